Source: an optimization exercise on an open RTL-to-GDS flow (aim: small area and a short achievable clock period). Production flows keep margins and buffers that such runs may drop.
RTL that was checked went through simulation tests only; none was proved equivalent to the original.
The runs stand in the order in which they began. Some may have run side by side, so a run need not build on the results above it, and the first need not be the original design.
Not every run is shown, and edits may drop behaviour that the tests do not exercise.
Only the layout flow was run in runs 6, 7, 9, 10, 12 and 14 to 18; the RTL was not checked for function there.
Power and IR drop assume default switching activity.

File: flow/run.sh
#!/bin/bash
# synth_recipe.tcl (not shown) runs the flow's synth.tcl, then flattens the netlist and writes it again
# the make line also repeats each setting of config.mk as NAME=value (left out here)
make -C /OpenROAD-flow-scripts/flow DESIGN_CONFIG=/design/flow/config.mk WORK_HOME=/design/flow/orfs CLKGATE_MAP_FILE= SYNTH_SCRIPT=/design/flow/synth_recipe.tcl finish
File: flow/config.mk
export PLATFORM = sky130hd
export DESIGN_NAME = traffic_generator
export DESIGN_NICKNAME = traffic_generator
export VERILOG_FILES = /design/flow/design.v
export SDC_FILE = /design/flow/constraint.sdc
export NUM_CORES = 4
export LEC_CHECK = 0
export CAP_MARGIN = 20
export CORE_MARGIN = 2
export CORE_UTILIZATION = 40
export SLEW_MARGIN = 20
File: flow/design.v
`default_nettype none
`default_nettype wire
`default_nettype none
package tg_proto_pkg;
	typedef logic [8-1:0] byte_t;
	localparam byte_t WRITE_START = 8'hFF;
	localparam byte_t READ_START = 8'hFE;
	localparam byte_t DONE_BYTE = 8'h1E;
	typedef enum logic [2:0] {
		ST_IDLE,
		ST_ADDR,
		ST_LEN,
		ST_WR_DATA,
		ST_WR_CMD,
		ST_RD_CMD,
		ST_RD_WAIT
	} parser_state_t;
endpackage
`default_nettype wire
`default_nettype none
package tg_mcb_pkg;
	typedef enum logic [2:0] {
		MCB_WRITE = 3'd0,
		MCB_READ = 3'd1,
		MCB_WRITE_AP = 3'd2,
		MCB_READ_AP = 3'd3
	} mcb_instr_t;
	typedef logic [30-1:0] mcb_addr_t;
	typedef logic [32-1:0] mcb_word_t;
	typedef logic [6-1:0] mcb_bl_t;
endpackage
`default_nettype wire
`timescale 1ns/1ps
`default_nettype none
module sync_fifo #(
	parameter int width = 8,
	parameter int depth = 16
) (
	input logic clk,
	input logic reset,
	input logic push,
	input logic pop,
	input logic [width-1:0] push_data,
	output logic [width-1:0] pop_data,
	output logic empty
);
	localparam int ptr_w = $clog2(depth);
	logic [width-1:0] mem [depth];
	logic [ptr_w-1:0] wr_ptr;
	logic [ptr_w-1:0] rd_ptr;
	logic [ptr_w:0] count;
	logic do_push;
	logic do_pop;
	assign do_push = push && (count != (ptr_w + 1)'(depth));
	assign do_pop = pop && !empty;
	assign empty = (count == '0);
	assign pop_data = mem[rd_ptr];
	always_ff @(posedge clk) begin
		if (do_push) begin
			mem[wr_ptr] <= push_data;
		end
	end
	always_ff @(posedge clk) begin
		if (reset) begin
			wr_ptr <= '0;
			rd_ptr <= '0;
			count <= '0;
		end else begin
			if (do_push) begin
				wr_ptr <= (wr_ptr == ptr_w'(depth - 1)) ? '0 : wr_ptr + 1'b1;
			end
			if (do_pop) begin
				rd_ptr <= (rd_ptr == ptr_w'(depth - 1)) ? '0 : rd_ptr + 1'b1;
			end
			count <= count + do_push - do_pop;
		end
	end
endmodule
`default_nettype wire
`timescale 1ns/1ps
`default_nettype none
module cmd_parser (
	input logic clk,
	input logic reset,
	input logic rx_done_tick,
	input tg_proto_pkg::byte_t rx_data_out,
	input logic in_drained,
	input logic cmd_full,
	input logic read_done,
	output logic in_push,
	output tg_mcb_pkg::mcb_word_t in_word,
	output logic cmd_en,
	output tg_mcb_pkg::mcb_instr_t cmd_instr,
	output tg_mcb_pkg::mcb_bl_t cmd_bl,
	output tg_mcb_pkg::mcb_addr_t cmd_byte_addr,
	output logic write_done,
	output logic read_start,
	output tg_mcb_pkg::mcb_bl_t read_len
);
	localparam int addr_cnt_w = $clog2(4);
	tg_proto_pkg::parser_state_t state;
	logic [addr_cnt_w-1:0] addr_cnt;
	tg_mcb_pkg::mcb_bl_t data_cnt;
	logic wr_go;
	logic rd_go;
	assign wr_go = (state == tg_proto_pkg::ST_WR_CMD) && in_drained && !in_push && !cmd_full;
	assign rd_go = (state == tg_proto_pkg::ST_RD_CMD) && !cmd_full;
	assign cmd_en = wr_go || rd_go;
	assign write_done = wr_go;
	assign read_start = rd_go;
	assign read_len = cmd_bl;
	always_ff @(posedge clk) begin
		if (reset) begin
			state <= tg_proto_pkg::ST_IDLE;
			addr_cnt <= '0;
			data_cnt <= '0;
			in_push <= 1'b0;
		end else begin
			in_push <= 1'b0;
			case (state)
				tg_proto_pkg::ST_IDLE: begin
					if (rx_done_tick && (rx_data_out == tg_proto_pkg::WRITE_START ||
							rx_data_out == tg_proto_pkg::READ_START)) begin
						addr_cnt <= '0;
						state <= tg_proto_pkg::ST_ADDR;
					end
				end
				tg_proto_pkg::ST_ADDR: begin
					if (rx_done_tick) begin
						addr_cnt <= addr_cnt + 1'b1;
						if (addr_cnt == addr_cnt_w'(4 - 1)) begin
							state <= tg_proto_pkg::ST_LEN;
						end
					end
				end
				tg_proto_pkg::ST_LEN: begin
					if (rx_done_tick) begin
						data_cnt <= '0;
						state <= (cmd_instr == tg_mcb_pkg::MCB_WRITE_AP) ? tg_proto_pkg::ST_WR_DATA : tg_proto_pkg::ST_RD_CMD;
					end
				end
				tg_proto_pkg::ST_WR_DATA: begin
					if (rx_done_tick) begin
						in_push <= 1'b1;
						data_cnt <= data_cnt + 1'b1;
						if (data_cnt == tg_mcb_pkg::mcb_bl_t'(cmd_bl - 1'b1)) begin
							state <= tg_proto_pkg::ST_WR_CMD;
						end
					end
				end
				tg_proto_pkg::ST_WR_CMD: begin
					if (wr_go) begin
						state <= tg_proto_pkg::ST_IDLE;
					end
				end
				tg_proto_pkg::ST_RD_CMD: begin
					if (rd_go) begin
						state <= tg_proto_pkg::ST_RD_WAIT;
					end
				end
				tg_proto_pkg::ST_RD_WAIT: begin
					if (read_done) begin
						state <= tg_proto_pkg::ST_IDLE;
					end
				end
				default: begin
					state <= tg_proto_pkg::ST_IDLE;
				end
			endcase
		end
	end
	always_ff @(posedge clk) begin
		if (rx_done_tick) begin
			in_word <= {{(32 - 8){1'b0}}, rx_data_out};
			case (state)
				tg_proto_pkg::ST_IDLE: begin
					cmd_instr <= (rx_data_out == tg_proto_pkg::READ_START) ? tg_mcb_pkg::MCB_READ_AP : tg_mcb_pkg::MCB_WRITE_AP;
				end
				tg_proto_pkg::ST_ADDR: begin
					cmd_byte_addr <= {cmd_byte_addr[30-8-1:0], rx_data_out};
				end
				tg_proto_pkg::ST_LEN: begin
					cmd_bl <= rx_data_out[6-1:0];
				end
				default: begin
				end
			endcase
		end
	end
endmodule
`default_nettype wire
`timescale 1ns/1ps
`default_nettype none
module write_drain (
	input logic clk,
	input logic reset,
	input logic in_push,
	input tg_mcb_pkg::mcb_word_t in_word,
	input logic wr_full,
	output logic wr_en,
	output tg_mcb_pkg::mcb_word_t wr_data,
	output logic in_drained
);
	logic fifo_empty;
	assign wr_en = !fifo_empty && !wr_full;
	assign in_drained = fifo_empty;
	sync_fifo #(
		.width(32),
		.depth(64)
	) u_in_fifo (
		.clk(clk),
		.reset(reset),
		.push(in_push),
		.pop(wr_en),
		.push_data(in_word),
		.pop_data(wr_data),
		.empty(fifo_empty)
	);
endmodule
`default_nettype wire
`timescale 1ns/1ps
`default_nettype none
module reply_builder (
	input logic clk,
	input logic reset,
	input logic write_done,
	input logic read_start,
	input tg_mcb_pkg::mcb_bl_t read_len,
	input tg_mcb_pkg::mcb_word_t rd_data,
	input logic rd_empty,
	output logic rd_en,
	output logic read_done,
	output logic reply_push,
	output tg_proto_pkg::byte_t reply_byte
);
	tg_mcb_pkg::mcb_bl_t remaining;
	logic rd_en_q;
	logic last_q;
	assign rd_en = (remaining != '0) && !rd_empty && !rd_en_q;
	always_ff @(posedge clk) begin
		if (reset) begin
			remaining <= '0;
			rd_en_q <= 1'b0;
			last_q <= 1'b0;
			read_done <= 1'b0;
			reply_push <= 1'b0;
		end else begin
			if (read_start) begin
				remaining <= read_len;
			end else if (rd_en) begin
				remaining <= remaining - 1'b1;
			end
			rd_en_q <= rd_en;
			last_q <= rd_en && (remaining == tg_mcb_pkg::mcb_bl_t'(1));
			read_done <= last_q;
			reply_push <= rd_en || last_q || write_done;
		end
	end
	always_ff @(posedge clk) begin
		reply_byte <= rd_en ? rd_data[8-1:0] : tg_proto_pkg::DONE_BYTE;
	end
endmodule
`default_nettype wire
`timescale 1ns/1ps
`default_nettype none
module tx_feeder (
	input logic clk,
	input logic reset,
	input logic reply_push,
	input tg_proto_pkg::byte_t reply_byte,
	input logic tx_busy,
	output logic tx_start_transmission,
	output tg_proto_pkg::byte_t tx_data_in
);
	logic fifo_empty;
	logic fifo_pop;
	logic [8-1:0] head_byte;
	assign fifo_pop = !fifo_empty && !tx_busy && !tx_start_transmission;
	sync_fifo #(
		.width(8),
		.depth(128)
	) u_reply_fifo (
		.clk(clk),
		.reset(reset),
		.push(reply_push),
		.pop(fifo_pop),
		.push_data(reply_byte),
		.pop_data(head_byte),
		.empty(fifo_empty)
	);
	always_ff @(posedge clk) begin
		if (reset) begin
			tx_start_transmission <= 1'b0;
		end else begin
			tx_start_transmission <= fifo_pop;
		end
	end
	always_ff @(posedge clk) begin
		if (fifo_pop) begin
			tx_data_in <= head_byte;
		end
	end
endmodule
`default_nettype wire
`timescale 1ns/1ps
`default_nettype none
module traffic_generator (
	input logic clk,
	input logic reset,
	input logic rx_done_tick,
	input tg_proto_pkg::byte_t rx_data_out,
	output logic tx_start_transmission,
	output tg_proto_pkg::byte_t tx_data_in,
	input logic tx_busy,
	output logic cmd_en,
	output tg_mcb_pkg::mcb_instr_t cmd_instr,
	output tg_mcb_pkg::mcb_bl_t cmd_bl,
	output tg_mcb_pkg::mcb_addr_t cmd_byte_addr,
	input logic cmd_full,
	output logic wr_en,
	output tg_mcb_pkg::mcb_word_t wr_data,
	input logic wr_full,
	output logic rd_en,
	input tg_mcb_pkg::mcb_word_t rd_data,
	input logic rd_empty
);
	logic in_push;
	tg_mcb_pkg::mcb_word_t in_word;
	logic in_drained;
	logic write_done;
	logic read_start;
	tg_mcb_pkg::mcb_bl_t read_len;
	logic read_done;
	logic reply_push;
	tg_proto_pkg::byte_t reply_byte;
	cmd_parser u_cmd_parser (
		.clk(clk),
		.reset(reset),
		.rx_done_tick(rx_done_tick),
		.rx_data_out(rx_data_out),
		.in_drained(in_drained),
		.cmd_full(cmd_full),
		.read_done(read_done),
		.in_push(in_push),
		.in_word(in_word),
		.cmd_en(cmd_en),
		.cmd_instr(cmd_instr),
		.cmd_bl(cmd_bl),
		.cmd_byte_addr(cmd_byte_addr),
		.write_done(write_done),
		.read_start(read_start),
		.read_len(read_len)
	);
	write_drain u_write_drain (
		.clk(clk),
		.reset(reset),
		.in_push(in_push),
		.in_word(in_word),
		.wr_full(wr_full),
		.wr_en(wr_en),
		.wr_data(wr_data),
		.in_drained(in_drained)
	);
	reply_builder u_reply_builder (
		.clk(clk),
		.reset(reset),
		.write_done(write_done),
		.read_start(read_start),
		.read_len(read_len),
		.rd_data(rd_data),
		.rd_empty(rd_empty),
		.rd_en(rd_en),
		.read_done(read_done),
		.reply_push(reply_push),
		.reply_byte(reply_byte)
	);
	tx_feeder u_tx_feeder (
		.clk(clk),
		.reset(reset),
		.reply_push(reply_push),
		.reply_byte(reply_byte),
		.tx_busy(tx_busy),
		.tx_start_transmission(tx_start_transmission),
		.tx_data_in(tx_data_in)
	);
endmodule
`default_nettype wire
File: flow/constraint.sdc
create_clock -name core_clock -period 7.0 [get_ports {clk}]
set_input_delay 1.4000 -clock core_clock [delete_from_list [all_inputs] [get_ports {clk}]]
set_output_delay 1.4000 -clock core_clock [all_outputs]
set_load 0.01 [all_outputs]
==> run summary, run 1 <==
* Status: no timing/DRC/antenna violations
* Largest net degree at the start of global routing at 107
* Total placed instance area at 68400 sq um
* Fmax at 178 MHz
* Clock power frac at 37.1%
* Boundary pin count at 130
* Hold-fix buffers, CTS at 0
* Final worst slack at 1.37 ns
* Worst path slowest cell: dfxtp_4
* Most numerous cell in the Yosys netlist: edfxtp_1
* Slew @ Worst Pin at 1.07 ns
* Worst skew pair latency at 0.81 ns
* Post-route cell area at 74000 sq um
* Vias in the first global route at 30.9k
* Setup TNS at 0 ns
* Clk slew on worst S/H paths at 0.06 ns
* Finished Layout Cells at 5605
* WL final at 144 mm
* P_sw at 6.11 mW
* Die area at 166000 sq um
* First-pass GRT wire length at 212 mm
* CP Capture Type: output port
* Synth Instances at 3139
* CTS sink count at 1667
* Combinational share of power at 13.7%
* Placed cells at 5288
* Setup violations, final at 0
* Post-Route Utilization at 45.6%
* TritonCTS clock tree: done
* Number of synthesized flops with an enable pin at 1589
* # rows at 148
* Die Height at 408 um
* Post-synth ARST share at 0%
* Longest Clk Path Bufs at 3
* DRC at 0
* Vias at 30.6k
* Fin. Hold Viols at 0
* Switching share of power at 25.1%
* Worst Path Required at 5.60 ns
* Detailed Routing Iterations Pass 1 at 5
* P_int at 18.2 mW
* Total Routing Usage GR at 17.2%
* Core Area at 162000 sq um
* Yosys cell types at 63
* Layout cell share with drive strength beyond 1 at 22.4%
* Initial Util at 40.2%
* Seq/Total Area, Yosys at 75.6%
* CTS H-tree depth at 4
* Final period utilization at 80.5%
* Hold crit path type: reg2reg
* Startpoint Class: register
* DRT iter0 DRCs at 3041
* Main flop type after synthesis: edfxtp_1
* Most used cell, CP: mux4_2
* Total CTS buffers at 172
* DP HPWL at 85.8 mm
* Routed WL per cell at 25.7 um
* Worst Hold Path Cells at 0
* CP max FO at 23
* PortBufs at 79
* Gpl congestion at 0.771
* Syn avg cell area at 20.8 sq um
* Synth top area cells: edfxtp_1 (73%), mux4_2 (15%), dfxtp_1 (2.4%), nor2_1 (1.6%), mux2i_1 (1.1%)
* Post-place setup slack at 2.11 ns
* Synth Register Bits at 1667
* Yosys warns at 5
* Worst-path cell chain: buf_4 > mux4_2 > mux4_2 > nor2b_1 > a211oi_1 > a21oi_1 > clkdlybuf4s50_1
* Grt ovf at 0
* RSZ-0062 raised after global routing: no
* Post-Route Skew at 0.0688 ns
* DR vias/cell at 5.45
* Post-synth top cells: edfxtp_1 (1589), mux4_2 (433), nor2_1 (269)
* Post-CTS Setup Bufs at 0
* Peak VDD IR at 0.000261 V
* Leakage dissipation at 22.3 nW
* Tmin final at 5.63 ns
* Worst hold slack at 0.443 ns
* Final Max Tran Viols at 0
* Synthesized area at 65100 sq um
* Rel. slew slack at 28.5%
* Largest area contributor in the netlist: edfxtp_1
* Pwr/cell area at 329 nW/um^2
* CP arrival at 4.23 ns
* Net count, final at 3367
* Top cell type's share of synthesized area at 73.2%
* Root buf cell: clkbuf_16
* Post-DRT Antenna Nets at 0
* Antenna violations before repair at 5
* Total power at 24.3 mW
* Fill cells at 13.6k
* R2R cell count at 6
* Critical setup path kind: reg2out
* Share of power burned in registers at 49.2%
* Area growth from synthesis to layout at 13.6%
* Die width at 408 um
* CP peak stage delay at 0.66 ns
* Max Cap Viol at 0
* CTS resizes at 0
==> layer usage <==
metal	global-route usage [%]	routed length, um	vias to the layer above
li1	-	-	13143
met1	23.9	61500	16287
met2	27.9	70500	913
met3	2.91	8280	216
met4	5.10	3500	2
met5	0	14	-
==> cells in the final DEF (no fill, tap or decap), types with 9 or more instances in the layout <==
cell / count
buf_12: 9
clkbuf_16: 174
dfxtp_1: 62
nor2b_1: 41
o22ai_1: 10
inv_1: 31
dfxtp_4: 14
clkinv_1: 34
clkinv_2: 24
ha_1: 31
or3_1: 11
xor2_1: 21
xnor2_1: 18
nand4_1: 9
a21oi_1: 47
nor2_1: 269
mux2i_1: 73
conb_1: 26
mux4_2: 433
nand2b_1: 10
buf_4: 50
clkdlybuf4s50_1: 78
nand3_1: 31
nand2_1: 50
a31oi_1: 11
a211oi_1: 34
bufinv_16: 12
o21ai_0: 19
edfxtp_1: 1589
nor3_1: 21
clkbuf_1: 46
==> logic make-up after synthesis <==
kind of cell | Yosys count | share of synthesized area [%]
AO/OA/AOI/OAI | 177 | 1.82
multiplexers | 514 | 16.2
adder cells (fa/ha/maj) | 33 | 0.657
flip-flops | 1667 | 75.6
XOR/XNOR | 39 | 0.524
other | 2 | 0.0115
buffers and inverters | 221 | 1.71
AND/OR/NAND/NOR | 486 | 3.40
==> registers in the layout (all words and copies together), names as in the netlist, 7 cells and up, named ones only <==
signal	flops
u_cmd_parser.cmd_byte_addr	30
u_cmd_parser.in_word	8
u_reply_builder.reply_byte	8
u_tx_feeder.tx_data_in	8
u_tx_feeder.u_reply_fifo.count	8
u_tx_feeder.u_reply_fifo.mem	1024
u_tx_feeder.u_reply_fifo.rd_ptr	7
u_tx_feeder.u_reply_fifo.wr_ptr	7
u_write_drain.u_in_fifo.count	7
u_write_drain.u_in_fifo.mem	512
==> worst paths after layout <==
path	from	end	slack [ns]
setup / recovery	register	wr_data[0]	1.37
hold / removal	u_cmd_parser.cmd_byte_addr[19]	u_cmd_parser.cmd_byte_addr[27]	0.44
setup reg to reg	u_tx_feeder.u_reply_fifo.rd_ptr[0]	u_tx_feeder.tx_data_in[7]	3.17
hold reg to reg	u_cmd_parser.cmd_byte_addr[19]	u_cmd_parser.cmd_byte_addr[27]	0.44
==> cell type report <==
type	instances	area [sq um]	share of cell area, %
multi-input combinational	1275	14900	20.1
sequential	1667	49300	66.6
clock inverter	91	1030	1.40
inverter	32	120	0.162
timing repair buffer	139	1350	1.83
tap	2175	2720	3.68
antenna	1	2.50	0.00338
clock buffer	225	4600	6.21
==> critical path, delay by kind of cell, from the launching register on <==
family / cells / cell delay (ns)
buffers and inverters: 2 / 1.03
flip-flops: 1 / 0.66
multiplexers: 2 / 1.12
AO/OA/AOI/OAI: 2 / 0.39
AND/OR/NAND/NOR: 1 / 0.16
==> power by group through the flow <==
stage	combinational [mW]	sequential (mW)	clock, mW
after global placement	3.35	12.2	0
after global routing	3.59	12.0	9.57
after CTS	3.40	12.0	9.21
after floorplan	2.25	12.2	0
final	3.33	12.0	9.03
after detailed placement	3.39	12.2	0
==> run 2, diff against run 1 <==
==> flow/design.v (replaced) <==
`default_nettype none
`default_nettype wire
`default_nettype none
package tg_proto_pkg;
	typedef logic [8-1:0] byte_t;
	localparam byte_t WRITE_START = 8'hFF;
	localparam byte_t READ_START = 8'hFE;
	localparam byte_t DONE_BYTE = 8'h1E;
	typedef enum logic [2:0] {
		ST_IDLE,
		ST_ADDR,
		ST_LEN,
		ST_WR_DATA,
		ST_WR_CMD,
		ST_RD_CMD,
		ST_RD_WAIT
	} parser_state_t;
endpackage
`default_nettype wire
`default_nettype none
package tg_mcb_pkg;
	typedef enum logic [2:0] {
		MCB_WRITE = 3'd0,
		MCB_READ = 3'd1,
		MCB_WRITE_AP = 3'd2,
		MCB_READ_AP = 3'd3
	} mcb_instr_t;
	typedef logic [30-1:0] mcb_addr_t;
	typedef logic [32-1:0] mcb_word_t;
	typedef logic [6-1:0] mcb_bl_t;
endpackage
`default_nettype wire
`timescale 1ns/1ps
`default_nettype none
module traffic_generator (
	input logic clk,
	input logic reset,
	input logic rx_done_tick,
	input tg_proto_pkg::byte_t rx_data_out,
	output logic tx_start_transmission,
	output tg_proto_pkg::byte_t tx_data_in,
	input logic tx_busy,
	output logic cmd_en,
	output tg_mcb_pkg::mcb_instr_t cmd_instr,
	output tg_mcb_pkg::mcb_bl_t cmd_bl,
	output tg_mcb_pkg::mcb_addr_t cmd_byte_addr,
	input logic cmd_full,
	output logic wr_en,
	output tg_mcb_pkg::mcb_word_t wr_data,
	input logic wr_full,
	output logic rd_en,
	input tg_mcb_pkg::mcb_word_t rd_data,
	input logic rd_empty
);
	logic s_idle, s_addr, s_len, s_wdat, s_wcmd, s_rcmd, s_rwait;
	logic [1:0] addr_cnt;
	logic [5:0] cnt;
	logic cmd_rd;
	logic cmd_ok;
	logic [7:0] whead;
	logic [7:0] wmem [63];
	logic [5:0] wwp, wrp;
	logic [6:0] wqc;     
	logic wvis;          
	logic rd_ok;         
	logic last_q;
	logic read_done;
	logic [7:0] rmem [128];
	logic [6:0] rwp, rrp;
	logic [7:0] rcnt;    
	logic rpend;         
	logic tick;
	logic is_start;
	logic w_push, w_pop;
	logic wr_go, rd_go;
	logic r_req, r_acc, r_pop, r_full;
	logic [7:0] r_byte;
	logic wq0, wq1;
	logic [6:0] wqc_n;
	logic s_wcmd_n, s_rcmd_n;
	assign tick = rx_done_tick;
	assign is_start = (rx_data_out[7:1] == 7'h7F);
	assign cmd_en = cmd_ok && !cmd_full;
	assign wr_en = wvis && !wr_full;
	assign rd_en = rd_ok && !rd_empty;
	assign cmd_instr = cmd_rd ? tg_mcb_pkg::MCB_READ_AP : tg_mcb_pkg::MCB_WRITE_AP;
	assign wr_data = {24'd0, whead};
	assign wr_go = cmd_en && s_wcmd;
	assign rd_go = cmd_en && s_rcmd;
	always_ff @(posedge clk) begin
		if (reset) begin
			s_idle <= 1'b1;
			s_addr <= 1'b0;
			s_len <= 1'b0;
			s_wdat <= 1'b0;
			s_wcmd <= 1'b0;
			s_rcmd <= 1'b0;
			s_rwait <= 1'b0;
		end else begin
			if (s_idle && tick && is_start) begin
				s_idle <= 1'b0;
				s_addr <= 1'b1;
			end
			if (s_addr && tick && addr_cnt == 2'd3) begin
				s_addr <= 1'b0;
				s_len <= 1'b1;
			end
			if (s_len && tick) begin
				s_len <= 1'b0;
				s_wdat <= !cmd_rd;
				s_rcmd <= cmd_rd;
			end
			if (s_wdat && tick && cnt == 6'd1) begin
				s_wdat <= 1'b0;
				s_wcmd <= 1'b1;
			end
			if (wr_go) begin
				s_wcmd <= 1'b0;
				s_idle <= 1'b1;
			end
			if (rd_go) begin
				s_rcmd <= 1'b0;
				s_rwait <= 1'b1;
			end
			if (s_rwait && read_done) begin
				s_rwait <= 1'b0;
				s_idle <= 1'b1;
			end
		end
	end
	always_ff @(posedge clk) begin
		if (s_idle) begin
			addr_cnt <= 2'd0;
		end else if (s_addr && tick) begin
			addr_cnt <= addr_cnt + 2'd1;
		end
	end
	always_ff @(posedge clk) begin
		if (s_idle && tick) begin
			cmd_rd <= !rx_data_out[0];
		end
		if (s_addr && tick) begin
			cmd_byte_addr <= {cmd_byte_addr[21:0], rx_data_out};
		end
		if (s_len && tick) begin
			cmd_bl <= rx_data_out[5:0];
		end
	end
	always_ff @(posedge clk) begin
		if (s_len && tick) begin
			cnt <= rx_data_out[5:0];
		end else if ((s_wdat && tick) || rd_en) begin
			cnt <= cnt - 6'd1;
		end
	end
	assign s_wcmd_n = (s_wdat && tick && cnt == 6'd1) || (s_wcmd && !wr_go);
	assign s_rcmd_n = (s_len && tick && cmd_rd) || (s_rcmd && !rd_go);
	always_ff @(posedge clk) begin
		if (reset) begin
			cmd_ok <= 1'b0;
		end else begin
			cmd_ok <= s_rcmd_n || (s_wcmd_n && wqc_n == 7'd0);
		end
	end
	assign w_push = s_wdat && tick;
	assign w_pop = wr_en;
	assign wq0 = (wqc == 7'd0);
	assign wq1 = (wqc == 7'd1);
	assign wqc_n = wqc + {6'd0, w_push} - {6'd0, w_pop};
	always_ff @(posedge clk) begin
		if (reset) begin
			wqc <= 7'd0;
			wvis <= 1'b0;
			wwp <= 6'd0;
			wrp <= 6'd0;
		end else begin
			wqc <= wqc_n;
			wvis <= w_pop ? !wq1 : !wq0;
			if (w_push && !(wq0 || (wq1 && w_pop))) begin
				wwp <= (wwp == 6'd62) ? 6'd0 : wwp + 6'd1;
			end
			if (w_pop && !wq1) begin
				wrp <= (wrp == 6'd62) ? 6'd0 : wrp + 6'd1;
			end
		end
	end
	always_ff @(posedge clk) begin
		if (w_push) begin
			wmem[wwp] <= rx_data_out;
		end
	end
	logic [7:0] w_lo, w_hi;
	logic [7:0] w_grp [8];
	logic [7:0] w_rd;
	assign w_lo = 8'd1 << wrp[2:0];
	assign w_hi = 8'd1 << wrp[5:3];
	always_comb begin
		for (int g = 0; g < 8; g++) begin
			w_grp[g] = 8'd0;
			for (int j = 0; j < 8; j++) begin
				if (g * 8 + j < 63) begin
					w_grp[g] = w_grp[g] | ({8{w_lo[j]}} & wmem[g * 8 + j]);
				end
			end
		end
		w_rd = 8'd0;
		for (int g = 0; g < 8; g++) begin
			w_rd = w_rd | ({8{w_hi[g]}} & w_grp[g]);
		end
	end
	always_ff @(posedge clk) begin
		if (wq0 || (wq1 && w_pop)) begin
			whead <= rx_data_out;
		end else if (w_pop) begin
			whead <= w_rd;
		end
	end
	always_ff @(posedge clk) begin
		if (reset) begin
			rd_ok <= 1'b0;
			last_q <= 1'b0;
			read_done <= 1'b0;
		end else begin
			rd_ok <= !rd_en && (cnt != 6'd0) && (s_rwait || rd_go);
			last_q <= rd_en && (cnt == 6'd1);
			read_done <= last_q;
		end
	end
	assign r_req = rd_en || last_q || wr_go;
	assign r_byte = rd_ok ? rd_data[7:0] : tg_proto_pkg::DONE_BYTE;
	assign r_pop = (rcnt != 8'd0) && !tx_busy && !tx_start_transmission;
	assign r_full = (rcnt == 8'd128) || (rcnt == 8'd127 && rpend);
	assign r_acc = r_req && (!r_full || r_pop);
	always_ff @(posedge clk) begin
		if (reset) begin
			rcnt <= 8'd0;
			rpend <= 1'b0;
			rwp <= 7'd0;
			rrp <= 7'd0;
			tx_start_transmission <= 1'b0;
		end else begin
			rcnt <= rcnt + {7'd0, rpend} - {7'd0, r_pop};
			rpend <= r_acc;
			if (r_acc) begin
				rwp <= rwp + 7'd1;
			end
			if (r_pop) begin
				rrp <= rrp + 7'd1;
			end
			tx_start_transmission <= r_pop;
		end
	end
	always_ff @(posedge clk) begin
		if (!r_full || r_pop) begin
			rmem[rwp] <= r_byte;
		end
	end
	logic [7:0] r_lo;
	logic [15:0] r_hi;
	logic [7:0] r_grp [16];
	logic [7:0] r_rd;
	assign r_lo = 8'd1 << rrp[2:0];
	assign r_hi = 16'd1 << rrp[6:3];
	always_comb begin
		for (int g = 0; g < 16; g++) begin
			r_grp[g] = 8'd0;
			for (int j = 0; j < 8; j++) begin
				r_grp[g] = r_grp[g] | ({8{r_lo[j]}} & rmem[g * 8 + j]);
			end
		end
		r_rd = 8'd0;
		for (int g = 0; g < 16; g++) begin
			r_rd = r_rd | ({8{r_hi[g]}} & r_grp[g]);
		end
	end
	always_ff @(posedge clk) begin
		tx_data_in <= r_rd;
	end
endmodule
`default_nettype wire
==> run summary, run 2 <==
* Total CTS buffers at 163
* R2R cell count at 9
* Synth Instances at 3653
* Setup violations, final at 0
* Main flop type after synthesis: edfxtp_1
* Syn avg cell area at 16.9 sq um
* Area growth from synthesis to layout at 12.9%
* Fmax at 226 MHz
* Number of buffers and inverters on the critical path at 2
* Critical setup path kind: in2reg
* Die width at 397 um
* Setup TNS at 0 ns
* Worst hold slack at 0.449 ns
* First-pass GRT wire length at 233 mm
* Worst-path cell chain: clkdlybuf4s50_1 > a211o_1 > a21oi_1 > nand3_1 > buf_4 > nor2_1
* # rows at 144
* Post-synth ARST share at 0%
* DRC at 0
* Total placed instance area at 64400 sq um
* Synthesized area at 61700 sq um
* Net count, final at 3783
* Biggest register: rmem
* DRT iter0 DRCs at 6420
* DR vias/cell at 6.09
* Largest register FFs at 1024
* RSZ-0062 raised after global routing: no
* Peak VDD IR at 0.000255 V
* Placed cells at 5571
* Max Cap Viol at 0
* Gpl congestion at 0.868
* Post-CTS Setup Bufs at 0
* Fin. Hold Viols at 0
* Final Max Tran Viols at 0
* Post-route cell area at 69600 sq um
* Worst Hold Path Cells at 0
* Startpoint Class: input port
* Die Height at 397 um
* CP max FO at 9
* Pwr/cell area at 326 nW/um^2
* Hold crit path type: reg2reg
* Largest net degree at the start of global routing at 134
* Clk slew on worst S/H paths at 0.06 ns
* Worst Path Required at 7.42 ns
* Routed WL per cell at 27.1 um
* Status: no timing/DRC/antenna violations
* Seq/Total Area, Yosys at 79.0%
* DP HPWL at 90.5 mm
* Die area at 157000 sq um
* Slew @ Worst Pin at 1.15 ns
* Commonest non-fill, non-tap cell in the layout: edfxtp_1
* Post-synth top cells: edfxtp_1 (1579), a222oi_1 (484), nand2_1 (343)
* Yosys warns at 3
* CP peak stage delay at 0.84 ns
* Longest Clk Path Bufs at 3
* CTS resizes at 0
* CTS H-tree depth at 4
* Initial Util at 40.2%
* Final period utilization at 63.2%
* Synth Register Bits at 1644
* Post-Route Skew at 0.0454 ns
* Worst path slowest cell: nand3_1
* Stages on worst setup path at 6
* Top cell type's share of synthesized area at 76.9%
* Tmin final at 4.42 ns
* Most frequent cells in the layout: edfxtp_1 (1579), a222oi_1 (484), nand2_1 (338), nor2_1 (274), clkbuf_16 (165)
* CTS sink count at 1644
* Boundary pin count at 130
* TritonCTS clock tree: done
* CP Capture Type: register
* Core Area at 154000 sq um
* Final worst slack at 2.58 ns
* Yosys cell types at 61
* Leakage dissipation at 21.4 nW
* Layout cell share with drive strength beyond 1 at 8.99%
* Vias at 35.7k
* Most numerous cell in the Yosys netlist: edfxtp_1
* Post-Route Utilization at 45.4%
* Root buf cell: clkbuf_16
* Largest area contributor in the netlist: edfxtp_1
* Finished Layout Cells at 5871
* Vias in the first global route at 34.7k
* WL final at 159 mm
* Total Routing Usage GR at 19.8%
* Detailed Routing Iterations Pass 1 at 11
* Rel. slew slack at 23.7%
* Total power at 22.7 mW
* Biggest regs: rmem (1024), wmem (504), cmd_byte_addr (30)
* Post-place setup slack at 1.80 ns
* PortBufs at 79
* Antenna violations before repair at 1
* Hold-fix buffers, CTS at 0
* Fill cells at 13.3k
* Number of synthesized flops with an enable pin at 1579
* CP arrival at 4.84 ns
* Post-DRT Antenna Nets at 0
* Worst skew pair latency at 0.81 ns
* Grt ovf at 0
* Crit path max-delay family: simple AND/OR/NAND/NOR gates
* Synth top area cells: edfxtp_1 (77%), a222oi_1 (7.9%), dfxtp_1 (2.1%), nand2_1 (2.1%), nor2_1 (1.7%)
## run 2: routing by layer
| metal | routed length (um) | track usage (%) | share of wire [%] | vias to the layer above |
|---|---|---|---|---|
| li1 | - | - | - | 15251 |
| met1 | 67200 | 28.8 | 42 | 18390 |
| met2 | 73200 | 30.2 | 46 | 1861 |
| met3 | 14700 | 3.70 | 9.2 | 239 |
| met4 | 3960 | 5.93 | 2.5 | 2 |
| met5 | 13 | 0 | 0.0082 | - |
## run 2: area by class of cell
cell class	count	area [sq um]	share of cell area [%]
antenna	1	2.50	0.00359
clock buffer	215	4370	6.27
clock inverter	84	867	1.25
inverter	47	179	0.257
multi-input combinational	1706	11700	16.8
sequential	1644	48700	70.0
tap	2044	2560	3.67
timing repair buffer	130	1220	1.75
## run 2: kinds of logic (layout without fill, tap and decap cells)
group | Yosys count | in the layout | synth area share [%]
AOI/OAI and AO/OA | 804 | 804 | 11.4
muxes | 36 | 36 | 0.631
DFF | 1644 | 1644 | 79.0
and+or+nand+nor | 768 | 768 | 5.25
adders and majority gates | 44 | 44 | 0.917
other | 2 | 27 | 0.0122
xor gates and xnor gates | 28 | 28 | 0.398
buffers and inverters | 327 | 476 | 2.37
## run 2: path summary, 6_finish.rpt
kind / startpoint / end / slack, ns
min reg2reg: cmd_byte_addr[17] / cmd_byte_addr[25] / 0.45
min: cmd_byte_addr[17] / cmd_byte_addr[25] / 0.45
max: tx_busy / rmem[78][4] / 2.58
max reg2reg: rrp[0] / tx_data_in[4] / 2.58
## run 2: report_power, final
group | switching [mW] | leakage, nW | total, mW | internal [mW]
clock | 3.70 | 2.52 | 8.56 | 4.87
sequential | 0.0786 | 14.7 | 10.9 | 10.8
combinational | 2.13 | 4.14 | 3.28 | 1.15
total | 5.91 | 21.4 | 22.7 | 16.8
==> run 3, diff against run 2 <==
--- a/flow/config.mk
+++ b/flow/config.mk
@@ -9,3 +9,5 @@
 export CORE_MARGIN = 2
-export CORE_UTILIZATION = 40
+export CORE_UTILIZATION = 65
+export CTS_BUF_LIST = sky130_fd_sc_hd__clkbuf_8
+export CTS_CLUSTER_SIZE = 24
 export SLEW_MARGIN = 20
==> run summary, run 3 <==
* Status: no timing/DRC/antenna violations
* DRC at 0
* Main flop type after synthesis: edfxtp_1
* Total CTS buffers at 274
* Post-synth top cells: edfxtp_1 (1579), a222oi_1 (484), nand2_1 (343)
* Clk slew on worst S/H paths at 0.06 ns
* CP arrival at 4.85 ns
* Clock power frac at 35.0%
* Critical setup path kind: reg2reg
* Startpoint Class: register
* DR vias/cell at 6.93
* Boundary pin count at 130
* DRT iter0 DRCs at 6688
* Largest register FFs at 1024
* WL final at 154 mm
* CP Capture Type: register
* Most numerous cell in the Yosys netlist: edfxtp_1
* Peak VDD IR at 0.000242 V
* Routed WL per cell at 29.4 um
* Vias in the first global route at 35.7k
* Grt ovf at 0
* Switching share of power at 26.5%
* XOR/XNOR Fraction of Synth Area at 0.398%
* Largest family of logic cells by synthesized area: compound AO/OA/AOI/OAI gates
* Biggest regs: rmem (1024), wmem (504), cmd_byte_addr (30)
* Hold wc startpoint: cmd_byte_addr[18]
* Synth Instances at 3653
* Top cell type's share of synthesized area at 76.9%
* Biggest register: rmem
* Origin of the critical flop-to-flop path: rrp[0]
* CP max FO at 64
* Leakage dissipation at 21.6 nW
* Fill cells at 5866
* Critical path launch point: rrp[0]
* Syn avg cell area at 16.9 sq um
* Total Routing Usage GR at 31.3%
* Yosys warns at 3
* Antenna violations before repair at 2
* Synth Register Bits at 1644
* # rows at 112
* Rel. slew slack at 22.4%
* P_int at 16.0 mW
* Post-CTS Setup Bufs at 0
* First-pass GRT wire length at 226 mm
* Adder-Cell Fraction of Synth Area at 0.917%
* Commonest non-fill, non-tap cell in the layout: edfxtp_1
* CTS sink count at 1644
* PortBufs at 79
* Slew @ Worst Pin at 1.16 ns
* Core Area at 93600 sq um
* Setup violations, final at 0
* Yosys cell types at 61
* Fmax at 242 MHz
* RSZ-0062 raised after global routing: no
* Share of power burned in registers at 50.1%
* Pwr/cell area at 318 nW/um^2
* Largest net degree at the start of global routing at 96
* Net count, final at 3897
* Area growth from synthesis to layout at 10.7%
* Most frequent cells in the layout: edfxtp_1 (1579), a222oi_1 (484), nand2_1 (338), clkbuf_8 (293), nor2_1 (274)
* R2r setup slk at 2.86 ns
* Setup TNS at 0 ns
* Seq/Total Area, Yosys at 79.0%
* Layout cell share with drive strength beyond 1 at 11.6%
* Simple-gate share of the synthesized area at 5.25%
* Compound-gate portion of the synthesized area at 11.4%
* Combinational share of power at 14.9%
* Die Height at 312 um
* Final Max Tran Viols at 0
* Tmin final at 4.14 ns
* Number of synthesized flops with an enable pin at 1579
* Mux contribution to synthesized area at 0.631%
* Synth top area cells: edfxtp_1 (77%), a222oi_1 (7.9%), dfxtp_1 (2.1%), nand2_1 (2.1%), nor2_1 (1.7%)
* DP HPWL at 89.6 mm
* Detailed Routing Iterations Pass 1 at 13
* Fin. Hold Viols at 0
* Max Cap Viol at 0
* Synthesized area at 61700 sq um
* Worst Path Required at 7.71 ns
* Die width at 312 um
* Largest area contributor in the netlist: edfxtp_1
* Post-DRT Antenna Nets at 0
* CTS resizes at 0
* Root buf cell: clkbuf_8
* Die area at 97300 sq um
* Hold-fix buffers, CTS at 0
* P_sw at 5.76 mW
* Post-Route Skew at 0.0515 ns
* Vias at 36.3k
* Longest Clk Path Bufs at 4
* Worst hold slack at 0.448 ns
* Hold crit path type: reg2reg
* TritonCTS clock tree: done
* Total power at 21.7 mW
* Gpl congestion at 0.908
* Post-synth ARST share at 0%
* Worst skew pair latency at 0.93 ns
* Final period utilization at 59.1%
* Initial Util at 65.9%
* CTS H-tree depth at 5
## run 3: cell types whose count changed in the layout (fill, tap and decap cells not counted), moves of 5 or more
cell       change
buf_12         -5
clkinv_1      +22
buf_4          +8
inv_1         +70
clkinv_2      +10
clkbuf_8     +288
bufinv_16      -7
clkbuf_1      -45
clkbuf_16    -165
## run 3: kinds of logic (layout without fill, tap and decap cells)
kind of cell,count (synthesis),after routing
flip-flops,1644,1644
buffers and inverters,327,640
AND/OR/NAND/NOR,768,768
XOR/XNOR,28,28
adder cells (fa/ha/maj),44,44
multiplexers,36,36
AO/OA/AOI/OAI,804,804
other,2,27
## run 3: path summary, 6_finish.rpt
check | end | depth (start not counted)
min reg2reg | cmd_byte_addr[26] | 0
max | tx_data_in[1] | 9
min | cmd_byte_addr[26] | 0
max reg2reg | tx_data_in[1] | 9
## run 3: cell type report
type                    count  area [sq um]  share of cell area, %
flip-flops and latches   1644         48700                   71.4
multi-input cells        1706         11700                   17.2
clock buffers             293          4030                   5.91
well taps                1254          1570                   2.30
repair buffers            133          1180                   1.72
clock inverters           167           836                   1.22
inverters                  47           179                  0.262
diodes                      1          2.50                0.00367
## run 3: routing by layer
layer	wire, um	GRT usage [%]	up-vias	share of wire [%]
met3	14500	5.88	337	9.4
met4	5850	13.0	0	3.8
met1	56200	41.3	18261	36
met5	0	0	-	0
li1	-	-	15499	-
met2	77800	52.1	2237	50
## run 3: critical path, cell delays in order (launching register included)
cell and delay (ns):
dfxtp_1 0.52, inv_1 0.18, ha_4 0.40, buf_4 0.48
a222oi_1 0.39, nand2_1 0.10, a222oi_1 0.59, o22ai_1 0.31
nor4_1 0.61, nand3_1 0.30
## run 3: stage by stage
| step | utilization (%) | worst slack [ns] | cell area (sq um) | std cells |
|---|---|---|---|---|
| after detailed placement | 67.7 | 2.09 | 63400 | 4784 |
| final | 72.9 | 2.86 | 68200 | 5245 |
| after CTS | 72.9 | 2.91 | 68200 | 5244 |
| after floorplan | - | 3.26 | 61700 | 3677 |
| after global placement | 67.7 | 2.25 | 63400 | 4784 |
| after global routing | 72.9 | 2.77 | 68200 | 5245 |
## run 3: power by group through the flow
stage | logic (mW) | clock network, mW | registers [mW]
2_1_floorplan | 2.08 | 0 | 11.1
3_3_place_gp | 3.13 | 0 | 11.1
3_5_place_dp | 3.19 | 0 | 11.1
4_1_cts | 3.21 | 7.70 | 10.9
5_1_grt | 3.44 | 8.15 | 10.9
6_report | 3.23 | 7.61 | 10.9
==> run 4, diff against run 3 <==
--- a/flow/config.mk
+++ b/flow/config.mk
@@ -12,2 +12,3 @@
 export CTS_CLUSTER_SIZE = 24
+export SETUP_SLACK_MARGIN = 3.6
 export SLEW_MARGIN = 20
==> run summary, run 4 <==
* Post-Route Utilization at 73.2%
* CP peak stage delay at 0.64 ns
* Post-place setup slack at 2.22 ns
* Longest Clk Path Bufs at 3
* Hold-fix buffers, CTS at 0
* Initial Util at 65.9%
* Commonest non-fill, non-tap cell in the layout: edfxtp_1
* Biggest regs: rmem (1024), wmem (504), cmd_byte_addr (30)
* CTS H-tree depth at 4
* Final Max Tran Viols at 0
* TritonCTS clock tree: done
* Syn avg cell area at 16.9 sq um
* CP Capture Type: register
* Worst path slowest cell: a21oi_1
* Most numerous cell in the Yosys netlist: edfxtp_1
* R2r setup slk at 3.54 ns
* Yosys cell types at 61
* Synth Instances at 3653
* Detailed Routing Iterations Pass 1 at 13
* Synth top area cells: edfxtp_1 (77%), a222oi_1 (7.9%), dfxtp_1 (2.1%), nand2_1 (2.1%), nor2_1 (1.7%)
* Top cell type's share of synthesized area at 76.9%
* Routed WL per cell at 30.0 um
* Critical setup path kind: in2reg
* Fmax at 287 MHz
* Total Routing Usage GR at 32.1%
* CP arrival at 4.01 ns
* Total CTS buffers at 239
* Final period utilization at 49.8%
* Vias at 36.3k
* PortBufs at 79
* Antenna violations before repair at 2
* Number of buffers and inverters on the critical path at 1
* WL final at 157 mm
* Peak VDD IR at 0.000246 V
* Origin of the critical flop-to-flop path: rcnt[2]
* Crit path max-delay family: simple AND/OR/NAND/NOR gates
* Slew @ Worst Pin at 1.12 ns
* DP HPWL at 89.8 mm
* Layout cell share with drive strength beyond 1 at 13.6%
* Pwr/cell area at 311 nW/um^2
* Root buf cell: clkbuf_8
* Worst skew pair latency at 0.92 ns
* DRC at 0
* Final worst slack at 3.51 ns
* Setup TNS at 0 ns
* Stages on worst setup path at 5
* Largest register FFs at 1024
* Boundary pin count at 130
* Leakage dissipation at 21.6 nW
* Largest net degree at the start of global routing at 121
* DRT iter0 DRCs at 6372
* CTS sink count at 1644
* Storage cell area at 48700 sq um
* CP max FO at 16
* Die Height at 312 um
* Post-synth ARST share at 0%
* Yosys warns at 3
* Die area at 97300 sq um
* Fin. Hold Viols at 0
* Synth Register Bits at 1644
* First-pass GRT wire length at 231 mm
* Biggest register: rmem
* Area growth from synthesis to layout at 11.1%
* Worst Hold Path Cells at 0
* Post-synth top cells: edfxtp_1 (1579), a222oi_1 (484), nand2_1 (343)
* Core Area at 93600 sq um
* Synthesized area at 61700 sq um
* DR vias/cell at 6.93
* Post-Route Skew at 0.0428 ns
* Multi-input gate area at 12100 sq um
* Grt ovf at 0
* Startpoint Class: input port
* Hold wc startpoint: cmd_byte_addr[13]
* Max Cap Viol at 0
* Fill cells at 5835
* Hold crit path type: reg2reg
* Gpl congestion at 0.878
* Total power at 21.3 mW
* Tmin final at 3.49 ns
* Worst r2r dst: rmem[108][5]
* Main flop type after synthesis: edfxtp_1
* Most frequent cells in the layout: edfxtp_1 (1579), a222oi_1 (484), nand2_1 (338), clkbuf_8 (246), nor2_1 (198)
* Worst hold slack at 0.445 ns
* Seq/Total Area, Yosys at 79.0%
* # rows at 112
* Worst-path cell chain: clkdlybuf4s50_1 > a211o_4 > a21oi_1 > nand2_4 > nor2_2
* Hold path endpoint: cmd_byte_addr[21]
* Post-DRT Antenna Nets at 0
* Rel. slew slack at 25.3%
* Vias in the first global route at 35.8k
* Net count, final at 3877
* Largest area contributor in the netlist: edfxtp_1
* Clk slew on worst S/H paths at 0.06 ns
* Status: no timing/DRC/antenna violations
* RSZ-0062 raised after global routing: yes
* Worst Path Required at 7.52 ns
* R2R cell count at 7
* Setup violations, final at 0
* Number of synthesized flops with an enable pin at 1579
* Die width at 312 um
## run 4: per-stage QoR
stage	cell area, sq um	instances
3_5_place_dp	63500	4782
2_1_floorplan	61800	3677
3_3_place_gp	63500	4782
4_1_cts	68300	5237
6_report	68500	5243
5_1_grt	68500	5243
## run 4: area by class of cell
type	count	area share, %
tap	1254	2.29
inverter	47	0.283
clock inverter	197	1.43
sequential	1644	71.1
clock buffer	246	4.94
antenna	1	0.00365
timing repair buffer	148	2.18
multi-input combinational	1706	17.7
## run 4: timing repair
item / 4_1_cts / 5_1_grt
setup endpoints to repair: 581 / 745
resized for setup: 105 / 41
pin swaps: 16 / 13
setup buffers: 11 / 5
cloned: 1 / 0
## run 4: routing by layer
layer	track usage [%]	wire length, um	vias up
li1	-	-	15483
met1	42.6	57300	18247
met2	52.7	78300	2240
met3	5.30	14800	343
met4	15.3	7010	0
met5	0	0	-
## run 4: kinds of logic (layout without fill, tap and decap cells)
logic type	count (synthesis)	after routing	synth area share, %
flip-flops	1644	1644	79.0
AO/OA/AOI/OAI	804	804	11.4
AND/OR/NAND/NOR	768	768	5.25
buffers and inverters	327	638	2.37
adder cells (fa/ha/maj)	44	44	0.917
multiplexers	36	36	0.631
XOR/XNOR	28	28	0.398
other	2	27	0.0122
## run 4: worst max path at each step
| stage | start | slack, ns | endpoint |
|---|---|---|---|
| 3_3_place_gp | tx_busy | 2.29 | rmem[62][7] |
| 5_1_grt | rcnt[2] | 3.39 | rmem[92][6] |
| 6_report | tx_busy | 3.51 | rmem[108][5] |
| 2_1_floorplan | rx_done_tick | 3.42 | cmd_ok |
| 4_1_cts | rcnt[2] | 3.35 | rmem[44][0] |
| 3_5_place_dp | tx_busy | 2.22 | rmem[94][6] |
## run 4: power by group
group / switching [mW] / internal (mW) / leakage [nW]
Sequential: 0.112 / 10.8 / 14.7
Clock: 3.51 / 3.47 / 2.53
Combinational: 2.19 / 1.25 / 4.35
Total: 5.82 / 15.5 / 21.6
==> run 5, diff against run 4 <==
--- a/flow/design.v
+++ b/flow/design.v
@@ -161,3 +161,3 @@
 		end else begin
-			cmd_ok <= s_rcmd_n || (s_wcmd_n && wqc_n == 7'd0);
+			cmd_ok <= s_rcmd_n || (s_wcmd_n && !w_push && (wq0 || (wq1 && w_pop)));
 		end
@@ -252,5 +252,13 @@
 	end
-	always_ff @(posedge clk) begin
-		if (!r_full || r_pop) begin
-			rmem[rwp] <= r_byte;
+	logic r_blk;
+	logic [7:0] r_wlo;
+	logic [15:0] r_whi;
+	assign r_blk = r_full && (tx_busy || tx_start_transmission);
+	assign r_wlo = 8'd1 << rwp[2:0];
+	assign r_whi = 16'd1 << rwp[6:3];
+	always_ff @(posedge clk) begin
+		for (int i = 0; i < 128; i++) begin
+			if (r_whi[i / 8] && r_wlo[i % 8] && !r_blk) begin
+				rmem[i] <= r_byte;
+			end
 		end
--- a/flow/config.mk
+++ b/flow/config.mk
@@ -12,3 +12,3 @@
 export CTS_CLUSTER_SIZE = 24
-export SETUP_SLACK_MARGIN = 3.6
+export SETUP_SLACK_MARGIN = 3.8
 export SLEW_MARGIN = 20
==> run summary, run 5 <==
* Longest Clk Path Bufs at 3
* Post-synth top cells: edfxtp_1 (1579), a222oi_1 (463), nand2_1 (311)
* CTS sink count at 1644
* Compound-gate portion of the synthesized area at 11.4%
* Largest family of logic cells by synthesized area: compound AO/OA/AOI/OAI gates
* WL final at 165 mm
* Fmax at 281 MHz
* Commonest non-fill, non-tap cell in the layout: edfxtp_1
* Initial Util at 65.3%
* Core Area at 94600 sq um
* Startpoint Class: input port
* Clk slew on worst S/H paths at 0.06 ns
* Most frequent cells in the layout: edfxtp_1 (1579), a222oi_1 (463), nand2_1 (308), clkbuf_8 (244), nor2_1 (181)
* Crit path max-delay family: simple AND/OR/NAND/NOR gates
* Main flop type after synthesis: edfxtp_1
* Root buf cell: clkbuf_8
* CP max FO at 16
* Synth top area cells: edfxtp_1 (77%), a222oi_1 (7.5%), dfxtp_1 (2.1%), nand2_1 (1.9%), nor2_1 (1.7%)
* Largest net degree at the start of global routing at 81
* Mux contribution to synthesized area at 0.593%
* DR vias/cell at 6.98
* Biggest register: rmem
* Boundary pin count at 130
* Largest area contributor in the netlist: edfxtp_1
* Number of buffers and inverters on the critical path at 1
* TritonCTS clock tree: done
* Total Routing Usage GR at 32.9%
* Status: no timing/DRC/antenna violations
* CTS H-tree depth at 4
* CP Capture Type: register
* Critical setup path kind: in2reg
* Post-Route Skew at 0.0428 ns
* Slew @ Worst Pin at 1.20 ns
* Simple-gate share of the synthesized area at 5.18%
* Layout cell share with drive strength beyond 1 at 16.4%
* Rel. slew slack at 19.6%
* Hold-fix buffers, CTS at 0
* Final Max Tran Viols at 0
* Setup TNS at 0 ns
* Final period utilization at 50.9%
* RSZ-0062 raised after global routing: yes
* Number of synthesized flops with an enable pin at 1579
* Tmin final at 3.56 ns
* Synth Instances at 3653
* DRC at 0
* Leakage dissipation at 23.2 nW
* Antenna violations before repair at 2
* Die area at 97500 sq um
* DRT iter0 DRCs at 6763
* Placed cells at 4790
* Hold crit path type: reg2reg
* Peak VDD IR at 0.000234 V
* Pwr/cell area at 312 nW/um^2
* Die width at 312 um
* Worst Path Required at 7.55 ns
* Top cell type's share of synthesized area at 76.7%
* Syn avg cell area at 16.9 sq um
* Worst skew pair latency at 0.93 ns
* Finished Layout Cells at 5310
* Adder-Cell Fraction of Synth Area at 1.02%
* Post-synth ARST share at 0%
* Max Cap Viol at 0
* Largest register FFs at 1024
* Post-Route Utilization at 73.7%
* Yosys cell types at 61
* Yosys warns at 4
* Biggest regs: rmem (1024), wmem (504), cmd_byte_addr (30)
* Seq/Total Area, Yosys at 78.8%
* Detailed Routing Iterations Pass 1 at 10
* Most numerous cell in the Yosys netlist: edfxtp_1
* Routed WL per cell at 31.1 um
* Area growth from synthesis to layout at 12.8%
* Die Height at 312 um
* Synth Register Bits at 1644
* CP arrival at 4.11 ns
* Worst-path cell chain: clkdlybuf4s50_1 > o21bai_2 > and2_1 > nand2_2 > nor2_2
* CP peak stage delay at 0.70 ns
* Grt ovf at 0
* Fin. Hold Viols at 0
* Post-place setup slack at 2.16 ns
* Gpl congestion at 0.959
* Vias at 37.1k
* PortBufs at 79
* # rows at 113
* XOR/XNOR Fraction of Synth Area at 0.425%
* Final worst slack at 3.44 ns
* DP HPWL at 91.9 mm
* Total CTS buffers at 239
* Synthesized area at 61800 sq um
* Vias in the first global route at 36.1k
* Net count, final at 3939
* First-pass GRT wire length at 234 mm
* Post-DRT Antenna Nets at 0
* Setup violations, final at 0
* Worst path slowest cell: nand2_2
[run 5: cell count changes after synthesis, sizes merged, moves of 7 or more]
| cell | delta |
|---|---|
| a221oi | +7 |
| a222oi | -21 |
| a22oi | +9 |
| a31oi | +7 |
| buf | +13 |
| clkbuf | -11 |
| mux2 | -10 |
| mux2i | +9 |
| nand2 | -32 |
| o22ai | -12 |
[run 5: final timing paths]
| check | from | to | slack, ns | cells past startpoint |
|---|---|---|---|---|
| setup / recovery | tx_busy | rmem[34][3] | 3.44 | 5 |
| hold / removal | cmd_byte_addr[10] | cmd_byte_addr[18] | 0.44 | 0 |
| setup reg to reg | rcnt[4] | rmem[34][3] | 3.58 | 8 |
| hold reg to reg | cmd_byte_addr[10] | cmd_byte_addr[18] | 0.44 | 0 |
[run 5: kinds of logic after synthesis]
family	count (synthesis)
flip-flops	1644
AO/OA/AOI/OAI	810
AND/OR/NAND/NOR	753
buffers and inverters	330
adder cells (fa/ha/maj)	49
multiplexers	35
XOR/XNOR	30
other	2
[run 5: per-stage QoR]
stage | hold slack [ns] | total power [mW] | area [sq um]
global placement | 0.429 | 14.2 | 63600
CTS | 0.443 | 21.5 | 68800
detailed placement | 0.434 | 14.2 | 63600
global route | 0.447 | 22.4 | 69700
floorplan | 0.426 | 13.1 | 62000
finish | 0.441 | 21.8 | 69700
[run 5: where the power goes]
group | leakage, nW | switching, mW | internal, mW
sequential | 15.1 | 0.0751 | 10.8
clock | 2.55 | 3.55 | 3.60
combinational | 5.54 | 2.37 | 1.37
[run 5: what timing repair did]
action	4_1_cts	5_1_grt
gates cloned	3	5
setup endpoints to repair	841	760
gates resized for setup	196	103
setup buffers	30	39
endpoints found under the hold margin	0	0
pin swaps	32	70
[run 5: cell type report]
type                            instances  area (sq um)
Timing Repair Buffer                  207          2320
Tap cell                             1265          1580
Inverter                               48           200
Antenna cell                            1          2.50
Multi-Input combinational cell       1703         12400
Fill cell                            5641         24900
Clock inverter                        198          1110
Clock buffer                          244          3360
Sequential cell                      1644         48700
[run 5: routing by layer]
layer  vias up  GRT usage [%]  share of wire [%]
li1      15582              -                  -
met1     18477           42.8                 35
met5         -              0                  0
met3       458           6.07                 10
met2      2539           54.4                 49
met4         0           15.2                5.2
==> run 6, diff against run 5 <==
--- a/flow/design.v
+++ b/flow/design.v
@@ -61,3 +61,4 @@
 	logic [7:0] wmem [63];
-	logic [5:0] wwp, wrp;
+	logic [5:0] wwp;
+	logic [7:0] w_lo, w_hi;  
 	logic [6:0] wqc;     
@@ -68,3 +69,5 @@
 	logic [7:0] rmem [128];
-	logic [6:0] rwp, rrp;
+	logic [6:0] rwp;
+	logic [7:0] r_lo;    
+	logic [15:0] r_hi;   
 	logic [7:0] rcnt;    
@@ -174,3 +177,4 @@
 			wwp <= 6'd0;
-			wrp <= 6'd0;
+			w_lo <= 8'd1;
+			w_hi <= 8'd1;
 		end else begin
@@ -182,3 +186,11 @@
 			if (w_pop && !wq1) begin
-				wrp <= (wrp == 6'd62) ? 6'd0 : wrp + 6'd1;
+				if (w_hi[7] && w_lo[6]) begin
+					w_lo <= 8'd1;
+					w_hi <= 8'd1;
+				end else begin
+					w_lo <= {w_lo[6:0], w_lo[7]};
+					if (w_lo[7]) begin
+						w_hi <= {w_hi[6:0], w_hi[7]};
+					end
+				end
 			end
@@ -191,7 +203,4 @@
 	end
-	logic [7:0] w_lo, w_hi;
 	logic [7:0] w_grp [8];
 	logic [7:0] w_rd;
-	assign w_lo = 8'd1 << wrp[2:0];
-	assign w_hi = 8'd1 << wrp[5:3];
 	always_comb begin
@@ -238,3 +247,4 @@
 			rwp <= 7'd0;
-			rrp <= 7'd0;
+			r_lo <= 8'd1;
+			r_hi <= 16'd1;
 			tx_start_transmission <= 1'b0;
@@ -247,3 +257,6 @@
 			if (r_pop) begin
-				rrp <= rrp + 7'd1;
+				r_lo <= {r_lo[6:0], r_lo[7]};
+				if (r_lo[7]) begin
+					r_hi <= {r_hi[14:0], r_hi[15]};
+				end
 			end
@@ -265,8 +278,4 @@
 	end
-	logic [7:0] r_lo;
-	logic [15:0] r_hi;
 	logic [7:0] r_grp [16];
 	logic [7:0] r_rd;
-	assign r_lo = 8'd1 << rrp[2:0];
-	assign r_hi = 16'd1 << rrp[6:3];
 	always_comb begin
--- a/flow/config.mk
+++ b/flow/config.mk
@@ -9,5 +9,6 @@
 export CORE_MARGIN = 2
-export CORE_UTILIZATION = 65
-export CTS_BUF_LIST = sky130_fd_sc_hd__clkbuf_8
-export CTS_CLUSTER_SIZE = 24
+export CORE_UTILIZATION = 55
+export CTS_BUF_LIST = sky130_fd_sc_hd__clkbuf_16
+export CTS_CLUSTER_DIAMETER = 80
+export CTS_CLUSTER_SIZE = 30
 export SETUP_SLACK_MARGIN = 3.8
==> run summary, run 6 <==
* Total power at 17.5 mW
* Max Cap Viol at 0
* RSZ-0062 raised after global routing: yes
* First-pass GRT wire length at 231 mm
* Top cell type's share of synthesized area at 77.0%
* Number of synthesized flops with an enable pin at 1579
* Grt ovf at 0
* Worst r2r dst: rmem[28][3]
* Synth Register Bits at 1671
* PortBufs at 79
* WL final at 158 mm
* DRT iter0 DRCs at 4576
* Crit path to: rmem[28][3]
* CTS sink count at 1671
* Peak VDD IR at 0.000183 V
* Critical setup path kind: in2reg
* DP HPWL at 94.4 mm
* Seq/Total Area, Yosys at 80.0%
* Antenna violations before repair at 1
* Net count, final at 3686
* Commonest non-fill, non-tap cell in the layout: edfxtp_1
* Synth Instances at 3630
* Startpoint Class: input port
* Die area at 115000 sq um
* Final Max Tran Viols at 0
* Biggest regs: rmem (1024), wmem (504), cmd_byte_addr (30)
* Worst Path Required at 7.32 ns
* Boundary pin count at 130
* Fmax at 294 MHz
* Post-route cell area at 66400 sq um
* Die width at 339 um
* Largest area contributor in the netlist: edfxtp_1
* Hold-fix buffers, CTS at 0
* Tmin final at 3.40 ns
* Fin. Hold Viols at 0
* Worst hold slack at 0.459 ns
* CP arrival at 3.73 ns
* Synthesized area at 61600 sq um
* Vias in the first global route at 33.0k
* Yosys cell types at 57
* Clk slew on worst S/H paths at 0.11 ns
* Root buf cell: clkbuf_16
* Worst skew pair latency at 0.69 ns
* Area growth from synthesis to layout at 7.84%
* Pwr/cell area at 263 nW/um^2
* Layout cell share with drive strength beyond 1 at 9.37%
* Longest Clk Path Bufs at 3
* Rel. slew slack at 30.9%
* Post-DRT Antenna Nets at 0
* Setup TNS at 0 ns
* Post-synth top cells: edfxtp_1 (1579), a22oi_1 (759), nor2_1 (256)
* Post-synth ARST share at 0%
* Slew @ Worst Pin at 1.03 ns
* Setup violations, final at 0
* CP Capture Type: register
* Final period utilization at 48.6%
* # rows at 122
* DRC at 0
* Total Routing Usage GR at 27.3%
* Gpl congestion at 0.857
* Initial Util at 55.6%
* Most numerous cell in the Yosys netlist: edfxtp_1
* Leakage dissipation at 20.1 nW
* Total placed instance area at 63800 sq um
* Yosys warns at 4
* R2r setup slk at 3.72 ns
* Origin of the critical flop-to-flop path: rcnt[4]
* Hold crit path type: reg2reg
* Largest net degree at the start of global routing at 107
* Routed WL per cell at 30.9 um
* Post-Route Utilization at 60.0%
* Largest register FFs at 1024
* Synth top area cells: edfxtp_1 (77%), a22oi_1 (9.2%), dfxtp_1 (3.0%), nand4_1 (2.1%), nor2_1 (1.6%)
* R2R cell count at 8
* Die Height at 339 um
* Main flop type after synthesis: edfxtp_1
* Syn avg cell area at 17.0 sq um
* CTS H-tree depth at 3
* Total CTS buffers at 69
* Status: no timing/DRC/antenna violations
* Post-Route Skew at 0.0407 ns
* Most frequent cells in the layout: edfxtp_1 (1579), a22oi_1 (759), nand4_1 (202), nor2_1 (147)
* Fill cells at 8159
* Biggest register: rmem
* Detailed Routing Iterations Pass 1 at 5
* DR vias/cell at 6.69
* CP max FO at 10
* Core Area at 111000 sq um
* TritonCTS clock tree: done
* Critical path launch point: tx_busy
* Vias at 34.3k
[run 6: cell types whose count changed in the layout (fill, tap and decap cells not counted), moves of 33 or more]
cell             delta
a222oi_1          -455
a22oi_1           +735
clkbuf_16          +68
clkbuf_8          -244
clkdlybuf4s50_1    +53
clkinv_1           -65
clkinv_2           -33
dlygate4sd2_1      -53
inv_1              -60
nand2_1           -229
nand4_1           +187
nor2_1             -34
o22ai_1            -54
[run 6: how the worst min path moves through the flow]
stage	cells after the start	from	slack, ns	endpoint
global route	0	cmd_byte_addr[5]	0.47	cmd_byte_addr[13]
floorplan	1	s_idle	0.43	addr_cnt[0]
detailed placement	0	cmd_byte_addr[5]	0.43	cmd_byte_addr[13]
finish	0	cmd_byte_addr[11]	0.46	cmd_byte_addr[19]
global placement	0	cmd_byte_addr[8]	0.43	cmd_byte_addr[16]
CTS	0	cmd_byte_addr[6]	0.46	cmd_byte_addr[14]
[run 6: metal layers]
layer	wire, um	vias to the layer above	track usage [%]
met5	13	-	0
met2	71800	1734	40.9
met4	2870	2	5.70
met1	67600	17782	42.2
li1	-	14627	-
met3	16200	173	5.19
[run 6: stage by stage]
| step | setup slack (ns) | instances |
|---|---|---|
| after floorplan | 3.64 | 3654 |
| after global placement | 2.46 | 5011 |
| after detailed placement | 2.38 | 5011 |
| after CTS | 3.69 | 5126 |
| after global routing | 3.65 | 5127 |
| final | 3.60 | 5128 |
[run 6: what timing repair did]
action,4_1_cts,5_1_grt
setup buffers,6,1
pin swaps,2,0
endpoints found under the hold margin,0,0
resized for setup,159,27
gates cloned,1,0
setup endpoints to repair,1290,475
[run 6: kinds of logic after synthesis]
group	Yosys count	share of synthesized area, %
simple gates	635	5.06
flops	1671	80.0
other cells	2	0.0122
xor+xnor	22	0.313
buf+inv	305	2.16
compound gates	949	11.6
mux	9	0.150
fa+ha+maj	37	0.776
[run 6: final cells by class]
type,instances,area (sq um),share of cell area (%)
antenna,1,2.50,0.00377
clock buffer,74,1850,2.79
multi-input combinational,1679,11700,17.7
clock inverter,34,285,0.429
timing repair buffer,140,1220,1.84
sequential,1671,49300,74.2
tap,1488,1860,2.80
inverter,41,169,0.254
[run 6: critical path, cell delays in order]
cell and delay (ns):
dlygate4sd2_1 0.27, o21ai_2 0.45, nand3_1 0.61, buf_4 0.47, nor2_2 0.49
[run 6: power by group]
group	internal, mW	switching, mW	leakage (nW)
sequential	10.9	0.130	15.4
combinational	0.540	0.879	3.61
clock	2.08	2.97	1.10
==> run 7, diff against run 6 <==
--- a/flow/design.v
+++ b/flow/design.v
@@ -73,3 +73,4 @@
 	logic [7:0] rcnt;    
-	logic rpend;         
+	logic reply_push;    
+	logic [7:0] reply_byte;
 	logic tick;
@@ -78,4 +79,3 @@
 	logic wr_go, rd_go;
-	logic r_req, r_acc, r_pop, r_full;
-	logic [7:0] r_byte;
+	logic r_push, r_pop, r_full;
 	logic wq0, wq1;
@@ -198,5 +198,12 @@
 	end
-	always_ff @(posedge clk) begin
-		if (w_push) begin
-			wmem[wwp] <= rx_data_out;
+	logic w_full;
+	logic [7:0] w_wlo, w_whi;
+	assign w_full = wqc[6];
+	assign w_wlo = 8'd1 << wwp[2:0];
+	assign w_whi = 8'd1 << wwp[5:3];
+	always_ff @(posedge clk) begin
+		for (int i = 0; i < 63; i++) begin
+			if (w_whi[i / 8] && w_wlo[i % 8] && !w_full) begin
+				wmem[i] <= rx_data_out;
+			end
 		end
@@ -237,7 +244,15 @@
 	end
-	assign r_req = rd_en || last_q || wr_go;
-	assign r_byte = rd_ok ? rd_data[7:0] : tg_proto_pkg::DONE_BYTE;
+	always_ff @(posedge clk) begin
+		if (reset) begin
+			reply_push <= 1'b0;
+		end else begin
+			reply_push <= rd_en || last_q || wr_go;
+		end
+	end
+	always_ff @(posedge clk) begin
+		reply_byte <= rd_ok ? rd_data[7:0] : tg_proto_pkg::DONE_BYTE;
+	end
+	assign r_full = rcnt[7];
+	assign r_push = reply_push && !r_full;
 	assign r_pop = (rcnt != 8'd0) && !tx_busy && !tx_start_transmission;
-	assign r_full = (rcnt == 8'd128) || (rcnt == 8'd127 && rpend);
-	assign r_acc = r_req && (!r_full || r_pop);
 	always_ff @(posedge clk) begin
@@ -245,3 +260,2 @@
 			rcnt <= 8'd0;
-			rpend <= 1'b0;
 			rwp <= 7'd0;
@@ -251,5 +265,4 @@
 		end else begin
-			rcnt <= rcnt + {7'd0, rpend} - {7'd0, r_pop};
-			rpend <= r_acc;
-			if (r_acc) begin
+			rcnt <= rcnt + {7'd0, r_push} - {7'd0, r_pop};
+			if (r_push) begin
 				rwp <= rwp + 7'd1;
@@ -265,6 +278,4 @@
 	end
-	logic r_blk;
 	logic [7:0] r_wlo;
 	logic [15:0] r_whi;
-	assign r_blk = r_full && (tx_busy || tx_start_transmission);
 	assign r_wlo = 8'd1 << rwp[2:0];
@@ -273,4 +284,4 @@
 		for (int i = 0; i < 128; i++) begin
-			if (r_whi[i / 8] && r_wlo[i % 8] && !r_blk) begin
-				rmem[i] <= r_byte;
+			if (r_whi[i / 8] && r_wlo[i % 8] && !r_full) begin
+				rmem[i] <= reply_byte;
 			end
--- a/flow/config.mk
+++ b/flow/config.mk
@@ -9,3 +9,3 @@
 export CORE_MARGIN = 2
-export CORE_UTILIZATION = 55
+export CORE_UTILIZATION = 50
 export CTS_BUF_LIST = sky130_fd_sc_hd__clkbuf_16
@@ -13,3 +13,3 @@
 export CTS_CLUSTER_SIZE = 30
-export SETUP_SLACK_MARGIN = 3.8
+export SETUP_SLACK_MARGIN = 3.6
 export SLEW_MARGIN = 20
==> run summary, run 7 <==
* WL final at 161 mm
* Routed WL per cell at 30.5 um
* Number of buffers and inverters on the critical path at 3
* Syn avg cell area at 17.0 sq um
* Crit path max-delay family: buffers and inverters
* CP peak stage delay at 0.23 ns
* Detailed Routing Iterations Pass 1 at 6
* Most numerous cell in the Yosys netlist: edfxtp_1
* CP arrival at 1.94 ns
* Synthesized area at 61600 sq um
* Leakage dissipation at 20.8 nW
* Root buf cell: clkbuf_16
* Biggest regs: rmem (1024), wmem (504), cmd_byte_addr (30)
* Boundary pin count at 130
* Clk slew on worst S/H paths at 0.11 ns
* Largest register FFs at 1024
* Total Routing Usage GR at 25.1%
* Gpl congestion at 0.836
* Biggest register: rmem
* Die width at 355 um
* Peak VDD IR at 0.000227 V
* Yosys warns at 5
* Most frequent cells in the layout: edfxtp_1 (1579), a22oi_1 (759), nor2_1 (259), nand4_1 (198), nand2_1 (84)
* DRT iter0 DRCs at 4927
* CP Capture Type: output port
* DR vias/cell at 6.48
* Vias in the first global route at 32.0k
* Fin. Hold Viols at 0
* Die area at 126000 sq um
* Worst-path cell chain: dlygate4sd2_1 > nand2b_4 > inv_4 > buf_6
* Top cell type's share of synthesized area at 76.9%
* Initial Util at 50.5%
* Final period utilization at 47.8%
* Layout cell share with drive strength beyond 1 at 5.91%
* Largest area contributor in the netlist: edfxtp_1
* Status: no timing/DRC/antenna violations
* Fmax at 299 MHz
* Fill cells at 9648
* Synth Register Bits at 1679
* Tmin final at 3.34 ns
* PortBufs at 79
* Commonest non-fill, non-tap cell in the layout: edfxtp_1
* Main flop type after synthesis: edfxtp_1
* Seq/Total Area, Yosys at 80.2%
* Final Max Tran Viols at 0
* Pwr/cell area at 269 nW/um^2
* Die Height at 355 um
* DRC at 0
* Yosys cell types at 49
* CTS sink count at 1679
* Slew @ Worst Pin at 1.14 ns
* Worst hold slack at 0.457 ns
* Worst skew pair latency at 0.70 ns
* Grt ovf at 0
* Vias at 34.2k
* CP max FO at 2
* CTS H-tree depth at 3
* Number of synthesized flops with an enable pin at 1579
* Synth Instances at 3623
* Worst Path Required at 5.60 ns
* Synth top area cells: edfxtp_1 (77%), a22oi_1 (9.2%), dfxtp_1 (3.2%), nand4_1 (2.0%), nor2_1 (1.6%)
* DP HPWL at 90.3 mm
* Critical setup path kind: in2out
* Core Area at 122000 sq um
* Worst path slowest cell: dlygate4sd2_1
* First-pass GRT wire length at 232 mm
* Setup violations, final at 0
* Total CTS buffers at 74
* Rel. slew slack at 23.3%
* Longest Clk Path Bufs at 3
* Hold crit path type: reg2reg
* TritonCTS clock tree: done
* Largest net degree at the start of global routing at 118
* Antenna violations before repair at 1
* Net count, final at 3682
* Post-Route Skew at 0.0450 ns
* Area growth from synthesis to layout at 7.61%
* Setup TNS at 0 ns
* Startpoint Class: input port
* Post-synth top cells: edfxtp_1 (1579), a22oi_1 (759), nor2_1 (259)
* Post-synth ARST share at 0%
* Max Cap Viol at 0
* RSZ-0062 raised after global routing: no
* Post-DRT Antenna Nets at 0
* # rows at 128
==> run 7: per-stage QoR <==
stage | cell area, sq um | worst slack, ns | total power, mW | instances | utilization [%]
after floorplan | 61800 | 3.56 | 12.1 | 3647 | -
after global placement | 63900 | 2.61 | 12.7 | 5141 | 52.3
after detailed placement | 63900 | 2.62 | 12.7 | 5141 | 52.3
after CTS | 66300 | 3.61 | 17.9 | 5279 | 54.4
after global routing | 66300 | 3.62 | 18.3 | 5280 | 54.4
final | 66300 | 3.66 | 17.8 | 5280 | 54.4
==> run 7: timing repair <==
item                       CTS  global route
setup buffers                6             0
hold buffers                 0             0
hold endpoints to repair     0             0
resized for setup           30             5
setup endpoints to repair    8             4
==> run 7: report_power, final <==
part,internal (mW),total (mW),switching [mW]
clock network,2.12,5.30,3.18
registers,11.0,11.1,0.156
logic,0.507,1.40,0.890
total,13.6,17.8,4.23
==> run 7: routing by layer <==
layer	part of all wire [%]	track usage [%]	up-vias
met2	45	37.5	1665
li1	-	-	14602
met4	2.2	5.45	0
met1	44	39.4	17729
met5	0	0	-
met3	8.9	3.59	194
==> run 7: cells by family after synthesis <==
group | after synthesis | share of synthesized area [%]
muxes | 9 | 0.150
and+or+nand+nor | 627 | 4.95
adders and majority gates | 37 | 0.775
AOI/OAI and AO/OA | 949 | 11.6
xor gates and xnor gates | 20 | 0.284
buffers and inverters | 300 | 2.11
DFF | 1679 | 80.2
other | 2 | 0.0122
==> run 7: worst paths after layout <==
kind	start	end	slack, ns	depth (start not counted)
setup / recovery	rd_empty	rd_en	3.66	4
hold / removal	cmd_byte_addr[7]	cmd_byte_addr[15]	0.46	0
setup reg to reg	r_lo[0]	tx_data_in[7]	3.90	6
hold reg to reg	cmd_byte_addr[7]	cmd_byte_addr[15]	0.46	0
==> run 7: cell type report <==
| cell class | count | area, sq um | area share [%] |
|---|---|---|---|
| clock inverter | 55 | 444 | 0.670 |
| sequential | 1679 | 49500 | 74.6 |
| tap | 1625 | 2030 | 3.07 |
| inverter | 41 | 159 | 0.240 |
| clock buffer | 77 | 1930 | 2.90 |
| antenna | 1 | 2.50 | 0.00377 |
| multi-input combinational | 1668 | 11100 | 16.7 |
| timing repair buffer | 134 | 1210 | 1.83 |
==> run 7: worst reg2reg max path, delay by kind of cell, from the launching register on <==
| family | cells | cell delay, ns |
|---|---|---|
| flip-flops | 1 | 0.65 |
| AO/OA/AOI/OAI | 3 | 1.11 |
| buffers and inverters | 1 | 0.50 |
| AND/OR/NAND/NOR | 2 | 0.67 |
==> run 8, diff against run 7 <==
--- a/flow/design.v
+++ b/flow/design.v
@@ -210,17 +210,21 @@
 	end
-	logic [7:0] w_grp [8];
 	logic [7:0] w_rd;
-	always_comb begin
-		for (int g = 0; g < 8; g++) begin
-			w_grp[g] = 8'd0;
-			for (int j = 0; j < 8; j++) begin
-				if (g * 8 + j < 63) begin
-					w_grp[g] = w_grp[g] | ({8{w_lo[j]}} & wmem[g * 8 + j]);
+	for (genvar b = 0; b < 8; b++) begin : g_wrd
+		logic [7:0] grp;
+		for (genvar g = 0; g < 8; g++) begin : g_grp
+			logic [7:0] d;
+			for (genvar j = 0; j < 8; j++) begin : g_d
+				if (g * 8 + j < 63) begin : g_on
+					assign d[j] = wmem[g * 8 + j][b];
+				end else begin : g_off
+					assign d[j] = 1'b0;
 				end
 			end
+			if (g < 7) begin : g_full
+				tg_sel8 u_sel (.s(w_lo), .d(d), .y(grp[g]));
+			end else begin : g_last
+				tg_sel7 u_sel (.s(w_lo[6:0]), .d(d[6:0]), .y(grp[g]));
+			end
 		end
-		w_rd = 8'd0;
-		for (int g = 0; g < 8; g++) begin
-			w_rd = w_rd | ({8{w_hi[g]}} & w_grp[g]);
-		end
+		tg_sel8 u_sel (.s(w_hi), .d(grp), .y(w_rd[b]));
 	end
@@ -289,15 +293,16 @@
 	end
-	logic [7:0] r_grp [16];
 	logic [7:0] r_rd;
-	always_comb begin
-		for (int g = 0; g < 16; g++) begin
-			r_grp[g] = 8'd0;
-			for (int j = 0; j < 8; j++) begin
-				r_grp[g] = r_grp[g] | ({8{r_lo[j]}} & rmem[g * 8 + j]);
+	for (genvar b = 0; b < 8; b++) begin : g_rrd
+		logic [15:0] grp;
+		for (genvar g = 0; g < 16; g++) begin : g_grp
+			logic [7:0] d;
+			for (genvar j = 0; j < 8; j++) begin : g_d
+				assign d[j] = rmem[g * 8 + j][b];
 			end
+			tg_sel8 u_sel (.s(r_lo), .d(d), .y(grp[g]));
 		end
-		r_rd = 8'd0;
-		for (int g = 0; g < 16; g++) begin
-			r_rd = r_rd | ({8{r_hi[g]}} & r_grp[g]);
-		end
+		logic y0, y1;
+		tg_sel8 u_sel0 (.s(r_hi[7:0]), .d(grp[7:0]), .y(y0));
+		tg_sel8 u_sel1 (.s(r_hi[15:8]), .d(grp[15:8]), .y(y1));
+		assign r_rd[b] = y0 || y1;
 	end
@@ -307,2 +312,49 @@
 endmodule
+module tg_sel8 (
+	input logic [7:0] s,
+	input logic [7:0] d,
+	output logic y
+);
+	logic n0, n1, n6, n7;
+	tg_aoi222 u0 (.a1(s[0]), .a2(d[0]), .b1(s[1]), .b2(d[1]), .c1(s[2]), .c2(d[2]), .y(n0));
+	tg_aoi222 u1 (.a1(s[3]), .a2(d[3]), .b1(s[4]), .b2(d[4]), .c1(s[5]), .c2(d[5]), .y(n1));
+	tg_nand2 u6 (.a(s[6]), .b(d[6]), .y(n6));
+	tg_nand2 u7 (.a(s[7]), .b(d[7]), .y(n7));
+	tg_nand4 u8 (.a(n0), .b(n1), .c(n6), .d(n7), .y(y));
+endmodule
+module tg_sel7 (
+	input logic [6:0] s,
+	input logic [6:0] d,
+	output logic y
+);
+	logic n0, n1, n6;
+	tg_aoi222 u0 (.a1(s[0]), .a2(d[0]), .b1(s[1]), .b2(d[1]), .c1(s[2]), .c2(d[2]), .y(n0));
+	tg_aoi222 u1 (.a1(s[3]), .a2(d[3]), .b1(s[4]), .b2(d[4]), .c1(s[5]), .c2(d[5]), .y(n1));
+	tg_nand2 u6 (.a(s[6]), .b(d[6]), .y(n6));
+	tg_nand3 u8 (.a(n0), .b(n1), .c(n6), .y(y));
+endmodule
+module tg_aoi222 (
+	input logic a1, a2, b1, b2, c1, c2,
+	output logic y
+);
+	assign y = !((a1 && a2) || (b1 && b2) || (c1 && c2));
+endmodule
+module tg_nand2 (
+	input logic a, b,
+	output logic y
+);
+	assign y = !(a && b);
+endmodule
+module tg_nand3 (
+	input logic a, b, c,
+	output logic y
+);
+	assign y = !(a && b && c);
+endmodule
+module tg_nand4 (
+	input logic a, b, c, d,
+	output logic y
+);
+	assign y = !(a && b && c && d);
+endmodule
 `default_nettype wire
--- a/flow/config.mk
+++ b/flow/config.mk
@@ -9,7 +9,8 @@
 export CORE_MARGIN = 2
-export CORE_UTILIZATION = 50
+export CORE_UTILIZATION = 55
 export CTS_BUF_LIST = sky130_fd_sc_hd__clkbuf_16
 export CTS_CLUSTER_DIAMETER = 80
-export CTS_CLUSTER_SIZE = 30
-export SETUP_SLACK_MARGIN = 3.6
+export CTS_CLUSTER_SIZE = 25
+export SETUP_SLACK_MARGIN = 3.7
 export SLEW_MARGIN = 20
+export SYNTH_HIERARCHICAL = 1
==> run summary, run 8 <==
* Post-route cell area at 65800 sq um
* R2R cell count at 7
* Syn avg cell area at 17.5 sq um
* Net count, final at 3713
* TritonCTS clock tree: done
* P_int at 13.6 mW
* Total Routing Usage GR at 25.6%
* Final period utilization at 48.0%
* Combinational share of power at 8.4%
* Worst skew pair latency at 0.68 ns
* DRT iter0 DRCs at 5427
* Vias at 33.8k
* Biggest register: rmem
* Fin. Hold Viols at 0
* Rel. slew slack at 26.1%
* Initial Util at 55.6%
* Largest register FFs at 1024
* Total CTS buffers at 77
* Tmin final at 3.36 ns
* Share of power burned in registers at 63.0%
* WL final at 147 mm
* DP HPWL at 85.8 mm
* ANT cells at 0
* Worst Path Required at 7.40 ns
* Die area at 113000 sq um
* Peak VDD IR at 0.000186 V
* Setup TNS at 0 ns
* Top cell type's share of synthesized area at 78.3%
* Commonest non-fill, non-tap cell in the layout: edfxtp_1
* Max Cap Viol at 0
* Largest area contributor in the netlist: edfxtp_1
* Yosys cell types at 58
* CTS sink count at 1679
* Hold crit path type: reg2reg
* # rows at 121
* Worst hold slack at 0.456 ns
* Clk slew on worst S/H paths at 0.10 ns
* Seq/Total Area, Yosys at 81.6%
* Synthesized area at 60600 sq um
* Yosys warns at 9
* PortBufs at 79
* Leakage dissipation at 20.9 nW
* DR vias/cell at 6.65
* Clock power frac at 28.6%
* Gpl congestion at 0.850
* CP max FO at 40
* Post-DRT Antenna Nets at 0
* CP arrival at 3.76 ns
* Area growth from synthesis to layout at 8.55%
* Detailed Routing Iterations Pass 1 at 9
* Total placed instance area at 63200 sq um
* Startpoint Class: register
* First-pass GRT wire length at 212 mm
* CP Capture Type: register
* Pwr/cell area at 267 nW/um^2
* Synth Instances at 3456
* Grt ovf at 0
* Die width at 336 um
* RSZ-0062 raised after global routing: no
* Longest Clk Path Bufs at 3
* CTS H-tree depth at 3
* Setup violations, final at 0
* Boundary pin count at 130
* Fill cells at 7953
* Most frequent cells in the layout: edfxtp_1 (1579), nand2_1 (481), a222oi_1 (432), nor2_1 (255), nand4_1 (213)
* P_sw at 3.93 mW
* Antenna violations before repair at 1
* Post-synth ARST share at 0%
* Routed WL per cell at 28.9 um
* Die Height at 336 um
* Main flop type after synthesis: edfxtp_1
* Slew @ Worst Pin at 1.11 ns
* Critical setup path kind: reg2reg
* Post-synth top cells: edfxtp_1 (1579), nand2_1 (487), a222oi_1 (432)
* Synth top area cells: edfxtp_1 (78%), a222oi_1 (7.1%), dfxtp_1 (3.3%), nand2_1 (3.0%), nand4_1 (2.2%)
* Core Area at 109000 sq um
* Post-Route Skew at 0.0263 ns
* Status: no timing/DRC/antenna violations
* Worst Hold Path Cells at 0
* Number of synthesized flops with an enable pin at 1579
* Root buf cell: clkbuf_16
* Vias in the first global route at 32.2k
* Largest net degree at the start of global routing at 101
* Layout cell share with drive strength beyond 1 at 5.97%
* Hold-fix buffers, CTS at 0
* Biggest regs: rmem (1024), wmem (504), cmd_byte_addr (30)
* Fmax at 298 MHz
* Synth Register Bits at 1679
* DRC at 0
* Final Max Tran Viols at 0
* Most numerous cell in the Yosys netlist: edfxtp_1
* Switching share of power at 22.4%
-- run 8: path summary, 6_finish.rpt --
check	startpoint	endpoint	slack, ns
worst max register to register	w_lo[1]	whead[0]	3.64
worst min register to register	cmd_byte_addr[5]	cmd_byte_addr[13]	0.46
worst max-delay path	w_lo[1]	whead[0]	3.64
worst min-delay path	cmd_byte_addr[5]	cmd_byte_addr[13]	0.46
-- run 8: routing by layer --
| metal | GRT usage (%) | vias to the layer above | part of all wire (%) |
|---|---|---|---|
| met5 | 0 | - | 0 |
| met1 | 37.3 | 17197 | 41 |
| met4 | 5.69 | 0 | 2.5 |
| li1 | - | 14725 | - |
| met2 | 40.6 | 1660 | 47 |
| met3 | 4.67 | 212 | 9.7 |
-- run 8: layout make-up --
| type | instances | area, sq um | area share, % |
|---|---|---|---|
| sequential | 1679 | 49500 | 75.3 |
| multi-input combinational | 1697 | 10800 | 16.4 |
| clock buffer | 81 | 2030 | 3.08 |
| tap | 1414 | 1770 | 2.69 |
| timing repair buffer | 136 | 1350 | 2.06 |
| inverter | 39 | 159 | 0.242 |
| clock inverter | 36 | 153 | 0.232 |
-- run 8: critical path, cell delays in order (launching register included) --
cell	delay [ns]
dfxtp_2	0.54
buf_6	0.31
a222oi_1	0.44
nand4_1	0.18
a222oi_1	0.96
nand4_1	0.33
nand2_1	0.17
o21ai_0	0.11
-- run 8: per-module statistics from Yosys, one instance, submodules excluded, a selection --
module             flip-flops and latches  cell area, sq um  cells inside  times used
traffic_generator                    1679             53300          2384           1
tg_aoi222                               0              10.0             1         432
tg_nand4                                0              6.26             1         208
tg_nand3                                0              5.00             1           8
tg_nand2                                0              3.75             1         424
-- run 8: what timing repair did --
item,CTS,global route
pin swaps,4,9
resized for setup,41,25
setup endpoints to repair,15,19
gates cloned,0,0
setup buffers,8,7
-- run 8: per-stage QoR --
stage	worst slack, ns	total power [mW]	util, %	std cells
after floorplan	3.57	12.1	-	3480
after global routing	3.72	18.1	60.3	5082
final	3.64	17.5	60.3	5082
after global placement	2.80	12.6	58.0	4947
after detailed placement	2.78	12.7	58.0	4947
after CTS	3.61	17.6	60.1	5072
-- run 8: cells by family after synthesis --
logic type,Yosys count,synth area share (%)
AO/OA/AOI/OAI,525,8.12
buffers and inverters,104,0.865
other,2,0.0124
XOR/XNOR,11,0.159
flip-flops,1679,81.6
AND/OR/NAND/NOR,1066,7.93
multiplexers,33,0.566
adder cells (fa/ha/maj),36,0.768
-- run 8: power groups by stage --
stage	combinational [mW]	sequential, mW	clock (mW)
3_5_place_dp	1.37	11.3	0
6_report	1.48	11.1	5.01
5_1_grt	1.57	11.1	5.41
2_1_floorplan	0.738	11.4	0
3_3_place_gp	1.33	11.3	0
4_1_cts	1.39	11.1	5.11
==> run 9, diff against run 8 <==
--- a/flow/design.v
+++ b/flow/design.v
@@ -62,2 +62,3 @@
 	logic [5:0] wwp;
+	logic [5:0] wrp;
 	logic [7:0] w_lo, w_hi;  
@@ -70,2 +71,3 @@
 	logic [6:0] rwp;
+	logic [6:0] rrp;
 	logic [7:0] r_lo;    
@@ -177,4 +179,3 @@
 			wwp <= 6'd0;
-			w_lo <= 8'd1;
-			w_hi <= 8'd1;
+			wrp <= 6'd0;
 		end else begin
@@ -186,11 +187,3 @@
 			if (w_pop && !wq1) begin
-				if (w_hi[7] && w_lo[6]) begin
-					w_lo <= 8'd1;
-					w_hi <= 8'd1;
-				end else begin
-					w_lo <= {w_lo[6:0], w_lo[7]};
-					if (w_lo[7]) begin
-						w_hi <= {w_hi[6:0], w_hi[7]};
-					end
-				end
+				wrp <= (wrp == 6'd62) ? 6'd0 : wrp + 6'd1;
 			end
@@ -210,2 +203,4 @@
 	end
+	assign w_lo = 8'd1 << wrp[2:0];
+	assign w_hi = 8'd1 << wrp[5:3];
 	logic [7:0] w_rd;
@@ -265,4 +260,3 @@
 			rwp <= 7'd0;
-			r_lo <= 8'd1;
-			r_hi <= 16'd1;
+			rrp <= 7'd0;
 			tx_start_transmission <= 1'b0;
@@ -274,6 +268,3 @@
 			if (r_pop) begin
-				r_lo <= {r_lo[6:0], r_lo[7]};
-				if (r_lo[7]) begin
-					r_hi <= {r_hi[14:0], r_hi[15]};
-				end
+				rrp <= rrp + 7'd1;
 			end
@@ -294,2 +285,4 @@
 	logic [7:0] r_rd;
+	assign r_lo = 8'd1 << rrp[2:0];
+	assign r_hi = 16'd1 << rrp[6:3];
 	for (genvar b = 0; b < 8; b++) begin : g_rrd
--- a/flow/config.mk
+++ b/flow/config.mk
@@ -9,3 +9,3 @@
 export CORE_MARGIN = 2
-export CORE_UTILIZATION = 55
+export CORE_UTILIZATION = 50
 export CTS_BUF_LIST = sky130_fd_sc_hd__clkbuf_16
@@ -13,3 +13,3 @@
 export CTS_CLUSTER_SIZE = 25
-export SETUP_SLACK_MARGIN = 3.7
+export SETUP_SLACK_MARGIN = 4.0
 export SLEW_MARGIN = 20
==> run summary, run 9 <==
* Seq/Total Area, Yosys at 81.3%
* WL final at 164 mm
* Antenna violations before repair at 2
* Routed WL per cell at 30.5 um
* Placed cells at 5128
* Startpoint Class: register
* Largest register FFs at 1024
* Net count, final at 3818
* Hold-fix buffers, CTS at 0
* Yosys warns at 9
* CP Capture Type: register
* Hold path endpoint: cmd_byte_addr[23]
* Setup TNS at 0 ns
* Number of synthesized flops with an enable pin at 1579
* Biggest regs: rmem (1024), wmem (504), cmd_byte_addr (30)
* Critical setup path kind: reg2reg
* Hold wc startpoint: cmd_byte_addr[15]
* Total Routing Usage GR at 26.3%
* Post-DRT Antenna Nets at 0
* CP max FO at 6
* Main flop type after synthesis: edfxtp_1
* Compound-gate portion of the synthesized area at 8.07%
* Area growth from synthesis to layout at 12.7%
* Fmax at 306 MHz
* DP HPWL at 84.6 mm
* DRT iter0 DRCs at 6204
* Most frequent cells in the layout: edfxtp_1 (1579), nand2_1 (473), a222oi_1 (432), nor2_1 (254), nand4_1 (210)
* Gpl congestion at 0.827
* DRC at 0
* Commonest non-fill, non-tap cell in the layout: edfxtp_1
* Hold crit path type: reg2reg
* Vias at 35.0k
* Leakage dissipation at 21.9 nW
* Rel. slew slack at 23.7%
* # rows at 127
* R2R cell count at 10
* ANT cells at 0
* Worst skew pair latency at 0.70 ns
* Synth top area cells: edfxtp_1 (79%), a222oi_1 (7.2%), nand2_1 (3.0%), dfxtp_1 (2.4%), nand4_1 (2.2%)
* Peak VDD IR at 0.000187 V
* Die Height at 351 um
* Grt ovf at 0
* Synth Instances at 3435
* CP arrival at 3.87 ns
* Tmin final at 3.27 ns
* Die area at 123000 sq um
* Yosys cell types at 61
* Final Max Tran Viols at 0
* Initial Util at 50.3%
* Origin of the critical flop-to-flop path: rrp[0]
* DR vias/cell at 6.51
* Largest net degree at the start of global routing at 129
* Biggest register: rmem
* Total power at 19.5 mW
* RSZ-0062 raised after global routing: yes
* CTS H-tree depth at 3
* Fin. Hold Viols at 0
* Max Cap Viol at 0
* Post-synth ARST share at 0%
* Syn avg cell area at 17.5 sq um
* Detailed Routing Iterations Pass 1 at 8
* First-pass GRT wire length at 233 mm
* Pwr/cell area at 288 nW/um^2
* Slew @ Worst Pin at 1.15 ns
* Synthesized area at 60200 sq um
* R2r setup slk at 3.73 ns
* Adder-Cell Fraction of Synth Area at 1.04%
* XOR/XNOR Fraction of Synth Area at 0.277%
* Layout cell share with drive strength beyond 1 at 10.4%
* Root buf cell: clkbuf_16
* Worst Hold Path Cells at 0
* Longest Clk Path Bufs at 3
* Simple-gate share of the synthesized area at 8.17%
* Die width at 351 um
* Status: no timing/DRC/antenna violations
* Worst r2r dst: tx_data_in[1]
* Vias in the first global route at 33.0k
* Most numerous cell in the Yosys netlist: edfxtp_1
* Post-Route Skew at 0.0349 ns
* Boundary pin count at 130
* TritonCTS clock tree: done
* Mux contribution to synthesized area at 0.272%
* Total CTS buffers at 79
* CTS sink count at 1652
* PortBufs at 79
* Largest area contributor in the netlist: edfxtp_1
* Synth Register Bits at 1652
* Top cell type's share of synthesized area at 78.8%
* Clk slew on worst S/H paths at 0.10 ns
* Fill cells at 9147
* Core Area at 120000 sq um
* Setup violations, final at 0
* Worst Path Required at 7.60 ns
* Finished Layout Cells at 5380
* Post-synth top cells: edfxtp_1 (1579), nand2_1 (476), a222oi_1 (432)
* Largest family of logic cells by synthesized area: simple AND/OR/NAND/NOR gates
* Final period utilization at 46.7%
-- run 9: worst max-delay path by stage --
| stage | from | end | slack [ns] | cells past startpoint |
|---|---|---|---|---|
| after floorplan | rx_done_tick | wqc[6] | 3.79 | 12 |
| after global placement | cmd_full | cmd_en | 2.63 | 3 |
| after detailed placement | cmd_full | cmd_en | 2.63 | 3 |
| after CTS | rd_empty | rd_en | 3.81 | 3 |
| after global routing | rrp[1] | tx_data_in[0] | 3.69 | 8 |
| final | rrp[0] | tx_data_in[1] | 3.73 | 10 |
-- run 9: report_power, final --
group | leakage, nW | internal [mW] | total, mW | switching, mW
logic | 4.80 | 1.35 | 3.41 | 2.07
registers | 15.8 | 10.8 | 10.9 | 0.0845
clock network | 1.24 | 2.19 | 5.22 | 3.03
total | 21.9 | 14.4 | 19.5 | 5.18
-- run 9: modules after synthesis (local to each module, per instance), a selection --
module	flops+latches	copies in the design	area, sq um	cells inside
tg_nand4	0	208	6.26	1
tg_aoi222	0	432	10.0	1
tg_nand3	0	8	5.00	1
tg_nand2	0	424	3.75	1
traffic_generator	1652	1	52900	2363
-- run 9: kinds of logic (layout without fill, tap and decap cells) --
| group | after synthesis | in the layout |
|---|---|---|
| compound gates | 509 | 509 |
| xor+xnor | 19 | 19 |
| fa+ha+maj | 49 | 49 |
| buf+inv | 113 | 415 |
| flops | 1652 | 1652 |
| mux | 15 | 15 |
| other cells | 2 | 26 |
| simple gates | 1076 | 1083 |
-- run 9: area by class of cell --
class	instances	area, sq um	area share, %
clock buffer	83	2080	3.06
clock inverter	44	254	0.375
inverter	45	181	0.268
multi-input combinational	1701	11300	16.6
sequential	1652	48900	72.2
tap	1612	2020	2.98
timing repair buffer	243	3040	4.49
-- run 9: routing by layer --
layer / GRT usage, % / routed length [um]
met5: 0 / 0
met4: 6.98 / 4110
met3: 4.08 / 17100
met2: 40.9 / 75400
met1: 38.9 / 67300
-- run 9: what timing repair did --
action / CTS / global route
cloned: 33 / 3
setup endpoints to repair: 72 / 24
pin swaps: 175 / 54
setup buffers: 83 / 6
resized for setup: 208 / 19
-- run 9: through the flow --
step | hold slack, ns | instance area (sq um) | util, % | setup slack, ns
2_1_floorplan | 0.426 | 60400 | - | 3.79
3_3_place_gp | 0.429 | 63200 | 52.9 | 2.63
3_5_place_dp | 0.430 | 63300 | 52.9 | 2.63
4_1_cts | 0.451 | 67600 | 56.5 | 3.81
5_1_grt | 0.455 | 67800 | 56.6 | 3.69
6_report | 0.447 | 67800 | 56.6 | 3.73
-- run 9: worst max-delay path, cell delays in order, from the launching register on --
cell,delay [ns]
dfxtp_4,0.37
buf_4,0.14
ha_4,0.17
nor2b_4,0.20
buf_16,0.19
buf_12,0.14
a222oi_1,0.28
nand4_1,0.26
a222oi_1,0.81
nand4_1,0.32
or2_4,0.30
==> run 10, diff against run 9 <==
--- a/flow/design.v
+++ b/flow/design.v
@@ -61,6 +61,4 @@
 	logic [7:0] wmem [63];
-	logic [5:0] wwp;
-	logic [5:0] wrp;
-	logic [7:0] w_lo, w_hi;  
-	logic [6:0] wqc;     
+	logic [2:0] wq;      
+	logic [3:0] wr;      
 	logic wvis;          
@@ -70,7 +68,4 @@
 	logic [7:0] rmem [128];
-	logic [6:0] rwp;
-	logic [6:0] rrp;
-	logic [7:0] r_lo;    
-	logic [15:0] r_hi;   
-	logic [7:0] rcnt;    
+	logic [3:0] rq;      
+	logic [3:0] rr;
 	logic reply_push;    
@@ -79,7 +74,6 @@
 	logic is_start;
-	logic w_push, w_pop;
+	logic w_push, w_pop, w_head;
 	logic wr_go, rd_go;
-	logic r_push, r_pop, r_full;
+	logic r_push, r_pop;
 	logic wq0, wq1;
-	logic [6:0] wqc_n;
 	logic s_wcmd_n, s_rcmd_n;
@@ -171,31 +165,34 @@
 	assign w_pop = wr_en;
-	assign wq0 = (wqc == 7'd0);
-	assign wq1 = (wqc == 7'd1);
-	assign wqc_n = wqc + {6'd0, w_push} - {6'd0, w_pop};
+	assign wq0 = (wq == 3'd0) && (wr == 4'd0);
+	assign wq1 = (wq == 3'd0) && (wr == 4'd1);
+	assign w_head = wq0 || (wq1 && w_pop);
 	always_ff @(posedge clk) begin
 		if (reset) begin
-			wqc <= 7'd0;
+			wq <= 3'd0;
+			wr <= 4'd0;
 			wvis <= 1'b0;
-			wwp <= 6'd0;
-			wrp <= 6'd0;
 		end else begin
-			wqc <= wqc_n;
-			wvis <= w_pop ? !wq1 : !wq0;
-			if (w_push && !(wq0 || (wq1 && w_pop))) begin
-				wwp <= (wwp == 6'd62) ? 6'd0 : wwp + 6'd1;
-			end
-			if (w_pop && !wq1) begin
-				wrp <= (wrp == 6'd62) ? 6'd0 : wrp + 6'd1;
+			if (w_push && !w_pop) begin
+				if (wr == 4'd8) begin
+					wr <= 4'd0;
+					wq <= wq + 3'd1;
+				end else begin
+					wr <= wr + 4'd1;
+				end
+			end else if (w_pop && !w_push) begin
+				if (wr == 4'd0) begin
+					wr <= 4'd8;
+					wq <= wq - 3'd1;
+				end else begin
+					wr <= wr - 4'd1;
+				end
 			end
+			wvis <= w_pop ? !wq1 : !wq0;
 		end
 	end
-	logic w_full;
-	logic [7:0] w_wlo, w_whi;
-	assign w_full = wqc[6];
-	assign w_wlo = 8'd1 << wwp[2:0];
-	assign w_whi = 8'd1 << wwp[5:3];
 	always_ff @(posedge clk) begin
-		for (int i = 0; i < 63; i++) begin
-			if (w_whi[i / 8] && w_wlo[i % 8] && !w_full) begin
-				wmem[i] <= rx_data_out;
+		if (w_push && !w_head) begin
+			wmem[0] <= rx_data_out;
+			for (int i = 1; i < 63; i++) begin
+				wmem[i] <= wmem[i - 1];
 			end
@@ -203,26 +200,28 @@
 	end
-	assign w_lo = 8'd1 << wrp[2:0];
-	assign w_hi = 8'd1 << wrp[5:3];
+	logic [8:0] w_rs;
+	logic [7:0] w_qs;
 	logic [7:0] w_rd;
+	assign w_rs = 9'd1 << wr;
+	assign w_qs = 8'd1 << wq;
 	for (genvar b = 0; b < 8; b++) begin : g_wrd
 		logic [7:0] grp;
-		for (genvar g = 0; g < 8; g++) begin : g_grp
-			logic [7:0] d;
-			for (genvar j = 0; j < 8; j++) begin : g_d
-				if (g * 8 + j < 63) begin : g_on
-					assign d[j] = wmem[g * 8 + j][b];
-				end else begin : g_off
-					assign d[j] = 1'b0;
-				end
-			end
-			if (g < 7) begin : g_full
-				tg_sel8 u_sel (.s(w_lo), .d(d), .y(grp[g]));
-			end else begin : g_last
-				tg_sel7 u_sel (.s(w_lo[6:0]), .d(d[6:0]), .y(grp[g]));
+		logic [6:0] d0;
+		logic [1:0] d7;
+		for (genvar j = 2; j < 9; j++) begin : g_d0
+			assign d0[j - 2] = wmem[j - 2][b];
+		end
+		tg_sel #(.N(7)) u_sel0 (.s(w_rs[8:2]), .d(d0), .y(grp[0]));
+		for (genvar g = 1; g < 7; g++) begin : g_grp
+			logic [8:0] d;
+			for (genvar j = 0; j < 9; j++) begin : g_d
+				assign d[j] = wmem[g * 9 + j - 2][b];
 			end
+			tg_sel #(.N(9)) u_sel (.s(w_rs), .d(d), .y(grp[g]));
 		end
-		tg_sel8 u_sel (.s(w_hi), .d(grp), .y(w_rd[b]));
+		assign d7 = {wmem[62][b], wmem[61][b]};
+		tg_sel #(.N(2)) u_sel7 (.s(w_rs[1:0]), .d(d7), .y(grp[7]));
+		tg_sel #(.N(8)) u_sel (.s(w_qs), .d(grp), .y(w_rd[b]));
 	end
 	always_ff @(posedge clk) begin
-		if (wq0 || (wq1 && w_pop)) begin
+		if (w_head) begin
 			whead <= rx_data_out;
@@ -253,18 +252,24 @@
 	end
-	assign r_full = rcnt[7];
-	assign r_push = reply_push && !r_full;
-	assign r_pop = (rcnt != 8'd0) && !tx_busy && !tx_start_transmission;
+	assign r_push = reply_push && !(rq == 4'd14 && rr == 4'd2);
+	assign r_pop = (rq != 4'd0 || rr != 4'd0) && !tx_busy && !tx_start_transmission;
 	always_ff @(posedge clk) begin
 		if (reset) begin
-			rcnt <= 8'd0;
-			rwp <= 7'd0;
-			rrp <= 7'd0;
+			rq <= 4'd0;
+			rr <= 4'd0;
 			tx_start_transmission <= 1'b0;
 		end else begin
-			rcnt <= rcnt + {7'd0, r_push} - {7'd0, r_pop};
-			if (r_push) begin
-				rwp <= rwp + 7'd1;
-			end
-			if (r_pop) begin
-				rrp <= rrp + 7'd1;
+			if (r_push && !r_pop) begin
+				if (rr == 4'd8) begin
+					rr <= 4'd0;
+					rq <= rq + 4'd1;
+				end else begin
+					rr <= rr + 4'd1;
+				end
+			end else if (r_pop && !r_push) begin
+				if (rr == 4'd0) begin
+					rr <= 4'd8;
+					rq <= rq - 4'd1;
+				end else begin
+					rr <= rr - 4'd1;
+				end
 			end
@@ -273,10 +278,7 @@
 	end
-	logic [7:0] r_wlo;
-	logic [15:0] r_whi;
-	assign r_wlo = 8'd1 << rwp[2:0];
-	assign r_whi = 16'd1 << rwp[6:3];
-	always_ff @(posedge clk) begin
-		for (int i = 0; i < 128; i++) begin
-			if (r_whi[i / 8] && r_wlo[i % 8] && !r_full) begin
-				rmem[i] <= reply_byte;
+	always_ff @(posedge clk) begin
+		if (r_push) begin
+			rmem[0] <= reply_byte;
+			for (int i = 1; i < 128; i++) begin
+				rmem[i] <= rmem[i - 1];
 			end
@@ -284,17 +286,27 @@
 	end
+	logic [8:0] r_rs;
+	logic [14:0] r_qs;
 	logic [7:0] r_rd;
-	assign r_lo = 8'd1 << rrp[2:0];
-	assign r_hi = 16'd1 << rrp[6:3];
+	assign r_rs = 9'd1 << rr;
+	assign r_qs = 15'd1 << rq;
 	for (genvar b = 0; b < 8; b++) begin : g_rrd
-		logic [15:0] grp;
-		for (genvar g = 0; g < 16; g++) begin : g_grp
-			logic [7:0] d;
-			for (genvar j = 0; j < 8; j++) begin : g_d
-				assign d[j] = rmem[g * 8 + j][b];
+		logic [14:0] grp;
+		logic [7:0] d0;
+		logic [2:0] d14;
+		for (genvar j = 1; j < 9; j++) begin : g_d0
+			assign d0[j - 1] = rmem[j - 1][b];
+		end
+		tg_sel #(.N(8)) u_sel0 (.s(r_rs[8:1]), .d(d0), .y(grp[0]));
+		for (genvar g = 1; g < 14; g++) begin : g_grp
+			logic [8:0] d;
+			for (genvar j = 0; j < 9; j++) begin : g_d
+				assign d[j] = rmem[g * 9 + j - 1][b];
 			end
-			tg_sel8 u_sel (.s(r_lo), .d(d), .y(grp[g]));
+			tg_sel #(.N(9)) u_sel (.s(r_rs), .d(d), .y(grp[g]));
 		end
+		assign d14 = {rmem[127][b], rmem[126][b], rmem[125][b]};
+		tg_sel #(.N(3)) u_sel14 (.s(r_rs[2:0]), .d(d14), .y(grp[14]));
 		logic y0, y1;
-		tg_sel8 u_sel0 (.s(r_hi[7:0]), .d(grp[7:0]), .y(y0));
-		tg_sel8 u_sel1 (.s(r_hi[15:8]), .d(grp[15:8]), .y(y1));
+		tg_sel #(.N(9)) u_sel0h (.s(r_qs[8:0]), .d(grp[8:0]), .y(y0));
+		tg_sel #(.N(6)) u_sel1h (.s(r_qs[14:9]), .d(grp[14:9]), .y(y1));
 		assign r_rd[b] = y0 || y1;
@@ -305,24 +317,20 @@
 endmodule
-module tg_sel8 (
-	input logic [7:0] s,
-	input logic [7:0] d,
+module tg_sel #(
+	parameter int N = 8
+) (
+	input logic [N-1:0] s,
+	input logic [N-1:0] d,
 	output logic y
 );
-	logic n0, n1, n6, n7;
-	tg_aoi222 u0 (.a1(s[0]), .a2(d[0]), .b1(s[1]), .b2(d[1]), .c1(s[2]), .c2(d[2]), .y(n0));
-	tg_aoi222 u1 (.a1(s[3]), .a2(d[3]), .b1(s[4]), .b2(d[4]), .c1(s[5]), .c2(d[5]), .y(n1));
-	tg_nand2 u6 (.a(s[6]), .b(d[6]), .y(n6));
-	tg_nand2 u7 (.a(s[7]), .b(d[7]), .y(n7));
-	tg_nand4 u8 (.a(n0), .b(n1), .c(n6), .d(n7), .y(y));
-endmodule
-module tg_sel7 (
-	input logic [6:0] s,
-	input logic [6:0] d,
-	output logic y
-);
-	logic n0, n1, n6;
-	tg_aoi222 u0 (.a1(s[0]), .a2(d[0]), .b1(s[1]), .b2(d[1]), .c1(s[2]), .c2(d[2]), .y(n0));
-	tg_aoi222 u1 (.a1(s[3]), .a2(d[3]), .b1(s[4]), .b2(d[4]), .c1(s[5]), .c2(d[5]), .y(n1));
-	tg_nand2 u6 (.a(s[6]), .b(d[6]), .y(n6));
-	tg_nand3 u8 (.a(n0), .b(n1), .c(n6), .y(y));
+	localparam int K = N / 3;
+	localparam int R = N % 3;
+	logic [K+R-1:0] n;
+	for (genvar k = 0; k < K; k++) begin : g_aoi
+		tg_aoi222 u (.a1(s[3 * k]), .a2(d[3 * k]), .b1(s[3 * k + 1]), .b2(d[3 * k + 1]),
+			.c1(s[3 * k + 2]), .c2(d[3 * k + 2]), .y(n[k]));
+	end
+	for (genvar r = 0; r < R; r++) begin : g_nand
+		tg_nand2 u (.a(s[3 * K + r]), .b(d[3 * K + r]), .y(n[K + r]));
+	end
+	assign y = !(&n);
 endmodule
@@ -340,14 +348,2 @@
 endmodule
-module tg_nand3 (
-	input logic a, b, c,
-	output logic y
-);
-	assign y = !(a && b && c);
-endmodule
-module tg_nand4 (
-	input logic a, b, c, d,
-	output logic y
-);
-	assign y = !(a && b && c && d);
-endmodule
 `default_nettype wire
==> flow/flow/run.sh (new file) <==
#!/bin/bash
set -o pipefail
CTS="-sink_clustering_enable -repair_clock_nets -sink_clustering_size 25 -sink_clustering_max_diameter 80 -buf_list sky130_fd_sc_hd__clkbuf_16 -dont_use_dummy_load"
bash standard.sh "BUFFER_PORTS_ARGS=-buffer_cell sky130_fd_sc_hd__buf_1" "CTS_ARGS=$CTS" finish > standard_flow.log 2>&1
==> flow/standard.sh (new file) <==
#!/bin/bash
# synth_recipe.tcl (not shown) runs the flow's synth.tcl, then flattens the netlist and writes it again
# the make line also repeats each setting of config.mk as NAME=value (left out here)
make -C /OpenROAD-flow-scripts/flow DESIGN_CONFIG=/design/flow/config.mk WORK_HOME=/design/flow/orfs CLKGATE_MAP_FILE= SYNTH_SCRIPT=/design/flow/synth_recipe.tcl "${@:-finish}"
--- a/flow/config.mk
+++ b/flow/config.mk
@@ -13,3 +13,3 @@
 export CTS_CLUSTER_SIZE = 25
-export SETUP_SLACK_MARGIN = 4.0
+export SETUP_SLACK_MARGIN = 3.8
 export SLEW_MARGIN = 20
removed: flow/run.sh
==> run summary, run 10 <==
* Pwr/cell area at 329 nW/um^2
* Longest Clk Path Bufs at 3
* Post-synth ARST share at 0%
* Biggest regs: rmem (1024), wmem (504), cmd_byte_addr (30)
* Biggest register: rmem
* Largest register FFs at 1024
* Synth Register Bits at 1626
* Clk slew on worst S/H paths at 0.10 ns
* CTS sink count at 1626
* Initial Util at 50.2%
* Root buf cell: clkbuf_16
* Detailed Routing Iterations Pass 1 at 8
* Worst Hold Path Cells at 0
* Leakage dissipation at 17.1 nW
* Post-place setup slack at 2.70 ns
* Multi-input gate area at 9190 sq um
* Post-DRT Antenna Nets at 0
* Fmax at 305 MHz
* Main flop type after synthesis: edfxtp_1
* Origin of the critical flop-to-flop path: rr[1]
* CTS H-tree depth at 3
* DRC at 0
* Setup violations, final at 0
* Seq/Total Area, Yosys at 84.4%
* Routed WL per cell at 31.1 um
* Worst Path Required at 7.53 ns
* Final worst slack at 3.72 ns
* Largest area contributor in the netlist: edfxtp_1
* Grt ovf at 0
* Total CTS buffers at 76
* Die width at 343 um
* Setup TNS at 0 ns
* Hold-fix buffers, CTS at 0
* Vias at 32.1k
* Storage cell area at 48400 sq um
* CP max FO at 13
* Total placed instance area at 59900 sq um
* Antenna violations before repair at 3
* R2R cell count at 10
* Slew @ Worst Pin at 1.22 ns
* Finished Layout Cells at 4608
* Yosys cell types at 57
* Peak VDD IR at 0.000278 V
* DP HPWL at 64.1 mm
* Hold crit path type: reg2reg
* Total power at 21.2 mW
* Gpl congestion at 0.767
* Largest net degree at the start of global routing at 238
* TritonCTS clock tree: done
* Post-synth top cells: edfxtp_1 (1579), a222oi_1 (552), nand3_1 (173)
* Post-Route Skew at 0.0717 ns
* Top cell type's share of synthesized area at 82.8%
* DR vias/cell at 6.96
* Commonest non-fill, non-tap cell in the layout: edfxtp_1
* Synth Instances at 2775
* Rel. slew slack at 18.1%
* Hold path endpoint: rmem[0][0]
* Critical setup path kind: reg2reg
* Number of synthesized flops with an enable pin at 1579
* CP Capture Type: register
* Post-Route Utilization at 56.4%
* Final Max Tran Viols at 0
* R2r setup slk at 3.72 ns
* WL final at 143 mm
* Worst hold slack at 0.409 ns
* Vias in the first global route at 30.8k
* Placed cells at 4389
* Syn avg cell area at 20.6 sq um
* Boundary pin count at 130
* Status: no timing/DRC/antenna violations
* PortBufs at 79
* Most frequent cells in the layout: edfxtp_1 (1579), a222oi_1 (552), nand3_1 (169), nand2_1 (93), buf_4 (90)
* Synth top area cells: edfxtp_1 (83%), a222oi_1 (9.6%), dfxtp_1 (1.6%), nand3_1 (1.5%), nand2_1 (0.62%)
* Max Cap Viol at 0
* RSZ-0062 raised after global routing: yes
* Synthesized area at 57300 sq um
* Total Routing Usage GR at 23.3%
* Net count, final at 3169
* Final period utilization at 46.9%
* Hold wc startpoint: reply_byte[0]
* DRT iter0 DRCs at 7044
* Post-route cell area at 64300 sq um
* Fin. Hold Viols at 0
* Fill cells at 8407
* Layout cell share with drive strength beyond 1 at 12.0%
* Worst r2r dst: tx_data_in[7]
* Core Area at 114000 sq um
* Yosys warns at 9
* Startpoint Class: register
* Most numerous cell in the Yosys netlist: edfxtp_1
* Tmin final at 3.28 ns
* Worst skew pair latency at 0.68 ns
* Die area at 117000 sq um
* Die Height at 343 um
* # rows at 124
* Area growth from synthesis to layout at 12.3%
* First-pass GRT wire length at 205 mm
* CP arrival at 3.81 ns
run 10: per-module statistics from Yosys, one instance, submodules excluded, excerpt:
module             times used  flops+latches  cell area [sq um]
tg_aoi222                 552              0               10.0
tg_nand2                   56              0               3.75
traffic_generator           1           1626              50500
run 10: cell families (layout without fill, tap and decap cells):
group / Yosys count / in the layout / share of synthesized area, %
buf+inv: 75 / 351 / 0.699
mux: 12 / 12 / 0.231
fa+ha+maj: 25 / 25 / 0.559
xor+xnor: 11 / 11 / 0.168
other cells: 2 / 27 / 0.0131
flops: 1626 / 1626 / 84.4
compound gates: 607 / 607 / 10.3
simple gates: 417 / 437 / 3.66
run 10: layout make-up:
type                    count  share of cell area [%]
clock buffers              76                    2.96
inverters                  28                   0.216
flip-flops and latches   1626                    75.2
well taps                1512                    2.94
diodes                      1                 0.00389
repair inverters            1                  0.0136
multi-input cells        1118                    14.3
repair buffers            246                    4.37
run 10: worst max-delay path by stage:
stage	start	endpoint	slack, ns	cells after the start
4_1_cts	rr[2]	tx_data_in[6]	3.71	9
2_1_floorplan	rr[0]	rq[3]	-14.78	10
3_3_place_gp	wr[0]	whead[7]	2.91	10
5_1_grt	wr[0]	whead[7]	3.64	9
6_report	rr[1]	tx_data_in[7]	3.72	10
3_5_place_dp	wr[0]	whead[7]	2.70	10
run 10: report_power, final:
part | internal (mW) | leakage [nW] | switching [mW]
Combinational | 2.45 | 4.23 | 3.24
Clock | 1.95 | 0.937 | 2.80
Sequential | 10.6 | 11.9 | 0.110
run 10: worst max-delay path, stage by stage (launching register included):
cell        delay (ns)
dfxtp_4           0.40
clkinvlp_4        0.14
ha_4              0.19
buf_4             0.13
buf_4             0.16
and2_4            0.26
a222oi_1          0.31
nand4_1           0.25
a222oi_1          0.72
nand3_1           0.27
or2_4             0.30
run 10: routing by layer:
metal	up-vias	global-route usage (%)	routed length, um
li1	13165	-	-
met1	16573	35.9	57500
met2	2140	34.7	64500
met3	189	4.12	18000
met4	2	6.04	3310
met5	-	0	13
run 10: timing repair:
item	in CTS	in global routing
gates resized for setup	121	59
setup buffers	51	34
pin swaps	47	95
endpoints found under the setup margin	1091	20
cloned	39	15
==> run 11, diff against run 10 <==
--- a/flow/design.v
+++ b/flow/design.v
@@ -61,4 +61,3 @@
 	logic [7:0] wmem [63];
-	logic [2:0] wq;      
-	logic [3:0] wr;      
+	logic [6:0] wqc;     
 	logic wvis;          
@@ -68,4 +67,3 @@
 	logic [7:0] rmem [128];
-	logic [3:0] rq;      
-	logic [3:0] rr;
+	logic [7:0] rcnt;    
 	logic reply_push;    
@@ -165,4 +163,4 @@
 	assign w_pop = wr_en;
-	assign wq0 = (wq == 3'd0) && (wr == 4'd0);
-	assign wq1 = (wq == 3'd0) && (wr == 4'd1);
+	assign wq0 = (wqc == 7'd0);
+	assign wq1 = (wqc == 7'd1);
 	assign w_head = wq0 || (wq1 && w_pop);
@@ -170,21 +168,6 @@
 		if (reset) begin
-			wq <= 3'd0;
-			wr <= 4'd0;
+			wqc <= 7'd0;
 			wvis <= 1'b0;
 		end else begin
-			if (w_push && !w_pop) begin
-				if (wr == 4'd8) begin
-					wr <= 4'd0;
-					wq <= wq + 3'd1;
-				end else begin
-					wr <= wr + 4'd1;
-				end
-			end else if (w_pop && !w_push) begin
-				if (wr == 4'd0) begin
-					wr <= 4'd8;
-					wq <= wq - 3'd1;
-				end else begin
-					wr <= wr - 4'd1;
-				end
-			end
+			wqc <= wqc + {6'd0, w_push} - {6'd0, w_pop};
 			wvis <= w_pop ? !wq1 : !wq0;
@@ -200,25 +183,23 @@
 	end
-	logic [8:0] w_rs;
-	logic [7:0] w_qs;
+	logic [7:0] w_lo;
+	logic [8:0] w_hi;
 	logic [7:0] w_rd;
-	assign w_rs = 9'd1 << wr;
-	assign w_qs = 8'd1 << wq;
+	assign w_lo = 8'd1 << wqc[2:0];
+	assign w_hi = 9'd1 << wqc[6:3];
 	for (genvar b = 0; b < 8; b++) begin : g_wrd
-		logic [7:0] grp;
-		logic [6:0] d0;
-		logic [1:0] d7;
-		for (genvar j = 2; j < 9; j++) begin : g_d0
+		logic [8:0] grp;
+		logic [5:0] d0;
+		for (genvar j = 2; j < 8; j++) begin : g_d0
 			assign d0[j - 2] = wmem[j - 2][b];
 		end
-		tg_sel #(.N(7)) u_sel0 (.s(w_rs[8:2]), .d(d0), .y(grp[0]));
-		for (genvar g = 1; g < 7; g++) begin : g_grp
-			logic [8:0] d;
-			for (genvar j = 0; j < 9; j++) begin : g_d
-				assign d[j] = wmem[g * 9 + j - 2][b];
-			end
-			tg_sel #(.N(9)) u_sel (.s(w_rs), .d(d), .y(grp[g]));
-		end
-		assign d7 = {wmem[62][b], wmem[61][b]};
-		tg_sel #(.N(2)) u_sel7 (.s(w_rs[1:0]), .d(d7), .y(grp[7]));
-		tg_sel #(.N(8)) u_sel (.s(w_qs), .d(grp), .y(w_rd[b]));
+		tg_sel #(.N(6)) u_sel0 (.s(w_lo[7:2]), .d(d0), .y(grp[0]));
+		for (genvar g = 1; g < 8; g++) begin : g_grp
+			logic [7:0] d;
+			for (genvar j = 0; j < 8; j++) begin : g_d
+				assign d[j] = wmem[g * 8 + j - 2][b];
+			end
+			tg_sel #(.N(8)) u_sel (.s(w_lo), .d(d), .y(grp[g]));
+		end
+		assign grp[8] = wmem[62][b];
+		tg_sel #(.N(9)) u_sel (.s(w_hi), .d(grp), .y(w_rd[b]));
 	end
@@ -252,25 +233,10 @@
 	end
-	assign r_push = reply_push && !(rq == 4'd14 && rr == 4'd2);
-	assign r_pop = (rq != 4'd0 || rr != 4'd0) && !tx_busy && !tx_start_transmission;
+	assign r_push = reply_push && !rcnt[7];
+	assign r_pop = (rcnt != 8'd0) && !tx_busy && !tx_start_transmission;
 	always_ff @(posedge clk) begin
 		if (reset) begin
-			rq <= 4'd0;
-			rr <= 4'd0;
+			rcnt <= 8'd0;
 			tx_start_transmission <= 1'b0;
 		end else begin
-			if (r_push && !r_pop) begin
-				if (rr == 4'd8) begin
-					rr <= 4'd0;
-					rq <= rq + 4'd1;
-				end else begin
-					rr <= rr + 4'd1;
-				end
-			end else if (r_pop && !r_push) begin
-				if (rr == 4'd0) begin
-					rr <= 4'd8;
-					rq <= rq - 4'd1;
-				end else begin
-					rr <= rr - 4'd1;
-				end
-			end
+			rcnt <= rcnt + {7'd0, r_push} - {7'd0, r_pop};
 			tx_start_transmission <= r_pop;
@@ -286,28 +252,25 @@
 	end
-	logic [8:0] r_rs;
-	logic [14:0] r_qs;
+	logic [7:0] r_lo;
+	logic [16:0] r_hi;
 	logic [7:0] r_rd;
-	assign r_rs = 9'd1 << rr;
-	assign r_qs = 15'd1 << rq;
+	assign r_lo = 8'd1 << rcnt[2:0];
+	assign r_hi = 17'd1 << rcnt[7:3];
 	for (genvar b = 0; b < 8; b++) begin : g_rrd
-		logic [14:0] grp;
-		logic [7:0] d0;
-		logic [2:0] d14;
-		for (genvar j = 1; j < 9; j++) begin : g_d0
+		logic [15:0] grp;
+		logic [6:0] d0;
+		for (genvar j = 1; j < 8; j++) begin : g_d0
 			assign d0[j - 1] = rmem[j - 1][b];
 		end
-		tg_sel #(.N(8)) u_sel0 (.s(r_rs[8:1]), .d(d0), .y(grp[0]));
-		for (genvar g = 1; g < 14; g++) begin : g_grp
-			logic [8:0] d;
-			for (genvar j = 0; j < 9; j++) begin : g_d
-				assign d[j] = rmem[g * 9 + j - 1][b];
+		tg_sel #(.N(7)) u_sel0 (.s(r_lo[7:1]), .d(d0), .y(grp[0]));
+		for (genvar g = 1; g < 16; g++) begin : g_grp
+			logic [7:0] d;
+			for (genvar j = 0; j < 8; j++) begin : g_d
+				assign d[j] = rmem[g * 8 + j - 1][b];
 			end
-			tg_sel #(.N(9)) u_sel (.s(r_rs), .d(d), .y(grp[g]));
+			tg_sel #(.N(8)) u_sel (.s(r_lo), .d(d), .y(grp[g]));
 		end
-		assign d14 = {rmem[127][b], rmem[126][b], rmem[125][b]};
-		tg_sel #(.N(3)) u_sel14 (.s(r_rs[2:0]), .d(d14), .y(grp[14]));
 		logic y0, y1;
-		tg_sel #(.N(9)) u_sel0h (.s(r_qs[8:0]), .d(grp[8:0]), .y(y0));
-		tg_sel #(.N(6)) u_sel1h (.s(r_qs[14:9]), .d(grp[14:9]), .y(y1));
-		assign r_rd[b] = y0 || y1;
+		tg_sel #(.N(8)) u_sel0h (.s(r_hi[7:0]), .d(grp[7:0]), .y(y0));
+		tg_sel #(.N(8)) u_sel1h (.s(r_hi[15:8]), .d(grp[15:8]), .y(y1));
+		assign r_rd[b] = y0 || y1 || (r_hi[16] && rmem[127][b]);
 	end
==> run summary, run 11 <==
* Status: no timing/DRC/antenna violations
* Grt ovf at 0
* CP Capture Type: register
* CTS H-tree depth at 3
* Worst Hold Path Cells at 0
* Number of buffers and inverters on the critical path at 2
* Synth Instances at 3015
* Detailed Routing Iterations Pass 1 at 10
* Hold path endpoint: rmem[18][5]
* Layout cell share with drive strength beyond 1 at 8.71%
* Initial Util at 50.4%
* Hold wc startpoint: rmem[17][5]
* Worst skew pair latency at 0.69 ns
* Synthesized area at 57800 sq um
* Pwr/cell area at 322 nW/um^2
* Area growth from synthesis to layout at 10.1%
* XOR/XNOR Fraction of Synth Area at 0.167%
* Rel. slew slack at 17.6%
* Simple-gate share of the synthesized area at 6.21%
* Critical path launch point: rcnt[1]
* TritonCTS clock tree: done
* Die width at 344 um
* PortBufs at 79
* R2r setup slk at 3.65 ns
* Worst path slowest cell: a222oi_1
* Longest Clk Path Bufs at 3
* CP max FO at 29
* CTS sink count at 1626
* Net count, final at 3363
* Biggest register: rmem
* Critical setup path kind: reg2reg
* Vias at 31.9k
* Post-Route Skew at 0.0769 ns
* Crit path max-delay family: compound AO/OA/AOI/OAI gates
* Hold-fix buffers, CTS at 0
* Most frequent cells in the layout: edfxtp_1 (1579), a222oi_1 (440), nand2_1 (424), nand4_1 (193), clkbuf_16 (88)
* Fill cells at 8671
* Setup TNS at 0 ns
* Slew @ Worst Pin at 1.23 ns
* Die Height at 344 um
* Total Routing Usage GR at 21.6%
* Die area at 118000 sq um
* Clk slew on worst S/H paths at 0.10 ns
* Total CTS buffers at 78
* Largest register FFs at 1024
* Origin of the critical flop-to-flop path: rcnt[1]
* Synth top area cells: edfxtp_1 (82%), a222oi_1 (7.6%), nand2_1 (2.8%), nand4_1 (2.1%), dfxtp_1 (1.6%)
* First-pass GRT wire length at 194 mm
* Top cell type's share of synthesized area at 82.1%
* RSZ-0062 raised after global routing: yes
* Syn avg cell area at 19.2 sq um
* Post-synth top cells: edfxtp_1 (1579), a222oi_1 (440), nand2_1 (426)
* Peak VDD IR at 0.000252 V
* Seq/Total Area, Yosys at 83.7%
* Final period utilization at 47.9%
* DRT iter0 DRCs at 5812
* Boundary pin count at 130
* Final Max Tran Viols at 0
* Post-synth ARST share at 0%
* Root buf cell: clkbuf_16
* R2R cell count at 8
* Biggest regs: rmem (1024), wmem (504), cmd_byte_addr (30)
* Startpoint Class: register
* Fmax at 298 MHz
* Core Area at 115000 sq um
* Synth Register Bits at 1626
* Worst Path Required at 7.57 ns
* Fin. Hold Viols at 0
* Hold crit path type: reg2reg
* DR vias/cell at 6.65
* Setup violations, final at 0
* Largest family of logic cells by synthesized area: compound AO/OA/AOI/OAI gates
* # rows at 124
* CP arrival at 3.92 ns
* Number of synthesized flops with an enable pin at 1579
* Commonest non-fill, non-tap cell in the layout: edfxtp_1
* Adder-Cell Fraction of Synth Area at 0.698%
* Yosys cell types at 52
* Antenna violations before repair at 3
* Worst-path cell chain: nor3_2 > buf_8 > buf_16 > a222oi_1 > nand4_1 > a222oi_1 > nand4_1 > a211o_1
* DP HPWL at 65.3 mm
* Yosys warns at 9
* Max Cap Viol at 0
* Gpl congestion at 0.772
* WL final at 134 mm
* Post-DRT Antenna Nets at 0
* Mux contribution to synthesized area at 0.214%
* Tmin final at 3.35 ns
* DRC at 0
* Vias in the first global route at 31.0k
* Largest net degree at the start of global routing at 204
* Main flop type after synthesis: edfxtp_1
* Most numerous cell in the Yosys netlist: edfxtp_1
* Routed WL per cell at 28.0 um
* CP peak stage delay at 0.83 ns
* Largest area contributor in the netlist: edfxtp_1
* Worst r2r dst: tx_data_in[6]
* Leakage dissipation at 16.7 nW
* Compound-gate portion of the synthesized area at 8.28%
* Post-Route Utilization at 55.6%
[run 11: cell count changes in the layout (fill, tap and decap cells not counted), moves of 13 or more]
cell,previous run,this run
nand2_1,93,424
a222oi_1,552,440
buf_4,90,69
and2_4,21,0
ha_1,10,29
nand4_1,17,193
nand3_1,169,22
buf_16,23,10
[run 11: through the flow]
stage | area, sq um | instances | setup WS (ns) | total power, mW | hold slack, ns
floorplan | 57900 | 3039 | -9.38 | 13.8 | 0.386
global placement | 60400 | 4634 | 3.11 | 15.2 | 0.390
detailed placement | 60400 | 4634 | 2.91 | 15.2 | 0.389
CTS | 62900 | 4738 | 3.80 | 20.3 | 0.381
global route | 63600 | 4795 | 3.69 | 21.2 | 0.393
finish | 63600 | 4797 | 3.65 | 20.5 | 0.387
[run 11: routing by layer]
| layer | routed length [um] | GRT usage, % | vias up |
|---|---|---|---|
| li1 | - | - | 13501 |
| met1 | 53100 | 31.5 | 16268 |
| met2 | 61900 | 32.7 | 1936 |
| met3 | 15200 | 4.32 | 208 |
| met4 | 3940 | 7.36 | 6 |
| met5 | 108 | 0.481 | - |
[run 11: how the worst max path moves through the flow]
stage | endpoint | cells after the start
5_1_grt | tx_data_in[6] | 8
3_3_place_gp | wmem[60][0] | 5
3_5_place_dp | wmem[60][0] | 5
6_report | tx_data_in[6] | 8
4_1_cts | tx_data_in[0] | 9
2_1_floorplan | rmem[0][0] | 4
[run 11: layout make-up]
type,instances,area (sq um),area share (%)
Inverter,36,159,0.250
Multi-Input combinational cell,1340,9360,14.7
Antenna cell,2,5.00,0.00787
Clock buffer,78,1950,3.07
Tap cell,1512,1890,2.97
Sequential cell,1626,48400,76.1
Timing Repair Buffer,203,1870,2.93
[run 11: modules after synthesis (local to each module, per instance), excerpt]
module / times used / cells / area [sq um] / flip-flops and latches
traffic_generator: 1 / 1967 / 50600 / 1626
tg_aoi222: 440 / 1 / 10.0 / 0
tg_nand2: 392 / 1 / 3.75 / 0
[run 11: cells by family after synthesis]
logic type | Yosys count
adders and majority gates | 31
xor gates and xnor gates | 11
muxes | 11
AOI/OAI and AO/OA | 494
DFF | 1626
and+or+nand+nor | 763
buffers and inverters | 77
other | 2
[run 11: worst register-to-register path: stages, from the launching register on]
cell,delay (ns)
dfxtp_4,0.42
nor3_2,0.08
buf_8,0.19
buf_16,0.31
a222oi_1,0.36
nand4_1,0.18
a222oi_1,0.83
nand4_1,0.51
a211o_1,0.40
[run 11: repair_timing]
| action | 4_1_cts | 5_1_grt |
|---|---|---|
| resized for setup | 59 | 49 |
| setup buffers | 14 | 46 |
| cloned | 12 | 11 |
| hold endpoints to repair | 0 | 0 |
| setup endpoints to repair | 114 | 83 |
| pin swaps | 12 | 44 |
[run 11: power by group]
part,internal (mW),switching (mW)
Sequential,10.6,0.117
Combinational,1.90,3.03
Clock,2.00,2.80
Total,14.5,5.94
==> run 12, diff against run 11 <==
--- a/flow/design.v
+++ b/flow/design.v
@@ -176,3 +176,3 @@
 	always_ff @(posedge clk) begin
-		if (w_push && !w_head) begin
+		if (w_push) begin
 			wmem[0] <= rx_data_out;
@@ -185,2 +185,3 @@
 	logic [8:0] w_hi;
+	logic [62:0] w_sel;
 	logic [7:0] w_rd;
@@ -188,18 +189,12 @@
 	assign w_hi = 9'd1 << wqc[6:3];
+	for (genvar e = 0; e < 63; e++) begin : g_wsel
+		assign w_sel[e] = w_lo[(e + 2) % 8] && w_hi[(e + 2) / 8];
+	end
 	for (genvar b = 0; b < 8; b++) begin : g_wrd
-		logic [8:0] grp;
-		logic [5:0] d0;
-		for (genvar j = 2; j < 8; j++) begin : g_d0
-			assign d0[j - 2] = wmem[j - 2][b];
-		end
-		tg_sel #(.N(6)) u_sel0 (.s(w_lo[7:2]), .d(d0), .y(grp[0]));
-		for (genvar g = 1; g < 8; g++) begin : g_grp
-			logic [7:0] d;
-			for (genvar j = 0; j < 8; j++) begin : g_d
-				assign d[j] = wmem[g * 8 + j - 2][b];
-			end
-			tg_sel #(.N(8)) u_sel (.s(w_lo), .d(d), .y(grp[g]));
-		end
-		assign grp[8] = wmem[62][b];
-		tg_sel #(.N(9)) u_sel (.s(w_hi), .d(grp), .y(w_rd[b]));
+		logic [20:0] n;
+		for (genvar k = 0; k < 21; k++) begin : g_aoi
+			tg_aoi222 u (.a1(w_sel[3 * k]), .a2(wmem[3 * k][b]), .b1(w_sel[3 * k + 1]), .b2(wmem[3 * k + 1][b]),
+				.c1(w_sel[3 * k + 2]), .c2(wmem[3 * k + 2][b]), .y(n[k]));
+		end
+		assign w_rd[b] = !(&n);
 	end
@@ -254,2 +249,3 @@
 	logic [16:0] r_hi;
+	logic [127:0] r_sel;
 	logic [7:0] r_rd;
@@ -257,20 +253,15 @@
 	assign r_hi = 17'd1 << rcnt[7:3];
+	for (genvar e = 0; e < 128; e++) begin : g_rsel
+		assign r_sel[e] = r_lo[(e + 1) % 8] && r_hi[(e + 1) / 8];
+	end
 	for (genvar b = 0; b < 8; b++) begin : g_rrd
-		logic [15:0] grp;
-		logic [6:0] d0;
-		for (genvar j = 1; j < 8; j++) begin : g_d0
-			assign d0[j - 1] = rmem[j - 1][b];
-		end
-		tg_sel #(.N(7)) u_sel0 (.s(r_lo[7:1]), .d(d0), .y(grp[0]));
-		for (genvar g = 1; g < 16; g++) begin : g_grp
-			logic [7:0] d;
-			for (genvar j = 0; j < 8; j++) begin : g_d
-				assign d[j] = rmem[g * 8 + j - 1][b];
-			end
-			tg_sel #(.N(8)) u_sel (.s(r_lo), .d(d), .y(grp[g]));
-		end
-		logic y0, y1;
-		tg_sel #(.N(8)) u_sel0h (.s(r_hi[7:0]), .d(grp[7:0]), .y(y0));
-		tg_sel #(.N(8)) u_sel1h (.s(r_hi[15:8]), .d(grp[15:8]), .y(y1));
-		assign r_rd[b] = y0 || y1 || (r_hi[16] && rmem[127][b]);
+		logic [42:0] n;
+		for (genvar k = 0; k < 42; k++) begin : g_aoi
+			tg_aoi222 u (.a1(r_sel[3 * k]), .a2(rmem[3 * k][b]), .b1(r_sel[3 * k + 1]), .b2(rmem[3 * k + 1][b]),
+				.c1(r_sel[3 * k + 2]), .c2(rmem[3 * k + 2][b]), .y(n[k]));
+		end
+		tg_nand2 u_last0 (.a(r_sel[126]), .b(rmem[126][b]), .y(n[42]));
+		logic n127;
+		tg_nand2 u_last1 (.a(r_sel[127]), .b(rmem[127][b]), .y(n127));
+		assign r_rd[b] = !((&n) && n127);
 	end
@@ -279,21 +270,2 @@
 	end
-endmodule
-module tg_sel #(
-	parameter int N = 8
-) (
-	input logic [N-1:0] s,
-	input logic [N-1:0] d,
-	output logic y
-);
-	localparam int K = N / 3;
-	localparam int R = N % 3;
-	logic [K+R-1:0] n;
-	for (genvar k = 0; k < K; k++) begin : g_aoi
-		tg_aoi222 u (.a1(s[3 * k]), .a2(d[3 * k]), .b1(s[3 * k + 1]), .b2(d[3 * k + 1]),
-			.c1(s[3 * k + 2]), .c2(d[3 * k + 2]), .y(n[k]));
-	end
-	for (genvar r = 0; r < R; r++) begin : g_nand
-		tg_nand2 u (.a(s[3 * K + r]), .b(d[3 * K + r]), .y(n[K + r]));
-	end
-	assign y = !(&n);
 endmodule
==> run summary, run 12 <==
* CP arrival at 1.78 ns
* Vias in the first global route at 29.4k
* Most numerous cell in the Yosys netlist: edfxtp_1
* Max Cap Viol at 0
* Boundary pin count at 130
* CP max FO at 2
* Synth top area cells: edfxtp_1 (83%), a222oi_1 (8.8%), dfxtp_1 (1.6%), nor2_1 (1.5%), nand4_1 (1.3%)
* Commonest non-fill, non-tap cell in the layout: edfxtp_1
* Top cell type's share of synthesized area at 82.6%
* Peak VDD IR at 0.000200 V
* Startpoint Class: input port
* Die Height at 343 um
* Synthesized area at 57400 sq um
* Post-DRT Antenna Nets at 0
* Fmax at 315 MHz
* Most frequent cells in the layout: edfxtp_1 (1579), a222oi_1 (504), nor2_1 (224), nand4_1 (122), clkbuf_16 (79)
* Worst Path Required at 5.60 ns
* Clk slew on worst S/H paths at 0.09 ns
* Detailed Routing Iterations Pass 1 at 9
* Total CTS buffers at 79
* Status: no timing/DRC/antenna violations
* Gpl congestion at 0.871
* Fill cells at 8714
* Storage cell area at 48400 sq um
* DP HPWL at 84.4 mm
* Setup TNS at 0 ns
* WL final at 128 mm
* Vias at 30.5k
* Fin. Hold Viols at 0
* RSZ-0062 raised after global routing: yes
* Net count, final at 3104
* Biggest regs: rmem (1024), wmem (504), cmd_byte_addr (30)
* Rel. slew slack at 22.9%
* Pwr/cell area at 286 nW/um^2
* CTS sink count at 1626
* Biggest register: rmem
* Seq/Total Area, Yosys at 84.2%
* Root buf cell: clkbuf_16
* Main flop type after synthesis: edfxtp_1
* DR vias/cell at 6.72
* Layout cell share with drive strength beyond 1 at 6.25%
* Area growth from synthesis to layout at 8.18%
* Critical setup path kind: in2out
* First-pass GRT wire length at 189 mm
* Leakage dissipation at 16.1 nW
* CP Capture Type: output port
* Number of synthesized flops with an enable pin at 1579
* Core Area at 114000 sq um
* DRC at 0
* Hold-fix buffers, CTS at 0
* Final Max Tran Viols at 0
* Largest register FFs at 1024
* Multi-input gate area at 9110 sq um
* Worst skew pair latency at 0.67 ns
* Worst hold slack at 0.368 ns
* Routed WL per cell at 28.3 um
* Total Routing Usage GR at 21.2%
* Final period utilization at 45.4%
* Setup violations, final at 0
* Hold crit path type: reg2reg
* Post-synth ARST share at 0%
* Antenna violations before repair at 0
* # rows at 124
* Grt ovf at 0
* Tmin final at 3.18 ns
* Slew @ Worst Pin at 1.16 ns
* Synth Instances at 2861
* Post-Route Skew at 0.0749 ns
* Yosys warns at 11
* CTS H-tree depth at 3
* Synth Register Bits at 1626
* DRT iter0 DRCs at 6368
* Yosys cell types at 56
* Longest Clk Path Bufs at 3
* Largest area contributor in the netlist: edfxtp_1
* Die area at 118000 sq um
* Largest net degree at the start of global routing at 208
* ANT cells at 0
* Die width at 343 um
* Syn avg cell area at 20.1 sq um
* Post-synth top cells: edfxtp_1 (1579), a222oi_1 (504), nor2_1 (226)
* Initial Util at 50.3%
* PortBufs at 79
* TritonCTS clock tree: done
* R2r setup slk at 3.86 ns
run 12: changes by cell type in the layout (fill, tap and decap cells not counted), sizes merged, moves of 9 or more:
| cell | delta |
|---|---|
| a222oi | +64 |
| and3 | -13 |
| buf | -84 |
| clkbuf | -11 |
| mux2 | -9 |
| nand2 | -368 |
| nand3 | +19 |
| nand4 | -71 |
| nor2 | +194 |
| nor3 | -10 |
| nor4 | +24 |
run 12: cell type report:
| type | count | area share [%] |
|---|---|---|
| flip-flops and latches | 1626 | 77.9 |
| clock buffers | 79 | 3.18 |
| multi-input cells | 1175 | 14.7 |
| well taps | 1512 | 3.05 |
| inverters | 38 | 0.246 |
| repair buffers | 106 | 0.977 |
run 12: cell families after synthesis:
family | after synthesis | share of synthesized area, %
muxes | 2 | 0.0392
and+or+nand+nor | 542 | 4.59
other | 2 | 0.0131
xor gates and xnor gates | 11 | 0.168
DFF | 1626 | 84.2
adders and majority gates | 31 | 0.702
buffers and inverters | 84 | 0.804
AOI/OAI and AO/OA | 563 | 9.45
run 12: routing by layer:
layer  vias up  wire length [um]  part of all wire [%]  track usage, %
li1      12980                 -                     -               -
met1     15732             53200                    41            30.9
met2      1580             61200                    48            33.4
met3       191             10700                   8.3            3.41
met4         0              3290                   2.6            6.26
met5         -                 0                     0               0
run 12: critical path, cell delays in order:
cell and delay (ns):
buf_1 0.07, nand2b_4 0.15, inv_4 0.07, buf_6 0.09
run 12: per-module statistics from Yosys, one instance, submodules excluded:
| module | flops+latches | cell area (sq um) | cells inside | times used |
|---|---|---|---|---|
| traffic_generator | 1626 | 52300 | 2341 | 1 |
| tg_nand2 | 0 | 3.75 | 1 | 16 |
| tg_aoi222 | 0 | 10.0 | 1 | 504 |
run 12: through the flow:
| step | power, mW | instance area, sq um | util [%] | cells | setup slack, ns |
|---|---|---|---|---|---|
| after floorplan | 12.1 | 57500 | - | 2885 | -9.31 |
| after global placement | 12.9 | 59600 | 52.3 | 4451 | 3.08 |
| after detailed placement | 12.9 | 59600 | 52.3 | 4451 | 2.92 |
| after CTS | 17.8 | 61900 | 54.3 | 4533 | 3.70 |
| after global routing | 18.3 | 62100 | 54.5 | 4536 | 3.74 |
| final | 17.7 | 62100 | 54.5 | 4536 | 3.82 |
run 12: final timing paths:
kind,startpoint,to,depth (start not counted)
setup / recovery,rd_empty,rd_en,4
hold / removal,reply_byte[7],rmem[0][7],0
setup reg to reg,wqc[0],whead[5],7
hold reg to reg,reply_byte[7],rmem[0][7],0
run 12: where the power goes:
| group | total (mW) | internal, mW | switching, mW |
|---|---|---|---|
| Sequential | 10.7 | 10.6 | 0.114 |
| Combinational | 2.19 | 0.715 | 1.47 |
| Clock | 4.82 | 2.02 | 2.80 |
| Total | 17.7 | 13.4 | 4.38 |
run 12: what timing repair did:
action	CTS	global route
setup buffers	3	3
setup endpoints to repair	19	165
cloned	0	0
gates resized for setup	52	29
pin swaps	11	18
==> run 13, diff against run 12 <==
--- a/flow/design.v
+++ b/flow/design.v
@@ -176,3 +176,3 @@
 	always_ff @(posedge clk) begin
-		if (w_push) begin
+		if (w_push && !w_head) begin
 			wmem[0] <= rx_data_out;
==> run summary, run 13 <==
* Die width at 343 um
* Die area at 118000 sq um
* Main flop type after synthesis: edfxtp_1
* Worst Hold Path Cells at 0
* Combinational share of power at 12.7%
* P_int at 13.3 mW
* Post-synth top cells: edfxtp_1 (1579), a222oi_1 (504), nor2_1 (224)
* Hold wc startpoint: rmem[46][2]
* Biggest register: rmem
* Synthesized area at 57400 sq um
* Total CTS buffers at 77
* Worst r2r dst: whead[3]
* Max Cap Viol at 0
* P_sw at 4.42 mW
* Initial Util at 50.3%
* Core Area at 114000 sq um
* RSZ-0062 raised after global routing: no
* Synth top area cells: edfxtp_1 (83%), a222oi_1 (8.8%), dfxtp_1 (1.6%), nor2_1 (1.5%), nand4_1 (1.3%)
* Most numerous cell in the Yosys netlist: edfxtp_1
* Longest Clk Path Bufs at 3
* CP max FO at 3
* Worst Path Required at 5.60 ns
* Peak VDD IR at 0.000188 V
* Origin of the critical flop-to-flop path: wqc[2]
* Boundary pin count at 130
* Routed met2 length at 62.0 mm
* WL final at 129 mm
* Fill cells at 8814
* Gpl congestion at 0.858
* Biggest regs: rmem (1024), wmem (504), cmd_byte_addr (30)
* Pwr/cell area at 284 nW/um^2
* Rel. slew slack at 22.9%
* Vias at 30.6k
* DRC at 0
* Largest area contributor in the netlist: edfxtp_1
* Post-route cell area at 62500 sq um
* First-pass GRT wire length at 189 mm
* Placed cells at 4460
* DRT iter0 DRCs at 6421
* Post-place setup slack at 3.03 ns
* Vias in the first global route at 29.4k
* Detailed Routing Iterations Pass 1 at 9
* Final worst slack at 3.82 ns
* Number of synthesized flops with an enable pin at 1579
* Final Max Tran Viols at 0
* Synth Instances at 2861
* Startpoint Class: input port
* Top cell type's share of synthesized area at 82.6%
* Largest register FFs at 1024
* Syn avg cell area at 20.1 sq um
* Slew @ Worst Pin at 1.16 ns
* Switching share of power at 24.9%
* Total placed instance area at 59800 sq um
* Critical setup path kind: in2out
* Grt ovf at 0
* Yosys warns at 11
* Met3 routed WL at 10.5 mm
* Layout cell share with drive strength beyond 1 at 8.14%
* CP Capture Type: output port
* R2r setup slk at 3.82 ns
* Die Height at 343 um
* Fin. Hold Viols at 0
* Status: no timing/DRC/antenna violations
* Wl on met1 at 53.3 mm
* Tmin final at 3.18 ns
* Clock power frac at 26.8%
* Setup TNS at 0 ns
* CTS H-tree depth at 3
* Hold path endpoint: rmem[47][2]
* Yosys cell types at 57
* CTS sink count at 1626
* Seq/Total Area, Yosys at 84.2%
* Worst skew pair latency at 0.68 ns
* Total Routing Usage GR at 21.3%
* Clk slew on worst S/H paths at 0.10 ns
* Antenna violations before repair at 5
* Top sig layer: met5
* PortBufs at 79
* Share of power burned in registers at 60.5%
* DR vias/cell at 6.72
* Setup violations, final at 0
* R2R cell count at 7
* Post-Route Skew at 0.0576 ns
* Final period utilization at 45.4%
* Worst hold slack at 0.400 ns
* Routed WL per cell at 28.4 um
* DP HPWL at 84.7 mm
* Area growth from synthesis to layout at 8.77%
* Synth Register Bits at 1626
* Net count, final at 3127
* Leakage dissipation at 16.2 nW
* TritonCTS clock tree: done
* Largest net degree at the start of global routing at 206
* Hold-fix buffers, CTS at 0
* CP arrival at 1.78 ns
* Post-Route Utilization at 54.7%
* Finished Layout Cells at 4560
* Hold crit path type: reg2reg
* Post-DRT Antenna Nets at 0
* Root buf cell: clkbuf_16
* Commonest non-fill, non-tap cell in the layout: edfxtp_1
* Total power at 17.8 mW
* Fmax at 314 MHz
* Most frequent cells in the layout: edfxtp_1 (1579), a222oi_1 (504), nor2_1 (201), nand4_1 (121), clkbuf_16 (79)
* # rows at 124
* Post-synth ARST share at 0%
-- run 13: metal layers --
layer,up-vias,GRT usage [%]
met5,-,0.200
met1,15825,31.2
met2,1591,33.7
li1,13028,-
met4,2,5.94
met3,196,3.21
-- run 13: area by class of cell --
cell class	count	area, sq um	area share (%)
Multi-Input combinational cell	1175	9230	14.8
Tap cell	1512	1890	3.03
Sequential cell	1626	48400	77.4
Timing Repair Buffer	132	911	1.46
Antenna cell	1	2.50	0.00401
Inverter	37	153	0.244
Clock buffer	77	1930	3.08
-- run 13: timing repair --
item / in CTS / in global routing
gates resized for setup: 66 / 58
cloned: 1 / 2
endpoints found under the setup margin: 208 / 398
pin swaps: 21 / 25
setup buffers: 3 / 16
-- run 13: cell families after synthesis --
group	share of synthesized area, %
XOR/XNOR	0.168
adder cells (fa/ha/maj)	0.701
multiplexers	0.0828
buffers and inverters	0.806
other	0.0131
AND/OR/NAND/NOR	4.66
flip-flops	84.2
AO/OA/AOI/OAI	9.38
-- run 13: worst max-delay path by stage --
stage                   from             to  slack [ns]  depth (start not counted)
floorplan            rcnt[7]     rmem[0][0]       -9.31                          3
global placement     wr_full    wmem[49][1]        3.13                          6
detailed placement   wr_full    wmem[50][3]        3.03                          6
CTS                   wqc[5]    wmem[12][3]        3.70                          7
global route         rcnt[4]  tx_data_in[2]        3.80                          9
finish              rd_empty          rd_en        3.82                          4
-- run 13: critical path, cell delays in order --
cell,delay [ns]
buf_1,0.07
nand2b_4,0.15
inv_4,0.07
buf_6,0.09
-- run 13: power groups by stage --
stage | Clock [mW] | Sequential [mW] | Combinational [mW]
floorplan | 0 | 10.9 | 1.14
global placement | 0 | 10.9 | 1.97
detailed placement | 0 | 10.9 | 2.01
CTS | 4.91 | 10.7 | 2.17
global route | 5.21 | 10.8 | 2.38
finish | 4.77 | 10.7 | 2.26
-- run 13: Yosys stat by module, one instance, submodules excluded --
module             area [sq um]  copies in the design  flip-flops and latches
tg_nand2                   3.75                    16                       0
traffic_generator         52300                     1                    1626
tg_aoi222                  10.0                   504                       0
==> run 14, diff against run 13 <==
--- a/flow/design.v
+++ b/flow/design.v
@@ -79,9 +79,12 @@
 	assign is_start = (rx_data_out[7:1] == 7'h7F);
-	assign cmd_en = cmd_ok && !cmd_full;
-	assign wr_en = wvis && !wr_full;
-	assign rd_en = rd_ok && !rd_empty;
+	tg_and2b u_cmd_en (.a(cmd_ok), .b_n(cmd_full), .y(cmd_en));
+	tg_and2b u_wr_en (.a(wvis), .b_n(wr_full), .y(wr_en));
+	tg_and2b u_rd_en (.a(rd_ok), .b_n(rd_empty), .y(rd_en));
+	logic cmd_go, rd_pop;
+	assign cmd_go = cmd_ok && !cmd_full;
+	assign rd_pop = rd_ok && !rd_empty;
 	assign cmd_instr = cmd_rd ? tg_mcb_pkg::MCB_READ_AP : tg_mcb_pkg::MCB_WRITE_AP;
 	assign wr_data = {24'd0, whead};
-	assign wr_go = cmd_en && s_wcmd;
-	assign rd_go = cmd_en && s_rcmd;
+	assign wr_go = cmd_go && s_wcmd;
+	assign rd_go = cmd_go && s_rcmd;
 	always_ff @(posedge clk) begin
@@ -148,3 +151,3 @@
 			cnt <= rx_data_out[5:0];
-		end else if ((s_wdat && tick) || rd_en) begin
+		end else if ((s_wdat && tick) || rd_pop) begin
 			cnt <= cnt - 6'd1;
@@ -162,3 +165,3 @@
 	assign w_push = s_wdat && tick;
-	assign w_pop = wr_en;
+	assign w_pop = wvis && !wr_full;
 	assign wq0 = (wqc == 7'd0);
@@ -176,3 +179,3 @@
 	always_ff @(posedge clk) begin
-		if (w_push && !w_head) begin
+		if (w_push) begin
 			wmem[0] <= rx_data_out;
@@ -198,3 +201,12 @@
 		end
-		assign w_rd[b] = !(&n);
+		logic [6:0] p;
+		logic [3:0] q;
+		for (genvar k = 0; k < 7; k++) begin : g_p
+			tg_nand3 u (.a(n[3 * k]), .b(n[3 * k + 1]), .c(n[3 * k + 2]), .y(p[k]));
+		end
+		for (genvar k = 0; k < 3; k++) begin : g_q
+			tg_nor2 u (.a(p[2 * k]), .b(p[2 * k + 1]), .y(q[k]));
+		end
+		assign q[3] = !p[6];
+		tg_nand4 u_y (.a(q[0]), .b(q[1]), .c(q[2]), .d(q[3]), .y(w_rd[b]));
 	end
@@ -213,4 +225,4 @@
 		end else begin
-			rd_ok <= !rd_en && (cnt != 6'd0) && (s_rwait || rd_go);
-			last_q <= rd_en && (cnt == 6'd1);
+			rd_ok <= !rd_pop && (cnt != 6'd0) && (s_rwait || rd_go);
+			last_q <= rd_pop && (cnt == 6'd1);
 			read_done <= last_q;
@@ -222,3 +234,3 @@
 		end else begin
-			reply_push <= rd_en || last_q || wr_go;
+			reply_push <= rd_pop || last_q || wr_go;
 		end
@@ -265,3 +277,16 @@
 		tg_nand2 u_last1 (.a(r_sel[127]), .b(rmem[127][b]), .y(n127));
-		assign r_rd[b] = !((&n) && n127);
+		logic [14:0] p;
+		logic [7:0] q;
+		logic [1:0] c;
+		for (genvar k = 0; k < 14; k++) begin : g_p
+			tg_nand3 u (.a(n[3 * k]), .b(n[3 * k + 1]), .c(n[3 * k + 2]), .y(p[k]));
+		end
+		tg_nand2 u_p14 (.a(n[42]), .b(n127), .y(p[14]));
+		for (genvar k = 0; k < 7; k++) begin : g_q
+			tg_nor2 u (.a(p[2 * k]), .b(p[2 * k + 1]), .y(q[k]));
+		end
+		assign q[7] = !p[14];
+		tg_nand4 u_c0 (.a(q[0]), .b(q[1]), .c(q[2]), .d(q[3]), .y(c[0]));
+		tg_nand4 u_c1 (.a(q[4]), .b(q[5]), .c(q[6]), .d(q[7]), .y(c[1]));
+		assign r_rd[b] = c[0] || c[1];
 	end
@@ -277,2 +302,26 @@
 endmodule
+module tg_and2b (
+	input logic a, b_n,
+	output logic y
+);
+	assign y = a && !b_n;
+endmodule
+module tg_nand3 (
+	input logic a, b, c,
+	output logic y
+);
+	assign y = !(a && b && c);
+endmodule
+module tg_nor2 (
+	input logic a, b,
+	output logic y
+);
+	assign y = !(a || b);
+endmodule
+module tg_nand4 (
+	input logic a, b, c, d,
+	output logic y
+);
+	assign y = !(a && b && c && d);
+endmodule
 module tg_nand2 (
==> run summary, run 14 <==
* Multi-input gate area at 9290 sq um
* Antenna violations before repair at 2
* Total CTS buffers at 76
* Combinational share of power at 12.7%
* P_int at 13.3 mW
* Startpoint Class: input port
* Fill cells at 8831
* Hold crit path type: reg2reg
* Final period utilization at 45.3%
* Setup TNS at 0 ns
* Net count, final at 3210
* Final Max Tran Viols at 0
* Die width at 344 um
* Top cell type's share of synthesized area at 82.0%
* Post-synth ARST share at 0%
* Hold-fix buffers, CTS at 0
* Routed WL per cell at 25.9 um
* Gpl congestion at 0.812
* Clock power frac at 26.6%
* Largest register FFs at 1024
* Worst skew pair latency at 0.67 ns
* Area growth from synthesis to layout at 7.67%
* Number of synthesized flops with an enable pin at 1579
* Post-DRT Antenna Nets at 0
* Total Routing Usage GR at 19.8%
* Initial Util at 50.5%
* ANT cells at 0
* CP arrival at 1.77 ns
* Total power at 17.7 mW
* CP max FO at 2
* Boundary pin count at 130
* Main flop type after synthesis: edfxtp_1
* Die Height at 344 um
* Slew @ Worst Pin at 1.17 ns
* CTS sink count at 1626
* Seq/Total Area, Yosys at 83.6%
* Fmax at 315 MHz
* PortBufs at 79
* Syn avg cell area at 19.4 sq um
* TritonCTS clock tree: done
* Switching share of power at 24.7%
* Worst Path Required at 5.60 ns
* Post-Route Skew at 0.0604 ns
* Synth top area cells: edfxtp_1 (82%), a222oi_1 (8.7%), nor2_1 (1.9%), nand3_1 (1.6%), dfxtp_1 (1.6%)
* Storage cell area at 48400 sq um
* DRC at 0
* Post-Route Utilization at 54.4%
* Worst-path cell chain: buf_1 > nor2b_4 > buf_2
* Largest area contributor in the netlist: edfxtp_1
* Leakage dissipation at 16.4 nW
* Longest Clk Path Bufs at 3
* Tmin final at 3.17 ns
* Critical setup path kind: in2out
* DR vias/cell at 6.58
* Vias in the first global route at 29.4k
* Status: no timing/DRC/antenna violations
* Synth Register Bits at 1626
* DRT iter0 DRCs at 6092
* Rel. slew slack at 22.3%
* Pwr/cell area at 284 nW/um^2
* Number of buffers and inverters on the critical path at 2
* First-pass GRT wire length at 180 mm
* Share of power burned in registers at 60.6%
* Layout cell share with drive strength beyond 1 at 6.33%
* Synth Instances at 2979
* Detailed Routing Iterations Pass 1 at 10
* Crit path max-delay family: buffers and inverters
* Yosys cell types at 56
* Fin. Hold Viols at 0
* Core Area at 115000 sq um
* Worst path slowest cell: buf_2
* Max Cap Viol at 0
* CP Capture Type: output port
* Synthesized area at 57800 sq um
* Root buf cell: clkbuf_16
* Clk slew on worst S/H paths at 0.09 ns
* RSZ-0062 raised after global routing: yes
* Yosys warns at 11
* Most numerous cell in the Yosys netlist: edfxtp_1
* Peak VDD IR at 0.000179 V
* Grt ovf at 0
* DP HPWL at 77.6 mm
* CTS H-tree depth at 3
* Biggest register: rmem
* Vias at 30.5k
* P_sw at 4.37 mW
* # rows at 124
* Commonest non-fill, non-tap cell in the layout: edfxtp_1
* Total placed instance area at 60100 sq um
* CP peak stage delay at 0.14 ns
* Most frequent cells in the layout: edfxtp_1 (1579), a222oi_1 (504), nor2_1 (275), nand3_1 (180), clkbuf_16 (76)
* Post-route cell area at 62300 sq um
* Setup violations, final at 0
* Die area at 118000 sq um
* Largest net degree at the start of global routing at 207
* WL final at 120 mm
* Post-synth top cells: edfxtp_1 (1579), a222oi_1 (504), nor2_1 (299)
* Biggest regs: rmem (1024), wmem (504), cmd_byte_addr (30)
[run 14: cell count changes after synthesis, sizes merged, moves of 4 or more]
cell and delta:
a31oi -8, clkbuf +5, inv +17, mux2 +8, nand2 -4, nand3 +144, nand3b +6, nand4 -96
nor2 +65, nor3 -5, nor4 -25, or2 +8, or3 +5
[run 14: path summary, 6_finish.rpt]
path | from | to | slack (ns) | cells past startpoint
worst max-delay path | wr_full | wr_en | 3.83 | 3
worst min-delay path | reply_byte[6] | rmem[0][6] | 0.41 | 0
worst max register to register | wqc[0] | whead[6] | 3.86 | 8
worst min register to register | reply_byte[6] | rmem[0][6] | 0.41 | 0
[run 14: repair_timing]
action,CTS,global route
endpoints found under the hold margin,0,0
resized for setup,35,36
setup buffers,1,3
endpoints found under the setup margin,20,14
pin swaps,4,17
[run 14: worst reg2reg max path: stages, from the launching register on]
cell,delay (ns)
dfxtp_2,0.58
nor2_1,0.16
nand2_2,0.31
nor2_1,0.24
a222oi_1,0.48
nand3_1,0.16
nor2_1,0.26
nand4_1,0.33
mux2_2,0.37
[run 14: routing by layer]
| metal | share of wire (%) | up-vias | GRT usage [%] |
|---|---|---|---|
| met5 | 0.011 | - | 0.200 |
| met4 | 2.4 | 2 | 5.14 |
| met3 | 9.4 | 157 | 4.58 |
| met2 | 46 | 1548 | 30.1 |
| met1 | 42 | 15643 | 29.0 |
| li1 | - | 13187 | - |
[run 14: final cells by class]
| cell class | instances | area share [%] |
|---|---|---|
| clock buffer | 76 | 3.05 |
| inverter | 53 | 0.332 |
| multi-input combinational | 1272 | 14.9 |
| sequential | 1626 | 77.7 |
| tap | 1512 | 3.04 |
| timing repair buffer | 103 | 0.983 |
[run 14: cells by family (layout without fill, tap and decap cells)]
| logic type | Yosys count | in the layout | share of synthesized area, % |
|---|---|---|---|
| compound gates | 549 | 549 | 9.23 |
| xor+xnor | 11 | 11 | 0.167 |
| fa+ha+maj | 31 | 31 | 0.697 |
| buf+inv | 105 | 232 | 0.909 |
| flops | 1626 | 1626 | 83.6 |
| mux | 11 | 11 | 0.214 |
| other cells | 2 | 26 | 0.0130 |
| simple gates | 644 | 644 | 5.16 |
[run 14: Yosys stat by module, one instance, submodules excluded]
| module | flip-flops and latches | area, sq um |
|---|---|---|
| traffic_generator | 1626 | 51400 |
| tg_and2b | 0 | 13.8 |
| tg_aoi222 | 0 | 10.0 |
| tg_nand4 | 0 | 6.26 |
| tg_nand3 | 0 | 5.00 |
| tg_nand2 | 0 | 3.75 |
| tg_nor2 | 0 | 3.75 |
[run 14: stage by stage]
step / hold slack (ns) / setup slack [ns] / instances
floorplan: 0.386 / -9.31 / 3003
global placement: 0.388 / 3.34 / 4562
detailed placement: 0.390 / 3.35 / 4562
CTS: 0.413 / 3.81 / 4639
global route: 0.420 / 3.72 / 4642
finish: 0.410 / 3.83 / 4642
[run 14: power groups by stage]
stage,clock network [mW],logic [mW],registers (mW)
global route,5.16,2.42,10.7
floorplan,0,1.23,10.9
CTS,4.87,2.18,10.7
detailed placement,0,2.13,10.9
finish,4.71,2.25,10.7
global placement,0,2.09,10.9
==> run 15, diff against run 14 <==
--- a/flow/config.mk
+++ b/flow/config.mk
@@ -13,3 +13,3 @@
 export CTS_CLUSTER_SIZE = 25
-export SETUP_SLACK_MARGIN = 3.8
+export SETUP_SLACK_MARGIN = 4.05
 export SLEW_MARGIN = 20
==> run summary, run 15 <==
* Status: no timing/DRC/antenna violations
* WL final at 121 mm
* CP Capture Type: output port
* Combinational share of power at 13.8%
* Post-Route Skew at 0.0568 ns
* Die area at 118000 sq um
* Layout cell share with drive strength beyond 1 at 10.2%
* Biggest register: rmem
* XOR/XNOR Fraction of Synth Area at 0.167%
* Hold crit path type: reg2reg
* Synthesized area at 57800 sq um
* Longest Clk Path Bufs at 3
* Largest area contributor in the netlist: edfxtp_1
* Adder-Cell Fraction of Synth Area at 0.697%
* DR vias/cell at 6.59
* Worst-path cell chain: buf_8 > nor2b_4 > buf_6
* Share of power burned in registers at 59.9%
* Final Max Tran Viols at 0
* Post-synth top cells: edfxtp_1 (1579), a222oi_1 (504), nor2_1 (299)
* Post-DRT Antenna Nets at 0
* Routed WL per cell at 26.0 um
* DP HPWL at 77.6 mm
* PortBufs at 79
* Largest register FFs at 1024
* Rel. slew slack at 22.0%
* Post-synth ARST share at 0%
* DRT iter0 DRCs at 6155
* Worst Hold Path Cells at 0
* CP arrival at 1.71 ns
* Root buf cell: clkbuf_16
* R2R cell count at 10
* Finished Layout Cells at 4656
* Detailed Routing Iterations Pass 1 at 10
* Synth Register Bits at 1626
* Fin. Hold Viols at 0
* Fmax at 321 MHz
* Synth Instances at 2979
* Largest family of logic cells by synthesized area: compound AO/OA/AOI/OAI gates
* Seq/Total Area, Yosys at 83.6%
* Worst skew pair latency at 0.67 ns
* Most numerous cell in the Yosys netlist: edfxtp_1
* Clk slew on worst S/H paths at 0.09 ns
* Clock power frac at 26.3%
* Die width at 344 um
* Number of synthesized flops with an enable pin at 1579
* Die Height at 344 um
* Commonest non-fill, non-tap cell in the layout: edfxtp_1
* Switching share of power at 25.0%
* Yosys cell types at 56
* Setup TNS at 0 ns
* Synth top area cells: edfxtp_1 (82%), a222oi_1 (8.7%), nor2_1 (1.9%), nand3_1 (1.6%), dfxtp_1 (1.6%)
* Post-Route Utilization at 55.0%
* First-pass GRT wire length at 181 mm
* Biggest regs: rmem (1024), wmem (504), cmd_byte_addr (30)
* Total Routing Usage GR at 19.9%
* Worst Path Required at 5.60 ns
* CP peak stage delay at 0.11 ns
* CP max FO at 2
* Post-place setup slack at 3.35 ns
* P_int at 13.4 mW
* Critical setup path kind: in2out
* P_sw at 4.48 mW
* Final worst slack at 3.89 ns
* Antenna violations before repair at 2
* Vias in the first global route at 29.5k
* Total CTS buffers at 76
* Gpl congestion at 0.812
* Yosys warns at 11
* Worst path slowest cell: buf_6
* ANT cells at 0
* Setup violations, final at 0
* Core Area at 115000 sq um
* Slew @ Worst Pin at 1.17 ns
* Most frequent cells in the layout: edfxtp_1 (1579), a222oi_1 (504), nor2_1 (196), nand3_1 (176), nor2_2 (88)
* Placed cells at 4562
* Grt ovf at 0
* Mux contribution to synthesized area at 0.214%
* Main flop type after synthesis: edfxtp_1
* Syn avg cell area at 19.4 sq um
* Final period utilization at 44.5%
* Peak VDD IR at 0.000180 V
* Net count, final at 3224
* CTS H-tree depth at 3
* # rows at 124
* Startpoint Class: input port
* Tmin final at 3.11 ns
* Vias at 30.7k
* TritonCTS clock tree: done
* Max Cap Viol at 0
* Total power at 17.9 mW
* Largest net degree at the start of global routing at 207
* Leakage dissipation at 16.6 nW
* Initial Util at 50.5%
* RSZ-0062 raised after global routing: yes
* Area growth from synthesis to layout at 8.84%
* Simple-gate share of the synthesized area at 5.16%
* Compound-gate portion of the synthesized area at 9.23%
* Top cell type's share of synthesized area at 82.0%
* Boundary pin count at 130
* Pwr/cell area at 285 nW/um^2
* CTS sink count at 1626
* DRC at 0
[run 15: cell counts after synthesis]
No cell type changed its count.
[run 15: power by group through the flow]
stage                     Clock (mW)  Combinational (mW)  Sequential (mW)
after floorplan                    0                1.23             10.9
after global placement             0                2.09             10.9
after detailed placement           0                2.13             10.9
after CTS                       4.87                2.30             10.7
after global routing            5.16                2.64             10.8
final                           4.72                2.47             10.7
[run 15: path summary, 6_finish.rpt]
| path | startpoint | to | slack (ns) |
|---|---|---|---|
| worst min register to register | reply_byte[6] | rmem[0][6] | 0.41 |
| worst max register to register | rcnt[2] | tx_data_in[3] | 4.13 |
| worst min-delay path | reply_byte[6] | rmem[0][6] | 0.41 |
| worst max-delay path | wr_full | wr_en | 3.89 |
[run 15: final cells by class]
| cell class | count | area (sq um) |
|---|---|---|
| timing repair buffer | 117 | 870 |
| clock buffer | 76 | 1900 |
| inverter | 53 | 211 |
| multi-input combinational | 1272 | 9670 |
| fill | 8769 | 51600 |
| sequential | 1626 | 48400 |
| tap | 1512 | 1890 |
[run 15: stage by stage]
stage          cell area (sq um)  hold WS (ns)
2_1_floorplan              57900         0.386
3_3_place_gp               60100         0.388
3_5_place_dp               60100         0.390
4_1_cts                    62600         0.413
5_1_grt                    62900         0.420
6_report                   62900         0.410
[run 15: logic make-up (layout without fill, tap and decap cells)]
group                    count (synthesis)  count (layout)
other                                    2              26
XOR/XNOR                                11              11
adder cells (fa/ha/maj)                 31              31
buffers and inverters                  105             246
AND/OR/NAND/NOR                        644             644
multiplexers                            11              11
AO/OA/AOI/OAI                          549             549
flip-flops                            1626            1626
[run 15: repair_timing]
item                                   in CTS  in global routing
hold buffers                                0                  0
endpoints found under the hold margin       0                  0
setup endpoints to repair                  22                296
pin swaps                                  28                 47
setup buffers                              10                  8
gates resized for setup                   136                103
[run 15: modules after synthesis, one instance, submodules excluded]
module	times used	flip-flops and latches	cells	cell area [sq um]
tg_nand3	168	0	1	5.00
tg_and2b	3	0	1	13.8
tg_nor2	80	0	1	3.75
tg_nand4	24	0	1	6.26
tg_aoi222	504	0	1	10.0
traffic_generator	1	1626	2176	51400
tg_nand2	24	0	1	3.75
[run 15: layer usage]
metal / up-vias / share of wire, % / GRT usage, % / wire length, um
met4: 2 / 2.0 / 4.78 / 2420
met1: 15787 / 42 / 29.6 / 50800
met2: 1548 / 46 / 30.4 / 56300
met3: 147 / 9.5 / 4.30 / 11500
met5: - / 0.011 / 0 / 13
li1: 13212 / - / - / -
[run 15: worst max-delay path: cells and delay by family]
kind	cells	cell delay (ns)
AND/OR/NAND/NOR	1	0.10
buffers and inverters	2	0.21
==> run 16, diff against run 15 <==
--- a/flow/design.v
+++ b/flow/design.v
@@ -61,3 +61,4 @@
 	logic [7:0] wmem [63];
-	logic [6:0] wqc;     
+	logic [7:0] w_lo;
+	logic [8:0] w_hi;
 	logic wvis;          
@@ -67,3 +68,4 @@
 	logic [7:0] rmem [128];
-	logic [7:0] rcnt;    
+	logic [7:0] r_lo;
+	logic [16:0] r_hi;
 	logic reply_push;    
@@ -166,4 +168,4 @@
 	assign w_pop = wvis && !wr_full;
-	assign wq0 = (wqc == 7'd0);
-	assign wq1 = (wqc == 7'd1);
+	assign wq0 = w_lo[0] && w_hi[0];
+	assign wq1 = w_lo[1] && w_hi[0];
 	assign w_head = wq0 || (wq1 && w_pop);
@@ -171,6 +173,17 @@
 		if (reset) begin
-			wqc <= 7'd0;
+			w_lo <= 8'd1;
+			w_hi <= 9'd1;
 			wvis <= 1'b0;
 		end else begin
-			wqc <= wqc + {6'd0, w_push} - {6'd0, w_pop};
+			if (w_push && !w_pop) begin
+				w_lo <= {w_lo[6:0], w_lo[7]};
+				if (w_lo[7]) begin
+					w_hi <= {w_hi[7:0], 1'b0};
+				end
+			end else if (w_pop && !w_push) begin
+				w_lo <= {w_lo[0], w_lo[7:1]};
+				if (w_lo[0]) begin
+					w_hi <= {1'b0, w_hi[8:1]};
+				end
+			end
 			wvis <= w_pop ? !wq1 : !wq0;
@@ -186,8 +199,4 @@
 	end
-	logic [7:0] w_lo;
-	logic [8:0] w_hi;
 	logic [62:0] w_sel;
 	logic [7:0] w_rd;
-	assign w_lo = 8'd1 << wqc[2:0];
-	assign w_hi = 9'd1 << wqc[6:3];
 	for (genvar e = 0; e < 63; e++) begin : g_wsel
@@ -240,10 +249,21 @@
 	end
-	assign r_push = reply_push && !rcnt[7];
-	assign r_pop = (rcnt != 8'd0) && !tx_busy && !tx_start_transmission;
+	assign r_push = reply_push && !r_hi[16];
+	assign r_pop = !(r_lo[0] && r_hi[0]) && !tx_busy && !tx_start_transmission;
 	always_ff @(posedge clk) begin
 		if (reset) begin
-			rcnt <= 8'd0;
+			r_lo <= 8'd1;
+			r_hi <= 17'd1;
 			tx_start_transmission <= 1'b0;
 		end else begin
-			rcnt <= rcnt + {7'd0, r_push} - {7'd0, r_pop};
+			if (r_push && !r_pop) begin
+				r_lo <= {r_lo[6:0], r_lo[7]};
+				if (r_lo[7]) begin
+					r_hi <= {r_hi[15:0], 1'b0};
+				end
+			end else if (r_pop && !r_push) begin
+				r_lo <= {r_lo[0], r_lo[7:1]};
+				if (r_lo[0]) begin
+					r_hi <= {1'b0, r_hi[16:1]};
+				end
+			end
 			tx_start_transmission <= r_pop;
@@ -259,8 +279,4 @@
 	end
-	logic [7:0] r_lo;
-	logic [16:0] r_hi;
 	logic [127:0] r_sel;
 	logic [7:0] r_rd;
-	assign r_lo = 8'd1 << rcnt[2:0];
-	assign r_hi = 17'd1 << rcnt[7:3];
 	for (genvar e = 0; e < 128; e++) begin : g_rsel
==> run summary, run 16 <==
* Status: no timing/DRC/antenna violations
* CP max FO at 2
* Post-DRT Antenna Nets at 0
* Hold wc startpoint: cmd_byte_addr[16]
* Synth Register Bits at 1653
* Largest register FFs at 1024
* Yosys cell types at 49
* Gpl congestion at 0.834
* Final Max Tran Viols at 0
* Tmin final at 3.10 ns
* CTS sink count at 1653
* Die width at 347 um
* Vias in the first global route at 30.1k
* Post-synth ARST share at 0%
* Die area at 121000 sq um
* Largest area contributor in the netlist: edfxtp_1
* # rows at 125
* Initial Util at 50.6%
* ANT cells at 0
* Hold crit path type: reg2reg
* Clk slew on worst S/H paths at 0.09 ns
* CP Capture Type: output port
* Main flop type after synthesis: edfxtp_1
* Root buf cell: clkbuf_16
* CP peak stage delay at 0.10 ns
* Hold path endpoint: cmd_byte_addr[24]
* Synthesized area at 59000 sq um
* Final period utilization at 44.3%
* Worst Path Required at 5.60 ns
* Largest net degree at the start of global routing at 208
* Stages on worst setup path at 3
* Total CTS buffers at 78
* Number of synthesized flops with an enable pin at 1579
* Core Area at 117000 sq um
* Most numerous cell in the Yosys netlist: edfxtp_1
* CTS H-tree depth at 3
* Crit path max-delay family: buffers and inverters
* DR vias/cell at 6.59
* Worst-path cell chain: buf_8 > nor2b_4 > buf_6
* Net count, final at 3197
* Max Cap Viol at 0
* Boundary pin count at 130
* Worst skew pair latency at 0.68 ns
* Startpoint Class: input port
* Routed WL per cell at 26.3 um
* Post-Route Skew at 0.0944 ns
* Total Routing Usage GR at 19.8%
* Slew @ Worst Pin at 1.14 ns
* Post-Route Utilization at 54.3%
* Biggest regs: rmem (1024), wmem (504), cmd_byte_addr (30)
* R2r setup slk at 4.05 ns
* Final worst slack at 3.90 ns
* Fin. Hold Viols at 0
* Finished Layout Cells at 4666
* Worst r2r dst: tx_data_in[1]
* Biggest register: rmem
* Number of buffers and inverters on the critical path at 2
* Setup violations, final at 0
* Origin of the critical flop-to-flop path: r_lo[7]
* RSZ-0062 raised after global routing: yes
* WL final at 123 mm
* First-pass GRT wire length at 186 mm
* R2R cell count at 7
* Detailed Routing Iterations Pass 1 at 9
* Seq/Total Area, Yosys at 82.9%
* Longest Clk Path Bufs at 3
* DRC at 0
* PortBufs at 79
* Rel. slew slack at 24.1%
* Area growth from synthesis to layout at 7.29%
* Fmax at 323 MHz
* Worst Hold Path Cells at 0
* Vias at 30.7k
* CP arrival at 1.70 ns
* Hold-fix buffers, CTS at 0
* Synth top area cells: edfxtp_1 (80%), a222oi_1 (8.6%), dfxtp_1 (2.5%), and2_1 (2.1%), nand3_1 (1.5%)
* DRT iter0 DRCs at 5919
* Post-place setup slack at 2.78 ns
* Setup TNS at 0 ns
* Fill cells at 8924
* Layout cell share with drive strength beyond 1 at 5.28%
* Antenna violations before repair at 4
* Post-synth top cells: edfxtp_1 (1579), a222oi_1 (504), and2_1 (196)
* Most frequent cells in the layout: edfxtp_1 (1579), a222oi_1 (504), and2_1 (196), nand3_1 (172), nor2_1 (104)
* Commonest non-fill, non-tap cell in the layout: edfxtp_1
* Placed cells at 4580
* DP HPWL at 78.1 mm
* Top cell type's share of synthesized area at 80.4%
* Synth Instances at 3020
* TritonCTS clock tree: done
* Yosys warns at 11
* Worst path slowest cell: buf_8
* Critical setup path kind: in2out
* Grt ovf at 0
* Die Height at 347 um
* Syn avg cell area at 19.5 sq um
[run 16: changes by cell type after synthesis, sizes merged, moves of 15 or more]
cell    change
ha         -23
mux2i      +41
or3        +15
and2      +192
nand3      -18
nor2      -193
inv        -29
o21ai      +23
clkbuf     +41
dfxtp      +27
nand2      -19
[run 16: Yosys stat by module, one instance, submodules excluded]
module	flip-flops and latches	cells	cell area (sq um)
tg_and2b	0	1	13.8
traffic_generator	1653	2217	52500
tg_nand2	0	1	3.75
tg_nand3	0	1	5.00
tg_nor2	0	1	3.75
tg_nand4	0	1	6.26
tg_aoi222	0	1	10.0
[run 16: metrics by stage]
stage	area, sq um	hold WS, ns
6_report	63300	0.402
5_1_grt	63300	0.420
4_1_cts	63200	0.413
3_5_place_dp	61000	0.390
3_3_place_gp	61000	0.390
2_1_floorplan	59100	0.386
[run 16: cell type report]
type	count	area [sq um]	area share [%]
flip-flops and latches	1653	48900	77.3
multi-input cells	1277	9650	15.3
clock buffers	78	1950	3.08
well taps	1524	1910	3.01
repair buffers	110	768	1.21
inverters	24	93.8	0.148
[run 16: worst max path at each step]
stage	startpoint	endpoint	slack, ns
2_1_floorplan	reply_push	r_hi[14]	-10.57
3_3_place_gp	rx_done_tick	wmem[39][3]	2.95
3_5_place_dp	rx_done_tick	wmem[39][1]	2.78
4_1_cts	rd_empty	rd_en	3.90
5_1_grt	rd_empty	rd_en	3.88
6_report	wr_full	wr_en	3.90
[run 16: layer usage]
metal,global-route usage (%),up-vias,part of all wire (%)
li1,-,13273,-
met1,30.3,15913,44
met2,30.0,1403,46
met3,2.86,147,7.9
met4,5.31,0,2.4
met5,0,-,0
[run 16: cells by family after synthesis]
logic type      Yosys count  share of synthesized area [%]
compound gates          577                           9.23
xor+xnor                  4                         0.0594
fa+ha+maj                 6                          0.127
buf+inv                 115                          0.982
flops                  1653                           82.9
mux                      66                           1.20
other cells               2                         0.0127
simple gates            597                           5.46
[run 16: what timing repair did]
| item | in CTS | in global routing |
|---|---|---|
| setup buffers | 5 | 0 |
| gates resized for setup | 33 | 12 |
| cloned | 2 | 1 |
| setup endpoints to repair | 587 | 390 |
Power of run 16 is not shown: the default activity estimate is doubtful for this run.
==> run 17, diff against run 16 <==
--- a/flow/design.v
+++ b/flow/design.v
@@ -61,4 +61,3 @@
 	logic [7:0] wmem [63];
-	logic [7:0] w_lo;
-	logic [8:0] w_hi;
+	logic [6:0] wqc;     
 	logic wvis;          
@@ -68,4 +67,3 @@
 	logic [7:0] rmem [128];
-	logic [7:0] r_lo;
-	logic [16:0] r_hi;
+	logic [7:0] rcnt;    
 	logic reply_push;    
@@ -168,4 +166,4 @@
 	assign w_pop = wvis && !wr_full;
-	assign wq0 = w_lo[0] && w_hi[0];
-	assign wq1 = w_lo[1] && w_hi[0];
+	assign wq0 = (wqc == 7'd0);
+	assign wq1 = (wqc == 7'd1);
 	assign w_head = wq0 || (wq1 && w_pop);
@@ -173,17 +171,6 @@
 		if (reset) begin
-			w_lo <= 8'd1;
-			w_hi <= 9'd1;
+			wqc <= 7'd0;
 			wvis <= 1'b0;
 		end else begin
-			if (w_push && !w_pop) begin
-				w_lo <= {w_lo[6:0], w_lo[7]};
-				if (w_lo[7]) begin
-					w_hi <= {w_hi[7:0], 1'b0};
-				end
-			end else if (w_pop && !w_push) begin
-				w_lo <= {w_lo[0], w_lo[7:1]};
-				if (w_lo[0]) begin
-					w_hi <= {1'b0, w_hi[8:1]};
-				end
-			end
+			wqc <= wqc + {6'd0, w_push} - {6'd0, w_pop};
 			wvis <= w_pop ? !wq1 : !wq0;
@@ -199,4 +186,8 @@
 	end
+	logic [7:0] w_lo;
+	logic [8:0] w_hi;
 	logic [62:0] w_sel;
 	logic [7:0] w_rd;
+	assign w_lo = 8'd1 << wqc[2:0];
+	assign w_hi = 9'd1 << wqc[6:3];
 	for (genvar e = 0; e < 63; e++) begin : g_wsel
@@ -249,21 +240,10 @@
 	end
-	assign r_push = reply_push && !r_hi[16];
-	assign r_pop = !(r_lo[0] && r_hi[0]) && !tx_busy && !tx_start_transmission;
+	assign r_push = reply_push && !rcnt[7];
+	assign r_pop = (rcnt != 8'd0) && !tx_busy && !tx_start_transmission;
 	always_ff @(posedge clk) begin
 		if (reset) begin
-			r_lo <= 8'd1;
-			r_hi <= 17'd1;
+			rcnt <= 8'd0;
 			tx_start_transmission <= 1'b0;
 		end else begin
-			if (r_push && !r_pop) begin
-				r_lo <= {r_lo[6:0], r_lo[7]};
-				if (r_lo[7]) begin
-					r_hi <= {r_hi[15:0], 1'b0};
-				end
-			end else if (r_pop && !r_push) begin
-				r_lo <= {r_lo[0], r_lo[7:1]};
-				if (r_lo[0]) begin
-					r_hi <= {1'b0, r_hi[16:1]};
-				end
-			end
+			rcnt <= rcnt + {7'd0, r_push} - {7'd0, r_pop};
 			tx_start_transmission <= r_pop;
@@ -279,4 +259,8 @@
 	end
+	logic [7:0] r_lo;
+	logic [16:0] r_hi;
 	logic [127:0] r_sel;
 	logic [7:0] r_rd;
+	assign r_lo = 8'd1 << rcnt[2:0];
+	assign r_hi = 17'd1 << rcnt[7:3];
 	for (genvar e = 0; e < 128; e++) begin : g_rsel
==> flow/flow/run.sh (replaced) <==
#!/bin/bash
set -o pipefail
CTS="-sink_clustering_enable -repair_clock_nets -sink_clustering_size 14 -sink_clustering_max_diameter 50 -buf_list sky130_fd_sc_hd__clkbuf_8 -dont_use_dummy_load"
bash standard.sh "BUFFER_PORTS_ARGS=-buffer_cell sky130_fd_sc_hd__buf_1" "CTS_ARGS=$CTS" finish > standard_flow.log 2>&1
--- a/flow/config.mk
+++ b/flow/config.mk
@@ -13,3 +13,3 @@
 export CTS_CLUSTER_SIZE = 25
-export SETUP_SLACK_MARGIN = 4.05
+export SETUP_SLACK_MARGIN = 3.8
 export SLEW_MARGIN = 20
==> run summary, run 17 <==
* Final period utilization at 45.3%
* DRC at 0
* Critical path launch point: wr_full
* Largest register FFs at 1024
* # rows at 124
* Setup TNS at 0 ns
* Post-Route Utilization at 54.5%
* Post-DRT Antenna Nets at 0
* DRT iter0 DRCs at 5888
* Worst skew pair latency at 0.82 ns
* Layout cell share with drive strength beyond 1 at 8.46%
* Routed WL per cell at 25.7 um
* DR vias/cell at 6.53
* Post-route cell area at 62400 sq um
* CTS H-tree depth at 4
* Total power at 17.8 mW
* Peak VDD IR at 0.000195 V
* Tmin final at 3.17 ns
* Initial Util at 50.5%
* RSZ-0062 raised after global routing: yes
* Area growth from synthesis to layout at 7.93%
* WL final at 121 mm
* Post-Route Skew at 0.0879 ns
* Die area at 118000 sq um
* Final Max Tran Viols at 0
* Seq/Total Area, Yosys at 83.6%
* Root buf cell: clkbuf_8
* Post-synth ARST share at 0%
* CP arrival at 1.77 ns
* Slew @ Worst Pin at 1.13 ns
* Synth Register Bits at 1626
* Core Area at 115000 sq um
* Die Height at 344 um
* Crit path to: wr_en
* Rel. slew slack at 24.4%
* Critical setup path kind: in2out
* Worst r2r dst: whead[7]
* CP Capture Type: output port
* Final worst slack at 3.83 ns
* DP HPWL at 77.6 mm
* Hold crit path type: reg2reg
* Leakage dissipation at 16.6 nW
* Clk slew on worst S/H paths at 0.09 ns
* First-pass GRT wire length at 183 mm
* Most frequent cells in the layout: edfxtp_1 (1579), a222oi_1 (504), nor2_1 (273), nand3_1 (181), clkbuf_8 (151)
* Die width at 344 um
* CP max FO at 2
* PortBufs at 79
* Commonest non-fill, non-tap cell in the layout: edfxtp_1
* Worst Path Required at 5.60 ns
* Total Routing Usage GR at 20.1%
* Vias in the first global route at 30.1k
* Post-place setup slack at 3.35 ns
* Yosys warns at 11
* Boundary pin count at 130
* Total CTS buffers at 151
* Yosys cell types at 56
* Biggest register: rmem
* R2R cell count at 8
* TritonCTS clock tree: done
* Total placed instance area at 60100 sq um
* Startpoint Class: input port
* Top cell type's share of synthesized area at 82.0%
* Vias at 30.8k
* Fmax at 315 MHz
* Synth Instances at 2979
* Longest Clk Path Bufs at 3
* Syn avg cell area at 19.4 sq um
* Detailed Routing Iterations Pass 1 at 9
* Antenna violations before repair at 2
* Status: no timing/DRC/antenna violations
* Largest area contributor in the netlist: edfxtp_1
* Main flop type after synthesis: edfxtp_1
* Gpl congestion at 0.812
* Synth top area cells: edfxtp_1 (82%), a222oi_1 (8.7%), nor2_1 (1.9%), nand3_1 (1.6%), dfxtp_1 (1.6%)
* Pwr/cell area at 284 nW/um^2
* Max Cap Viol at 0
* Origin of the critical flop-to-flop path: wqc[0]
* Largest net degree at the start of global routing at 207
* Grt ovf at 0
* Multi-input gate area at 9280 sq um
* Setup violations, final at 0
* Storage cell area at 48400 sq um
* Fill cells at 8848
* Number of synthesized flops with an enable pin at 1579
* CTS sink count at 1626
* Most numerous cell in the Yosys netlist: edfxtp_1
* R2r setup slk at 3.87 ns
* Post-synth top cells: edfxtp_1 (1579), a222oi_1 (504), nor2_1 (299)
* Biggest regs: rmem (1024), wmem (504), cmd_byte_addr (30)
* Synthesized area at 57800 sq um
* Net count, final at 3284
* Fin. Hold Viols at 0
-- run 17: cell count changes in the layout (fill, tap and decap cells not counted), sizes merged, moves of 27 or more --
| cell | before | now |
|---|---|---|
| nor2 | 106 | 299 |
| and2 | 196 | 4 |
| clkbuf | 79 | 152 |
| mux2i | 42 | 0 |
| inv | 22 | 51 |
| dfxtp | 74 | 47 |
-- run 17: logic make-up (layout without fill, tap and decap cells) --
family / after synthesis / count (layout) / synth area share [%]
xor gates and xnor gates: 11 / 11 / 0.167
buffers and inverters: 105 / 306 / 0.909
adders and majority gates: 31 / 31 / 0.697
AOI/OAI and AO/OA: 549 / 549 / 9.23
and+or+nand+nor: 644 / 644 / 5.16
other: 2 / 27 / 0.0130
DFF: 1626 / 1626 / 83.6
muxes: 11 / 11 / 0.214
-- run 17: power by group --
group          internal (mW)  switching, mW  total (mW)  leakage (nW)
registers               10.6          0.104        10.7          11.9
clock network           1.92           2.88        4.81          1.09
logic                  0.726           1.49        2.22          3.54
total                   13.3           4.48        17.8          16.6
-- run 17: repair_timing --
item                                    CTS  global route
hold buffers                              0             0
resized for setup                        33            37
pin swaps                                 3            11
hold endpoints to repair                  0             0
endpoints found under the setup margin   20            14
setup buffers                             1             2
-- run 17: layout make-up --
class                   count  share of cell area [%]
diodes                      1                 0.00401
clock buffers             151                    3.33
inverters                  53                   0.331
multi-input cells        1272                    14.9
flip-flops and latches   1626                    77.5
well taps                1512                    3.03
repair buffers            102                   0.954
-- run 17: worst min path at each step --
stage / startpoint / endpoint / slack, ns / cells after the start
2_1_floorplan: reply_byte[0] / rmem[0][0] / 0.39 / 0
4_1_cts: rmem[119][2] / rmem[120][2] / 0.40 / 0
6_report: rmem[119][2] / rmem[120][2] / 0.40 / 0
3_5_place_dp: reply_byte[2] / rmem[0][2] / 0.39 / 0
3_3_place_gp: reply_byte[3] / rmem[0][3] / 0.39 / 0
5_1_grt: rmem[119][2] / rmem[120][2] / 0.41 / 0
-- run 17: through the flow --
| stage | hold WS (ns) | std cells |
|---|---|---|
| after floorplan | 0.386 | 3003 |
| after global placement | 0.388 | 4562 |
| after detailed placement | 0.390 | 4562 |
| after CTS | 0.400 | 4714 |
| after global routing | 0.406 | 4717 |
| final | 0.396 | 4717 |
-- run 17: worst max-delay path, stage by stage --
cell     delay, ns
buf_1         0.12
nor2b_4       0.11
buf_2         0.14
-- run 17: modules after synthesis (local to each module, per instance) --
| module | times used | cells | flops+latches |
|---|---|---|---|
| tg_nand2 | 24 | 1 | 0 |
| traffic_generator | 1 | 2176 | 1626 |
| tg_nand3 | 168 | 1 | 0 |
| tg_nor2 | 80 | 1 | 0 |
| tg_and2b | 3 | 1 | 0 |
| tg_aoi222 | 504 | 1 | 0 |
| tg_nand4 | 24 | 1 | 0 |
-- run 17: metal layers --
layer	routed length [um]	vias up	track usage [%]
met5	0	-	0.200
met4	2620	0	5.12
met1	52000	15776	29.8
li1	-	13316	-
met2	56100	1523	30.5
met3	10800	191	4.54
==> run 18, diff against run 17 <==
--- a/flow/design.v
+++ b/flow/design.v
@@ -58,8 +58,9 @@
 	logic cmd_rd;
-	logic cmd_ok;
+	logic cmd_nok;       
 	logic [7:0] whead;
 	logic [7:0] wmem [63];
-	logic [6:0] wqc;     
-	logic wvis;          
-	logic rd_ok;         
+	logic [7:0] w_lo;
+	logic [8:0] w_hi;
+	logic wnvis;         
+	logic rd_nok;        
 	logic last_q;
@@ -67,3 +68,4 @@
 	logic [7:0] rmem [128];
-	logic [7:0] rcnt;    
+	logic [7:0] r_lo;
+	logic [16:0] r_hi;
 	logic reply_push;    
@@ -79,8 +81,8 @@
 	assign is_start = (rx_data_out[7:1] == 7'h7F);
-	tg_and2b u_cmd_en (.a(cmd_ok), .b_n(cmd_full), .y(cmd_en));
-	tg_and2b u_wr_en (.a(wvis), .b_n(wr_full), .y(wr_en));
-	tg_and2b u_rd_en (.a(rd_ok), .b_n(rd_empty), .y(rd_en));
+	tg_nor2 u_cmd_en (.a(cmd_nok), .b(cmd_full), .y(cmd_en));
+	tg_nor2 u_wr_en (.a(wnvis), .b(wr_full), .y(wr_en));
+	tg_nor2 u_rd_en (.a(rd_nok), .b(rd_empty), .y(rd_en));
 	logic cmd_go, rd_pop;
-	assign cmd_go = cmd_ok && !cmd_full;
-	assign rd_pop = rd_ok && !rd_empty;
+	assign cmd_go = !cmd_nok && !cmd_full;
+	assign rd_pop = !rd_nok && !rd_empty;
 	assign cmd_instr = cmd_rd ? tg_mcb_pkg::MCB_READ_AP : tg_mcb_pkg::MCB_WRITE_AP;
@@ -159,5 +161,5 @@
 		if (reset) begin
-			cmd_ok <= 1'b0;
+			cmd_nok <= 1'b1;
 		end else begin
-			cmd_ok <= s_rcmd_n || (s_wcmd_n && !w_push && (wq0 || (wq1 && w_pop)));
+			cmd_nok <= !(s_rcmd_n || (s_wcmd_n && !w_push && (wq0 || (wq1 && w_pop))));
 		end
@@ -165,5 +167,5 @@
 	assign w_push = s_wdat && tick;
-	assign w_pop = wvis && !wr_full;
-	assign wq0 = (wqc == 7'd0);
-	assign wq1 = (wqc == 7'd1);
+	assign w_pop = !wnvis && !wr_full;
+	assign wq0 = w_lo[0] && w_hi[0];
+	assign wq1 = w_lo[1] && w_hi[0];
 	assign w_head = wq0 || (wq1 && w_pop);
@@ -171,7 +173,18 @@
 		if (reset) begin
-			wqc <= 7'd0;
-			wvis <= 1'b0;
+			w_lo <= 8'd1;
+			w_hi <= 9'd1;
+			wnvis <= 1'b1;
 		end else begin
-			wqc <= wqc + {6'd0, w_push} - {6'd0, w_pop};
-			wvis <= w_pop ? !wq1 : !wq0;
+			if (w_push && !w_pop) begin
+				w_lo <= {w_lo[6:0], w_lo[7]};
+				if (w_lo[7]) begin
+					w_hi <= {w_hi[7:0], 1'b0};
+				end
+			end else if (w_pop && !w_push) begin
+				w_lo <= {w_lo[0], w_lo[7:1]};
+				if (w_lo[0]) begin
+					w_hi <= {1'b0, w_hi[8:1]};
+				end
+			end
+			wnvis <= w_pop ? wq1 : wq0;
 		end
@@ -186,8 +199,4 @@
 	end
-	logic [7:0] w_lo;
-	logic [8:0] w_hi;
 	logic [62:0] w_sel;
 	logic [7:0] w_rd;
-	assign w_lo = 8'd1 << wqc[2:0];
-	assign w_hi = 9'd1 << wqc[6:3];
 	for (genvar e = 0; e < 63; e++) begin : g_wsel
@@ -221,3 +230,3 @@
 		if (reset) begin
-			rd_ok <= 1'b0;
+			rd_nok <= 1'b1;
 			last_q <= 1'b0;
@@ -225,3 +234,3 @@
 		end else begin
-			rd_ok <= !rd_pop && (cnt != 6'd0) && (s_rwait || rd_go);
+			rd_nok <= !(!rd_pop && (cnt != 6'd0) && (s_rwait || rd_go));
 			last_q <= rd_pop && (cnt == 6'd1);
@@ -238,12 +247,23 @@
 	always_ff @(posedge clk) begin
-		reply_byte <= rd_ok ? rd_data[7:0] : tg_proto_pkg::DONE_BYTE;
+		reply_byte <= rd_nok ? tg_proto_pkg::DONE_BYTE : rd_data[7:0];
 	end
-	assign r_push = reply_push && !rcnt[7];
-	assign r_pop = (rcnt != 8'd0) && !tx_busy && !tx_start_transmission;
+	assign r_push = reply_push && !r_hi[16];
+	assign r_pop = !(r_lo[0] && r_hi[0]) && !tx_busy && !tx_start_transmission;
 	always_ff @(posedge clk) begin
 		if (reset) begin
-			rcnt <= 8'd0;
+			r_lo <= 8'd1;
+			r_hi <= 17'd1;
 			tx_start_transmission <= 1'b0;
 		end else begin
-			rcnt <= rcnt + {7'd0, r_push} - {7'd0, r_pop};
+			if (r_push && !r_pop) begin
+				r_lo <= {r_lo[6:0], r_lo[7]};
+				if (r_lo[7]) begin
+					r_hi <= {r_hi[15:0], 1'b0};
+				end
+			end else if (r_pop && !r_push) begin
+				r_lo <= {r_lo[0], r_lo[7:1]};
+				if (r_lo[0]) begin
+					r_hi <= {1'b0, r_hi[16:1]};
+				end
+			end
 			tx_start_transmission <= r_pop;
@@ -259,8 +279,4 @@
 	end
-	logic [7:0] r_lo;
-	logic [16:0] r_hi;
 	logic [127:0] r_sel;
 	logic [7:0] r_rd;
-	assign r_lo = 8'd1 << rcnt[2:0];
-	assign r_hi = 17'd1 << rcnt[7:3];
 	for (genvar e = 0; e < 128; e++) begin : g_rsel
@@ -302,8 +318,2 @@
 endmodule
-module tg_and2b (
-	input logic a, b_n,
-	output logic y
-);
-	assign y = a && !b_n;
-endmodule
 module tg_nand3 (
==> flow/flow/run.sh (replaced) <==
#!/bin/bash
set -o pipefail
CTS="-sink_clustering_enable -repair_clock_nets -sink_clustering_size 25 -sink_clustering_max_diameter 80 -buf_list sky130_fd_sc_hd__clkbuf_16 -dont_use_dummy_load"
bash standard.sh "BUFFER_PORTS_ARGS=-buffer_cell sky130_fd_sc_hd__buf_1" "CTS_ARGS=$CTS" finish > standard_flow.log 2>&1
--- a/flow/config.mk
+++ b/flow/config.mk
@@ -13,3 +13,3 @@
 export CTS_CLUSTER_SIZE = 25
-export SETUP_SLACK_MARGIN = 3.8
+export SETUP_SLACK_MARGIN = 4.1
 export SLEW_MARGIN = 20
==> run summary, run 18 <==
* Status: no timing/DRC/antenna violations
* Fill cells at 8890
* Origin of the critical flop-to-flop path: r_lo[0]
* Total Routing Usage GR at 20.1%
* Hold wc startpoint: reply_byte[6]
* Finished Layout Cells at 4669
* DRT iter0 DRCs at 5816
* Yosys cell types at 48
* Hold path endpoint: rmem[0][6]
* CTS sink count at 1653
* CP max FO at 2
* Critical setup path kind: in2out
* DRC at 0
* Synth Register Bits at 1653
* Most numerous cell in the Yosys netlist: edfxtp_1
* WL final at 125 mm
* Die width at 347 um
* Startpoint Class: input port
* Hold crit path type: reg2reg
* Most frequent cells in the layout: edfxtp_1 (1579), a222oi_1 (504), and2_1 (192), nand3_1 (172), nor2_1 (97)
* Crit path max-delay family: buffers and inverters
* Number of buffers and inverters on the critical path at 2
* Post-place setup slack at 2.90 ns
* Net count, final at 3197
* Clk slew on worst S/H paths at 0.09 ns
* Post-synth top cells: edfxtp_1 (1579), a222oi_1 (504), and2_1 (193)
* Largest net degree at the start of global routing at 213
* Largest register FFs at 1024
* Area growth from synthesis to layout at 7.52%
* Worst r2r dst: tx_data_in[6]
* Die Height at 347 um
* Worst Path Required at 5.60 ns
* Worst path slowest cell: buf_6
* CTS H-tree depth at 3
* First-pass GRT wire length at 187 mm
* Boundary pin count at 130
* Synth top area cells: edfxtp_1 (80%), a222oi_1 (8.6%), dfxtp_1 (2.5%), and2_1 (2.0%), nand3_1 (1.5%)
* TritonCTS clock tree: done
* Tmin final at 3.10 ns
* Post-DRT Antenna Nets at 0
* Root buf cell: clkbuf_16
* Worst Hold Path Cells at 0
* Syn avg cell area at 19.5 sq um
* R2r setup slk at 4.08 ns
* Synth Instances at 3016
* Post-Route Skew at 0.102 ns
* Setup TNS at 0 ns
* Fin. Hold Viols at 0
* Final worst slack at 3.90 ns
* Largest area contributor in the netlist: edfxtp_1
* Yosys warns at 11
* Worst skew pair latency at 0.68 ns
* Rel. slew slack at 22.0%
* Routed WL per cell at 26.8 um
* Layout cell share with drive strength beyond 1 at 5.76%
* Max Cap Viol at 0
* Final Max Tran Viols at 0
* Number of synthesized flops with an enable pin at 1579
* RSZ-0062 raised after global routing: yes
* DR vias/cell at 6.61
* # rows at 125
* Initial Util at 50.6%
* Core Area at 117000 sq um
* Main flop type after synthesis: edfxtp_1
* Total CTS buffers at 77
* Biggest regs: rmem (1024), wmem (504), cmd_byte_addr (30)
* Synthesized area at 58900 sq um
* Antenna violations before repair at 6
* Detailed Routing Iterations Pass 1 at 9
* CP peak stage delay at 0.11 ns
* Final period utilization at 44.3%
* Grt ovf at 0
* Biggest register: rmem
* Placed cells at 4578
* Vias at 30.9k
* Post-Route Utilization at 54.4%
* Longest Clk Path Bufs at 3
* Top cell type's share of synthesized area at 80.5%
* Commonest non-fill, non-tap cell in the layout: edfxtp_1
* Slew @ Worst Pin at 1.17 ns
* Worst-path cell chain: buf_8 > nor2_4 > buf_6
* Seq/Total Area, Yosys at 83.0%
* DP HPWL at 79.3 mm
* R2R cell count at 7
* Die area at 121000 sq um
* PortBufs at 79
* Post-synth ARST share at 0%
* Vias in the first global route at 30.3k
* CP Capture Type: output port
* Fmax at 323 MHz
* Gpl congestion at 0.822
* CP arrival at 1.70 ns
* Setup violations, final at 0
[run 18: how the worst max path moves through the flow]
| stage | start | to | slack (ns) | depth (start not counted) |
|---|---|---|---|---|
| finish | rd_empty | rd_en | 3.90 | 3 |
| global route | rd_empty | rd_en | 3.89 | 3 |
| CTS | cmd_full | cmd_en | 3.91 | 3 |
| detailed placement | rx_done_tick | wmem[50][5] | 2.90 | 4 |
| global placement | rx_done_tick | wmem[46][5] | 3.06 | 4 |
| floorplan | reply_push | r_hi[0] | -10.58 | 6 |
[run 18: kinds of logic after synthesis]
family / count (synthesis) / share of synthesized area [%]
AO/OA/AOI/OAI: 581 / 9.30
XOR/XNOR: 4 / 0.0595
adder cells (fa/ha/maj): 6 / 0.127
buffers and inverters: 113 / 0.973
flip-flops: 1653 / 83.0
multiplexers: 65 / 1.17
other: 2 / 0.0127
AND/OR/NAND/NOR: 592 / 5.37
[run 18: final cells by class]
| class | count | area, sq um | share of cell area, % |
|---|---|---|---|
| Multi-Input combinational cell | 1275 | 9690 | 15.3 |
| Sequential cell | 1653 | 48900 | 77.2 |
| Inverter | 22 | 82.6 | 0.130 |
| Timing Repair Buffer | 115 | 843 | 1.33 |
| Antenna cell | 3 | 7.51 | 0.0118 |
| Clock buffer | 77 | 1930 | 3.04 |
| Tap cell | 1524 | 1910 | 3.01 |
[run 18: routing by layer]
layer | up-vias | share of wire, % | GRT usage (%) | routed length [um]
met5 | - | 0.014 | 0 | 18
met1 | 16003 | 43 | 29.7 | 53400
met4 | 2 | 2.4 | 5.18 | 2950
met2 | 1413 | 46 | 30.9 | 57800
li1 | 13298 | - | - | -
met3 | 167 | 8.8 | 3.98 | 11100
[run 18: metrics by stage]
step	hold WS (ns)	instance area (sq um)
2_1_floorplan	0.386	59100
3_3_place_gp	0.391	61000
3_5_place_dp	0.389	61100
4_1_cts	0.412	63300
5_1_grt	0.421	63300
6_report	0.410	63400
[run 18: modules after synthesis (local to each module, per instance)]
module             times used  area (sq um)  cells inside  flops+latches
tg_nand2                   24          3.75             1              0
tg_nand3                  168          5.00             1              0
traffic_generator           1         52500          2213           1653
tg_nor2                    83          3.75             1              0
tg_nand4                   24          6.26             1              0
tg_aoi222                 504          10.0             1              0
[run 18: repair_timing]
item / in CTS / in global routing
resized for setup: 27 / 21
setup buffers: 7 / 0
setup endpoints to repair: 381 / 419
pin swaps: 3 / 2
gates cloned: 4 / 0
hold buffers: 0 / 0
[run 18: worst register-to-register path: cells and delay by family (launching register included)]
kind / cells / cell delay (ns)
AO/OA/AOI/OAI: 1 / 0.44
buffers and inverters: 1 / 0.34
flip-flops: 1 / 0.52
AND/OR/NAND/NOR: 5 / 1.48
Power of run 18 is not shown: the default activity estimate is doubtful for this run.
==> run 19, diff against run 18 <==
--- a/flow/design.v
+++ b/flow/design.v
@@ -61,4 +61,3 @@
 	logic [7:0] wmem [63];
-	logic [7:0] w_lo;
-	logic [8:0] w_hi;
+	logic [6:0] wqc;     
 	logic wnvis;         
@@ -68,4 +67,3 @@
 	logic [7:0] rmem [128];
-	logic [7:0] r_lo;
-	logic [16:0] r_hi;
+	logic [7:0] rcnt;    
 	logic reply_push;    
@@ -168,4 +166,4 @@
 	assign w_pop = !wnvis && !wr_full;
-	assign wq0 = w_lo[0] && w_hi[0];
-	assign wq1 = w_lo[1] && w_hi[0];
+	assign wq0 = (wqc == 7'd0);
+	assign wq1 = (wqc == 7'd1);
 	assign w_head = wq0 || (wq1 && w_pop);
@@ -173,17 +171,6 @@
 		if (reset) begin
-			w_lo <= 8'd1;
-			w_hi <= 9'd1;
+			wqc <= 7'd0;
 			wnvis <= 1'b1;
 		end else begin
-			if (w_push && !w_pop) begin
-				w_lo <= {w_lo[6:0], w_lo[7]};
-				if (w_lo[7]) begin
-					w_hi <= {w_hi[7:0], 1'b0};
-				end
-			end else if (w_pop && !w_push) begin
-				w_lo <= {w_lo[0], w_lo[7:1]};
-				if (w_lo[0]) begin
-					w_hi <= {1'b0, w_hi[8:1]};
-				end
-			end
+			wqc <= wqc + {6'd0, w_push} - {6'd0, w_pop};
 			wnvis <= w_pop ? wq1 : wq0;
@@ -199,4 +186,8 @@
 	end
+	logic [7:0] w_lo;
+	logic [8:0] w_hi;
 	logic [62:0] w_sel;
 	logic [7:0] w_rd;
+	assign w_lo = 8'd1 << wqc[2:0];
+	assign w_hi = 9'd1 << wqc[6:3];
 	for (genvar e = 0; e < 63; e++) begin : g_wsel
@@ -249,21 +240,10 @@
 	end
-	assign r_push = reply_push && !r_hi[16];
-	assign r_pop = !(r_lo[0] && r_hi[0]) && !tx_busy && !tx_start_transmission;
+	assign r_push = reply_push && !rcnt[7];
+	assign r_pop = (rcnt != 8'd0) && !tx_busy && !tx_start_transmission;
 	always_ff @(posedge clk) begin
 		if (reset) begin
-			r_lo <= 8'd1;
-			r_hi <= 17'd1;
+			rcnt <= 8'd0;
 			tx_start_transmission <= 1'b0;
 		end else begin
-			if (r_push && !r_pop) begin
-				r_lo <= {r_lo[6:0], r_lo[7]};
-				if (r_lo[7]) begin
-					r_hi <= {r_hi[15:0], 1'b0};
-				end
-			end else if (r_pop && !r_push) begin
-				r_lo <= {r_lo[0], r_lo[7:1]};
-				if (r_lo[0]) begin
-					r_hi <= {1'b0, r_hi[16:1]};
-				end
-			end
+			rcnt <= rcnt + {7'd0, r_push} - {7'd0, r_pop};
 			tx_start_transmission <= r_pop;
@@ -279,4 +259,8 @@
 	end
+	logic [7:0] r_lo;
+	logic [16:0] r_hi;
 	logic [127:0] r_sel;
 	logic [7:0] r_rd;
+	assign r_lo = 8'd1 << rcnt[2:0];
+	assign r_hi = 17'd1 << rcnt[7:3];
 	for (genvar e = 0; e < 128; e++) begin : g_rsel
--- a/flow/config.mk
+++ b/flow/config.mk
@@ -13,3 +13,3 @@
 export CTS_CLUSTER_SIZE = 25
-export SETUP_SLACK_MARGIN = 4.1
+export SETUP_SLACK_MARGIN = 4.05
 export SLEW_MARGIN = 20
==> run summary, run 19 <==
* Post-Route Skew at 0.106 ns
* DRT iter0 DRCs at 6046
* CP Capture Type: output port
* Syn avg cell area at 19.4 sq um
* Number of synthesized flops with an enable pin at 1579
* Vias in the first global route at 29.9k
* Main flop type after synthesis: edfxtp_1
* Synthesized area at 57800 sq um
* Rel. slew slack at 28.7%
* Core Area at 115000 sq um
* DR vias/cell at 6.58
* Post-place setup slack at 3.31 ns
* Area growth from synthesis to layout at 9.01%
* Setup TNS at 0 ns
* Post-synth top cells: edfxtp_1 (1579), a222oi_1 (504), nor2_1 (305)
* Worst Path Required at 5.60 ns
* Fmax at 323 MHz
* Post-synth ARST share at 0%
* Layout cell share with drive strength beyond 1 at 9.69%
* CTS sink count at 1626
* DRC at 0
* Worst Hold Path Cells at 0
* CP max FO at 2
* Vias at 30.8k
* Seq/Total Area, Yosys at 83.7%
* Top cell type's share of synthesized area at 82.1%
* Hold crit path type: reg2reg
* Routed WL per cell at 25.9 um
* R2R cell count at 10
* Grt ovf at 0
* Die area at 118000 sq um
* Most numerous cell in the Yosys netlist: edfxtp_1
* TritonCTS clock tree: done
* Critical setup path kind: in2out
* Status: no timing/DRC/antenna violations
* Startpoint Class: input port
* Post-DRT Antenna Nets at 0
* Die width at 344 um
* Biggest register: rmem
* CTS H-tree depth at 3
* RSZ-0062 raised after global routing: yes
* Longest Clk Path Bufs at 3
* Largest area contributor in the netlist: edfxtp_1
* Tmin final at 3.10 ns
* Setup violations, final at 0
* R2r setup slk at 4.04 ns
* Final period utilization at 44.3%
* Largest net degree at the start of global routing at 194
* Synth Register Bits at 1626
* Yosys warns at 11
* Biggest regs: rmem (1024), wmem (504), cmd_byte_addr (30)
* Slew @ Worst Pin at 1.07 ns
* Initial Util at 50.5%
* WL final at 121 mm
* Max Cap Viol at 0
* Synth top area cells: edfxtp_1 (82%), a222oi_1 (8.7%), nor2_1 (2.0%), nand3_1 (1.6%), dfxtp_1 (1.6%)
* Largest register FFs at 1024
* DP HPWL at 77.9 mm
* Net count, final at 3239
* Final worst slack at 3.90 ns
* Synth Instances at 2977
* Antenna violations before repair at 3
* Die Height at 344 um
* Root buf cell: clkbuf_16
* PortBufs at 79
* First-pass GRT wire length at 181 mm
* Clk slew on worst S/H paths at 0.09 ns
* # rows at 124
* Total CTS buffers at 77
* Peak VDD IR at 0.000204 V
* Boundary pin count at 130
* CP arrival at 1.70 ns
* Fin. Hold Viols at 0
* Gpl congestion at 0.816
* Yosys cell types at 51
* Pwr/cell area at 282 nW/um^2
* Commonest non-fill, non-tap cell in the layout: edfxtp_1
* Total Routing Usage GR at 19.9%
* Final Max Tran Viols at 0
* Most frequent cells in the layout: edfxtp_1 (1579), a222oi_1 (504), nor2_1 (220), nand3_1 (175), clkbuf_16 (77)
* Detailed Routing Iterations Pass 1 at 9
* Leakage dissipation at 18.8 nW
* Total power at 17.8 mW
* Worst skew pair latency at 0.68 ns
==> run 19: cell types whose count changed in the layout (fill, tap and decap cells not counted), sizes merged, moves of 15 or more <==
cell	delta
mux2i	-41
nand2	+21
dfxtp	-27
o21ai	-22
and2	-193
buf	+20
nor2	+195
ha	+23
inv	+25
nand3	+17
mux2	-15
==> run 19: timing repair <==
item / in CTS / in global routing
hold buffers: 0 / 0
gates resized for setup: 103 / 94
pin swaps: 27 / 44
setup buffers: 19 / 13
endpoints found under the setup margin: 21 / 23
==> run 19: logic make-up after synthesis <==
family	after synthesis	share of synthesized area, %
buffers and inverters	103	0.892
adder cells (fa/ha/maj)	31	0.697
AND/OR/NAND/NOR	644	5.07
multiplexers	10	0.240
flip-flops	1626	83.7
other	2	0.0130
XOR/XNOR	10	0.152
AO/OA/AOI/OAI	551	9.24
==> run 19: power by group <==
group	total (mW)	switching, mW	internal [mW]
Combinational	2.33	1.53	0.806
Clock	4.72	2.74	1.97
Sequential	10.7	0.100	10.6
Total	17.8	4.37	13.4
==> run 19: Yosys stat by module (local to each module, per instance) <==
| module | copies in the design | flip-flops and latches |
|---|---|---|
| tg_nand2 | 24 | 0 |
| tg_nor2 | 83 | 0 |
| tg_nand3 | 168 | 0 |
| tg_nand4 | 24 | 0 |
| tg_aoi222 | 504 | 0 |
| traffic_generator | 1 | 1626 |
==> run 19: layout make-up <==
class | count | area (sq um)
Fill cell | 8716 | 51500
Sequential cell | 1626 | 48400
Multi-Input combinational cell | 1272 | 9560
Clock buffer | 77 | 1930
Tap cell | 1512 | 1890
Timing Repair Buffer | 133 | 1000
Inverter | 51 | 206
Antenna cell | 1 | 2.50
==> run 19: metrics by stage <==
stage	utilization, %	hold WS, ns	cell area [sq um]	instances
floorplan	-	0.386	57900	3001
global placement	52.4	0.391	60000	4561
detailed placement	52.4	0.390	60000	4561
CTS	54.6	0.389	62500	4657
global route	55.0	0.397	63000	4671
finish	55.0	0.386	63000	4672
==> run 19: metal layers <==
| metal | vias up | part of all wire (%) | track usage (%) |
|---|---|---|---|
| li1 | 13258 | - | - |
| met1 | 15835 | 42 | 29.4 |
| met2 | 1505 | 47 | 31.4 |
| met3 | 165 | 8.3 | 3.06 |
| met4 | 0 | 2.4 | 5.15 |
| met5 | - | 0 | 0 |
==> run 19: critical path, stage by stage <==
cell,delay (ns)
buf_8,0.10
nor2_4,0.09
buf_6,0.11
==> run 19: path summary, 6_finish.rpt <==
path | from | endpoint
max | wr_full | wr_en
min | rmem[99][7] | rmem[100][7]
max reg2reg | rcnt[3] | tx_data_in[1]
min reg2reg | rmem[99][7] | rmem[100][7]
==> run 20, diff against run 19 <==
==> flow/flow/run.sh (replaced) <==
#!/bin/bash
set -o pipefail
CTS="-sink_clustering_enable -repair_clock_nets -sink_clustering_size 29 -sink_clustering_max_diameter 90 -buf_list sky130_fd_sc_hd__clkbuf_16 -dont_use_dummy_load"
bash standard.sh "BUFFER_PORTS_ARGS=-buffer_cell sky130_fd_sc_hd__buf_1" "CTS_ARGS=$CTS" finish > standard_flow.log 2>&1
==> run summary, run 20 <==
* Synth Instances at 2977
* Busiest grt layer: met2
* Critical setup path kind: in2out
* Tmin final at 3.11 ns
* Post-synth top cells: edfxtp_1 (1579), a222oi_1 (504), nor2_1 (305)
* CP Capture Type: output port
* Max Cap Viol at 0
* Setup TNS at 0 ns
* # rows at 124
* Hold crit path type: reg2reg
* Initial Util at 50.5%
* Fin. Hold Viols at 0
* Pwr/cell area at 279 nW/um^2
* Post-synth ARST share at 0%
* CP max FO at 2
* Post-route cell area at 62700 sq um
* Synth Register Bits at 1626
* Vias in the first global route at 30.0k
* Seq/Total Area, Yosys at 83.7%
* Number of synthesized flops with an enable pin at 1579
* Final period utilization at 44.4%
* Die width at 344 um
* Combinational share of power at 13.3%
* Hold wc startpoint: rmem[89][5]
* Peak VDD IR at 0.000200 V
* Largest register FFs at 1024
* Storage cell area at 48400 sq um
* Largest net degree at the start of global routing at 194
* DP HPWL at 77.9 mm
* Most frequent cells in the layout: edfxtp_1 (1579), a222oi_1 (504), nor2_1 (225), nand3_1 (174), buf_1 (71)
* Die area at 118000 sq um
* Met1 Use GR at 29.2%
* Total Routing Usage GR at 19.8%
* CP arrival at 1.71 ns
* CTS H-tree depth at 3
* Multi-input gate area at 9570 sq um
* TritonCTS clock tree: done
* Commonest non-fill, non-tap cell in the layout: edfxtp_1
* Gpl congestion at 0.816
* Area growth from synthesis to layout at 8.51%
* Total placed instance area at 60000 sq um
* GR Util met3 at 3.13%
* Vias at 30.7k
* Switching share of power at 24.7%
* Longest Clk Path Bufs at 3
* Synth top area cells: edfxtp_1 (82%), a222oi_1 (8.7%), nor2_1 (2.0%), nand3_1 (1.6%), dfxtp_1 (1.6%)
* Leakage dissipation at 18.7 nW
* Root buf cell: clkbuf_16
* R2r setup slk at 4.06 ns
* Syn avg cell area at 19.4 sq um
* Total CTS buffers at 67
* First-pass GRT wire length at 181 mm
* Clk slew on worst S/H paths at 0.10 ns
* Grt ovf at 0
* Clock power frac at 25.3%
* Detailed Routing Iterations Pass 1 at 13
* Layout cell share with drive strength beyond 1 at 9.10%
* Fill cells at 8742
* Final Max Tran Viols at 0
* Top cell type's share of synthesized area at 82.1%
* Share of power burned in registers at 61.4%
* RSZ-0062 raised after global routing: yes
* Setup violations, final at 0
* Critical path launch point: wr_full
* Rel. slew slack at 27.4%
* CTS sink count at 1626
* DRT iter0 DRCs at 5894
* Main flop type after synthesis: edfxtp_1
* Met2 usage at 31.3%
* R2R cell count at 11
* P_int at 13.2 mW
* Worst Path Required at 5.60 ns
* Largest area contributor in the netlist: edfxtp_1
* Routed WL per cell at 25.9 um
* Startpoint Class: input port
* Fmax at 322 MHz
* Biggest register: rmem
* Total power at 17.5 mW
* WL final at 121 mm
* Worst r2r dst: tx_data_in[0]
* Worst skew pair latency at 0.67 ns
* Status: no timing/DRC/antenna violations
* Net count, final at 3222
* Post-Route Skew at 0.0938 ns
* PortBufs at 79
* Yosys cell types at 51
* Crit path to: wr_en
* Yosys warns at 11
* Post-DRT Antenna Nets at 0
* DR vias/cell at 6.59
* Placed cells at 4561
* Antenna violations before repair at 3
* Most numerous cell in the Yosys netlist: edfxtp_1
* P_sw at 4.32 mW
* Finished Layout Cells at 4656
* Synthesized area at 57800 sq um
* Slew @ Worst Pin at 1.09 ns
* Origin of the critical flop-to-flop path: rcnt[3]
* Biggest regs: rmem (1024), wmem (504), cmd_byte_addr (30)
* Die Height at 344 um
* DRC at 0
* Boundary pin count at 130
* Core Area at 115000 sq um
[run 20: cell types whose count changed in the layout (fill, tap and decap cells not counted), sizes merged]
| cell | delta |
|---|---|
| clkbuf | -10 |
| buf | -7 |
| clkinvlp | -1 |
| inv | +1 |
| diode | +1 |
[run 20: power by group through the flow]
| stage | Clock [mW] | Combinational (mW) | Sequential (mW) |
|---|---|---|---|
| floorplan | 0 | 1.17 | 10.9 |
| global placement | 0 | 1.98 | 10.9 |
| detailed placement | 0 | 2.01 | 10.9 |
| CTS | 4.57 | 2.21 | 10.7 |
| global route | 4.87 | 2.47 | 10.7 |
| finish | 4.42 | 2.33 | 10.7 |
[run 20: routing by layer]
layer,up-vias,wire (um)
met3,153,10300
met5,-,0
li1,13219,-
met2,1516,57000
met4,0,2730
met1,15804,50800
[run 20: what timing repair did]
| action | CTS | global route |
|---|---|---|
| endpoints found under the setup margin | 20 | 23 |
| resized for setup | 119 | 74 |
| hold buffers | 0 | 0 |
| endpoints found under the hold margin | 0 | 0 |
| pin swaps | 35 | 36 |
| setup buffers | 20 | 5 |
[run 20: how the worst min path moves through the flow]
| stage | end | slack, ns | cells past startpoint |
|---|---|---|---|
| after floorplan | rmem[0][0] | 0.39 | 0 |
| after global placement | rmem[0][1] | 0.39 | 0 |
| after detailed placement | rmem[0][5] | 0.39 | 0 |
| after CTS | rmem[90][5] | 0.39 | 0 |
| after global routing | rmem[90][5] | 0.39 | 0 |
| final | rmem[90][5] | 0.40 | 0 |
[run 20: layout make-up]
cell class / count / area share (%)
Sequential cell: 1626 / 77.2
Multi-Input combinational cell: 1272 / 15.3
Tap cell: 1512 / 3.02
Clock buffer: 67 / 2.67
Inverter: 51 / 0.323
Timing Repair Buffer: 126 / 1.53
Antenna cell: 2 / 0.00798
[run 20: worst max-delay path: stages]
cell,delay [ns]
buf_8,0.10
nor2_4,0.09
buf_6,0.11
[run 20: kinds of logic after synthesis]
| logic type | count (synthesis) | share of synthesized area (%) |
|---|---|---|
| flip-flops | 1626 | 83.7 |
| AND/OR/NAND/NOR | 644 | 5.07 |
| AO/OA/AOI/OAI | 551 | 9.24 |
| buffers and inverters | 103 | 0.892 |
| adder cells (fa/ha/maj) | 31 | 0.697 |
| XOR/XNOR | 10 | 0.152 |
| multiplexers | 10 | 0.240 |
| other | 2 | 0.0130 |
[run 20: stage by stage]
| step | setup slack [ns] | utilization (%) | hold slack [ns] |
|---|---|---|---|
| after floorplan | -9.31 | - | 0.386 |
| after global placement | 3.33 | 52.4 | 0.391 |
| after detailed placement | 3.31 | 52.4 | 0.390 |
| after CTS | 3.89 | 54.5 | 0.392 |
| after global routing | 3.89 | 54.7 | 0.392 |
| final | 3.89 | 54.8 | 0.397 |
[run 20: per-module statistics from Yosys, one instance, submodules excluded]
module,cell area [sq um],cells inside,flip-flops and latches,times used
tg_nand2,3.75,1,0,24
tg_nand3,5.00,1,0,168
traffic_generator,51300,2174,1626,1
tg_nand4,6.26,1,0,24
tg_nor2,3.75,1,0,83
tg_aoi222,10.0,1,0,504
==> run 21, diff against run 20 <==
--- a/flow/config.mk
+++ b/flow/config.mk
@@ -9,3 +9,3 @@
 export CORE_MARGIN = 2
-export CORE_UTILIZATION = 50
+export CORE_UTILIZATION = 60
 export CTS_BUF_LIST = sky130_fd_sc_hd__clkbuf_16
@@ -13,2 +13,3 @@
 export CTS_CLUSTER_SIZE = 25
+export PLACE_DENSITY = 0.7
 export SETUP_SLACK_MARGIN = 4.05
==> run summary, run 21 <==
* Die width at 314 um
* Post-DRT Antenna Nets at 0
* Commonest non-fill, non-tap cell in the layout: edfxtp_1
* DRT iter0 DRCs at 6757
* Total power at 17.3 mW
* Synth top area cells: edfxtp_1 (82%), a222oi_1 (8.7%), nor2_1 (2.0%), nand3_1 (1.6%), dfxtp_1 (1.6%)
* Startpoint Class: input port
* Most frequent cells in the layout: edfxtp_1 (1579), a222oi_1 (504), nor2_1 (212), nand3_1 (176), nor2_2 (81)
* Synth Register Bits at 1626
* Layout cell share with drive strength beyond 1 at 8.97%
* Worst path slowest cell: buf_2
* Detailed Routing Iterations Pass 1 at 10
* Initial Util at 60.7%
* Critical setup path kind: in2out
* DR vias/cell at 7.03
* CP max FO at 2
* Grt ovf at 0
* RSZ-0062 raised after global routing: yes
* Worst-path cell chain: buf_12 > nor2_2 > buf_2
* Worst Path Required at 5.60 ns
* CP arrival at 1.70 ns
* Net count, final at 3213
* # rows at 113
* PortBufs at 79
* Core Area at 95200 sq um
* Post-synth ARST share at 0%
* Post-synth top cells: edfxtp_1 (1579), a222oi_1 (504), nor2_1 (305)
* Boundary pin count at 130
* Vias at 30.9k
* Fin. Hold Viols at 0
* Final period utilization at 44.3%
* CP Capture Type: output port
* Vias in the first global route at 29.3k
* WL final at 118 mm
* Biggest register: rmem
* CTS sink count at 1626
* Hold-fix buffers, CTS at 0
* Hold crit path type: reg2reg
* Setup TNS at 0 ns
* Die Height at 314 um
* Yosys cell types at 51
* Final Max Tran Viols at 0
* DRC at 0
* Total CTS buffers at 67
* Fill cells at 6304
* First-pass GRT wire length at 178 mm
* Tmin final at 3.10 ns
* Main flop type after synthesis: edfxtp_1
* Post-Route Skew at 0.101 ns
* Top cell type's share of synthesized area at 82.1%
* Largest area contributor in the netlist: edfxtp_1
* Die area at 98800 sq um
* Root buf cell: clkbuf_16
* Antenna violations before repair at 4
* DP HPWL at 75.7 mm
* CTS H-tree depth at 3
* Pwr/cell area at 279 nW/um^2
* Clk slew on worst S/H paths at 0.10 ns
* CP peak stage delay at 0.13 ns
* TritonCTS clock tree: done
* Max Cap Viol at 0
* Total Routing Usage GR at 23.4%
* Number of synthesized flops with an enable pin at 1579
* Synth Instances at 2977
* Longest Clk Path Bufs at 3
* Largest register FFs at 1024
* Post-Route Utilization at 65.4%
* Rel. slew slack at 16.2%
* Biggest regs: rmem (1024), wmem (504), cmd_byte_addr (30)
* Yosys warns at 11
* Seq/Total Area, Yosys at 83.7%
* Status: no timing/DRC/antenna violations
* Routed WL per cell at 26.7 um
* Area growth from synthesis to layout at 7.64%
* Setup violations, final at 0
* Worst skew pair latency at 0.69 ns
* Synthesized area at 57800 sq um
* Slew @ Worst Pin at 1.26 ns
* Gpl congestion at 0.850
* Syn avg cell area at 19.4 sq um
* Fmax at 322 MHz
* Leakage dissipation at 18.6 nW
* Largest net degree at the start of global routing at 218
* Most numerous cell in the Yosys netlist: edfxtp_1
* Peak VDD IR at 0.000193 V
-- run 21: cell types whose count changed in the layout (fill, tap and decap cells not counted), moves of 3 or more --
cell	delta
nor2_2	+22
nor2_1	-13
nor2_4	-9
buf_12	-5
buf_4	-4
dfxtp_1	+3
inv_1	+3
nand2_4	-3
-- run 21: what timing repair did --
item                                    4_1_cts  5_1_grt
cloned                                        0        0
gates resized for setup                      96       94
endpoints found under the setup margin       22      144
pin swaps                                     9       40
setup buffers                                 5        8
-- run 21: logic make-up (layout without fill, tap and decap cells) --
logic type	after synthesis	count (layout)	synth area share, %
AO/OA/AOI/OAI	551	551	9.24
XOR/XNOR	10	10	0.152
adder cells (fa/ha/maj)	31	31	0.697
buffers and inverters	103	235	0.892
flip-flops	1626	1626	83.7
multiplexers	10	10	0.240
other	2	27	0.0130
AND/OR/NAND/NOR	644	644	5.07
-- run 21: worst paths after layout --
path	end	slack, ns	start	cells past startpoint
hold / removal	wmem[12][6]	0.40	wmem[11][6]	0
setup / recovery	wr_en	3.90	wr_full	3
hold reg to reg	wmem[12][6]	0.40	wmem[11][6]	0
setup reg to reg	whead[5]	4.09	wqc[4]	10
-- run 21: cell type report --
type / count / area [sq um] / share of cell area [%]
Sequential cell: 1626 / 48400 / 77.8
Multi-Input combinational cell: 1272 / 9520 / 15.3
Inverter: 51 / 199 / 0.320
Antenna cell: 1 / 2.50 / 0.00402
Tap cell: 1265 / 1580 / 2.55
Clock buffer: 67 / 1680 / 2.70
Timing Repair Buffer: 117 / 830 / 1.33
-- run 21: where the power goes --
part	switching [mW]	internal (mW)	total, mW
Combinational	1.44	0.753	2.19
Sequential	0.106	10.6	10.7
Clock	2.69	1.73	4.42
-- run 21: worst max-delay path, delay by kind of cell --
kind,cells,cell delay [ns]
buffers and inverters,2,0.23
AND/OR/NAND/NOR,1,0.07
-- run 21: metrics by stage --
stage / std cells / area (sq um) / setup slack [ns] / hold WS (ns)
2_1_floorplan: 3001 / 57900 / -9.31 / 0.386
3_3_place_gp: 4316 / 59700 / 3.36 / 0.389
3_5_place_dp: 4316 / 59700 / 3.34 / 0.393
4_1_cts: 4388 / 61700 / 3.90 / 0.392
5_1_grt: 4398 / 62200 / 3.88 / 0.390
6_report: 4399 / 62200 / 3.90 / 0.398
-- run 21: per-module statistics from Yosys, one instance, submodules excluded --
module             copies in the design  area [sq um]
tg_aoi222                           504          10.0
tg_nand2                             24          3.75
tg_nand3                            168          5.00
tg_nand4                             24          6.26
tg_nor2                              83          3.75
traffic_generator                     1         51300
-- run 21: routing by layer --
metal	wire length [um]	global-route usage (%)	share of wire [%]	vias up
li1	-	-	-	13201
met1	48200	35.6	41	15816
met2	54900	35.6	47	1757
met3	12000	4.79	10	158
met4	2520	5.68	2.1	2
met5	14	0	0.012	-
==> run 22, diff against run 21 <==
==> flow/flow/run.sh (replaced) <==
#!/bin/bash
set -o pipefail
CTS="-sink_clustering_enable -repair_clock_nets -sink_clustering_size 25 -sink_clustering_max_diameter 80 -buf_list sky130_fd_sc_hd__clkbuf_16 -dont_use_dummy_load"
bash standard.sh "BUFFER_PORTS_ARGS=-buffer_cell sky130_fd_sc_hd__buf_1" "CTS_ARGS=$CTS" finish > standard_flow.log 2>&1
==> run summary, run 22 <==
* Die Height at 314 um
* CTS sink count at 1626
* Fill cells at 6242
* Grt ovf at 0
* WL final at 118 mm
* Synthesized area at 57800 sq um
* Largest register FFs at 1024
* Post-route cell area at 62500 sq um
* Origin of the critical flop-to-flop path: rcnt[0]
* Net count, final at 3224
* Post-synth ARST share at 0%
* Setup violations, final at 0
* Most numerous cell in the Yosys netlist: edfxtp_1
* Die width at 314 um
* Worst r2r dst: tx_data_in[3]
* Core Area at 95200 sq um
* RSZ-0062 raised after global routing: yes
* Post-Route Skew at 0.107 ns
* Hold-fix buffers, CTS at 0
* Hold path endpoint: rmem[84][6]
* Adder-Cell Fraction of Synth Area at 0.697%
* Peak VDD IR at 0.000218 V
* Tmin final at 3.09 ns
* DRC at 0
* Worst Hold Path Cells at 0
* Total placed instance area at 59700 sq um
* Final period utilization at 44.1%
* Total Routing Usage GR at 23.5%
* Vias at 31.0k
* Biggest register: rmem
* Hold wc startpoint: rmem[83][6]
* Critical setup path kind: in2out
* Routed WL per cell at 26.8 um
* Worst Path Required at 5.60 ns
* Yosys cell types at 51
* XOR/XNOR Fraction of Synth Area at 0.152%
* Final worst slack at 3.91 ns
* Setup TNS at 0 ns
* Biggest regs: rmem (1024), wmem (504), cmd_byte_addr (30)
* Number of synthesized flops with an enable pin at 1579
* Final Max Tran Viols at 0
* Synth top area cells: edfxtp_1 (82%), a222oi_1 (8.7%), nor2_1 (2.0%), nand3_1 (1.6%), dfxtp_1 (1.6%)
* # rows at 113
* Boundary pin count at 130
* CP Capture Type: output port
* Longest Clk Path Bufs at 3
* Fin. Hold Viols at 0
* Synth Register Bits at 1626
* Most frequent cells in the layout: edfxtp_1 (1579), a222oi_1 (504), nor2_1 (214), nand3_1 (176), nor2_2 (79)
* DR vias/cell at 7.02
* Startpoint Class: input port
* Hold crit path type: reg2reg
* Largest net degree at the start of global routing at 218
* Layout cell share with drive strength beyond 1 at 9.22%
* Fmax at 324 MHz
* Clk slew on worst S/H paths at 0.08 ns
* Die area at 98800 sq um
* Seq/Total Area, Yosys at 83.7%
* ANT cells at 0
* Simple-gate share of the synthesized area at 5.07%
* Pwr/cell area at 282 nW/um^2
* Status: no timing/DRC/antenna violations
* Slew @ Worst Pin at 1.19 ns
* Max Cap Viol at 0
* Rel. slew slack at 20.4%
* Commonest non-fill, non-tap cell in the layout: edfxtp_1
* TritonCTS clock tree: done
* CP arrival at 1.69 ns
* R2r setup slk at 4.11 ns
* Total CTS buffers at 76
* Root buf cell: clkbuf_16
* R2R cell count at 9
* DRT iter0 DRCs at 6679
* Syn avg cell area at 19.4 sq um
* Post-DRT Antenna Nets at 0
* Gpl congestion at 0.850
* Multi-input gate area at 9560 sq um
* First-pass GRT wire length at 179 mm
* Detailed Routing Iterations Pass 1 at 10
* Mux contribution to synthesized area at 0.240%
* Largest family of logic cells by synthesized area: compound AO/OA/AOI/OAI gates
* Antenna violations before repair at 4
* Area growth from synthesis to layout at 8.15%
* DP HPWL at 75.7 mm
* PortBufs at 79
* Yosys warns at 11
* Synth Instances at 2977
* Largest area contributor in the netlist: edfxtp_1
* Vias in the first global route at 29.5k
* Storage cell area at 48400 sq um
* Worst skew pair latency at 0.68 ns
* Post-place setup slack at 3.34 ns
* Post-synth top cells: edfxtp_1 (1579), a222oi_1 (504), nor2_1 (305)
* CTS H-tree depth at 3
* Compound-gate portion of the synthesized area at 9.24%
* Top cell type's share of synthesized area at 82.1%
* Initial Util at 60.7%
* Leakage dissipation at 18.7 nW
* CP max FO at 2
* Main flop type after synthesis: edfxtp_1
[run 22: cell count changes in the layout (fill, tap and decap cells not counted), sizes merged]
cell and delta:
clkbuf +10, buf +1, diode -1
[run 22: Yosys stat by module, one instance, submodules excluded]
| module | cell area (sq um) | cells inside | flip-flops and latches | copies in the design |
|---|---|---|---|---|
| tg_aoi222 | 10.0 | 1 | 0 | 504 |
| tg_nand2 | 3.75 | 1 | 0 | 24 |
| tg_nand3 | 5.00 | 1 | 0 | 168 |
| tg_nand4 | 6.26 | 1 | 0 | 24 |
| tg_nor2 | 3.75 | 1 | 0 | 83 |
| traffic_generator | 51300 | 2174 | 1626 | 1 |
[run 22: layout make-up]
type / instances / area share [%]
flip-flops and latches: 1626 / 77.4
multi-input cells: 1272 / 15.3
clock buffers: 76 / 3.04
well taps: 1265 / 2.53
repair buffers: 119 / 1.39
inverters: 51 / 0.318
[run 22: logic make-up after synthesis]
logic type / Yosys count
fa+ha+maj: 31
buf+inv: 103
mux: 10
flops: 1626
simple gates: 644
other cells: 2
xor+xnor: 10
compound gates: 551
[run 22: worst max-delay path by stage]
stage                             from  cells past startpoint    endpoint
after detailed placement       tx_busy                     11     rcnt[6]
after CTS                      wr_full                      3       wr_en
after global routing          cmd_full                      3      cmd_en
final                          wr_full                      3       wr_en
after floorplan                rcnt[7]                      3  rmem[0][0]
after global placement    rx_done_tick                     11      wqc[6]
[run 22: per-stage QoR]
| stage | hold WS [ns] | util, % | power, mW | instances |
|---|---|---|---|---|
| 2_1_floorplan | 0.386 | - | 12.1 | 3001 |
| 3_3_place_gp | 0.389 | 62.7 | 12.8 | 4316 |
| 3_5_place_dp | 0.393 | 62.7 | 12.8 | 4316 |
| 4_1_cts | 0.393 | 65.1 | 17.5 | 4396 |
| 5_1_grt | 0.407 | 65.7 | 18.2 | 4409 |
| 6_report | 0.394 | 65.7 | 17.6 | 4409 |
[run 22: per-layer routing]
layer / share of wire [%] / vias to the layer above / wire length [um] / track usage (%)
met4: 1.9 / 2 / 2290 / 6.14
met5: 0.0093 / - / 11 / 0
met2: 46 / 1855 / 54900 / 35.7
met1: 41 / 15722 / 48100 / 35.7
li1: - / 13246 / - / -
met3: 11 / 148 / 12800 / 4.47
[run 22: what timing repair did]
action                     CTS  global route
resized for setup           80           112
setup buffers                4             9
setup endpoints to repair   22           185
pin swaps                    8            39
gates cloned                 0             1
hold endpoints to repair     0             0
[run 22: report_power, final]
part | internal (mW) | total [mW] | switching, mW
Combinational | 0.766 | 2.22 | 1.45
Clock | 1.95 | 4.68 | 2.73
Sequential | 10.6 | 10.7 | 0.107
Total | 13.3 | 17.6 | 4.29
[run 22: critical path, cell delays in order]
cell and delay (ns):
buf_12 0.10, nor2_2 0.06, buf_2 0.13

static timing again, ports no longer ideal:
Ports are ideal in the flow. The routed layouts listed here were re-timed in OpenROAD. Step 1, drivers: a clkbuf_16 drives clk and a buf_2 each remaining input, both assumed. Step 2 adds t to the input delays and takes it off the output delays; t is the mean of the earliest and latest rising clock arrival at the registers after step 1. Input paths then give back, and output paths get back, about the clock's delay inside the block. a / b / c = ideal / step 1 / step 2; a / b = the first two.
run	t, ns	setup WS [ns]	slew at the worst register clock pin (ns)	worst slew at a driven data input, ns	cell pins on the clock port's net
run 1	0.864	1.368 / 1.284 / 2.148	0.06 / 0.06	0.16	1
run 2	0.871	2.576 / 2.584 / 1.765	0.07 / 0.07	0.04	1
run 3	0.977	2.863 / 2.863 / 2.027	0.07 / 0.07	0.04	1
run 4	0.966	3.512 / 3.544 / 2.588	0.07 / 0.07	0.04	1
run 5	0.970	3.440 / 3.484 / 2.514	0.07 / 0.07	0.04	1
run 6	0.750	3.597 / 3.656 / 2.907	0.12 / 0.12	0.04	1
run 7	0.752	3.657 / 3.607 / 3.129	0.12 / 0.12	0.08	1
run 8	0.750	3.641 / 3.641 / 3.089	0.10 / 0.10	0.05	1
run 9	0.763	3.732 / 3.732 / 3.497	0.10 / 0.10	0.07	1
run 10	0.723	3.717 / 3.717 / 3.178	0.10 / 0.10	0.07	1
run 11	0.728	3.646 / 3.646 / 3.228	0.10 / 0.10	0.08	1
run 12	0.720	3.823 / 3.797 / 3.267	0.10 / 0.10	0.05	1
run 13	0.722	3.819 / 3.795 / 3.291	0.10 / 0.10	0.11	1
run 14	0.719	3.830 / 3.798 / 3.322	0.10 / 0.10	0.08	1
run 15	0.723	3.888 / 3.835 / 3.486	0.10 / 0.10	0.08	1
run 16	0.712	3.900 / 3.852 / 3.489	0.10 / 0.10	0.07	1
run 17	0.861	3.829 / 3.795 / 3.329	0.09 / 0.09	0.09	1
run 18	0.699	3.902 / 3.860 / 3.491	0.10 / 0.10	0.05	1
run 19	0.703	3.900 / 3.846 / 3.496	0.11 / 0.11	0.16	1
run 20	0.700	3.893 / 3.841 / 3.496	0.11 / 0.11	0.15	1
run 21	0.715	3.897 / 3.846 / 3.416	0.12 / 0.12	0.09	1
run 22	0.704	3.911 / 3.858 / 3.475	0.10 / 0.10	0.08	1
After both steps every run listed still meets setup and hold. The setup slack of run 5, which loses most, moves by +0.044 ns with the drivers and by -0.926 ns with both steps.
